This is an optimization exercise on Yosys and OpenROAD, whose aim is small area, a short achievable clock period and few clock cycles per item, not a production implementation. RTL that was checked went through simulation tests only; none was proved equivalent to the original. Runs are listed by start time; runs that overlapped did not see each other's results, and the first one shown may already differ from the original design. The series may have gaps, and a smaller design here may also do less where the tests do not look. Function not checked in runs 4 to 6: the RTL went through the layout flow alone. Power figures rest on the tool's default switching activity, not on a simulated workload.

[flow/config.mk]
export PLATFORM = sky130hd
export DESIGN_NAME = ex_muldiv
export DESIGN_NICKNAME = ex_muldiv
export VERILOG_FILES = /design/flow/design.v
export SDC_FILE = /design/flow/constraint.sdc
export NUM_CORES = 4
export LEC_CHECK = 0
export CAP_MARGIN = 20
export CORE_MARGIN = 2
export CORE_UTILIZATION = 40
export SLEW_MARGIN = 20
[flow/constraint.sdc]
create_clock -name core_clock -period 12.0 [get_ports {clk}]
set_input_delay 2.4000 -clock core_clock [delete_from_list [all_inputs] [get_ports {clk}]]
set_output_delay 2.4000 -clock core_clock [all_outputs]
set_load 0.01 [all_outputs]
[flow/design.v]
package ex_muldiv_pkg;
    localparam int XLEN = 32;
    localparam logic [4:0] ALU_NOP  = 5'h00;
    localparam logic [4:0] ALU_MULT = 5'h18;
    localparam logic [4:0] ALU_DIV  = 5'h1A;
    typedef enum logic [1:0] {
        MD_IDLE = 2'd0,
        MD_DIV  = 2'd1,
        MD_DONE = 2'd2
    } md_state_e;
    function automatic logic [XLEN-1:0] magnitude(input logic [XLEN-1:0] v, input logic is_signed);
        magnitude = (is_signed && v[XLEN-1]) ? -v : v;
    endfunction
endpackage
module ex_muldiv_div_iter
(
    input  logic [2*ex_muldiv_pkg::XLEN-1:0] rq_i,
    input  logic [ex_muldiv_pkg::XLEN-1:0]   divisor_i,
    output logic [2*ex_muldiv_pkg::XLEN-1:0] rq_o
);
    logic [ex_muldiv_pkg::XLEN:0] shifted_rem;
    logic [ex_muldiv_pkg::XLEN:0] diff;
    assign shifted_rem = rq_i[2*ex_muldiv_pkg::XLEN-1:ex_muldiv_pkg::XLEN-1];
    assign diff        = shifted_rem - {1'b0, divisor_i};
    always_comb begin
        if (!diff[ex_muldiv_pkg::XLEN]) begin
            rq_o = {diff[ex_muldiv_pkg::XLEN-1:0], rq_i[ex_muldiv_pkg::XLEN-2:0], 1'b1};
        end else begin
            rq_o = {rq_i[2*ex_muldiv_pkg::XLEN-2:0], 1'b0};
        end
    end
endmodule
module ex_muldiv
#(
    parameter int DIV_CYCLES = ex_muldiv_pkg::XLEN
) (
    input  logic            clk,
    input  logic            rst,
    input  logic [4:0]      ALUop_i,
    input  logic            signed_i,
    input  logic [ex_muldiv_pkg::XLEN-1:0] oprand1_i,
    input  logic [ex_muldiv_pkg::XLEN-1:0] oprand2_i,
    input  logic            flush_i,
    output logic            pauseRequest_o,
    output logic            valid_o,
    output logic [1:0]      writeHILO_o,
    output logic [ex_muldiv_pkg::XLEN-1:0] HI_o,
    output logic [ex_muldiv_pkg::XLEN-1:0] LO_o
);
    localparam int CNT_W = $clog2(DIV_CYCLES);
    localparam logic [CNT_W-1:0] CNT_LAST = CNT_W'(DIV_CYCLES - 1);
    ex_muldiv_pkg::md_state_e         state_q, state_d;
    logic [CNT_W-1:0]  cnt_q, cnt_d;
    logic [2*ex_muldiv_pkg::XLEN-1:0] rq_q, rq_d;
    logic [ex_muldiv_pkg::XLEN-1:0]   dvs_q, dvs_d;
    logic              neg_quot_q, neg_quot_d;
    logic              neg_rem_q, neg_rem_d;
    logic              valid_q, valid_d;
    logic [ex_muldiv_pkg::XLEN-1:0]   hi_q, hi_d;
    logic [ex_muldiv_pkg::XLEN-1:0]   lo_q, lo_d;
    logic              is_mult, is_div;
    logic [2*ex_muldiv_pkg::XLEN-1:0] mul_a, mul_b, product;
    logic [2*ex_muldiv_pkg::XLEN-1:0] rq_step;
    logic [ex_muldiv_pkg::XLEN-1:0]   quot_fix, rem_fix;
    assign is_mult = (ALUop_i == ex_muldiv_pkg::ALU_MULT);
    assign is_div  = (ALUop_i == ex_muldiv_pkg::ALU_DIV);
    assign mul_a   = {{ex_muldiv_pkg::XLEN{signed_i & oprand1_i[ex_muldiv_pkg::XLEN-1]}}, oprand1_i};
    assign mul_b   = {{ex_muldiv_pkg::XLEN{signed_i & oprand2_i[ex_muldiv_pkg::XLEN-1]}}, oprand2_i};
    assign product = mul_a * mul_b;
    ex_muldiv_div_iter u_div_iter (
        .rq_i      (rq_q),
        .divisor_i (dvs_q),
        .rq_o      (rq_step)
    );
    assign quot_fix = neg_quot_q ? -rq_step[ex_muldiv_pkg::XLEN-1:0]      : rq_step[ex_muldiv_pkg::XLEN-1:0];
    assign rem_fix  = neg_rem_q  ? -rq_step[2*ex_muldiv_pkg::XLEN-1:ex_muldiv_pkg::XLEN] : rq_step[2*ex_muldiv_pkg::XLEN-1:ex_muldiv_pkg::XLEN];
    always_comb begin
        state_d    = state_q;
        cnt_d      = cnt_q;
        rq_d       = rq_q;
        dvs_d      = dvs_q;
        neg_quot_d = neg_quot_q;
        neg_rem_d  = neg_rem_q;
        valid_d    = 1'b0;
        hi_d       = hi_q;
        lo_d       = lo_q;
        unique case (state_q)
            ex_muldiv_pkg::MD_IDLE: begin
                if (is_mult) begin
                    hi_d    = product[2*ex_muldiv_pkg::XLEN-1:ex_muldiv_pkg::XLEN];
                    lo_d    = product[ex_muldiv_pkg::XLEN-1:0];
                    valid_d = 1'b1;
                    state_d = ex_muldiv_pkg::MD_DONE;
                end else if (is_div && oprand2_i == '0) begin
                    hi_d    = oprand1_i;
                    lo_d    = '1;
                    valid_d = 1'b1;
                    state_d = ex_muldiv_pkg::MD_DONE;
                end else if (is_div) begin
                    rq_d       = {{ex_muldiv_pkg::XLEN{1'b0}}, ex_muldiv_pkg::magnitude(oprand1_i, signed_i)};
                    dvs_d      = ex_muldiv_pkg::magnitude(oprand2_i, signed_i);
                    neg_quot_d = signed_i & (oprand1_i[ex_muldiv_pkg::XLEN-1] ^ oprand2_i[ex_muldiv_pkg::XLEN-1]);
                    neg_rem_d  = signed_i & oprand1_i[ex_muldiv_pkg::XLEN-1];
                    cnt_d      = '0;
                    state_d    = ex_muldiv_pkg::MD_DIV;
                end
            end
            ex_muldiv_pkg::MD_DIV: begin
                rq_d  = rq_step;
                cnt_d = cnt_q + CNT_W'(1);
                if (cnt_q == CNT_LAST) begin
                    hi_d    = rem_fix;
                    lo_d    = quot_fix;
                    valid_d = 1'b1;
                    state_d = ex_muldiv_pkg::MD_DONE;
                end
            end
            ex_muldiv_pkg::MD_DONE: state_d = ex_muldiv_pkg::MD_IDLE;
            default: state_d = ex_muldiv_pkg::MD_IDLE;
        endcase
        if (flush_i) begin
            state_d = ex_muldiv_pkg::MD_IDLE;
            valid_d = 1'b0;
            hi_d    = hi_q;
            lo_d    = lo_q;
        end
    end
    always_ff @(posedge clk or negedge rst) begin
        if (!rst) begin
            state_q    <= ex_muldiv_pkg::MD_IDLE;
            cnt_q      <= '0;
            rq_q       <= '0;
            dvs_q      <= '0;
            neg_quot_q <= 1'b0;
            neg_rem_q  <= 1'b0;
            valid_q    <= 1'b0;
            hi_q       <= '0;
            lo_q       <= '0;
        end else begin
            state_q    <= state_d;
            cnt_q      <= cnt_d;
            rq_q       <= rq_d;
            dvs_q      <= dvs_d;
            neg_quot_q <= neg_quot_d;
            neg_rem_q  <= neg_rem_d;
            valid_q    <= valid_d;
            hi_q       <= hi_d;
            lo_q       <= lo_d;
        end
    end
    assign pauseRequest_o = ((state_q == ex_muldiv_pkg::MD_IDLE) && (is_mult || is_div) && !flush_i)
                          || (state_q == ex_muldiv_pkg::MD_DIV);
    assign valid_o        = valid_q;
    assign writeHILO_o    = valid_q ? 2'b11 : 2'b00;
    assign HI_o           = hi_q;
    assign LO_o           = lo_q;
endmodule
[flow/run.sh]
#!/bin/bash
# synth_recipe.tcl (not shown) runs the flow's synth.tcl, then flattens the netlist and writes it again
# the make line also repeats each setting of config.mk as NAME=value (left out here)
make -C /OpenROAD-flow-scripts/flow DESIGN_CONFIG=/design/flow/config.mk WORK_HOME=/design/flow/orfs CLKGATE_MAP_FILE= SYNTH_SCRIPT=/design/flow/synth_recipe.tcl finish
==> results_dict.tcl, run 1 <==
set metrics [dict create \
    status "timing/DRC/antenna clean" \
    fin_crit_sh 0.932 \
    grt_max_degree 90 \
    endpoint_kind "register" \
    final_cells 7445 \
    syn_nets 7292 \
    highest_layer "met5" \
    synth_compound_area_frac 0.0871 \
    avgSynthCellArea_um2 8.69 \
    die_w_um 360 \
    netlist-cell-type-count 93 \
    hold_violations 0 \
    finalSetupTns_ns 0 \
    cp.required_ns 12.32 \
    grt_pass1_wl_mm 261 \
    synthAdderAreaFrac 0.506 \
    final_common_cell "inv_1" \
    overflow 0 \
    synth-edff-count 0 \
    fillers 12400 \
    cts_made_buffers 17 \
    cts_max_level 4 \
    core_um2 126000 \
    r2r.worst_path.cells 20 \
    crit_slowest_cell "clkdlybuf4s50_1" \
    synth_mux_area_frac 0.00735 \
    dp_hpwl_mm 132 \
    synthXorXnorAreaFrac 0.0352 \
    gp_congestion 0.959 \
    grt_pass1_vias 42400 \
    initial_core_util 0.404 \
    placed_cells 7400 \
    synth_area_um2 50700 \
    cpPeakStageDelay_ns 0.66 \
    rows 130 \
    synth-simple-area-share 0.164 \
    synth_seq_cells 170 \
    rr_startpoint "rq_q[31]$_DFFE_PN0P_" \
    synthFlopType "dfrtp_1" \
    synthCells 5842 \
    cp_common_cell "fa_1" \
    multi_input_area_um2 40600 \
    track_usage 0.264 \
    yosysTopAreaCell "fa_1" \
    worst_pin_slew_ns 1.15 \
    wl_per_cell_um 22.7 \
    syn2layout_area_growth_pct 7.27 \
    crit_fanout 23 \
    cts_setup_buffers 0 \
    pin_count 141 \
    wl_met1_mm 71.8 \
    worstReg2RegEnd "lo_q[30]$_DFFE_PN0P_" \
    seqCellArea_um2 4250 \
    yosysWarnings 2 \
    cts_resized 0 \
    maxSlewViolCount 0 \
    met2_length_mm 76.0 \
    min_period_ns 11.19 \
    final_cell_mix "inv_1 (1181), fa_1 (1126), nand2_1 (959)" \
    ys_async_sr_fraction 1.00 \
    setup_viol 0 \
    cts_max_path_buffers 2 \
    wirelength_mm 169 \
    design_area_um2 54400 \
    dieArea_um2 130000 \
    synth.area.top_cells "fa_1 (44%), inv_1 (8.7%), dfrtp_1 (8.4%), nand2_1 (7.1%), ha_1 (6.2%)" \
    synth_comb_area_leader "adder cells" \
    rsz0062_at_grt "no" \
    max_freq_ghz 0.0894 \
    via_count 40400 \
    die_h_um 360 \
    routed-wl-met3_mm 15.2 \
    port_buffers 140 \
    antenna_found_initial 16 \
    clock_latency_ns 0.46 \
    root_buffer "clkbuf_16" \
    hold_buffers 0 \
    nNetsFinal 7219 \
    drv_cap 0 \
    first_iter_violations 3965 \
    slew_headroom 0.235 \
    drive_above_1_share 0.0443 \
    r2r_setup_slack_ns 5.81 \
    min_path_type "register to register" \
    holdPathEnd "lo_q[2]$_DFFE_PN0P_" \
    dpl_cell_area_um2 53800 \
    first_pass_iters 6 \
    min_path_cells 2 \
    yosys.area.top_type_share 0.444 \
    drc 0 \
    cp.arrival_ns 11.50 \
    critPathLaunchType "primary input" \
    skew_ns 0.0153 \
    crit_type "primary input to register" \
    cts.clk_slew.worst_paths_ns 0.08 \
    viasPerCell 5.43 \
    cts.sinks 170 \
    cts_tree "built" \
    seq_area_frac_synth 0.0838 \
    hp-start "lo_q[2]$_DFFE_PN0P_" \
    antenna_left 0 \
]
-- critical path, delay by kind of cell --
family	cells	cell delay, ns
adders and majority gates	9	4.34
AOI/OAI and AO/OA	11	3.14
buffers and inverters	8	1.32
and+or+nand+nor	2	0.30
-- area by class of cell --
cell class | instances | share of cell area
sequential | 170 | 0.0782
antenna | 13 | 0.000598
clock buffer | 19 | 0.00832
tap | 1650 | 0.0379
clock inverter | 13 | 0.00306
timing repair buffer | 277 | 0.0437
multi-input combinational | 4118 | 0.746
inverter | 1185 | 0.0817
-- synthesized netlist by cell type (24+ instances only) --
cell      count
o31ai_1      29
xor2_1       92
clkbuf_1    282
xnor2_1     112
mux2i_1      35
ha_1        251
or3_1        26
a21oi_1     165
o21ai_0     249
nor3_1       41
and3_1       27
nor2_1      177
nand2b_1     28
inv_1      1181
o22ai_1      29
a21o_1       57
dfrtp_1     170
nand3_1      79
fa_1       1126
buf_1        61
and2_1      348
nand2_1     960
o211ai_1     24
-- per-stage QoR --
step | util | setup WS (ns) | hold WS (ns)
floorplan | - | 1.47 | 0.485
global placement | 0.428 | 0.571 | 0.455
detailed placement | 0.428 | 0.464 | 0.458
CTS | 0.433 | 0.958 | 0.473
global route | 0.433 | 0.464 | 0.498
finish | 0.433 | 0.812 | 0.467
-- routing by layer --
layer,vias to the layer above,track usage
met2,1762,0.413
met1,20900,0.369
li1,17500,-
met5,-,0
met4,8,0.0822
met3,258,0.0512
-- logic make-up after synthesis --
logic type                 count (synthesis)
AOI/OAI and AO/OA                        707
adders and majority gates               1377
xor gates and xnor gates                 204
muxes                                     37
and+or+nand+nor                         1793
DFF                                      170
buffers and inverters                   1554
-- flip-flops by register name, indices dropped and copies added, names as in the netlist --
signal and count:
hi_q 32, rq_q 64, cnt_q 5, lo_q 32
valid_q 1, neg_rem_q 1, state_q 2, neg_quot_q 1
dvs_q 32
-- worst max-delay path by stage --
stage / start / to / slack (ns) / depth (start not counted)
global route: signed_i / hi_q[30]$_DFFE_PN0P_ / 0.46 / 28
floorplan: signed_i / hi_q[26]$_DFFE_PN0P_ / 1.47 / 31
detailed placement: oprand1_i[26] / hi_q[26]$_DFFE_PN0P_ / 0.46 / 28
global placement: oprand2_i[1] / hi_q[26]$_DFFE_PN0P_ / 0.57 / 30
finish: oprand2_i[1] / hi_q[26]$_DFFE_PN0P_ / 0.81 / 30
CTS: oprand1_i[26] / hi_q[26]$_DFFE_PN0P_ / 0.96 / 28
Testbench counts, summed over its fixed seeds: cycles 37,344, ops 3,200.
Power of run 1 is not shown: default switching activity piles up to over one toggle a cycle in this logic, so the estimate is an artifact.
==> run 2: changes to the inputs <==
==> flow/design.v (replaced) <==
package ex_muldiv_pkg;
    localparam int XLEN = 32;
    localparam logic [4:0] ALU_NOP  = 5'h00;
    localparam logic [4:0] ALU_MULT = 5'h18;
    localparam logic [4:0] ALU_DIV  = 5'h1A;
    localparam int MUL_K  = 8;
    localparam int MUL_NG = 5;
    localparam int DIV_W  = 35;
endpackage
module ex_muldiv_div_iter
(
    input  logic [ex_muldiv_pkg::XLEN-1:0]  rem_i,
    input  logic [ex_muldiv_pkg::DIV_W-1:0] dvs_i,
    input  logic                            cin_i,
    output logic [ex_muldiv_pkg::XLEN-1:0]  rem_o,
    output logic                            qbit_o
);
    logic [ex_muldiv_pkg::DIV_W:0] diff;
    assign diff   = {{(ex_muldiv_pkg::DIV_W-ex_muldiv_pkg::XLEN+1){1'b0}}, rem_i}
                  + {dvs_i[ex_muldiv_pkg::DIV_W-1], dvs_i}
                  + {{ex_muldiv_pkg::DIV_W{1'b0}}, cin_i};
    assign qbit_o = ~diff[ex_muldiv_pkg::DIV_W];
    assign rem_o  = qbit_o ? diff[ex_muldiv_pkg::XLEN-1:0] : rem_i;
endmodule
module ex_muldiv
(
    input  logic            clk,
    input  logic            rst,
    input  logic [4:0]      ALUop_i,
    input  logic            signed_i,
    input  logic [ex_muldiv_pkg::XLEN-1:0] oprand1_i,
    input  logic [ex_muldiv_pkg::XLEN-1:0] oprand2_i,
    input  logic            flush_i,
    output logic            pauseRequest_o,
    output logic            valid_o,
    output logic [1:0]      writeHILO_o,
    output logic [ex_muldiv_pkg::XLEN-1:0] HI_o,
    output logic [ex_muldiv_pkg::XLEN-1:0] LO_o
);
    localparam int XL = ex_muldiv_pkg::XLEN;
    localparam int K  = ex_muldiv_pkg::MUL_K;      
    localparam int NG = ex_muldiv_pkg::MUL_NG;     
    localparam int ND = K / 2;                     
    localparam int WA = XL + 2;                    
    localparam int WS = WA + K;                    
    localparam int WP = XL + 3;                    
    localparam int WD = ex_muldiv_pkg::DIV_W;      
    localparam int WL = K * NG;                    
    logic is_mult, is_div, is_op;
    assign is_mult = (ALUop_i == ex_muldiv_pkg::ALU_MULT);
    assign is_div  = (ALUop_i == ex_muldiv_pkg::ALU_DIV);
    assign is_op   = is_mult | is_div;
    logic sa, sb;
    assign sa = signed_i & oprand1_i[XL-1];
    assign sb = signed_i & oprand2_i[XL-1];
    logic          busy_q, done_q, div_q;
    logic [4:0]    cnt_q;
    logic [WA-1:0] acc_q;
    logic [WL-1:0] low_q;
    logic [WD-1:0] dvs_q;
    logic          cin_q, negq_q, negr_q;
    logic [WL:0] bx;
    assign bx = {{(WL-XL){sb}}, oprand2_i, 1'b0};
    logic [XL:0]   bsgn;
    logic [NG-1:0] last;
    assign bsgn = {sb, oprand2_i} ^ {(XL+1){sb}};
    always_comb begin
        for (int j = 0; j < NG; j++) begin
            if (K*(j+1)-1 > XL) last[j] = 1'b1;
            else                last[j] = ~|(bsgn >> (K*(j+1)-1));
        end
    end
    logic [K:0] bwin, win;
    always_comb begin
        bwin = bx[K:0];
        for (int j = 1; j < NG; j++)
            if (cnt_q[2:0] == 3'(j)) bwin = bx[K*j +: K+1];
    end
    assign win = is_div ? (sa ? {{K{1'b1}}, 1'b0} : {{(K-1){1'b0}}, 2'b10}) : bwin;
    logic [WP-1:0] mcand, mcand2;
    assign mcand  = {{(WP-XL){sa}}, oprand1_i};           
    assign mcand2 = {mcand[WP-2:0], 1'b0};
    logic [ND+1:0][WS-1:0] term;
    logic [WS-1:0] negv;
    always_comb begin
        negv = '0;
        for (int i = 0; i < ND; i++) begin
            logic b0, b1, b2, one, two, neg;
            logic [WP-1:0] pp;
            b0  = win[2*i];
            b1  = win[2*i+1];
            b2  = win[2*i+2];
            one = b1 ^ b0;
            two = (b2 & ~b1 & ~b0) | (~b2 & b1 & b0);
            neg = b2;
            pp  = ((one ? mcand : '0) | (two ? mcand2 : '0)) ^ {WP{neg}};
            term[i+1] = WS'({{(WS-WP){pp[WP-1]}}, pp} << (2*i));
            negv[2*i] = neg;
        end
        term[0]    = busy_q ? {{K{acc_q[WA-1]}}, acc_q} : '0;
        term[ND+1] = negv;
    end
    function automatic logic [2*WS-1:0] csa(input logic [WS-1:0] x, y, z);
        logic [WS-1:0] s, c;
        s = x ^ y ^ z;
        c = ((x & y) | (x & z) | (y & z)) << 1;
        csa = {s, c};
    endfunction
    logic [WS-1:0] sum;
    always_comb begin
        logic [WS-1:0] s1, c1, s2, c2, s3, c3, s4, c4;
        {s1, c1} = csa(term[0], term[1], term[2]);
        {s2, c2} = csa(term[3], term[4], term[5]);
        {s3, c3} = csa(s1, c1, s2);
        {s4, c4} = csa(s3, c3, c2);
        sum = s4 + c4;
    end
    function automatic logic [5:0] lzc32(input logic [31:0] x);
        logic [31:0] v;
        logic [4:0]  z;
        v = x;
        z[4] = ~|v[31:16]; if (z[4]) v = {v[15:0], 16'b0};
        z[3] = ~|v[31:24]; if (z[3]) v = {v[23:0], 8'b0};
        z[2] = ~|v[31:28]; if (z[2]) v = {v[27:0], 4'b0};
        z[1] = ~|v[31:30]; if (z[1]) v = {v[29:0], 2'b0};
        z[0] = ~v[31];
        lzc32 = (x == '0) ? 6'd32 : {1'b0, z};
    endfunction
    logic [6:0] la, lb, sh;
    logic       dz, noq;
    logic [4:0] ncyc;
    assign la   = 7'd32 - 7'(lzc32(oprand1_i ^ {XL{sa}})) + 7'(sa);
    assign lb   = 7'd32 - 7'(lzc32(oprand2_i ^ {XL{sb}}));
    assign sh   = la - lb;
    assign dz   = (oprand2_i == '0);
    assign noq  = sh[6] | dz;
    assign ncyc = sh[5:1] + 5'd1;
    logic [WD-1:0] bsx, dvs_init;
    assign bsx      = {{(WD-XL){sb}}, oprand2_i};
    assign dvs_init = ((bsx << 1) << {sh[5:1], 1'b0}) ^ {WD{~sb}};
    logic [XL-1:0] rem1, rem2;
    logic          q1, q2;
    ex_muldiv_div_iter u_step1 (
        .rem_i  (acc_q[XL-1:0]),
        .dvs_i  (dvs_q),
        .cin_i  (cin_q),
        .rem_o  (rem1),
        .qbit_o (q1)
    );
    ex_muldiv_div_iter u_step2 (
        .rem_i  (rem1),
        .dvs_i  ({dvs_q[WD-1], dvs_q[WD-1:1]}),
        .cin_i  (cin_q),
        .rem_o  (rem2),
        .qbit_o (q2)
    );
    logic          busy_d, done_d, div_d;
    logic [4:0]    cnt_d;
    logic [WA-1:0] acc_d;
    logic [WL-1:0] low_d;
    logic [WD-1:0] dvs_d;
    logic          cin_d, negq_d, negr_d;
    always_comb begin
        busy_d = 1'b0;
        done_d = 1'b0;
        div_d  = div_q;
        cnt_d  = '0;
        acc_d  = acc_q;
        low_d  = low_q;
        dvs_d  = dvs_q;
        cin_d  = cin_q;
        negq_d = negq_q;
        negr_d = negr_q;
        if (!busy_q) begin
            div_d  = is_div;
            negq_d = is_div & ~dz & (sa ^ sb);
            negr_d = is_div & sa;
            cin_d  = ~sb;
            dvs_d  = dvs_init;
            if (is_div) begin
                acc_d = sum[WA-1:0];
                low_d[XL-1:0] = dz ? '1 : '0;
                cnt_d = ncyc;
            end else begin
                acc_d = sum[WS-1:K];
                low_d[K-1:0] = sum[K-1:0];
                cnt_d = 5'd1;
            end
            if (is_op && !done_q) begin
                if (is_div ? noq : last[0]) done_d = 1'b1;
                else                        busy_d = 1'b1;
            end else begin
                cnt_d = '0;
            end
        end else if (div_q) begin
            acc_d         = {{(WA-XL){1'b0}}, rem2};
            low_d[XL-1:0] = {low_q[XL-3:0], q1, q2};
            dvs_d         = {{2{dvs_q[WD-1]}}, dvs_q[WD-1:2]};
            cnt_d         = cnt_q - 5'd1;
            if (cnt_q == 5'd1) done_d = 1'b1;
            else               busy_d = 1'b1;
        end else begin
            acc_d = sum[WS-1:K];
            for (int j = 1; j < NG; j++)
                if (cnt_q[2:0] == 3'(j)) low_d[K*j +: K] = sum[K-1:0];
            cnt_d = cnt_q + 5'd1;
            if (last[cnt_q[2:0]]) done_d = 1'b1;
            else                  busy_d = 1'b1;
        end
        if (flush_i) begin
            busy_d = 1'b0;
            done_d = 1'b0;
            cnt_d  = '0;
        end
    end
    always_ff @(posedge clk or negedge rst) begin
        if (!rst) begin
            busy_q <= 1'b0;
            done_q <= 1'b0;
            cnt_q  <= '0;
        end else begin
            busy_q <= busy_d;
            done_q <= done_d;
            cnt_q  <= cnt_d;
        end
    end
    always_ff @(posedge clk) begin
        div_q  <= div_d;
        acc_q  <= acc_d;
        low_q  <= low_d;
        dvs_q  <= dvs_d;
        cin_q  <= cin_d;
        negq_q <= negq_d;
        negr_q <= negr_d;
    end
    logic [2:0]      nsel;
    logic [2*XL-1:0] res;
    assign nsel = div_q ? 3'(XL / K) : cnt_q[2:0];
    always_comb begin
        res = {{(2*XL-WA){acc_q[WA-1]}}, acc_q};
        for (int j = 1; j <= NG; j++)
            if (nsel == 3'(j))
                res = ({{(2*XL-WA){acc_q[WA-1]}}, acc_q} << (K*j))
                    | ((2*XL)'(low_q) & (((2*XL)'(1) << (K*j)) - (2*XL)'(1)));
    end
    assign HI_o = (res[2*XL-1:XL] ^ {XL{negr_q}}) + XL'(negr_q);
    assign LO_o = (res[XL-1:0]    ^ {XL{negq_q}}) + XL'(negq_q);
    assign pauseRequest_o = is_op & ~done_q;
    assign valid_o        = done_q;
    assign writeHILO_o    = {done_q, done_q};
endmodule
==> run 2 against run 1 <==
  * Still clean
  * Maximum frequency up 8.3%
  * Setup slack improved by 0.86 ns
  * Register-to-register slack lost 3.1 ns
  * Non-clock buffer count decreased by 74
  * Critical path type unchanged
  * Highest routed layer is now met4
==> results_dict.tcl, run 2 <==
set metrics [dict create \
    max_freq_ghz 0.0968 \
    core_um2 64200 \
    drc 0 \
    die_h_um 258 \
    cpPeakStageDelay_ns 0.57 \
    synth_area_um2 25900 \
    maxSlewViolCount 0 \
    netlist-cell-type-count 101 \
    cp.required_ns 12.30 \
    synth_seq_cells 120 \
    grt_pass1_wl_mm 144 \
    syn2layout_area_growth_pct 10.5 \
    rsz0062_at_grt "no" \
    track_usage 0.276 \
    port_buffers 140 \
    critPathLaunchType "primary input" \
    seq_area_frac_synth 0.125 \
    wl_per_cell_um 22.3 \
    syn_nets 3802 \
    clock_latency_ns 0.43 \
    cts_setup_buffers 0 \
    initial_core_util 0.403 \
    root_buffer "clkbuf_16" \
    dp_hpwl_mm 73.9 \
    skew_ns 0.0115 \
    cts_max_path_buffers 2 \
    synth-simple-area-share 0.185 \
    synth_compound_area_frac 0.252 \
    reg.largest.list "low_q x40, dvs_q x35, acc_q x34" \
    dieArea_um2 66800 \
    cp.arrival_ns 10.63 \
    drv_cap 0 \
    hold_violations 0 \
    min_path_type "register to register" \
    cts_tree "built" \
    synthXorXnorAreaFrac 0.146 \
    ys_async_sr_fraction 0.0583 \
    status "timing/DRC/antenna clean" \
    synthTopCellsByCount "xnor2_1 (316), nand2_1 (294), inv_1 (256), nor2_1 (256), a21oi_1 (233)" \
    synthAdderAreaFrac 0.169 \
    viasPerCell 6.04 \
    setup_viol 0 \
    avgSynthCellArea_um2 7.51 \
    cts.clk_slew.worst_paths_ns 0.06 \
    synth_mux_area_frac 0.0466 \
    yosysWarnings 1 \
    final_common_cell "xnor2_1" \
    grt_pass1_vias 24000 \
    hold_buffers 0 \
    fin_crit_sh 0.861 \
    rows 93 \
    gp_congestion 0.948 \
    first_pass_iters 6 \
    pin_count 141 \
    crit_slowest_cell "a21oi_1" \
    wirelength_mm 95.6 \
    largest_register_ffs 40 \
    nNetsFinal 3779 \
    worst_pin_slew_ns 1.08 \
    slew_headroom 0.280 \
    antenna_found_initial 3 \
    finalSetupTns_ns 0 \
    crit_type "primary input to register" \
    crit_fanout 24 \
    cts_resized 0 \
    yosysTopAreaCell "xnor2_1" \
    final_cell_mix "xnor2_1 (312), nand2_1 (294), inv_1 (255)" \
    drive_above_1_share 0.0498 \
    yosys.area.top_type_share 0.107 \
    cts.sinks 120 \
    synthFlopType "edfxtp_1" \
    cts_made_buffers 17 \
    min_period_ns 10.33 \
    synth-edff-count 79 \
    cp_top_family "compound AO/OA/AOI/OAI gates" \
    synth_comb_area_leader "compound AO/OA/AOI/OAI gates" \
    overflow 0 \
    cp.buffers_inverters 7 \
    synth.most_common_cell "xnor2_1" \
    regMostFlops "low_q" \
    synthCells 3447 \
    endpoint_kind "register" \
    via_count 25900 \
    antenna_left 0 \
    cts_max_level 4 \
    grt_max_degree 80 \
    synth.area.top_cells "xnor2_1 (11%), edfxtp_1 (9.2%), fa_1 (8.6%), ha_1 (8.3%), a22oi_1 (4.6%)" \
    die_w_um 258 \
    first_iter_violations 3002 \
]
## run 2: cell types whose count changed in the layout (fill, tap and decap cells not counted), sizes merged, moves of 69 or more
cell    change
dfrtp     -163
xnor2     +204
buf       -113
edfxtp     +79
and2      -296
a21oi      +69
mux2i      +72
ha         -80
nand2     -668
a22oi     +155
inv       -920
nor2       +78
fa       -1015
## run 2: final cells by class
type | count | area (um^2)
Antenna cell | 1 | 2.50
Multi-Input combinational cell | 2817 | 20900
Inverter | 265 | 995
Tap cell | 855 | 1070
Timing Repair Buffer | 203 | 1870
Clock buffer | 17 | 425
Sequential cell | 120 | 3230
Clock inverter | 15 | 150
Fill cell | 6624 | 35600
## run 2: tightest hold or removal path, cell delays in order, from the launching register on
cell	delay, ns
edfxtp_1	0.39
nand2_1	0.06
o21ai_0	0.06
## run 2: final timing paths
check,from,endpoint,slack [ns],cells past startpoint
worst min-delay path,low_q[4]$_DFFE_PP_,low_q[6]$_DFFE_PP_,0.62,2
worst min register to register,low_q[4]$_DFFE_PP_,low_q[6]$_DFFE_PP_,0.62,2
max in group asynchronous,rst,busy_q$_DFF_PN0_,9.40,1
min in group asynchronous,rst,cnt_q[0]$_DFF_PN0_,2.27,1
worst max register to register,cnt_q[1]$_DFF_PN0_,acc_q[30]$_DFF_P_,2.69,29
worst max-delay path,ALUop_i[3],acc_q[30]$_DFF_P_,1.67,29
## run 2: logic make-up (layout without fill, tap and decap cells)
group,count (synthesis),count (layout)
compound gates,998,998
simple gates,985,985
buf+inv,510,500
xor+xnor,432,432
fa+ha+maj,284,284
flops,120,120
mux,118,118
other cells,0,1
## run 2: per-stage QoR
| step | utilization | instances | hold slack [ns] | cell area (um^2) | setup slack, ns |
|---|---|---|---|---|---|
| 3_3_place_gp | 0.436 | 4260 | 0.592 | 28000 | 1.52 |
| 5_1_grt | 0.445 | 4292 | 0.649 | 28600 | 1.27 |
| 2_1_floorplan | - | 3447 | 0.524 | 25900 | 3.00 |
| 6_report | 0.446 | 4293 | 0.624 | 28600 | 1.67 |
| 4_1_cts | 0.445 | 4292 | 0.604 | 28600 | 1.83 |
| 3_5_place_dp | 0.436 | 4260 | 0.588 | 28000 | 1.39 |
## run 2: metal layers
metal | wire, um | vias up | global-route usage
met2 | 43100 | 1169 | 0.446
met4 | 4070 | 0 | 0.103
met5 | 0 | - | 0
li1 | - | 12200 | -
met3 | 7880 | 226 | 0.0342
met1 | 40600 | 12300 | 0.377
Testbench counts for the RTL of run 2, summed over its fixed seeds: cycles 12,861, ops 3,200.
Power of run 2 is left out for the same reason.
==> run 3: changes to the inputs <==
--- a/flow/config.mk
+++ b/flow/config.mk
@@ -8,4 +8,5 @@
 export CAP_MARGIN = 20
 export CORE_MARGIN = 2
 export CORE_UTILIZATION = 40
+export SETUP_SLACK_MARGIN = 5
 export SLEW_MARGIN = 20
==> run 3 against run 2 <==
  * Die area is the same
  * Non-clock buffer count up 278
  * Global-route usage increased by 3.9 points
  * Maximum frequency rose by 28%
  * Clock skew barely moved
  * Synthesized cell count stayed put
  * Still clean on timing, DRC and antenna
  * Worst hold slack got worse by 0.020 ns
  * Setup slack improved by 2.2 ns
  * Cell count grew 7.0%
==> results_dict.tcl, run 3 <==
set metrics [dict create \
    worst_pin_slew_ns 1.15 \
    synth-edff-count 79 \
    r2r.worst_path.cells 32 \
    pin_count 141 \
    crit_fanout 6 \
    min_path_cells 2 \
    synthCells 3447 \
    viasPerCell 6.28 \
    holdPathEnd "low_q[6]$_DFFE_PP_" \
    rr_startpoint "cnt_q[1]$_DFF_PN0_" \
    endpoint_kind "register" \
    design_area_um2 35300 \
    yosys.area.top_type_share 0.107 \
    seq_area_frac_synth 0.125 \
    skew_ns 0.0114 \
    via_count 28800 \
    maxSlewViolCount 0 \
    cts_made_buffers 17 \
    rsz0062_at_grt "yes" \
    slew_headroom 0.223 \
    hold_violations 0 \
    port_buffers 140 \
    initial_core_util 0.403 \
    wl_per_cell_um 24.7 \
    max_freq_ghz 0.124 \
    antenna_left 0 \
    worstReg2RegEnd "acc_q[30]$_DFF_P_" \
    overflow 0 \
    grt_pass1_vias 26600 \
    seqCellArea_um2 3250 \
    root_buffer "clkbuf_16" \
    dp_hpwl_mm 74.7 \
    synthTopCellsByCount "xnor2_1 (316), nand2_1 (294), inv_1 (256), nor2_1 (256), a21oi_1 (233)" \
    drive_above_1_share 0.266 \
    setup_viol 0 \
    core_um2 64200 \
    grt_pass1_wl_mm 163 \
    min_period_ns 8.10 \
    antenna_found_initial 3 \
    cts.sinks 120 \
    crit_type "primary input to register" \
    netlist-cell-type-count 101 \
    clock_latency_ns 0.44 \
    dieArea_um2 66800 \
    place_ws_ns 1.57 \
    timing.hold.ws_ns 0.604 \
    wirelength_mm 113 \
    hp-start "low_q[4]$_DFFE_PP_" \
    synth_seq_cells 120 \
    r2r_setup_slack_ns 4.16 \
    syn2layout_area_growth_pct 36.2 \
    synthFlopType "edfxtp_1" \
    die_w_um 258 \
    first_iter_violations 3614 \
    fin_crit_sh 0.675 \
    grt_max_degree 89 \
    cp.required_ns 12.28 \
    yosysTopAreaCell "xnor2_1" \
    dpl_cell_area_um2 28600 \
    ys_async_sr_fraction 0.0583 \
    synth.area.top_cells "xnor2_1 (11%), edfxtp_1 (9.2%), fa_1 (8.6%), ha_1 (8.3%), a22oi_1 (4.6%)" \
    rows 93 \
    largest_register_ffs 40 \
    cp.arrival_ns 8.38 \
    drv_cap 0 \
    cpPeakStageDelay_ns 0.51 \
    critPathLaunchType "primary input" \
    final_common_cell "nand2_1" \
    synth_area_um2 25900 \
    die_h_um 258 \
    gp_congestion 0.967 \
    track_usage 0.315 \
    reg.largest.list "low_q x40, dvs_q x35, acc_q x34" \
    hold_buffers 0 \
    final_cell_mix "nand2_1 (280), xnor2_1 (263), buf_4 (249)" \
    drc 0 \
    fillers 5798 \
    synth.most_common_cell "xnor2_1" \
    min_path_type "register to register" \
    finalSetupTns_ns 0 \
    yosysWarnings 1 \
    nNetsFinal 4076 \
    syn_nets 3802 \
    setup_ws_ns 3.90 \
    crit_slowest_cell "fa_1" \
    cts.clk_slew.worst_paths_ns 0.06 \
    avgSynthCellArea_um2 7.51 \
    cts_max_level 4 \
    cts_tree "built" \
    status "timing/DRC/antenna clean" \
    multi_input_area_um2 24400 \
    cts_max_path_buffers 2 \
    regMostFlops "low_q" \
    first_pass_iters 7 \
]
==> run 3: cell counts after synthesis <==
Identical to the previous run, type by type.
==> run 3: final cells by class <==
type	instances	area share
antenna	6	0.000426
clock buffer	17	0.0121
clock inverter	14	0.00493
inverter	265	0.0310
multi-input combinational	2831	0.693
sequential	120	0.0920
tap	855	0.0303
timing repair buffer	481	0.135
timing repair inverter	5	0.00163
==> run 3: how the worst max path moves through the flow <==
stage,start,end,depth (start not counted),slack [ns]
global placement,signed_i,acc_q[30]$_DFF_P_,28,1.72
floorplan,oprand2_i[9],acc_q[26]$_DFF_P_,27,3.91
finish,oprand2_i[17],acc_q[30]$_DFF_P_,29,3.90
global route,oprand2_i[17],acc_q[30]$_DFF_P_,29,3.78
CTS,oprand2_i[14],acc_q[30]$_DFF_P_,28,4.10
detailed placement,signed_i,acc_q[30]$_DFF_P_,28,1.57
==> run 3: through the flow <==
stage / instances / util
2_1_floorplan: 3447 / -
3_3_place_gp: 4252 / 0.445
3_5_place_dp: 4252 / 0.445
4_1_cts: 4501 / 0.520
5_1_grt: 4588 / 0.549
6_report: 4594 / 0.549
==> run 3: logic make-up after synthesis <==
logic type                 count (synthesis)  share of synthesized area
and+or+nand+nor                          985                      0.185
buffers and inverters                    510                     0.0760
muxes                                    118                     0.0466
AOI/OAI and AO/OA                        998                      0.252
DFF                                      120                      0.125
adders and majority gates                284                      0.169
xor gates and xnor gates                 432                      0.146
==> run 3: critical path: cells and delay by family <==
family,cells,cell delay [ns]
AO/OA/AOI/OAI,13,2.68
XOR/XNOR,1,0.17
adder cells (fa/ha/maj),4,1.67
buffers and inverters,6,0.75
multiplexers,1,0.10
AND/OR/NAND/NOR,4,0.61
==> run 3: metal layers <==
metal,global-route usage,share of wire
met5,0,0.000097
met3,0.0670,0.10
met4,0.169,0.071
met1,0.409,0.39
met2,0.491,0.43
==> run 3: repair_timing <==
| item | CTS | global route |
|---|---|---|
| gates resized for setup | 635 | 316 |
| gates cloned | 30 | 1 |
| setup endpoints to repair | 152 | 128 |
| setup buffers | 188 | 86 |
| pin swaps | 238 | 185 |
Power of run 3 is left out for the same reason.
==> run 4: changes to the inputs <==
==> flow/design.v (replaced) <==
package ex_muldiv_pkg;
    localparam int XLEN = 32;
    localparam logic [4:0] ALU_NOP  = 5'h00;
    localparam logic [4:0] ALU_MULT = 5'h18;
    localparam logic [4:0] ALU_DIV  = 5'h1A;
    localparam int MUL_K  = 8;
    localparam int MUL_NG = 5;
    localparam int DIV_W  = 35;
endpackage
module ex_muldiv_div_iter
(
    input  logic [ex_muldiv_pkg::XLEN-1:0]  rem_i,
    input  logic [ex_muldiv_pkg::DIV_W-1:0] dvs_i,
    input  logic                            cin_i,
    output logic [ex_muldiv_pkg::XLEN-1:0]  rem_o,
    output logic                            qbit_o
);
    logic [ex_muldiv_pkg::DIV_W:0] diff;
    assign diff   = {{(ex_muldiv_pkg::DIV_W-ex_muldiv_pkg::XLEN+1){1'b0}}, rem_i}
                  + {dvs_i[ex_muldiv_pkg::DIV_W-1], dvs_i}
                  + {{ex_muldiv_pkg::DIV_W{1'b0}}, cin_i};
    assign qbit_o = ~diff[ex_muldiv_pkg::DIV_W];
    assign rem_o  = qbit_o ? diff[ex_muldiv_pkg::XLEN-1:0] : rem_i;
endmodule
module ex_muldiv
(
    input  logic            clk,
    input  logic            rst,
    input  logic [4:0]      ALUop_i,
    input  logic            signed_i,
    input  logic [ex_muldiv_pkg::XLEN-1:0] oprand1_i,
    input  logic [ex_muldiv_pkg::XLEN-1:0] oprand2_i,
    input  logic            flush_i,
    output logic            pauseRequest_o,
    output logic            valid_o,
    output logic [1:0]      writeHILO_o,
    output logic [ex_muldiv_pkg::XLEN-1:0] HI_o,
    output logic [ex_muldiv_pkg::XLEN-1:0] LO_o
);
    localparam int XL = ex_muldiv_pkg::XLEN;
    localparam int K  = ex_muldiv_pkg::MUL_K;      
    localparam int NG = ex_muldiv_pkg::MUL_NG;     
    localparam int ND = K / 2;                     
    localparam int WA = XL + 2;                    
    localparam int WS = WA + K;                    
    localparam int WD = ex_muldiv_pkg::DIV_W;      
    localparam int WL = K * NG;                    
    logic is_mult, is_div, is_op;
    assign is_mult = (ALUop_i == ex_muldiv_pkg::ALU_MULT);
    assign is_div  = (ALUop_i == ex_muldiv_pkg::ALU_DIV);
    assign is_op   = is_mult | is_div;
    logic sa, sb;
    assign sa = signed_i & oprand1_i[XL-1];
    assign sb = signed_i & oprand2_i[XL-1];
    logic          busy_q, done_q, dsh_q;
    logic [NG:0]   gsel_q;            
    logic          div_q, last_q, cin_q, negq_q, negr_q;
    logic [4:0]    cnt_q;
    logic [5:0]    lza_q, lzb_q;      
    logic [3*ND-1:0] bc_q;            
    logic [WA-1:0] acc_q;
    logic [WL-1:0] low_q;
    logic [WD-1:0] x_q;               
    logic [WL:0] bx;
    assign bx = {{(WL-XL){sb}}, oprand2_i, 1'b0};
    logic [XL:0]   bsgn;
    logic [NG-1:0] last;
    assign bsgn = {sb, oprand2_i} ^ {(XL+1){sb}};
    always_comb begin
        for (int j = 0; j < NG; j++) begin
            if (K*(j+1)-1 > XL) last[j] = 1'b1;
            else                last[j] = ~|(bsgn >> (K*(j+1)-1));
        end
    end
    logic [K:0] win;
    logic       win_last;
    always_comb begin
        win      = '0;
        win_last = 1'b0;
        for (int j = 0; j < NG; j++) begin
            win      = win | (bx[K*j +: K+1] & {(K+1){gsel_q[j]}});
            win_last = win_last | (last[j] & gsel_q[j]);
        end
    end
    logic [3*ND-1:0] bc_next;
    always_comb begin
        for (int i = 0; i < ND; i++) begin
            logic b0, b1, b2;
            b0 = win[2*i];
            b1 = win[2*i+1];
            b2 = win[2*i+2];
            bc_next[3*i]   = b1 ^ b0;                                    
            bc_next[3*i+1] = (b2 & ~b1 & ~b0) | (~b2 & b1 & b0);         
            bc_next[3*i+2] = b2;                                         
        end
    end
    logic [WD-1:0] m1, m2;
    assign m1 = x_q;
    assign m2 = {x_q[WD-2:0], 1'b0};
    logic [ND+1:0][WS-1:0] term;
    always_comb begin
        logic [WS-1:0] negv;
        negv = '0;
        for (int i = 0; i < ND; i++) begin
            logic [WD-1:0] pp;
            pp = ((bc_q[3*i] ? m1 : '0) | (bc_q[3*i+1] ? m2 : '0)) ^ {WD{bc_q[3*i+2]}};
            term[i+1] = WS'({{(WS-WD){pp[WD-1]}}, pp} << (2*i));
            negv[2*i] = bc_q[3*i+2];
        end
        term[0]    = {{K{acc_q[WA-1]}}, acc_q};
        term[ND+1] = negv;
    end
    function automatic logic [2*WS-1:0] csa(input logic [WS-1:0] x, y, z);
        logic [WS-1:0] s, c;
        s = x ^ y ^ z;
        c = ((x & y) | (x & z) | (y & z)) << 1;
        csa = {s, c};
    endfunction
    logic [WS-1:0] sum;
    always_comb begin
        logic [WS-1:0] s1, c1, s2, c2, s3, c3, s4, c4;
        {s1, c1} = csa(term[1], term[2], term[3]);
        {s2, c2} = csa(term[4], term[0], term[5]);
        {s3, c3} = csa(s1, c1, s2);
        {s4, c4} = csa(s3, c3, c2);
        sum = s4 + c4;
    end
    function automatic logic [5:0] lzc32(input logic [31:0] x);
        logic [31:0] v;
        logic [4:0]  z;
        v = x;
        z[4] = ~|v[31:16]; if (z[4]) v = {v[15:0], 16'b0};
        z[3] = ~|v[31:24]; if (z[3]) v = {v[23:0], 8'b0};
        z[2] = ~|v[31:28]; if (z[2]) v = {v[27:0], 4'b0};
        z[1] = ~|v[31:30]; if (z[1]) v = {v[29:0], 2'b0};
        z[0] = ~v[31];
        lzc32 = (x == '0) ? 6'd32 : {1'b0, z};
    endfunction
    logic [5:0] lza, lzb;
    logic [6:0] sh;
    logic       dz, noq;
    assign lza = lzc32(oprand1_i ^ {XL{sa}});
    assign lzb = lzc32(oprand2_i ^ {XL{sb}});
    assign dz  = (oprand2_i == '0);
    assign noq = ({1'b0, lzb} + 7'(sa) < {1'b0, lza}) | dz;
    assign sh  = {1'b0, lzb_q} + 7'(negr_q) - {1'b0, lza_q};
    logic [XL-1:0] rem1, rem2;
    logic          q1, q2;
    ex_muldiv_div_iter u_step1 (
        .rem_i  (acc_q[XL-1:0]),
        .dvs_i  (x_q),
        .cin_i  (cin_q),
        .rem_o  (rem1),
        .qbit_o (q1)
    );
    ex_muldiv_div_iter u_step2 (
        .rem_i  (rem1),
        .dvs_i  ({x_q[WD-1], x_q[WD-1:1]}),
        .cin_i  (cin_q),
        .rem_o  (rem2),
        .qbit_o (q2)
    );
    logic          busy_d, done_d, dsh_d;
    logic [NG:0]   gsel_d;
    logic          div_d, last_d, cin_d, negq_d, negr_d;
    logic [4:0]    cnt_d;
    logic [5:0]    lza_d, lzb_d;
    logic [3*ND-1:0] bc_d;
    logic [WA-1:0] acc_d;
    logic [WL-1:0] low_d;
    logic [WD-1:0] x_d;
    always_comb begin
        busy_d = 1'b0;
        done_d = 1'b0;
        dsh_d  = 1'b0;
        gsel_d = (NG+1)'(1);
        div_d  = div_q;
        last_d = win_last;
        cin_d  = cin_q;
        negq_d = negq_q;
        negr_d = negr_q;
        cnt_d  = cnt_q;
        lza_d  = lza;
        lzb_d  = lzb;
        bc_d   = bc_next;
        acc_d  = acc_q;
        low_d  = low_q;
        x_d    = x_q;
        if (dsh_q) begin
            x_d    = ((x_q << 1) << {sh[5:1], 1'b0}) ^ {WD{cin_q}};
            cnt_d  = sh[5:1] + 5'd1;
            busy_d = 1'b1;
        end else if (busy_q && div_q) begin
            acc_d         = {{(WA-XL){1'b0}}, rem2};
            low_d[XL-1:0] = {low_q[XL-3:0], q1, q2};
            x_d           = {{2{x_q[WD-1]}}, x_q[WD-1:2]};
            cnt_d         = cnt_q - 5'd1;
            if (cnt_q == 5'd1) done_d = 1'b1;
            else               busy_d = 1'b1;
        end else if (busy_q) begin
            acc_d = sum[WS-1:K];
            for (int j = 0; j < NG; j++)
                if (gsel_q[j+1]) low_d[K*j +: K] = sum[K-1:0];
            if (last_q) begin
                done_d = 1'b1;
                gsel_d = gsel_q;
            end else begin
                busy_d = 1'b1;
                gsel_d = gsel_q << 1;
            end
        end else if (is_op && !done_q) begin
            div_d  = is_div;
            negq_d = is_div & ~dz & (sa ^ sb);
            negr_d = is_div & sa;
            cin_d  = ~sb;
            if (is_div) begin
                acc_d         = {{(WA-XL){1'b0}}, (oprand1_i ^ {XL{sa}}) + XL'(sa)};
                x_d           = {{(WD-XL){sb}}, oprand2_i};
                low_d[XL-1:0] = dz ? '1 : '0;
                if (noq) done_d = 1'b1;
                else     dsh_d  = 1'b1;
            end else begin
                acc_d  = '0;
                x_d    = {{(WD-XL){sa}}, oprand1_i};
                busy_d = 1'b1;
                gsel_d = gsel_q << 1;
            end
        end
        if (flush_i) begin
            busy_d = 1'b0;
            done_d = 1'b0;
            dsh_d  = 1'b0;
            gsel_d = (NG+1)'(1);
        end
    end
    always_ff @(posedge clk or negedge rst) begin
        if (!rst) begin
            busy_q <= 1'b0;
            done_q <= 1'b0;
            dsh_q  <= 1'b0;
            gsel_q <= (NG+1)'(1);
        end else begin
            busy_q <= busy_d;
            done_q <= done_d;
            dsh_q  <= dsh_d;
            gsel_q <= gsel_d;
        end
    end
    always_ff @(posedge clk) begin
        div_q  <= div_d;
        last_q <= last_d;
        cin_q  <= cin_d;
        negq_q <= negq_d;
        negr_q <= negr_d;
        cnt_q  <= cnt_d;
        lza_q  <= lza_d;
        lzb_q  <= lzb_d;
        bc_q   <= bc_d;
        acc_q  <= acc_d;
        low_q  <= low_d;
        x_q    <= x_d;
    end
    logic [2*XL-1:0] prod;
    always_comb begin
        prod = '0;
        for (int j = 1; j <= NG; j++)
            prod = prod | ((({{(2*XL-WA){acc_q[WA-1]}}, acc_q} << (K*j))
                         | ((2*XL)'(low_q) & (((2*XL)'(1) << (K*j)) - (2*XL)'(1))))
                         & {(2*XL){gsel_q[j]}});
    end
    logic [XL-1:0] dhi, dlo;
    assign dhi = (acc_q[XL-1:0] ^ {XL{negr_q}}) + XL'(negr_q);
    assign dlo = (low_q[XL-1:0] ^ {XL{negq_q}}) + XL'(negq_q);
    assign HI_o = div_q ? dhi : prod[2*XL-1:XL];
    assign LO_o = div_q ? dlo : prod[XL-1:0];
    assign pauseRequest_o = is_op & ~done_q;
    assign valid_o        = done_q;
    assign writeHILO_o    = {done_q, done_q};
endmodule
==> run 4 against run 3 <==
  * Cell count is 2.9% higher
  * Non-clock buffer count is 164 lower
  * Utilization is 8.8 points lower
  * Via count is 2.1% higher
  * Critical path depth is 2 lower
  * Clock-buffer cell count is 3 higher
  * Sequential share of layout area is 3.8 points higher
==> results_dict.tcl, run 4 <==
set metrics [dict create \
    status "timing/DRC/antenna clean" \
    dpl_cell_area_um2 31000 \
    die_h_um 273 \
    cts_made_buffers 17 \
    track_usage 0.293 \
    slew_headroom 0.304 \
    final_cells 4725 \
    syn2layout_area_growth_pct 14.2 \
    antenna_left 0 \
    grt_max_degree 69 \
    cts.clk_slew.worst_paths_ns 0.08 \
    r2r.worst_path.cells 27 \
    seq_area_frac_synth 0.148 \
    dieArea_um2 74500 \
    synthTopCellsByCount "nand2_1 (321), xnor2_1 (312), a21oi_1 (306)" \
    first_pass_iters 6 \
    antenna_found_initial 4 \
    fin_crit_sh 0.578 \
    port_buffers 140 \
    drv_cap 0 \
    ys_async_sr_fraction 0.0592 \
    initial_core_util 0.404 \
    yosysWarnings 1 \
    die_w_um 273 \
    root_buffer "clkbuf_16" \
    worst_pin_slew_ns 1.03 \
    holdPathEnd "gsel_q[0]$_DFFE_PN1P_" \
    yosys.area.top_type_share 0.122 \
    hp-start "gsel_q[0]$_DFFE_PN1P_" \
    rr_startpoint "cin_q$_DFFE_PP_" \
    synthCells 3760 \
    synth-edff-count 118 \
    rsz0062_at_grt "no" \
    setup_viol 0 \
    grt_busiest_layer "met2" \
    cts_max_path_buffers 2 \
    rows 98 \
    multi_input_area_um2 22800 \
    cp.arrival_ns 7.16 \
    seqCellArea_um2 4290 \
    seqPwrFrac 0.108 \
    pin_count 141 \
    synth.area.top_cells "edfxtp_1 (12%), xnor2_1 (9.4%), fa_1 (8.0%), ha_1 (7.6%), a21oi_1 (5.3%)" \
    grt_pass1_vias 27200 \
    place_ws_ns 3.63 \
    min_path_type "register to register" \
    viasPerCell 6.23 \
    grt.met2_usage 0.470 \
    cts_max_level 4 \
    cp.required_ns 12.22 \
    synthFlopType "edfxtp_1" \
    skew_ns 0.0151 \
    drc 0 \
    wl_per_cell_um 24.2 \
    maxSlewViolCount 0 \
    regMostFlops "low_q" \
    timing.hold.ws_ns 0.585 \
    totalPowerFinal_mw 5.89 \
    synth_area_um2 28900 \
    powerDensity_nw_per_um2 178 \
    cts_tree "built" \
    placed_cells 4599 \
    nNetsFinal 4124 \
    final_cell_mix "nand2_1 (321), xnor2_1 (308), a21oi_1 (303)" \
    endpoint_kind "register" \
    reg.largest.list "low_q x40, x_q x35, acc_q x34" \
    leakage_nw 13.5 \
    syn_nets 4123 \
    largest_register_ffs 40 \
    critPathLaunchType "register" \
    min_path_cells 2 \
    r2r_setup_slack_ns 5.07 \
    final_common_cell "nand2_1" \
    final_util 0.461 \
    synth_seq_cells 152 \
    min_period_ns 6.93 \
    hold_buffers 0 \
    finalSetupTns_ns 0 \
    cts.sinks 152 \
    pwr-share-clk 0.097 \
    fillers 7176 \
    synth.most_common_cell "nand2_1" \
    internal-power_mw 2.84 \
    crit_type "register to register" \
    comb_power_share 0.794 \
    crit_fanout 15 \
    via_count 29500 \
    hold_violations 0 \
    grt_use_met3 0.0460 \
    worstReg2RegEnd "acc_q[17]$_DFFE_PP_" \
    dp_hpwl_mm 83.3 \
    setup_ws_ns 5.07 \
    switching_share 0.517 \
    wirelength_mm 114 \
    max_freq_ghz 0.144 \
    clock_latency_ns 0.50 \
    first_iter_violations 3329 \
    drive_above_1_share 0.102 \
    design_area_um2 33000 \
    met1_usage 0.389 \
    ir_drop_uv 171 \
    gp_congestion 0.963 \
    overflow 0 \
    core_um2 71600 \
    switching_power_mw 3.04 \
    avgSynthCellArea_um2 7.70 \
    yosysTopAreaCell "edfxtp_1" \
    grt_pass1_wl_mm 168 \
    netlist-cell-type-count 110 \
]
==> run 4: changes by cell type after synthesis, moves of 15 or more <==
cell	change
a22oi_1	+42
a21oi_1	+73
nand2_1	+27
inv_1	+45
nand3_1	-15
a222oi_1	+31
o21ai_0	-42
clkbuf_1	+89
edfxtp_1	+39
a221oi_1	+21
mux2i_1	+17
and2_1	-31
nor2_1	-31
==> run 4: repair_timing <==
action | in CTS | in global routing
resized for setup | 33 | 105
gates cloned | 5 | 5
pin swaps | 10 | 38
endpoints found under the setup margin | 55 | 43
setup buffers | 27 | 56
==> run 4: worst max path at each step <==
stage          slack (ns)             endpoint  cells after the start       startpoint
2_1_floorplan        5.15      dsh_q$_DFF_PN0_                     24         signed_i
3_3_place_gp         3.66      dsh_q$_DFF_PN0_                     22    oprand2_i[31]
3_5_place_dp         3.63      dsh_q$_DFF_PN0_                     22    oprand2_i[31]
4_1_cts              4.96      dsh_q$_DFF_PN0_                     22    oprand2_i[20]
5_1_grt              4.89   acc_q[8]$_DFFE_PP_                     28  cin_q$_DFFE_PP_
6_report             5.07  acc_q[17]$_DFFE_PP_                     27  cin_q$_DFFE_PP_
==> run 4: cells by family (layout without fill, tap and decap cells) <==
logic type	count (synthesis)	in the layout	share of synthesized area
compound gates	1142	1142	0.268
mux	139	139	0.0495
simple gates	972	972	0.166
xor+xnor	427	427	0.129
fa+ha+maj	290	290	0.155
flops	152	152	0.148
buf+inv	638	652	0.0848
other cells	0	1	0
==> run 4: layer usage <==
metal	vias up	routed length, um
li1	13500	-
met5	-	0
met1	14200	46900
met2	1550	51700
met4	0	5140
met3	263	10500
==> run 4: area by class of cell <==
cell class	count	share of cell area
clock inverters	12	0.00435
well taps	950	0.0360
multi-input cells	2970	0.690
inverters	303	0.0349
repair buffers	317	0.0920
clock buffers	20	0.0132
flip-flops and latches	152	0.130
diodes	1	0.0000757
==> run 4: worst max-delay path, cell delays in order, from the launching register on <==
cell	delay (ns)
edfxtp_1	0.42
buf_12	0.16
fa_1	0.46
a211o_1	0.32
a211o_1	0.30
nand3_1	0.11
a21oi_1	0.10
and3b_2	0.33
o22ai_4	0.11
a41oi_4	0.31
buf_4	0.18
buf_12	0.10
bufbuf_16	0.28
a21oi_1	0.10
ha_1	0.27
a211oi_2	0.27
or3b_4	0.44
o21a_4	0.24
and4_4	0.22
o21ai_4	0.21
nand2_1	0.12
a311o_1	0.38
a21bo_2	0.27
a31oi_4	0.17
buf_12	0.15
buf_12	0.15
mux2i_1	0.30
a22oi_1	0.13
==> run 4: power groups by stage <==
stage | combinational, mW | sequential, mW | clock (mW)
floorplan | 3.43 | 0.634 | 0
CTS | 4.55 | 0.639 | 0.576
finish | 4.68 | 0.638 | 0.572
detailed placement | 4.49 | 0.659 | 0
global placement | 4.48 | 0.658 | 0
global route | 5.18 | 0.639 | 0.595
==> run 5: changes to the inputs <==
--- a/flow/design.v
+++ b/flow/design.v
@@ -169,36 +169,40 @@
     logic [WA-1:0] acc_d;
     logic [WL-1:0] low_d;
     logic [WD-1:0] x_d;
+    logic [XL-1:0] neg_out;
+    assign neg_out = (acc_q[XL-1:0] ^ {XL{negr_q}}) + XL'(negr_q);
     always_comb begin
         busy_d = 1'b0;
         done_d = 1'b0;
         dsh_d  = 1'b0;
         gsel_d = (NG+1)'(1);
-        div_d  = div_q;
+        div_d  = is_div;
         last_d = win_last;
-        cin_d  = cin_q;
-        negq_d = negq_q;
-        negr_d = negr_q;
-        cnt_d  = cnt_q;
+        cin_d  = ~sb;
+        negq_d = is_div & ~dz & (sa ^ sb);
+        negr_d = is_div & sa & ~noq;
+        cnt_d  = cnt_q - 5'd1;
         lza_d  = lza;
         lzb_d  = lzb;
         bc_d   = bc_next;
-        acc_d  = acc_q;
+        acc_d  = is_div ? {{(WA-XL){1'b0}}, oprand1_i} : '0;
+        x_d    = is_div ? {{(WD-XL){sb}}, oprand2_i} : {{(WD-XL){sa}}, oprand1_i};
         low_d  = low_q;
-        x_d    = x_q;
+        low_d[XL-1:0] = dz ? '1 : '0;
         if (dsh_q) begin
             x_d    = ((x_q << 1) << {sh[5:1], 1'b0}) ^ {WD{cin_q}};
             cnt_d  = sh[5:1] + 5'd1;
+            acc_d  = {{(WA-XL){1'b0}}, neg_out};
             busy_d = 1'b1;
         end else if (busy_q && div_q) begin
             acc_d         = {{(WA-XL){1'b0}}, rem2};
             low_d[XL-1:0] = {low_q[XL-3:0], q1, q2};
             x_d           = {{2{x_q[WD-1]}}, x_q[WD-1:2]};
-            cnt_d         = cnt_q - 5'd1;
             if (cnt_q == 5'd1) done_d = 1'b1;
             else               busy_d = 1'b1;
         end else if (busy_q) begin
             acc_d = sum[WS-1:K];
+            low_d = low_q;
             for (int j = 0; j < NG; j++)
                 if (gsel_q[j+1]) low_d[K*j +: K] = sum[K-1:0];
             if (last_q) begin
@@ -209,19 +213,10 @@
                 gsel_d = gsel_q << 1;
             end
         end else if (is_op && !done_q) begin
-            div_d  = is_div;
-            negq_d = is_div & ~dz & (sa ^ sb);
-            negr_d = is_div & sa;
-            cin_d  = ~sb;
             if (is_div) begin
-                acc_d         = {{(WA-XL){1'b0}}, (oprand1_i ^ {XL{sa}}) + XL'(sa)};
-                x_d           = {{(WD-XL){sb}}, oprand2_i};
-                low_d[XL-1:0] = dz ? '1 : '0;
                 if (noq) done_d = 1'b1;
                 else     dsh_d  = 1'b1;
             end else begin
-                acc_d  = '0;
-                x_d    = {{(WD-XL){sa}}, oprand1_i};
                 busy_d = 1'b1;
                 gsel_d = gsel_q << 1;
             end
@@ -269,7 +264,7 @@
                          & {(2*XL){gsel_q[j]}});
     end
     logic [XL-1:0] dhi, dlo;
-    assign dhi = (acc_q[XL-1:0] ^ {XL{negr_q}}) + XL'(negr_q);
+    assign dhi = neg_out;
     assign dlo = (low_q[XL-1:0] ^ {XL{negq_q}}) + XL'(negq_q);
     assign HI_o = div_q ? dhi : prod[2*XL-1:XL];
     assign LO_o = div_q ? dlo : prod[XL-1:0];
--- a/flow/config.mk
+++ b/flow/config.mk
@@ -5,6 +5,7 @@
 export SDC_FILE = /design/flow/constraint.sdc
 export NUM_CORES = 4
 export LEC_CHECK = 0
+export ABC_AREA = 1
 export CAP_MARGIN = 20
 export CORE_MARGIN = 2
 export CORE_UTILIZATION = 40
==> run 5 against run 4 <==
  * Register-to-register slack gained 0.13 ns
  * Still clean on timing, DRC and antenna
  * Highest routed layer is now met5
  * Sequential power is 15% higher
  * Critical path type is now register to primary output
  * First-iteration DRC count is 5.3% higher
  * Cell count increased by 9.0%
  * Global-route usage up 5.4 points
==> results_dict.tcl, run 5 <==
set metrics [dict create \
    netlist-cell-type-count 70 \
    cp.buffers_inverters 2 \
    critPathLaunchType "register" \
    initial_core_util 0.405 \
    grt_pass1_vias 28600 \
    final_common_cell "nand2_1" \
    internal-power_mw 3.07 \
    synthFlopType "dfxtp_1" \
    clock_latency_ns 0.52 \
    root_buffer "clkbuf_16" \
    rows 95 \
    reg.largest.list "low_q x40, x_q x35, acc_q x34" \
    status "timing/DRC/antenna clean" \
    skew_ns 0.0165 \
    regMostFlops "low_q" \
    ir_drop_uv 169 \
    drive_above_1_share 0.0545 \
    cts.clk_slew.worst_paths_ns 0.08 \
    comb_power_share 0.827 \
    synthTopCellsByCount "nand2_1 (843), inv_1 (607), nor2_1 (319)" \
    seqPwrFrac 0.096 \
    switching_power_mw 4.59 \
    track_usage 0.347 \
    cp_cell_sequence "xnor2_1 -> nor2_1 -> inv_1 -> nor2_1 -> nand3_1 -> nor3_1 -> nand3_2 -> nor4_1 -> nand3_1 -> xor2_2 -> nor2_1 -> a31oi_1 -> clkdlybuf4s50_1" \
    endpoint_kind "primary output" \
    worst_pin_slew_ns 1.13 \
    fillers 7173 \
    syn2layout_area_growth_pct 11.5 \
    placed_cells 5106 \
    hold_violations 0 \
    die_w_um 265 \
    rsz0062_at_grt "yes" \
    timing.hold.ws_ns 0.525 \
    min_path_type "register to register" \
    wirelength_mm 124 \
    hold_buffers 0 \
    antenna_found_initial 3 \
    yosysTopAreaCell "nand2_1" \
    grt_pass1_wl_mm 183 \
    cts_max_level 4 \
    final_cell_mix "nand2_1 (843), inv_1 (605), nor2_1 (313)" \
    switching_share 0.599 \
    fin_crit_sh 0.573 \
    avgSynthCellArea_um2 6.46 \
    cpPeakStageDelay_ns 0.62 \
    synth_area_um2 27200 \
    pwr-share-clk 0.077 \
    first_iter_violations 3504 \
    cts.sinks 152 \
    pin_count 141 \
    gp_congestion 1.04 \
    final_util 0.451 \
    diodes 0 \
    port_buffers 140 \
    yosysWarnings 1 \
    first_pass_iters 10 \
    synth.most_common_cell "nand2_1" \
    crit_type "register to primary output" \
    drv_cap 0 \
    dpl_cell_area_um2 29400 \
    synth-edff-count 41 \
    finalSetupTns_ns 0 \
    cp.required_ns 9.60 \
    cts_max_path_buffers 2 \
    design_area_um2 30400 \
    crit_fanout 6 \
    cp_top_family "simple AND/OR/NAND/NOR gates" \
    seq_area_frac_synth 0.128 \
    dp_hpwl_mm 98.8 \
    die_h_um 265 \
    yosys.area.top_type_share 0.116 \
    maxSlewViolCount 0 \
    nNetsFinal 4624 \
    max_freq_ghz 0.145 \
    synthCells 4216 \
    leakage_nw 13.8 \
    setup_ws_ns 5.13 \
    slew_headroom 0.244 \
    largest_register_ffs 40 \
    core_um2 67300 \
    totalPowerFinal_mw 7.66 \
    viasPerCell 5.84 \
    via_count 30100 \
    powerDensity_nw_per_um2 252 \
    grt_max_degree 77 \
    crit_slowest_cell "clkdlybuf4s50_1" \
    overflow 0 \
    min_period_ns 6.87 \
    synth.area.top_cells "nand2_1 (12%), xor2_1 (9.6%), fa_1 (8.5%), inv_1 (8.4%), ha_1 (7.9%)" \
    place_ws_ns 3.86 \
    ys_async_sr_fraction 0.0592 \
    synth_seq_cells 152 \
    cts_tree "built" \
    wl_per_cell_um 24.1 \
    cp_common_cell "nor2_1" \
    dieArea_um2 70200 \
    cp.arrival_ns 4.47 \
    setup_viol 0 \
    cts_made_buffers 17 \
    final_cells 5149 \
    antenna_left 0 \
    drc 0 \
    seqCellArea_um2 3530 \
    multi_input_area_um2 20700 \
    syn_nets 4577 \
]
run 5: cell types whose count changed after synthesis, moves of 122 or more:
cell / before / now
nand2_1: 321 / 843
xor2_1: 115 / 300
o22ai_1: 22 / 168
o21ai_0: 158 / 291
clkbuf_1: 280 / 137
xnor2_1: 312 / 129
inv_1: 301 / 607
mux2i_1: 124 / 2
nand3_1: 70 / 218
a22oi_1: 199 / 10
run 5: what timing repair did:
item                       4_1_cts  5_1_grt
gates cloned                     0        1
pin swaps                        0        3
setup endpoints to repair       48       57
setup buffers                    3        7
gates resized for setup         17       44
run 5: cells by family after synthesis:
family	after synthesis	synth area share
muxes	2	0.000735
adders and majority gates	288	0.164
and+or+nand+nor	1568	0.246
xor gates and xnor gates	432	0.140
buffers and inverters	840	0.120
DFF	152	0.128
AOI/OAI and AO/OA	934	0.201
run 5: path summary, 6_finish.rpt:
kind / depth (start not counted) / startpoint / slack (ns) / endpoint
worst max-delay path: 13 / acc_q[3]$_DFF_P_ / 5.13 / HI_o[27]
worst min-delay path: 1 / cnt_q[0]$_DFF_P_ / 0.52 / cnt_q[0]$_DFF_P_
max in group asynchronous: 1 / rst / 9.46 / dsh_q$_DFF_PN0_
worst min register to register: 1 / cnt_q[0]$_DFF_P_ / 0.52 / cnt_q[0]$_DFF_P_
worst max register to register: 25 / x_q[2]$_DFF_P_ / 5.20 / acc_q[29]$_DFF_P_
min in group asynchronous: 1 / rst / 2.19 / gsel_q[2]$_DFFE_PN0P_
run 5: power groups by stage:
stage	Combinational, mW	Clock [mW]	Sequential, mW
2_1_floorplan	4.45	0	0.671
3_3_place_gp	6.16	0	0.734
3_5_place_dp	6.13	0	0.734
4_1_cts	6.18	0.593	0.723
5_1_grt	7.04	0.611	0.733
6_report	6.33	0.590	0.734
run 5: area by class of cell:
cell class              count  area share
multi-input cells        3225       0.681
flip-flops and latches    152       0.116
inverters                 655      0.0811
repair buffers            212      0.0656
well taps                 873      0.0360
clock buffers              17      0.0140
clock inverters            15     0.00585
run 5: layer usage:
layer  vias to the layer above  routed length [um]  track usage
met2                      1591               52200        0.517
met4                         2                6180        0.158
li1                      14100                   -            -
met5                         -                  13            0
met1                     14100               50800        0.456
met3                       275               14700        0.109
==> run 6: changes to the inputs <==
==> flow/flow/run.sh (new file) <==
#!/bin/bash
set -euo pipefail
MARGIN=$(cat flow/margin.txt)
bash standard.sh SETUP_SLACK_MARGIN="$MARGIN" finish > standard_flow.log 2>&1
==> flow/flow/margin.txt (new file) <==
6.5
==> flow/standard.sh (new file) <==
#!/bin/bash
# synth_recipe.tcl (not shown) runs the flow's synth.tcl, then flattens the netlist and writes it again
# the make line also repeats each setting of config.mk as NAME=value (left out here)
make -C /OpenROAD-flow-scripts/flow DESIGN_CONFIG=/design/flow/config.mk WORK_HOME=/design/flow/orfs CLKGATE_MAP_FILE= SYNTH_SCRIPT=/design/flow/synth_recipe.tcl "${@:-finish}"
--- a/flow/config.mk
+++ b/flow/config.mk
@@ -5,9 +5,7 @@
 export SDC_FILE = /design/flow/constraint.sdc
 export NUM_CORES = 4
 export LEC_CHECK = 0
-export ABC_AREA = 1
 export CAP_MARGIN = 20
 export CORE_MARGIN = 2
 export CORE_UTILIZATION = 40
-export SETUP_SLACK_MARGIN = 5
 export SLEW_MARGIN = 20
removed: flow/run.sh
==> run 6 against run 5 <==
  * Wire length fell by 2.5%
  * Cell count decreased by 11%
  * Sequential share of layout area fell by 0.70 points
  * Largest cell class unchanged
  * Highest routed layer unchanged
==> results_dict.tcl, run 6 <==
set metrics [dict create \
    status "timing/DRC/antenna clean" \
    crit_fanout 7 \
    cp-endpoint "acc_q[28]$_DFF_P_" \
    synth_seq_cells 152 \
    crit_slowest_cell "a2111o_1" \
    core_um2 66900 \
    syn2layout_area_growth_pct 23.5 \
    wl_per_cell_um 26.3 \
    largest_register_ffs 40 \
    setup_viol 0 \
    avgSynthCellArea_um2 7.46 \
    pin_count 141 \
    reg.largest.list "low_q x40, x_q x35, acc_q x34" \
    yosysWarnings 1 \
    cts_max_level 4 \
    via_count 29400 \
    skew_ns 0.0141 \
    synthTopCellsByCount "nand2_1 (311), a21oi_1 (304), inv_1 (298), xnor2_1 (298), clkbuf_1 (247)" \
    drive_above_1_share 0.184 \
    final_common_cell "nand2_1" \
    diodes 0 \
    powerDensity_nw_per_um2 207 \
    cts.sinks 152 \
    place_ws_ns 3.88 \
    dieArea_um2 69300 \
    antenna_left 0 \
    nNetsFinal 4071 \
    clock_latency_ns 0.50 \
    drc 0 \
    rows 95 \
    wirelength_mm 121 \
    port_buffers 140 \
    fin_crit_sh 0.573 \
    viasPerCell 6.39 \
    rr_startpoint "cin_q$_DFF_P_" \
    r2r_setup_slack_ns 5.13 \
    final_cell_mix "nand2_1 (297), inv_1 (295), xnor2_1 (273)" \
    hold_violations 0 \
    min_period_ns 6.87 \
    synth.most_common_cell "nand2_1" \
    cts_made_buffers 17 \
    overflow 0 \
    hold_buffers 0 \
    synthCells 3608 \
    r2r.worst_path.cells 31 \
    grt_max_degree 74 \
    netlist-cell-type-count 100 \
    track_usage 0.336 \
    synth_area_um2 26900 \
    dpl_cell_area_um2 29100 \
    min_path_type "register to register" \
    dp_hpwl_mm 82.9 \
    leakage_nw 14.0 \
    maxSlewViolCount 0 \
    root_buffer "clkbuf_16" \
    worstReg2RegEnd "acc_q[28]$_DFF_P_" \
    cts_max_path_buffers 2 \
    grt_pass1_vias 27400 \
    finalSetupTns_ns 0 \
    cpPeakStageDelay_ns 0.55 \
    grt_pass1_wl_mm 177 \
    cts_tree "built" \
    cp.arrival_ns 7.23 \
    regMostFlops "low_q" \
    worst_pin_slew_ns 1.20 \
    max_freq_ghz 0.145 \
    endpoint_kind "register" \
    cts.clk_slew.worst_paths_ns 0.07 \
    yosysTopAreaCell "xnor2_1" \
    slew_headroom 0.200 \
    cp_common_cell "buf_12" \
    rsz0062_at_grt "yes" \
    gp_congestion 1.03 \
    drv_cap 0 \
    synth-edff-count 41 \
    crit_type "register to register" \
    synthFlopType "dfxtp_1" \
    synth.area.top_cells "xnor2_1 (9.7%), fa_1 (8.6%), ha_1 (8.0%), dfxtp_1 (7.6%), a21oi_1 (5.7%)" \
    syn_nets 3969 \
    first_pass_iters 10 \
    totalPowerFinal_mw 6.87 \
    critPathLaunchType "register" \
    ys_async_sr_fraction 0.0592 \
    initial_core_util 0.402 \
    cp.required_ns 12.36 \
    die_h_um 263 \
    design_area_um2 33200 \
    crit_start "cin_q$_DFF_P_" \
    seq_area_frac_synth 0.130 \
    die_w_um 263 \
    yosys.area.top_type_share 0.0970 \
    setup_ws_ns 5.13 \
    antenna_found_initial 3 \
    first_iter_violations 3970 \
    ir_drop_uv 229 \
]
## run 6: logic make-up (layout without fill, tap and decap cells)
logic type | count (synthesis) | after routing | synth area share
multiplexers | 109 | 109 | 0.0419
XOR/XNOR | 399 | 399 | 0.130
buffers and inverters | 610 | 724 | 0.0865
flip-flops | 152 | 152 | 0.130
AND/OR/NAND/NOR | 922 | 923 | 0.164
adder cells (fa/ha/maj) | 288 | 288 | 0.166
AO/OA/AOI/OAI | 1128 | 1128 | 0.282
## run 6: area by class of cell
class	instances	area [um^2]
multi-input cells	2847	22900
flip-flops and latches	152	3630
clock buffers	19	464
fillers	6479	33700
well taps	873	1090
repair buffers	390	3870
clock inverters	13	149
inverters	302	1160
## run 6: metal layers
metal  wire length (um)  track usage  up-vias  share of wire
li1                   -            -    13100              -
met1              48900        0.450    14100           0.40
met2              52000        0.516     1778           0.43
met3              12800       0.0658      386           0.11
met4               7110        0.167        2          0.059
met5                 13            0        -        0.00011
## run 6: worst min path at each step
stage | to | slack [ns] | from | depth (start not counted)
after detailed placement | cnt_q[0]$_DFF_P_ | 0.49 | cnt_q[0]$_DFF_P_ | 1
final | cnt_q[0]$_DFF_P_ | 0.50 | cnt_q[0]$_DFF_P_ | 1
after CTS | cnt_q[0]$_DFF_P_ | 0.50 | cnt_q[0]$_DFF_P_ | 1
after global placement | cnt_q[0]$_DFF_P_ | 0.47 | cnt_q[0]$_DFF_P_ | 1
after floorplan | cnt_q[0]$_DFF_P_ | 0.45 | cnt_q[0]$_DFF_P_ | 1
after global routing | cnt_q[0]$_DFF_P_ | 0.55 | cnt_q[0]$_DFF_P_ | 1
## run 6: through the flow
step / utilization / std cells / hold slack [ns]
2_1_floorplan: - / 3608 / 0.454
3_3_place_gp: 0.435 / 4391 / 0.473
3_5_place_dp: 0.435 / 4391 / 0.488
4_1_cts: 0.475 / 4532 / 0.504
5_1_grt: 0.496 / 4596 / 0.545
6_report: 0.496 / 4596 / 0.499
## run 6: worst max-delay path, delay by kind of cell, from the launching register on
kind            cells  cell delay (ns)
compound gates     13             3.34
fa+ha+maj           2             0.57
buf+inv             9             1.24
flops               1             0.34
simple gates        7             1.20
## run 6: what timing repair did
action	in CTS	in global routing
setup endpoints to repair	107	86
gates resized for setup	450	219
hold endpoints to repair	0	0
gates cloned	18	3
setup buffers	91	61
pin swaps	90	87
## run 6: where the power goes
part / switching, mW / internal [mW] / leakage [nW]
clock: 0.276 / 0.313 / 0.306
combinational: 3.24 / 2.34 / 12.3
sequential: 0.112 / 0.591 / 1.45
total: 3.63 / 3.24 / 14.0
==> run 7: changes to the inputs <==
==> flow/design.v (replaced) <==
package ex_muldiv_pkg;
    localparam int XLEN = 32;
    localparam logic [4:0] ALU_NOP  = 5'h00;
    localparam logic [4:0] ALU_MULT = 5'h18;
    localparam logic [4:0] ALU_DIV  = 5'h1A;
    localparam int MUL_K  = 8;
    localparam int MUL_NG = 5;
    localparam int DIV_W  = 35;
endpackage
module ex_muldiv_div_iter
(
    input  logic [ex_muldiv_pkg::XLEN-1:0]  rem_i,
    input  logic [ex_muldiv_pkg::DIV_W-1:0] dvs_i,
    input  logic                            cin_i,
    output logic [ex_muldiv_pkg::XLEN-1:0]  rem_o,
    output logic                            qbit_o
);
    logic [ex_muldiv_pkg::XLEN:0] diff;
    ex_muldiv_bkadd #(.W(ex_muldiv_pkg::XLEN)) u_add (
        .a_i    (rem_i),
        .b_i    (dvs_i[ex_muldiv_pkg::XLEN-1:0]),
        .cin_i  (cin_i),
        .sum_o  (diff[ex_muldiv_pkg::XLEN-1:0]),
        .cout_o (diff[ex_muldiv_pkg::XLEN])
    );
    assign qbit_o = diff[ex_muldiv_pkg::XLEN] & (&dvs_i[ex_muldiv_pkg::DIV_W-1:ex_muldiv_pkg::XLEN]);
    assign rem_o  = qbit_o ? diff[ex_muldiv_pkg::XLEN-1:0] : rem_i;
endmodule
module ex_muldiv_bkadd
#(
    parameter int W = 32
) (
    input  logic [W-1:0] a_i,
    input  logic [W-1:0] b_i,
    input  logic         cin_i,
    output logic [W-1:0] sum_o,
    output logic         cout_o
);
    localparam int LV = $clog2(W);
    logic [W-1:0] p, g, pp, gg;
    always_comb begin
        p  = a_i ^ b_i;
        g  = a_i & b_i;
        gg = g;
        pp = p;
        gg[0] = g[0] | (p[0] & cin_i);
        for (int l = 0; l < LV; l++)
            for (int i = 2*(1<<l)-1; i < W; i = i + 2*(1<<l)) begin
                gg[i] = gg[i] | (pp[i] & gg[i-(1<<l)]);
                pp[i] = pp[i] & pp[i-(1<<l)];
            end
        for (int l = LV-2; l >= 0; l--)
            for (int i = 3*(1<<l)-1; i < W; i = i + 2*(1<<l)) begin
                gg[i] = gg[i] | (pp[i] & gg[i-(1<<l)]);
                pp[i] = pp[i] & pp[i-(1<<l)];
            end
    end
    assign sum_o  = p ^ {gg[W-2:0], cin_i};
    assign cout_o = gg[W-1];
endmodule
module ex_muldiv
(
    input  logic            clk,
    input  logic            rst,
    input  logic [4:0]      ALUop_i,
    input  logic            signed_i,
    input  logic [ex_muldiv_pkg::XLEN-1:0] oprand1_i,
    input  logic [ex_muldiv_pkg::XLEN-1:0] oprand2_i,
    input  logic            flush_i,
    output logic            pauseRequest_o,
    output logic            valid_o,
    output logic [1:0]      writeHILO_o,
    output logic [ex_muldiv_pkg::XLEN-1:0] HI_o,
    output logic [ex_muldiv_pkg::XLEN-1:0] LO_o
);
    localparam int XL = ex_muldiv_pkg::XLEN;
    localparam int K  = ex_muldiv_pkg::MUL_K;      
    localparam int NG = ex_muldiv_pkg::MUL_NG;     
    localparam int ND = K / 2;                     
    localparam int WD = ex_muldiv_pkg::DIV_W;      
    localparam int WX = XL + 2 + K + 2;            
    localparam int WL = K * NG;                    
    logic is_mult, is_div, is_op;
    assign is_mult = (ALUop_i == ex_muldiv_pkg::ALU_MULT);
    assign is_div  = (ALUop_i == ex_muldiv_pkg::ALU_DIV);
    assign is_op   = is_mult | is_div;
    logic sa, sb;
    assign sa = signed_i & oprand1_i[XL-1];
    assign sb = signed_i & oprand2_i[XL-1];
    logic            busy_q, done_q, dsh_q;
    logic [NG-1:0]   gsel_q;          
    logic            div_q, cin_q, negq_q, negr_q;
    logic [4:0]      cnt_q;
    logic [5:0]      lza_q, lzb_q;    
    logic [3*ND-1:0] bc_q;            
    logic [2*XL-1:0] acc_q;           
    logic [WD-1:0]   x_q;             
    function automatic logic [NG-1:0] lastg(input logic [XL-1:0] v, input logic sgn);
        logic [XL:0] m;
        m = {sgn, v} ^ {(XL+1){sgn}};
        for (int j = 0; j < NG; j++) begin
            if (K*(j+1)-1 > XL) lastg[j] = 1'b1;
            else                lastg[j] = ~|(m >> (K*(j+1)-1));
        end
    endfunction
    logic [NG-1:0] lasta, lastb, last, top;
    logic          swap, msgn;
    logic [XL-1:0] mplr;
    assign lasta = lastg(oprand1_i, sa);
    assign lastb = lastg(oprand2_i, sb);
    assign swap  = |(lasta & ~lastb);
    assign last  = swap ? lasta : lastb;
    assign top   = last & ~{last[NG-2:0], 1'b0};         
    assign mplr  = swap ? oprand1_i : oprand2_i;
    assign msgn  = swap ? sa : sb;
    logic [WL:0] bx;
    assign bx = {{(WL-XL){msgn}}, mplr, 1'b0};
    logic [NG-1:0] fsel;
    logic [K:0]    win;
    assign fsel = busy_q ? (gsel_q >> 1) : top;
    always_comb begin
        win = '0;
        for (int j = 0; j < NG; j++)
            win = win | (bx[K*j +: K+1] & {(K+1){fsel[j]}});
    end
    logic [3*ND-1:0] bc_next;
    always_comb begin
        for (int i = 0; i < ND; i++) begin
            logic b0, b1, b2;
            b0 = win[2*i];
            b1 = win[2*i+1];
            b2 = win[2*i+2];
            bc_next[3*i]   = b1 ^ b0;                                    
            bc_next[3*i+1] = (b2 & ~b1 & ~b0) | (~b2 & b1 & b0);         
            bc_next[3*i+2] = b2;                                         
        end
    end
    logic [WD-1:0] m1, m2;
    assign m1 = x_q;
    assign m2 = {x_q[WD-2:0], 1'b0};
    logic [ND+1:0][WX-1:0] term;
    always_comb begin
        logic [WX-1:0] negv;
        negv = '0;
        for (int i = 0; i < ND; i++) begin
            logic [WD-1:0] pp;
            pp = ((bc_q[3*i] ? m1 : '0) | (bc_q[3*i+1] ? m2 : '0)) ^ {WD{bc_q[3*i+2]}};
            term[i+1] = WX'({{(WX-WD){pp[WD-1]}}, pp} << (2*i));
            negv[2*i] = bc_q[3*i+2];
        end
        term[0]    = {2'b00, acc_q[WX-K-3:0], {K{1'b0}}};
        term[ND+1] = negv;
    end
    function automatic logic [2*WX-1:0] csa(input logic [WX-1:0] x, y, z);
        logic [WX-1:0] s, c;
        s = x ^ y ^ z;
        c = ((x & y) | (x & z) | (y & z)) << 1;
        csa = {s, c};
    endfunction
    logic [2*XL-WX+1:0] up_0, up_p1, up_m1;
    assign up_0  = acc_q[2*XL-K-1:WX-K-2];
    ex_muldiv_bkadd #(.W(2*XL-WX+2)) u_upp (
        .a_i (up_0), .b_i ('0), .cin_i (1'b1), .sum_o (up_p1), .cout_o ()
    );
    ex_muldiv_bkadd #(.W(2*XL-WX+2)) u_upm (
        .a_i (up_0), .b_i ('1), .cin_i (1'b0), .sum_o (up_m1), .cout_o ()
    );
    logic [WX-1:0]   lsum, s4, c4;
    logic [2*XL-1:0] prod_next;
    assign lsum = s4 + c4;
    always_comb begin
        logic [WX-1:0] s1, c1, s2, c2, s3, c3;
        {s1, c1} = csa(term[1], term[2], term[3]);
        {s2, c2} = csa(term[4], term[0], term[5]);
        {s3, c3} = csa(s1, c1, s2);
        {s4, c4} = csa(s3, c3, c2);
        prod_next = {lsum[WX-1] ? up_m1 : (lsum[WX-2] ? up_p1 : up_0), lsum[WX-3:0]};
    end
    function automatic logic [5:0] lzc32(input logic [31:0] x);
        logic [31:0] v;
        logic [4:0]  z;
        v = x;
        z[4] = ~|v[31:16]; if (z[4]) v = {v[15:0], 16'b0};
        z[3] = ~|v[31:24]; if (z[3]) v = {v[23:0], 8'b0};
        z[2] = ~|v[31:28]; if (z[2]) v = {v[27:0], 4'b0};
        z[1] = ~|v[31:30]; if (z[1]) v = {v[29:0], 2'b0};
        z[0] = ~v[31];
        lzc32 = (x == '0) ? 6'd32 : {1'b0, z};
    endfunction
    logic [5:0] lza, lzb;
    logic [6:0] sh;
    logic       dz, noq;
    assign lza = lzc32(oprand1_i ^ {XL{sa}});
    assign lzb = lzc32(oprand2_i ^ {XL{sb}});
    assign dz  = (oprand2_i == '0);
    assign sh  = {1'b0, lzb_q} + 7'(negr_q) - {1'b0, lza_q};
    logic [XL:0] sma;
    always_comb begin
        sma = {1'b0, oprand1_i ^ {XL{sa}}};
        for (int d = 1; d < XL; d = d * 2) sma = sma | (sma >> d);
        sma = sa ? {sma[XL-1:0], 1'b1} : sma;
    end
    assign noq = |({1'b0, oprand2_i ^ {XL{sb}}} & ~sma) | dz;
    logic [XL-1:0] rem1, rem2;
    logic          q1, q2;
    ex_muldiv_div_iter u_step1 (
        .rem_i  (acc_q[2*XL-1:XL]),
        .dvs_i  (x_q),
        .cin_i  (cin_q),
        .rem_o  (rem1),
        .qbit_o (q1)
    );
    ex_muldiv_div_iter u_step2 (
        .rem_i  (rem1),
        .dvs_i  ({x_q[WD-1], x_q[WD-1:1]}),
        .cin_i  (cin_q),
        .rem_o  (rem2),
        .qbit_o (q2)
    );
    logic [XL-1:0] neg_hi, neg_lo;
    ex_muldiv_bkadd #(.W(XL)) u_neg_hi (
        .a_i (acc_q[2*XL-1:XL] ^ {XL{negr_q}}), .b_i ('0), .cin_i (negr_q), .sum_o (neg_hi), .cout_o ()
    );
    ex_muldiv_bkadd #(.W(XL)) u_neg_lo (
        .a_i (acc_q[XL-1:0] ^ {XL{negq_q}}), .b_i ('0), .cin_i (negq_q), .sum_o (neg_lo), .cout_o ()
    );
    logic            busy_d, done_d, dsh_d;
    logic [NG-1:0]   gsel_d;
    logic            div_d, cin_d, negq_d, negr_d;
    logic [4:0]      cnt_d;
    logic [5:0]      lza_d, lzb_d;
    logic [3*ND-1:0] bc_d;
    logic [2*XL-1:0] acc_d;
    logic [WD-1:0]   x_d;
    always_comb begin
        busy_d = 1'b0;
        done_d = 1'b0;
        dsh_d  = 1'b0;
        gsel_d = fsel;
        div_d  = is_div;
        cin_d  = ~sb;
        negq_d = is_div & ~dz & (sa ^ sb);
        negr_d = is_div & sa & ~noq;
        cnt_d  = cnt_q - 5'd1;
        lza_d  = lza;
        lzb_d  = lzb;
        bc_d   = bc_next;
        acc_d  = is_div ? {oprand1_i, dz ? {XL{1'b1}} : {XL{1'b0}}} : '0;
        x_d    = (is_div | swap) ? {{(WD-XL){sb}}, oprand2_i} : {{(WD-XL){sa}}, oprand1_i};
        if (dsh_q) begin
            x_d    = ((x_q << 1) << {sh[5:1], 1'b0}) ^ {WD{cin_q}};
            cnt_d  = sh[5:1] + 5'd1;
            acc_d  = {neg_hi, acc_q[XL-1:0]};
            busy_d = 1'b1;
        end else if (busy_q && div_q) begin
            acc_d = {rem2, acc_q[XL-3:0], q1, q2};
            x_d   = {{2{x_q[WD-1]}}, x_q[WD-1:2]};
            if (cnt_q == 5'd1) done_d = 1'b1;
            else               busy_d = 1'b1;
        end else if (busy_q) begin
            acc_d = prod_next;
            if (gsel_q[0]) done_d = 1'b1;
            else           busy_d = 1'b1;
        end else if (is_op && !done_q) begin
            if (is_div) begin
                if (noq) done_d = 1'b1;
                else     dsh_d  = 1'b1;
            end else begin
                busy_d = 1'b1;
            end
        end
        if (flush_i) begin
            busy_d = 1'b0;
            done_d = 1'b0;
            dsh_d  = 1'b0;
        end
    end
    always_ff @(posedge clk or negedge rst) begin
        if (!rst) begin
            busy_q <= 1'b0;
            done_q <= 1'b0;
            dsh_q  <= 1'b0;
        end else begin
            busy_q <= busy_d;
            done_q <= done_d;
            dsh_q  <= dsh_d;
        end
    end
    always_ff @(posedge clk) begin
        gsel_q <= gsel_d;
        div_q  <= div_d;
        cin_q  <= cin_d;
        negq_q <= negq_d;
        negr_q <= negr_d;
        cnt_q  <= cnt_d;
        lza_q  <= lza_d;
        lzb_q  <= lzb_d;
        bc_q   <= bc_d;
        acc_q  <= acc_d;
        x_q    <= x_d;
    end
    assign HI_o = neg_hi;
    assign LO_o = neg_lo;
    assign pauseRequest_o = is_op & ~done_q;
    assign valid_o        = done_q;
    assign writeHILO_o    = {done_q, done_q};
endmodule
==> flow/run.sh (new file) <==
#!/bin/bash
# synth_recipe.tcl (not shown) runs the flow's synth.tcl, then flattens the netlist and writes it again
# the make line also repeats each setting of config.mk as NAME=value (left out here)
make -C /OpenROAD-flow-scripts/flow DESIGN_CONFIG=/design/flow/config.mk WORK_HOME=/design/flow/orfs CLKGATE_MAP_FILE= SYNTH_SCRIPT=/design/flow/synth_recipe.tcl finish
--- a/flow/config.mk
+++ b/flow/config.mk
@@ -8,4 +8,5 @@
 export CAP_MARGIN = 20
 export CORE_MARGIN = 2
 export CORE_UTILIZATION = 40
+export SETUP_SLACK_MARGIN = 5
 export SLEW_MARGIN = 20
removed: flow/flow/run.sh
removed: flow/flow/margin.txt
removed: flow/standard.sh
==> run 7 against run 6 <==
  * Area after synthesis down 3.7%
  * Sequential cell count decreased by 12
  * Global-route usage is 5.0 points lower
  * Critical path type is now primary input to register
  * Clock-buffer cell count is 2 lower
==> results_dict.tcl, run 7 <==
set metrics [dict create \
    status "timing/DRC/antenna clean" \
    min_path_cells 2 \
    cts.sinks 140 \
    crit_fanout 12 \
    powerDensity_nw_per_um2 280 \
    core_um2 64200 \
    comb_power_share 0.848 \
    reg.largest.list "acc_q x64, x_q x35, bc_q x12" \
    skew_ns 0.0173 \
    viasPerCell 6.03 \
    internal-power_mw 3.40 \
    min_path_type "register to register" \
    slew_headroom 0.267 \
    ys_async_sr_fraction 0.0214 \
    synth_seq_cells 140 \
    wl_per_cell_um 23.7 \
    antenna_left 0 \
    cp.arrival_ns 7.21 \
    gp_congestion 0.998 \
    cts_made_buffers 17 \
    crit_type "primary input to register" \
    drv_cap 0 \
    diodes 0 \
    wl_met1_mm 42.3 \
    worstReg2RegEnd "acc_q[62]$_DFF_P_" \
    syn2layout_area_growth_pct 10.2 \
    track_usage 0.286 \
    rr_startpoint "cin_q$_DFF_P_" \
    critPathLaunchType "primary input" \
    timing.hold.ws_ns 0.477 \
    synthFlopType "dfxtp_1" \
    syn_nets 3759 \
    fin_crit_sh 0.566 \
    cts_tree "built" \
    seqPwrFrac 0.083 \
    die_h_um 258 \
    cts_max_path_buffers 2 \
    synth_area_um2 25900 \
    first_iter_violations 2790 \
    initial_core_util 0.403 \
    via_count 25000 \
    r2r_setup_slack_ns 5.41 \
    overflow 0 \
    endpoint_kind "register" \
    worst_pin_slew_ns 1.10 \
    ir_drop_uv 219 \
    wirelength_mm 98.0 \
    cts.clk_slew.worst_paths_ns 0.07 \
    largest_register_ffs 64 \
    routed-wl-met3_mm 8.90 \
    synthCells 3327 \
    maxSlewViolCount 0 \
    max_freq_ghz 0.147 \
    finalSetupTns_ns 0 \
    design_area_um2 28500 \
    yosysWarnings 3 \
    grt_pass1_vias 23600 \
    setup_viol 0 \
    drive_above_1_share 0.0623 \
    hold_violations 0 \
    clock_latency_ns 0.50 \
    root_buffer "clkbuf_16" \
    avgSynthCellArea_um2 7.79 \
    met2_length_mm 42.7 \
    final_common_cell "inv_1" \
    pwr-share-clk 0.068 \
    dp_hpwl_mm 74.3 \
    antenna_found_initial 0 \
    hp-start "x_q[12]$_DFF_P_" \
    cts_max_level 4 \
    totalPowerFinal_mw 8.00 \
    switching_share 0.575 \
    drc 0 \
    r2r.worst_path.cells 28 \
    synth-edff-count 33 \
    grt_pass1_wl_mm 147 \
    pin_count 141 \
    synth.area.top_cells "fa_1 (11%), xnor2_1 (11%), ha_1 (10%), dfxtp_1 (8.0%), a21oi_1 (5.1%)" \
    grt_max_degree 65 \
    min_period_ns 6.79 \
    regMostFlops "acc_q" \
    dpl_cell_area_um2 27800 \
    switching_power_mw 4.59 \
    yosysTopAreaCell "fa_1" \
    first_pass_iters 7 \
    leakage_nw 12.6 \
    nNetsFinal 3707 \
    rows 93 \
    die_w_um 258 \
    cp.required_ns 12.42 \
    holdPathEnd "x_q[10]$_DFF_P_" \
    rsz0062_at_grt "yes" \
    final_cell_mix "inv_1 (322), xnor2_1 (319), a21oi_1 (260)" \
    synthTopCellsByCount "inv_1 (323), xnor2_1 (320), a21oi_1 (263)" \
    port_buffers 140 \
    yosys.area.top_type_share 0.111 \
    netlist-cell-type-count 102 \
    dieArea_um2 66800 \
    highest_layer "met4" \
    crit_start "oprand1_i[30]" \
    synth.most_common_cell "inv_1" \
    seq_area_frac_synth 0.122 \
]
## run 7: changes by cell type after synthesis, sizes merged, moves of 25 or more
cell	previous run	this run
nand2	311	232
a22oi	192	143
ha	173	216
a21oi	305	264
a221oi	52	13
a21o	78	46
a211oi	64	33
a222oi	31	0
nor2	226	196
fa	115	143
mux2i	98	125
o21ai	161	136
## run 7: worst max-delay path by stage
| stage | endpoint |
|---|---|
| after CTS | LO_o[31] |
| after global placement | lzb_q[0]$_SDFF_PP0_ |
| after detailed placement | acc_q[38]$_DFF_P_ |
| final | done_q$_DFF_PN0_ |
| after floorplan | HI_o[31] |
| after global routing | acc_q[62]$_DFF_P_ |
## run 7: power by group through the flow
stage,Sequential [mW],Combinational (mW),Clock [mW]
6_report,0.667,6.78,0.546
5_1_grt,0.675,7.51,0.568
4_1_cts,0.666,6.65,0.553
3_5_place_dp,0.677,6.59,0
3_3_place_gp,0.678,6.66,0
2_1_floorplan,0.602,4.90,0
## run 7: cells by family (layout without fill, tap and decap cells)
kind of cell               after synthesis  after routing  share of synthesized area
buffers and inverters                  601            561                     0.0906
xor gates and xnor gates               407            407                      0.138
muxes                                  141            141                     0.0553
DFF                                    140            140                      0.122
AOI/OAI and AO/OA                      895            896                      0.232
and+or+nand+nor                        784            784                      0.148
adders and majority gates              359            359                      0.215
## run 7: critical path, cell delays in order
cell	delay, ns
clkdlybuf4s50_1	0.75
or4_4	0.69
o22ai_4	0.25
nand3_2	0.30
nor3_1	0.73
nand3_1	0.31
a21oi_1	0.87
a21oi_1	0.32
a311o_1	0.37
a211oi_2	0.20
## run 7: metal layers
layer / global-route usage / vias up
met2: 0.441 / 1300
met3: 0.0531 / 221
met5: 0 / -
met4: 0.116 / 0
met1: 0.394 / 11900
li1: - / 11600
## run 7: repair_timing
| action | CTS | global route |
|---|---|---|
| pin swaps | 2 | 2 |
| hold buffers | 0 | 0 |
| endpoints found under the hold margin | 0 | 0 |
| cloned | 1 | 1 |
| setup endpoints to repair | 35 | 61 |
| setup buffers | 1 | 4 |
| gates resized for setup | 10 | 30 |
## run 7: layout make-up
class | instances | area, um^2
Clock inverter | 15 | 139
Clock buffer | 17 | 425
Timing Repair Buffer | 204 | 1960
Multi-Input combinational cell | 2587 | 20600
Inverter | 325 | 1220
Fill cell | 6526 | 35700
Sequential cell | 140 | 3170
Tap cell | 855 | 1070
## run 7: per-stage QoR
stage	util	setup WS (ns)	cells
after CTS	0.442	5.01	4138
after global placement	0.432	4.45	4104
after global routing	0.444	4.94	4143
after floorplan	-	5.53	3327
final	0.444	5.21	4143
after detailed placement	0.432	4.30	4104
Testbench counts for the RTL of run 7, summed over its fixed seeds: cycles 14,207, ops 3,200.
==> run 8: changes to the inputs <==
==> flow/flow/run.sh (new file) <==
#!/bin/bash
set -euo pipefail
bash standard.sh BUFFER_PORTS_ARGS="-buffer_cell sky130_fd_sc_hd__buf_1" SETUP_SLACK_MARGIN=5.5 finish > standard_flow.log 2>&1
==> flow/standard.sh (new file) <==
#!/bin/bash
# synth_recipe.tcl (not shown) runs the flow's synth.tcl, then flattens the netlist and writes it again
# the make line also repeats each setting of config.mk as NAME=value (left out here)
make -C /OpenROAD-flow-scripts/flow DESIGN_CONFIG=/design/flow/config.mk WORK_HOME=/design/flow/orfs CLKGATE_MAP_FILE= SYNTH_SCRIPT=/design/flow/synth_recipe.tcl "${@:-finish}"
--- a/flow/config.mk
+++ b/flow/config.mk
@@ -8,5 +8,4 @@
 export CAP_MARGIN = 20
 export CORE_MARGIN = 2
 export CORE_UTILIZATION = 40
-export SETUP_SLACK_MARGIN = 5
 export SLEW_MARGIN = 20
removed: flow/run.sh
==> run 8 against run 7 <==
  * Critical endpoint is now lza_q[1]$_SDFF_PP0_
  * First-iteration DRC count shrank 7.7%
  * Wire length grew 0.85%
  * Via count grew 0.26%
==> results_dict.tcl, run 8 <==
set metrics [dict create \
    overflow 0 \
    grt_pass1_wl_mm 148 \
    cts_made_buffers 17 \
    status "timing/DRC/antenna clean" \
    largest_register_ffs 64 \
    dieArea_um2 66800 \
    highest_layer "met5" \
    drive_above_1_share 0.0724 \
    antenna_found_initial 1 \
    synth_seq_cells 140 \
    dp_hpwl_mm 73.9 \
    yosysTopAreaCell "fa_1" \
    initial_core_util 0.403 \
    maxSlewViolCount 0 \
    clock_latency_ns 0.51 \
    ys_async_sr_fraction 0.0214 \
    hp-start "cnt_q[0]$_DFF_P_" \
    avgSynthCellArea_um2 7.79 \
    syn2layout_area_growth_pct 7.83 \
    seq_area_frac_synth 0.122 \
    cts_max_level 4 \
    rr_startpoint "acc_q[53]$_DFF_P_" \
    gp_congestion 0.997 \
    routed-wl-met3_mm 8.78 \
    min_path_cells 1 \
    syn_nets 3759 \
    synthTopCellsByCount "inv_1 (323), xnor2_1 (320), a21oi_1 (263)" \
    grt_pass1_vias 23800 \
    synth_area_um2 25900 \
    cts.clk_slew.worst_paths_ns 0.08 \
    fin_crit_sh 0.532 \
    synth.most_common_cell "inv_1" \
    drv_cap 0 \
    antenna_left 0 \
    final_cell_mix "inv_1 (322), xnor2_1 (317), a21oi_1 (258)" \
    reg.largest.list "acc_q x64, x_q x35, bc_q x12" \
    nNetsFinal 3719 \
    critPathLaunchType "primary input" \
    met2_length_mm 43.5 \
    endpoint_kind "register" \
    r2r.worst_path.cells 26 \
    r2r_setup_slack_ns 5.74 \
    wl_per_cell_um 23.8 \
    cts_max_path_buffers 2 \
    worst_pin_slew_ns 1.19 \
    wirelength_mm 98.8 \
    first_iter_violations 2576 \
    die_h_um 258 \
    holdPathEnd "cnt_q[0]$_DFF_P_" \
    crit_fanout 18 \
    synthFlopType "dfxtp_1" \
    core_um2 64200 \
    max_freq_ghz 0.157 \
    hold_buffers 0 \
    cp.required_ns 12.31 \
    synth.area.top_cells "fa_1 (11%), xnor2_1 (11%), ha_1 (10%), dfxtp_1 (8.0%), a21oi_1 (5.1%)" \
    crit_type "primary input to register" \
    synthCells 3327 \
    rows 93 \
    cts_tree "built" \
    track_usage 0.290 \
    hold_violations 0 \
    via_count 25000 \
    synth-edff-count 33 \
    final_common_cell "inv_1" \
    grt_max_degree 72 \
    yosys.area.top_type_share 0.111 \
    netlist-cell-type-count 102 \
    finalSetupTns_ns 0 \
    port_buffers 140 \
    root_buffer "clkbuf_16" \
    min_path_type "register to register" \
    first_pass_iters 9 \
    setup_viol 0 \
    diodes 0 \
    cp.arrival_ns 6.69 \
    die_w_um 258 \
    yosysWarnings 3 \
    cts.sinks 140 \
    slew_headroom 0.199 \
    viasPerCell 6.02 \
    worstReg2RegEnd "acc_q[62]$_DFF_P_" \
    rsz0062_at_grt "no" \
    min_period_ns 6.38 \
    drc 0 \
    pin_count 141 \
    regMostFlops "acc_q" \
    skew_ns 0.0248 \
    wl_met1_mm 41.9 \
]
run 8: cells by family (layout without fill, tap and decap cells):
family,after synthesis,after routing,synth area share
mux,141,141,0.0553
simple gates,784,784,0.148
compound gates,895,897,0.232
xor+xnor,407,407,0.138
buf+inv,601,572,0.0906
flops,140,140,0.122
fa+ha+maj,359,359,0.215
run 8: final cells by class:
class                      instances  area (um^2)
clock buffer                      18          439
clock inverter                    14          150
fill                            6631        36300
inverter                         325         1220
multi-input combinational       2588        20700
sequential                       140         3190
tap                              855         1070
timing repair buffer             215         1200
run 8: timing repair:
item,CTS,global route
setup endpoints to repair,38,38
setup buffers,5,5
cloned,3,1
pin swaps,5,10
resized for setup,29,38
run 8: layer usage:
layer | GRT usage | up-vias
li1 | - | 11600
met2 | 0.451 | 1281
met1 | 0.389 | 11900
met4 | 0.135 | 2
met3 | 0.0513 | 244
met5 | 0 | -
run 8: worst max-delay path: stages:
cell and delay [ns]:
buf_1 0.67, nand3_1 0.35, o21ai_0 0.39, and4_1 0.75, nand3_1 0.14, a21oi_1 0.18, o211ai_1 0.16, o21bai_1 0.49
o21ai_0 0.17, a211o_1 0.33, nor3_1 0.66
run 8: how the worst max path moves through the flow:
stage	to	from
detailed placement	acc_q[0]$_DFFE_PN_	cin_q$_DFF_P_
CTS	acc_q[62]$_DFF_P_	cin_q$_DFF_P_
finish	lza_q[1]$_SDFF_PP0_	oprand1_i[18]
floorplan	HI_o[31]	negr_q$_DFF_P_
global route	LO_o[31]	acc_q[0]$_DFFE_PN_
global placement	acc_q[0]$_DFFE_PN_	cin_q$_DFF_P_
run 8: through the flow:
step	hold WS [ns]	setup WS (ns)	instances	utilization	area [um^2]
after detailed placement	0.489	4.32	4109	0.419	26900
after global placement	0.475	4.43	4109	0.419	26900
final	0.504	5.62	4155	0.435	27900
after CTS	0.506	5.50	4149	0.432	27700
after floorplan	0.453	5.53	3327	-	25900
after global routing	0.523	5.47	4155	0.435	27900
Power of run 8 is not shown: the default activity estimate is doubtful for this run.
==> run 9: changes to the inputs <==
==> flow/flow/run.sh (replaced) <==
#!/bin/bash
set -euo pipefail
bash standard.sh BUFFER_PORTS_ARGS="-buffer_cell sky130_fd_sc_hd__buf_1" SETUP_SLACK_MARGIN=6.5 finish > standard_flow.log 2>&1
==> run 9 against run 8 <==
  * Global-route usage grew 0.54 points
  * Maximum frequency rose by 6.6%
  * Highest routed layer is now met4
  * Setup slack better by 0.40 ns
  * Non-clock buffer count increased by 105
  * First-iteration DRC count is 24% higher
  * Critical path depth increased by 17
  * Via count up 3.4%
  * Area after synthesis unchanged
==> results_dict.tcl, run 9 <==
set metrics [dict create \
    setup_viol 0 \
    rsz0062_at_grt "yes" \
    crit_fanout 30 \
    cp.required_ns 12.43 \
    clock_latency_ns 0.49 \
    min_path_type "register to register" \
    synth_area_um2 25900 \
    avgSynthCellArea_um2 7.79 \
    wirelength_mm 102 \
    largest_register_ffs 64 \
    cts_tree "built" \
    endpoint_kind "register" \
    finalSetupTns_ns 0 \
    synthCells 3327 \
    first_pass_iters 8 \
    skew_ns 0.0138 \
    cts_made_buffers 17 \
    drive_above_1_share 0.146 \
    drc 0 \
    regMostFlops "acc_q" \
    cts.sinks 140 \
    routed-wl-met3_mm 10.8 \
    viasPerCell 6.07 \
    synth.most_common_cell "inv_1" \
    wl_per_cell_um 23.9 \
    crit_type "register to register" \
    nNetsFinal 3828 \
    reg.largest.list "acc_q x64, x_q x35, bc_q x12" \
    grt_pass1_wl_mm 152 \
    first_iter_violations 3196 \
    synthTopCellsByCount "inv_1 (323), xnor2_1 (320), a21oi_1 (263)" \
    port_buffers 140 \
    initial_core_util 0.403 \
    synth-edff-count 33 \
    cp_common_cell "a21o_1" \
    drv_cap 0 \
    grt_max_degree 53 \
    max_freq_ghz 0.167 \
    wl_met1_mm 42.3 \
    track_usage 0.295 \
    highest_layer "met4" \
    grt_pass1_vias 24600 \
    syn2layout_area_growth_pct 16.0 \
    die_h_um 258 \
    syn_nets 3759 \
    critPathLaunchType "register" \
    min_period_ns 5.99 \
    cp.arrival_ns 6.41 \
    yosysWarnings 3 \
    fin_crit_sh 0.499 \
    pin_count 141 \
    netlist-cell-type-count 102 \
    antenna_left 0 \
    synth.area.top_cells "fa_1 (11%), xnor2_1 (11%), ha_1 (10%), dfxtp_1 (8.0%), a21oi_1 (5.1%)" \
    final_cell_mix "inv_1 (317), xnor2_1 (311), a21oi_1 (241)" \
    hold_violations 0 \
    status "timing/DRC/antenna clean" \
    synth_seq_cells 140 \
    met2_length_mm 43.8 \
    hold_buffers 0 \
    overflow 0 \
    gp_congestion 0.982 \
    synthFlopType "dfxtp_1" \
    cpPeakStageDelay_ns 0.45 \
    yosysTopAreaCell "fa_1" \
    antenna_found_initial 1 \
    rows 93 \
    crit_slowest_cell "fa_1" \
    cts_max_path_buffers 2 \
    dieArea_um2 66800 \
    ys_async_sr_fraction 0.0214 \
    cts_max_level 4 \
    yosys.area.top_type_share 0.111 \
    final_common_cell "inv_1" \
    maxSlewViolCount 0 \
    via_count 25900 \
    dp_hpwl_mm 73.1 \
    slew_headroom 0.227 \
    cts.clk_slew.worst_paths_ns 0.07 \
    root_buffer "clkbuf_16" \
    core_um2 64200 \
    seq_area_frac_synth 0.122 \
    die_w_um 258 \
    worst_pin_slew_ns 1.15 \
]
## run 9: cell counts after synthesis
Identical to the previous run, type by type.
## run 9: area by class of cell
cell class	count	area, um^2
Inverter	325	1230
Antenna cell	1	2.50
Clock buffer	22	497
Clock inverter	9	60.1
Tap cell	855	1070
Multi-Input combinational cell	2592	21600
Timing Repair Buffer	320	2360
Sequential cell	140	3240
Fill cell	6404	34200
## run 9: layer usage
metal,vias to the layer above,global-route usage
met3,267,0.0538
met5,-,0
li1,11800,-
met4,0,0.132
met1,12300,0.403
met2,1559,0.454
## run 9: repair_timing
item                                   4_1_cts  5_1_grt
endpoints found under the hold margin        0        0
setup buffers                               65       46
pin swaps                                   47       34
setup endpoints to repair                  141       90
cloned                                       9        8
gates resized for setup                    218      102
## run 9: logic make-up (layout without fill, tap and decap cells)
kind of cell | after synthesis | count (layout) | synth area share
flip-flops | 140 | 140 | 0.122
AND/OR/NAND/NOR | 784 | 785 | 0.148
multiplexers | 141 | 141 | 0.0553
other | 0 | 1 | 0
AO/OA/AOI/OAI | 895 | 900 | 0.232
XOR/XNOR | 407 | 407 | 0.138
adder cells (fa/ha/maj) | 359 | 359 | 0.215
buffers and inverters | 601 | 676 | 0.0906
## run 9: final timing paths
path / depth (start not counted) / slack (ns) / to / startpoint
setup / recovery: 28 / 6.01 / acc_q[58]$_DFF_P_ / cin_q$_DFF_P_
hold / removal: 1 / 0.54 / cnt_q[0]$_DFF_P_ / cnt_q[0]$_DFF_P_
setup reg to reg: 28 / 6.01 / acc_q[58]$_DFF_P_ / cin_q$_DFF_P_
hold reg to reg: 1 / 0.54 / cnt_q[0]$_DFF_P_ / cnt_q[0]$_DFF_P_
max in group asynchronous: 1 / 10.09 / busy_q$_DFF_PN0_ / rst
min in group asynchronous: 1 / 1.72 / done_q$_DFF_PN0_ / rst
## run 9: stage by stage
stage | instance area (um^2) | worst slack [ns] | hold WS, ns | utilization | cells
2_1_floorplan | 26000 | 6.28 | 0.453 | - | 3327
5_1_grt | 30100 | 5.80 | 0.566 | 0.468 | 4263
3_5_place_dp | 26900 | 4.73 | 0.514 | 0.419 | 4104
4_1_cts | 29100 | 6.13 | 0.543 | 0.454 | 4209
3_3_place_gp | 26900 | 4.87 | 0.488 | 0.419 | 4104
6_report | 30100 | 6.01 | 0.543 | 0.468 | 4264
## run 9: worst max-delay path, delay by kind of cell (launching register included)
family          cells  cell delay [ns]
flops               1             0.34
mux                 1             0.40
fa+ha+maj           4             1.39
simple gates        4             0.54
buf+inv             4             0.69
compound gates     15             2.53
Power of run 9 is not shown: the default activity estimate is doubtful for this run.
==> run 10: changes to the inputs <==
==> flow/flow/run.sh (replaced) <==
#!/bin/bash
set -euo pipefail
bash standard.sh BUFFER_PORTS_ARGS="-buffer_cell sky130_fd_sc_hd__buf_1" SETUP_SLACK_MARGIN=7 finish > standard_flow.log 2>&1
==> run 10 against run 9 <==
  * First-iteration DRC count decreased by 4.6%
  * Critical path type unchanged
  * Critical endpoint unchanged
  * Sequential share of layout area decreased by 0.71 points
  * Non-clock buffer count increased by 100
  * Still clean
  * Utilization increased by 3.9 points
  * Clock skew increased by 0.0033 ns
==> results_dict.tcl, run 10 <==
set metrics [dict create \
    synth_area_um2 25900 \
    synth-simple-area-share 0.148 \
    reg.largest.list "acc_q x64, x_q x35, bc_q x12" \
    place_ws_ns 4.44 \
    root_buffer "clkbuf_16" \
    hold_buffers 0 \
    hold_violations 0 \
    final_common_cell "inv_1" \
    synth_mux_area_frac 0.0553 \
    yosysWarnings 3 \
    syn_nets 3759 \
    ys_async_sr_fraction 0.0214 \
    crit_type "register to register" \
    cts_tree "built" \
    multi_input_area_um2 22700 \
    avgSynthCellArea_um2 7.79 \
    synth.most_common_cell "inv_1" \
    fin_crit_sh 0.503 \
    drc 0 \
    drive_above_1_share 0.232 \
    cp.required_ns 12.41 \
    skew_ns 0.0171 \
    cp_common_cell "fa_2" \
    max_freq_ghz 0.166 \
    grt_max_degree 53 \
    status "timing/DRC/antenna clean" \
    synthXorXnorAreaFrac 0.138 \
    endpoint_kind "register" \
    cp_top_family "compound AO/OA/AOI/OAI gates" \
    syn2layout_area_growth_pct 25.7 \
    rsz0062_at_grt "yes" \
    viasPerCell 6.15 \
    seqCellArea_um2 3270 \
    cts_made_buffers 17 \
    cpPeakStageDelay_ns 0.46 \
    min_path_type "register to register" \
    synth_seq_cells 140 \
    first_iter_violations 3050 \
    first_pass_iters 6 \
    final_cell_mix "inv_1 (311), xnor2_1 (286), a21oi_1 (235)" \
    dp_hpwl_mm 73.1 \
    synthFlopType "dfxtp_1" \
    pin_count 141 \
    regMostFlops "acc_q" \
    grt_pass1_vias 25200 \
    slew_headroom 0.335 \
    yosys.area.top_type_share 0.111 \
    synth-edff-count 33 \
    core_um2 64200 \
    setup_viol 0 \
    die_h_um 258 \
    largest_register_ffs 64 \
    fillers 6017 \
    nNetsFinal 3930 \
    rows 93 \
    synth_compound_area_frac 0.232 \
    drv_cap 0 \
    cp.buffers_inverters 3 \
    clock_latency_ns 0.49 \
    initial_core_util 0.403 \
    cts.sinks 140 \
    synthTopCellsByCount "inv_1 (323), xnor2_1 (320), a21oi_1 (263)" \
    crit_slowest_cell "fa_2" \
    dpl_cell_area_um2 27100 \
    setup_ws_ns 5.97 \
    antenna_left 0 \
    yosysTopAreaCell "fa_1" \
    design_area_um2 32600 \
    track_usage 0.304 \
    netlist-cell-type-count 102 \
    grt_pass1_wl_mm 156 \
    synthCells 3327 \
    crit_fanout 3 \
    final_util 0.507 \
    gp_congestion 0.978 \
    dieArea_um2 66800 \
    finalSetupTns_ns 0 \
    worst_pin_slew_ns 0.988 \
    wirelength_mm 107 \
    min_period_ns 6.03 \
    cts_max_path_buffers 2 \
    overflow 0 \
    synth_comb_area_leader "compound AO/OA/AOI/OAI gates" \
    maxSlewViolCount 0 \
    cts.clk_slew.worst_paths_ns 0.07 \
    via_count 26900 \
    port_buffers 140 \
    synth.area.top_cells "fa_1 (11%), xnor2_1 (11%), ha_1 (10%), dfxtp_1 (8.0%), a21oi_1 (5.1%)" \
    seq_area_frac_synth 0.122 \
    cts_max_level 4 \
    antenna_found_initial 2 \
    wl_per_cell_um 24.6 \
    critPathLaunchType "register" \
    die_w_um 258 \
    synthAdderAreaFrac 0.215 \
    cp.arrival_ns 6.44 \
]
run 10: cell count changes in the layout (fill, tap and decap cells not counted), moves of 18 or more:
| cell | before | now |
|---|---|---|
| a22oi_2 | 0 | 18 |
| buf_6 | 25 | 75 |
| buf_4 | 130 | 178 |
| buf_2 | 9 | 39 |
| ha_1 | 209 | 183 |
| buf_1 | 127 | 70 |
| xnor2_1 | 311 | 286 |
| xnor2_2 | 8 | 33 |
| a22oi_1 | 143 | 125 |
run 10: stage by stage:
| step | cells | hold slack, ns |
|---|---|---|
| 2_1_floorplan | 3327 | 0.453 |
| 3_3_place_gp | 4096 | 0.490 |
| 3_5_place_dp | 4097 | 0.487 |
| 4_1_cts | 4271 | 0.500 |
| 5_1_grt | 4366 | 0.548 |
| 6_report | 4367 | 0.505 |
run 10: final cells by class:
type	instances	area share
multi-input combinational	2593	0.697
timing repair buffer	420	0.112
sequential	140	0.101
inverter	325	0.0385
tap	855	0.0329
clock buffer	23	0.0157
clock inverter	9	0.00219
timing repair inverter	1	0.000346
antenna	1	0.0000769
run 10: repair_timing:
item,in CTS,in global routing
pin swaps,78,100
resized for setup,358,294
setup endpoints to repair,162,123
setup buffers,128,87
cloned,14,8
run 10: final timing paths:
check,from,to,slack [ns],depth (start not counted)
min in group asynchronous,rst,done_q$_DFF_PN0_,1.74,1
max reg2reg,cin_q$_DFF_P_,acc_q[58]$_DFF_P_,5.97,28
min reg2reg,cnt_q[0]$_DFF_P_,cnt_q[0]$_DFF_P_,0.51,1
max,cin_q$_DFF_P_,acc_q[58]$_DFF_P_,5.97,28
max in group asynchronous,rst,dsh_q$_DFF_PN0_,10.03,1
min,cnt_q[0]$_DFF_P_,cnt_q[0]$_DFF_P_,0.51,1
run 10: cells by family (layout without fill, tap and decap cells):
group / after synthesis / after routing
XOR/XNOR: 407 / 407
multiplexers: 141 / 141
AO/OA/AOI/OAI: 895 / 901
flip-flops: 140 / 140
buffers and inverters: 601 / 778
AND/OR/NAND/NOR: 784 / 785
other: 0 / 1
adder cells (fa/ha/maj): 359 / 359
run 10: per-layer routing:
metal	global-route usage	up-vias	share of wire	wire [um]
met3	0.0588	403	0.10	11100
met1	0.406	12800	0.40	43300
met5	0	-	0	0
met2	0.467	1663	0.43	46100
li1	-	12000	-	-
met4	0.155	0	0.064	6830
run 10: worst register-to-register path: cells and delay by family (launching register included):
kind | cells | cell delay [ns]
buffers and inverters | 3 | 0.21
muxes | 1 | 0.33
adders and majority gates | 5 | 1.54
and+or+nand+nor | 6 | 1.01
AOI/OAI and AO/OA | 13 | 2.47
DFF | 1 | 0.36
Power of run 10 is not shown: the default activity estimate is doubtful for this run.
==> run 11: changes to the inputs <==
==> flow/flow/run.sh (replaced) <==
#!/bin/bash
set -euo pipefail
bash standard.sh BUFFER_PORTS_ARGS="-buffer_cell sky130_fd_sc_hd__buf_1" SETUP_SLACK_MARGIN=6 finish > standard_flow.log 2>&1
==> run 11 against run 10 <==
  * First-iteration DRC count decreased by 9.2%
  * Utilization down 6.0 points
  * Clock-buffer cell count fell by 6
  * Still clean on timing, DRC and antenna
  * Critical path depth fell by 4
==> results_dict.tcl, run 11 <==
set metrics [dict create \
    status "timing/DRC/antenna clean" \
    synth.area.top_cells "fa_1 (11%), xnor2_1 (11%), ha_1 (10%), dfxtp_1 (8.0%), a21oi_1 (5.1%)" \
    cts.sinks 140 \
    endpoint_kind "register" \
    synth_area_um2 25900 \
    cts_tree "built" \
    crit_fanout 37 \
    cpPeakStageDelay_ns 0.62 \
    seq_area_frac_synth 0.122 \
    synthFlopType "dfxtp_1" \
    largest_register_ffs 64 \
    synthTopCellsByCount "inv_1 (323), xnor2_1 (320), a21oi_1 (263)" \
    ys_async_sr_fraction 0.0214 \
    fillers 6545 \
    die_h_um 258 \
    netlist-cell-type-count 102 \
    skew_ns 0.0158 \
    port_buffers 140 \
    core_um2 64200 \
    critPathLaunchType "register" \
    worstReg2RegEnd "acc_q[62]$_DFF_P_" \
    slew_headroom 0.268 \
    cp.buffers_inverters 1 \
    yosysWarnings 3 \
    diodes 0 \
    cp_top_family "compound AO/OA/AOI/OAI gates" \
    fin_crit_sh 0.505 \
    gp_congestion 0.964 \
    antenna_left 0 \
    root_buffer "clkbuf_16" \
    cp_num_cells 24 \
    synth-edff-count 33 \
    pin_count 141 \
    nNetsFinal 3739 \
    dp_hpwl_mm 73.8 \
    rr_startpoint "acc_q[39]$_DFF_P_" \
    synth.most_common_cell "inv_1" \
    dieArea_um2 66800 \
    cp.required_ns 12.44 \
    cts_max_path_buffers 2 \
    final_common_cell "inv_1" \
    drv_cap 0 \
    initial_core_util 0.403 \
    via_count 25100 \
    max_freq_ghz 0.165 \
    cp.arrival_ns 6.49 \
    yosysTopAreaCell "fa_1" \
    crit_slowest_cell "dfxtp_1" \
    rows 93 \
    r2r.worst_path.cells 24 \
    maxSlewViolCount 0 \
    cp_cell_sequence "ha_1 -> a21oi_1 -> nor2_1 -> o31ai_2 -> a31oi_2 -> o21ai_2 -> a211oi_2 -> nor2_4 -> buf_12 -> mux2i_1 -> ha_1 -> nor2b_2 -> o31a_1 -> or4_4 -> a21o_4 -> a31o_4 -> a21oi_4 -> nand2_2 -> a21o_1 -> a21oi_2 -> fa_2 -> nor3_2 -> a21oi_2 -> a2bb2oi_1" \
    cts_made_buffers 17 \
    first_pass_iters 6 \
    final_cell_mix "inv_1 (319), xnor2_1 (315), a21oi_1 (252)" \
    overflow 0 \
    finalSetupTns_ns 0 \
    cts_max_level 4 \
    antenna_found_initial 1 \
    track_usage 0.291 \
    die_w_um 258 \
    wl_per_cell_um 23.8 \
    crit_type "register to register" \
    cts.clk_slew.worst_paths_ns 0.08 \
    worst_pin_slew_ns 1.09 \
    cp-endpoint "acc_q[62]$_DFF_P_" \
    grt_max_degree 72 \
    hold_buffers 0 \
    syn2layout_area_growth_pct 10.8 \
    first_iter_violations 2768 \
    syn_nets 3759 \
    grt_pass1_wl_mm 149 \
    reg.largest.list "acc_q x64, x_q x35, bc_q x12" \
    drc 0 \
    r2r_setup_slack_ns 5.95 \
    hold_violations 0 \
    avgSynthCellArea_um2 7.79 \
    synth_seq_cells 140 \
    regMostFlops "acc_q" \
    clock_latency_ns 0.51 \
    rsz0062_at_grt "yes" \
    setup_viol 0 \
    timing.hold.ws_ns 0.505 \
    grt_pass1_vias 24000 \
    wirelength_mm 99.3 \
    synthCells 3327 \
    yosys.area.top_type_share 0.111 \
    viasPerCell 6.02 \
    min_path_type "register to register" \
    drive_above_1_share 0.0991 \
    min_period_ns 6.05 \
    crit_start "acc_q[39]$_DFF_P_" \
]
## run 11: how the worst min path moves through the flow
| stage | startpoint | end | slack (ns) | cells past startpoint |
|---|---|---|---|---|
| finish | cnt_q[0]$_DFF_P_ | cnt_q[0]$_DFF_P_ | 0.51 | 1 |
| global route | cnt_q[0]$_DFF_P_ | cnt_q[0]$_DFF_P_ | 0.56 | 1 |
| CTS | cnt_q[0]$_DFF_P_ | cnt_q[0]$_DFF_P_ | 0.51 | 1 |
| detailed placement | cnt_q[0]$_DFF_P_ | cnt_q[0]$_DFF_P_ | 0.49 | 1 |
| global placement | cnt_q[0]$_DFF_P_ | cnt_q[0]$_DFF_P_ | 0.48 | 1 |
| floorplan | cnt_q[0]$_DFF_P_ | cnt_q[0]$_DFF_P_ | 0.45 | 1 |
## run 11: layer usage
layer	track usage	vias to the layer above	share of wire
met5	0	-	0.00018
met4	0.121	2	0.041
met3	0.0500	213	0.095
met2	0.449	1354	0.44
met1	0.400	11900	0.43
li1	-	11600	-
## run 11: cell type report
class / instances / area [um^2] / area share
clock buffers: 17 / 425 / 0.0148
clock inverters: 15 / 151 / 0.00528
inverters: 325 / 1220 / 0.0426
multi-input cells: 2588 / 21000 / 0.733
flip-flops and latches: 140 / 3230 / 0.113
well taps: 855 / 1070 / 0.0373
repair buffers: 235 / 1570 / 0.0549
## run 11: per-stage QoR
| stage | instances | setup WS (ns) | cell area, um^2 | utilization |
|---|---|---|---|---|
| after global routing | 4175 | 5.73 | 28700 | 0.447 |
| after detailed placement | 4099 | 4.50 | 26900 | 0.418 |
| after floorplan | 3327 | 5.96 | 25900 | - |
| after global placement | 4099 | 4.62 | 26900 | 0.418 |
| final | 4175 | 5.95 | 28700 | 0.447 |
| after CTS | 4149 | 6.01 | 28000 | 0.437 |
## run 11: kinds of logic (layout without fill, tap and decap cells)
family,Yosys count,count (layout),synth area share
buffers and inverters,601,592,0.0906
xor gates and xnor gates,407,407,0.138
and+or+nand+nor,784,784,0.148
muxes,141,141,0.0553
DFF,140,140,0.122
adders and majority gates,359,359,0.215
AOI/OAI and AO/OA,895,897,0.232
## run 11: timing repair
action                     in CTS  in global routing
gates resized for setup       108                 88
gates cloned                    5                  1
pin swaps                      18                 20
setup buffers                  13                 25
setup endpoints to repair      81                 59
Power of run 11 is not shown: the default activity estimate is doubtful for this run.
==> run 12: changes to the inputs <==
--- a/flow/design.v
+++ b/flow/design.v
@@ -148,8 +148,8 @@
             term[i+1] = WX'({{(WX-WD){pp[WD-1]}}, pp} << (2*i));
             negv[2*i] = bc_q[3*i+2];
         end
-        term[0]    = {2'b00, acc_q[WX-K-3:0], {K{1'b0}}};
-        term[ND+1] = negv;
+        term[0]    = {2'b00, acc_q[WX-K-3:0], negv[K-1:0]};
+        term[ND+1] = '0;
     end
     function automatic logic [2*WX-1:0] csa(input logic [WX-1:0] x, y, z);
         logic [WX-1:0] s, c;
@@ -171,9 +171,9 @@
     always_comb begin
         logic [WX-1:0] s1, c1, s2, c2, s3, c3;
         {s1, c1} = csa(term[1], term[2], term[3]);
-        {s2, c2} = csa(term[4], term[0], term[5]);
-        {s3, c3} = csa(s1, c1, s2);
-        {s4, c4} = csa(s3, c3, c2);
+        {s2, c2} = csa(s1, c1, term[4]);
+        {s4, c4} = csa(s2, c2, term[0]);
+        {s3, c3} = {2*WX{1'b0}};
         prod_next = {lsum[WX-1] ? up_m1 : (lsum[WX-2] ? up_p1 : up_0), lsum[WX-3:0]};
     end
     function automatic logic [5:0] lzc32(input logic [31:0] x);
==> run 12 against run 11 <==
  * Critical path type unchanged
  * Critical endpoint is now acc_q[32]$_DFF_P_
  * Global-route usage increased by 0.25 points
  * Non-clock buffer count rose by 49
  * First-iteration DRC count is 5.6% lower
==> results_dict.tcl, run 12 <==
set metrics [dict create \
    crit_slowest_cell "fa_2" \
    antenna_found_initial 1 \
    worst_pin_slew_ns 1.16 \
    final_common_cell "a21oi_1" \
    cpPeakStageDelay_ns 0.39 \
    synthFlopType "dfxtp_1" \
    yosysWarnings 3 \
    largest_register_ffs 64 \
    slew_headroom 0.219 \
    dpl_cell_area_um2 26100 \
    drive_above_1_share 0.118 \
    max_freq_ghz 0.168 \
    maxSlewViolCount 0 \
    syn2layout_area_growth_pct 14.1 \
    dieArea_um2 64400 \
    wirelength_mm 97.3 \
    synthCells 3167 \
    crit_fanout 6 \
    netlist-cell-type-count 101 \
    skew_ns 0.0142 \
    status "timing/DRC/antenna clean" \
    cp.required_ns 12.39 \
    r2r_setup_slack_ns 6.03 \
    nNetsFinal 3597 \
    ys_async_sr_fraction 0.0214 \
    wl_per_cell_um 24.0 \
    root_buffer "clkbuf_16" \
    core_um2 61700 \
    dp_hpwl_mm 69.7 \
    drv_cap 0 \
    cts_made_buffers 17 \
    min_path_type "register to register" \
    cp_common_cell "fa_2" \
    synth_seq_cells 140 \
    antenna_left 0 \
    endpoint_kind "register" \
    die_h_um 254 \
    highest_layer "met4" \
    cts.sinks 140 \
    port_buffers 140 \
    final_cell_mix "a21oi_1 (236), nand2_1 (228), nor2_1 (222)" \
    drc 0 \
    first_pass_iters 7 \
    finalSetupTns_ns 0 \
    viasPerCell 6.14 \
    via_count 24900 \
    cts_tree "built" \
    yosys.area.top_type_share 0.114 \
    routed-wl-met3_mm 8.81 \
    setup_viol 0 \
    rows 91 \
    reg.largest.list "acc_q x64, x_q x35, bc_q x12" \
    grt_pass1_wl_mm 144 \
    yosysTopAreaCell "fa_1" \
    fin_crit_sh 0.497 \
    synthTopCellsByCount "a21oi_1 (246), nand2_1 (237), nor2_1 (231)" \
    met2_length_mm 43.1 \
    synth_area_um2 24900 \
    die_w_um 254 \
    regMostFlops "acc_q" \
    hold_violations 0 \
    synth.area.top_cells "fa_1 (11%), ha_1 (9.0%), dfxtp_1 (8.3%), xnor2_1 (7.8%), xor2_1 (5.9%)" \
    cp.arrival_ns 6.36 \
    gp_congestion 0.983 \
    pin_count 141 \
    track_usage 0.293 \
    grt_max_degree 82 \
    syn_nets 3562 \
    first_iter_violations 2612 \
    rsz0062_at_grt "yes" \
    cts_max_level 4 \
    synth.most_common_cell "a21oi_1" \
    wl_met1_mm 40.3 \
    initial_core_util 0.404 \
    design_area_um2 28500 \
    synth-edff-count 33 \
    seq_area_frac_synth 0.126 \
    crit_type "register to register" \
    avgSynthCellArea_um2 7.88 \
    min_period_ns 5.97 \
    clock_latency_ns 0.50 \
    cts.clk_slew.worst_paths_ns 0.07 \
    grt_pass1_vias 23200 \
    cts_max_path_buffers 2 \
    overflow 0 \
    critPathLaunchType "register" \
]
-- run 12: cell types whose count changed after synthesis, moves of 22 or more --
cell / previous run / this run
inv_1: 323 / 187
xnor2_1: 320 / 223
xor2_1: 87 / 169
ha_1: 216 / 180
nor2_1: 195 / 231
nand3_1: 78 / 53
a211oi_1: 32 / 54
clkbuf_1: 226 / 204
-- run 12: metal layers --
layer	vias up	global-route usage
met5	-	0
met4	0	0.140
met3	288	0.0537
met2	1323	0.458
met1	11900	0.390
li1	11300	-
-- run 12: cells by family after synthesis --
kind of cell | Yosys count | synth area share
AOI/OAI and AO/OA | 890 | 0.241
DFF | 140 | 0.126
adders and majority gates | 322 | 0.204
and+or+nand+nor | 813 | 0.158
xor gates and xnor gates | 392 | 0.138
buffers and inverters | 461 | 0.0718
muxes | 149 | 0.0605
-- run 12: path summary, 6_finish.rpt --
kind,start,end,depth (start not counted)
hold / removal,cnt_q[0]$_DFF_P_,cnt_q[0]$_DFF_P_,1
max in group asynchronous,rst,dsh_q$_DFF_PN0_,1
min in group asynchronous,rst,done_q$_DFF_PN0_,1
hold reg to reg,cnt_q[0]$_DFF_P_,cnt_q[0]$_DFF_P_,1
setup / recovery,cin_q$_DFF_P_,acc_q[32]$_DFF_P_,29
setup reg to reg,cin_q$_DFF_P_,acc_q[32]$_DFF_P_,29
-- run 12: per-stage QoR --
step	instances	setup WS (ns)	hold WS, ns	util
2_1_floorplan	3167	6.02	0.453	-
3_3_place_gp	3950	4.30	0.468	0.423
3_5_place_dp	3950	4.15	0.489	0.423
4_1_cts	4011	5.92	0.497	0.443
5_1_grt	4052	5.89	0.538	0.461
6_report	4053	6.03	0.494	0.461
-- run 12: timing repair --
action / 4_1_cts / 5_1_grt
hold endpoints to repair: 0 / 0
resized for setup: 99 / 162
hold buffers: 0 / 0
gates cloned: 4 / 6
setup buffers: 25 / 35
endpoints found under the setup margin: 105 / 86
pin swaps: 22 / 67
-- run 12: final cells by class --
type	instances	area (um^2)
sequential	140	3200
tap	837	1050
inverter	191	731
multi-input combinational	2568	20800
antenna	1	2.50
fill	6265	33300
clock buffer	17	425
timing repair buffer	284	2080
clock inverter	15	150
-- run 12: critical path: cells and delay by family, from the launching register on --
family	cells	cell delay (ns)
compound gates	11	2.27
buf+inv	7	0.82
mux	1	0.32
flops	1	0.36
simple gates	6	0.87
fa+ha+maj	4	1.19
Testbench counts for the RTL of run 12, summed over its fixed seeds: cycles 14,207, ops 3,200.
Power of run 12 is not shown: the default activity estimate is doubtful for this run.
==> run 13: changes to the inputs <==
==> flow/flow/run.sh (replaced) <==
#!/bin/bash
set -euo pipefail
bash standard.sh BUFFER_PORTS_ARGS="-buffer_cell sky130_fd_sc_hd__buf_1" SETUP_SLACK_MARGIN=6.5 finish > standard_flow.log 2>&1
==> run 13 against run 12 <==
  * Wire length up 4.0%
  * Area after synthesis unchanged
  * Cell area up 8.1%
  * Sequential cell count unchanged
  * Non-clock buffer count up 114
  * Sequential share of layout area down 0.63 points
  * Via count up 3.5%
  * Critical endpoint is now acc_q[61]$_DFF_P_
  * Largest cell class unchanged
==> results_dict.tcl, run 13 <==
set metrics [dict create \
    synth_seq_cells 140 \
    cts_made_buffers 17 \
    synth.most_common_cell "a21oi_1" \
    wl_per_cell_um 24.3 \
    yosys.area.top_type_share 0.114 \
    rsz0062_at_grt "yes" \
    initial_core_util 0.404 \
    fillers 5874 \
    status "timing/DRC/antenna clean" \
    antenna_left 0 \
    setup_viol 0 \
    clock_latency_ns 0.50 \
    cp_common_cell "fa_2" \
    synth.area.top_cells "fa_1 (11%), ha_1 (9.0%), dfxtp_1 (8.3%), xnor2_1 (7.8%), xor2_1 (5.9%)" \
    track_usage 0.303 \
    synthCells 3167 \
    holdPathEnd "cnt_q[0]$_DFF_P_" \
    viasPerCell 6.18 \
    crit_fanout 5 \
    die_w_um 254 \
    regMostFlops "acc_q" \
    skew_ns 0.0159 \
    maxSlewViolCount 0 \
    crit_type "register to register" \
    synth-edff-count 33 \
    die_h_um 254 \
    min_path_cells 1 \
    synthFlopType "dfxtp_1" \
    antenna_found_initial 2 \
    min_period_ns 5.96 \
    cts_max_level 4 \
    synth_area_um2 24900 \
    core_um2 61700 \
    drive_above_1_share 0.195 \
    first_iter_violations 3059 \
    placed_cells 3933 \
    rows 91 \
    slew_headroom 0.278 \
    port_buffers 140 \
    reg.largest.list "acc_q x64, x_q x35, bc_q x12" \
    syn2layout_area_growth_pct 23.3 \
    overflow 0 \
    min_path_type "register to register" \
    dp_hpwl_mm 68.9 \
    hp-start "cnt_q[0]$_DFF_P_" \
    critPathLaunchType "register" \
    grt_max_degree 95 \
    nNetsFinal 3712 \
    largest_register_ffs 64 \
    seq_area_frac_synth 0.126 \
    fin_crit_sh 0.497 \
    r2r.worst_path.cells 28 \
    final_cell_mix "a21oi_1 (222), nand2_1 (222), xnor2_1 (217)" \
    wirelength_mm 101 \
    cp.required_ns 12.34 \
    avgSynthCellArea_um2 7.88 \
    max_freq_ghz 0.168 \
    rr_startpoint "cin_q$_DFF_P_" \
    pin_count 141 \
    drv_cap 0 \
    finalSetupTns_ns 0 \
    syn_nets 3562 \
    first_pass_iters 9 \
    hold_violations 0 \
    r2r_setup_slack_ns 6.04 \
    drc 0 \
    worst_pin_slew_ns 1.05 \
    dieArea_um2 64400 \
    root_buffer "clkbuf_16" \
    ys_async_sr_fraction 0.0214 \
    endpoint_kind "register" \
    cts_tree "built" \
    worstReg2RegEnd "acc_q[61]$_DFF_P_" \
    grt_pass1_vias 24200 \
    gp_congestion 0.998 \
    grt_pass1_wl_mm 149 \
    cts.sinks 140 \
    final_util 0.499 \
    yosysWarnings 3 \
    cpPeakStageDelay_ns 0.43 \
    synthTopCellsByCount "a21oi_1 (246), nand2_1 (237), nor2_1 (231)" \
    netlist-cell-type-count 101 \
    crit_slowest_cell "a2111oi_4" \
    cp.arrival_ns 6.30 \
    final_cells 4168 \
    cts_max_path_buffers 2 \
    yosysTopAreaCell "fa_1" \
    via_count 25700 \
    cts.clk_slew.worst_paths_ns 0.07 \
]
## run 13: layout make-up
| type | instances | area (um^2) | area share |
|---|---|---|---|
| multi-input combinational | 2569 | 21700 | 0.704 |
| inverter | 191 | 728 | 0.0237 |
| sequential | 140 | 3270 | 0.106 |
| clock inverter | 13 | 165 | 0.00537 |
| clock buffer | 19 | 443 | 0.0144 |
| timing repair buffer | 398 | 3440 | 0.112 |
| tap | 837 | 1050 | 0.0340 |
| antenna | 1 | 2.50 | 0.0000813 |
## run 13: repair_timing
action | 4_1_cts | 5_1_grt
pin swaps | 137 | 97
gates resized for setup | 328 | 181
gates cloned | 16 | 9
setup endpoints to repair | 128 | 75
endpoints found under the hold margin | 0 | 0
setup buffers | 136 | 41
hold buffers | 0 | 0
## run 13: per-layer routing
layer  GRT usage  share of wire  vias to the layer above
li1            -              -                    11600
met1       0.410           0.41                    12300
met2       0.456           0.43                     1560
met3      0.0603           0.11                      325
met4       0.153          0.057                        0
met5           0              0                        -
## run 13: cells by family (layout without fill, tap and decap cells)
logic type	after synthesis	after routing	share of synthesized area
adders and majority gates	322	322	0.204
AOI/OAI and AO/OA	890	892	0.241
and+or+nand+nor	813	814	0.158
other	0	1	0
DFF	140	140	0.126
xor gates and xnor gates	392	392	0.138
muxes	149	149	0.0605
buffers and inverters	461	621	0.0718
## run 13: worst max-delay path by stage
stage                    from                 to  depth (start not counted)
3_5_place_dp    cin_q$_DFF_P_  acc_q[40]$_DFF_P_                         27
6_report        cin_q$_DFF_P_  acc_q[61]$_DFF_P_                         28
2_1_floorplan  negr_q$_DFF_P_           HI_o[31]                         16
3_3_place_gp    cin_q$_DFF_P_  acc_q[40]$_DFF_P_                         27
4_1_cts         cin_q$_DFF_P_  acc_q[63]$_DFF_P_                         30
5_1_grt         cin_q$_DFF_P_  acc_q[61]$_DFF_P_                         28
## run 13: stage by stage
stage	hold slack (ns)	area, um^2	setup WS, ns
after floorplan	0.453	25000	6.43
after global placement	0.486	26000	4.20
after detailed placement	0.499	26000	3.97
after CTS	0.510	29500	6.21
after global routing	0.549	30800	5.90
final	0.504	30800	6.04
## run 13: worst max-delay path, delay by kind of cell, from the launching register on
family / cells / cell delay [ns]
DFF: 1 / 0.36
AOI/OAI and AO/OA: 10 / 2.35
adders and majority gates: 4 / 1.14
buffers and inverters: 6 / 0.80
xor gates and xnor gates: 1 / 0.14
and+or+nand+nor: 7 / 0.98
Power of run 13 is not shown: the default activity estimate is doubtful for this run.
==> run 14: changes to the inputs <==
==> flow/flow/run.sh (replaced) <==
#!/bin/bash
set -euo pipefail
bash standard.sh BUFFER_PORTS_ARGS="-buffer_cell sky130_fd_sc_hd__buf_1" SETUP_SLACK_MARGIN=5.75 finish > standard_flow.log 2>&1
==> run 14 against run 13 <==
  * Still clean
  * Area after synthesis unchanged
  * Utilization decreased by 5.2 points
  * Clock-buffer cell count increased by 1
  * Die area unchanged
  * Clock skew increased by 0.0066 ns
  * Global-route usage decreased by 1.5 points
  * Cell count decreased by 3.6%
  * Critical path type unchanged
  * Largest cell class unchanged
==> results_dict.tcl, run 14 <==
set metrics [dict create \
    die_h_um 254 \
    wirelength_mm 94.2 \
    clock_latency_ns 0.50 \
    hp-start "cnt_q[0]$_DFF_P_" \
    cp_top_family "compound AO/OA/AOI/OAI gates" \
    die_w_um 254 \
    final_cell_mix "a21oi_1 (242), nand2_1 (233), nor2_1 (223)" \
    multi_input_area_um2 20400 \
    synth-edff-count 33 \
    synthFlopType "dfxtp_1" \
    min_path_type "register to register" \
    crit_fanout 11 \
    cts_max_level 4 \
    viasPerCell 6.06 \
    setup_viol 0 \
    maxSlewViolCount 0 \
    seq_area_frac_synth 0.126 \
    min_period_ns 6.10 \
    fin_crit_sh 0.508 \
    worstReg2RegEnd "acc_q[59]$_DFF_P_" \
    dieArea_um2 64400 \
    synthTopCellsByCount "a21oi_1 (246), nand2_1 (237), nor2_1 (231)" \
    rsz0062_at_grt "no" \
    syn_nets 3562 \
    cpPeakStageDelay_ns 0.45 \
    max_freq_ghz 0.164 \
    gp_congestion 0.963 \
    skew_ns 0.0225 \
    ys_async_sr_fraction 0.0214 \
    fillers 6349 \
    root_buffer "clkbuf_16" \
    cts_made_buffers 17 \
    crit_type "register to register" \
    synth.most_common_cell "a21oi_1" \
    antenna_found_initial 1 \
    wl_per_cell_um 23.4 \
    drv_cap 0 \
    synth.area.top_cells "fa_1 (11%), ha_1 (9.0%), dfxtp_1 (8.3%), xnor2_1 (7.8%), xor2_1 (5.9%)" \
    drc 0 \
    synthCells 3167 \
    worst_pin_slew_ns 1.12 \
    core_um2 61700 \
    cp.required_ns 12.34 \
    critPathLaunchType "register" \
    r2r.worst_path.cells 29 \
    cts.sinks 140 \
    first_pass_iters 7 \
    yosysWarnings 3 \
    reg.largest.list "acc_q x64, x_q x35, bc_q x12" \
    drive_above_1_share 0.0878 \
    holdPathEnd "cnt_q[0]$_DFF_P_" \
    hold_violations 0 \
    nNetsFinal 3560 \
    initial_core_util 0.404 \
    cts_tree "built" \
    first_iter_violations 2680 \
    rows 91 \
    yosysTopAreaCell "fa_1" \
    dp_hpwl_mm 69.1 \
    grt_max_degree 70 \
    syn2layout_area_growth_pct 10.5 \
    netlist-cell-type-count 101 \
    port_buffers 140 \
    largest_register_ffs 64 \
    antenna_left 0 \
    synth_area_um2 24900 \
    cp.buffers_inverters 4 \
    endpoint_kind "register" \
    avgSynthCellArea_um2 7.88 \
    synth_seq_cells 140 \
    pin_count 141 \
    yosys.area.top_type_share 0.114 \
    seqCellArea_um2 3180 \
    grt_pass1_vias 23100 \
    track_usage 0.287 \
    cts.clk_slew.worst_paths_ns 0.07 \
    slew_headroom 0.253 \
    crit_slowest_cell "a2111oi_4" \
    final_common_cell "a21oi_1" \
    r2r_setup_slack_ns 5.90 \
    overflow 0 \
    grt_pass1_wl_mm 141 \
    rr_startpoint "cin_q$_DFF_P_" \
    cts_max_path_buffers 2 \
    cp.arrival_ns 6.44 \
    via_count 24400 \
    min_path_cells 1 \
    finalSetupTns_ns 0 \
    status "timing/DRC/antenna clean" \
    regMostFlops "acc_q" \
]
run 14: cell types whose count changed in the layout (fill, tap and decap cells not counted), moves of 18 or more:
cell	before	now
dfxtp_4	24	5
buf_4	183	78
ha_4	21	2
o21ai_0	98	121
buf_1	120	138
dfxtp_1	59	92
a21oi_2	24	6
a21oi_1	222	242
ha_1	146	174
buf_12	28	7
run 14: final cells by class:
cell class	instances	area share
clock inverters	12	0.00359
flip-flops and latches	140	0.115
well taps	837	0.0380
clock buffers	20	0.0173
inverters	191	0.0261
repair buffers	247	0.0584
diodes	2	0.000182
multi-input cells	2568	0.741
run 14: worst max-delay path by stage:
stage / slack [ns] / from / end / cells past startpoint
detailed placement: 3.89 / cin_q$_DFF_P_ / acc_q[40]$_DFF_P_ / 27
finish: 5.90 / cin_q$_DFF_P_ / acc_q[59]$_DFF_P_ / 29
global placement: 4.03 / cin_q$_DFF_P_ / acc_q[40]$_DFF_P_ / 27
global route: 5.71 / x_q[8]$_DFF_P_ / acc_q[63]$_DFF_P_ / 18
floorplan: 5.85 / negq_q$_DFF_P_ / LO_o[31] / 15
CTS: 5.75 / cin_q$_DFF_P_ / acc_q[55]$_DFF_P_ / 29
run 14: repair_timing:
action | in CTS | in global routing
setup endpoints to repair | 91 | 46
setup buffers | 9 | 21
gates cloned | 4 | 3
resized for setup | 52 | 72
pin swaps | 6 | 24
hold buffers | 0 | 0
run 14: cells by family (layout without fill, tap and decap cells):
group | count (synthesis) | after routing | synth area share
xor gates and xnor gates | 392 | 392 | 0.138
DFF | 140 | 140 | 0.126
buffers and inverters | 461 | 470 | 0.0718
muxes | 149 | 149 | 0.0605
other | 0 | 2 | 0
adders and majority gates | 322 | 322 | 0.204
and+or+nand+nor | 813 | 814 | 0.158
AOI/OAI and AO/OA | 890 | 891 | 0.241
run 14: layer usage:
layer  up-vias  GRT usage  wire, um
met2      1226      0.441     41300
met5         -          0        13
met1     11600      0.383     39400
met3       259     0.0494      8180
li1      11300          -         -
met4         2      0.155      5280
run 14: metrics by stage:
step	cell area, um^2	setup WS, ns	utilization	hold WS (ns)	cells
2_1_floorplan	24900	5.85	-	0.453	3167
3_3_place_gp	26100	4.03	0.422	0.473	3946
3_5_place_dp	26100	3.89	0.422	0.485	3946
4_1_cts	27000	5.75	0.438	0.496	3991
5_1_grt	27600	5.71	0.447	0.543	4015
6_report	27600	5.90	0.447	0.498	4017
Power of run 14 is not shown: the default activity estimate is doubtful for this run.
==> run 15: changes to the inputs <==
==> flow/flow/run.sh (replaced) <==
#!/bin/bash
set -euo pipefail
bash standard.sh BUFFER_PORTS_ARGS="-buffer_cell sky130_fd_sc_hd__buf_1" SETUP_SLACK_MARGIN=6 finish > standard_flow.log 2>&1
--- a/flow/config.mk
+++ b/flow/config.mk
@@ -5,6 +5,7 @@
 export SDC_FILE = /design/flow/constraint.sdc
 export NUM_CORES = 4
 export LEC_CHECK = 0
+export ABC_AREA = 1
 export CAP_MARGIN = 20
 export CORE_MARGIN = 2
 export CORE_UTILIZATION = 40
==> run 15 against run 14 <==
  * Global-route usage rose by 2.7 points
  * Critical path depth fell by 11
  * Via count rose by 12%
  * Wire length rose by 8.6%
==> results_dict.tcl, run 15 <==
set metrics [dict create \
    cp.arrival_ns 3.60 \
    finalSetupTns_ns 0 \
    cts_tree "built" \
    dp_hpwl_mm 78.8 \
    skew_ns 0.0164 \
    cts_made_buffers 17 \
    viasPerCell 5.70 \
    root_buffer "clkbuf_16" \
    yosys.area.top_type_share 0.150 \
    drv_cap 0 \
    setup_viol 0 \
    final_util 0.448 \
    rsz0062_at_grt "yes" \
    track_usage 0.314 \
    grt.met2_usage 0.502 \
    crit_slowest_cell "dfxtp_4" \
    r2r_setup_slack_ns 6.25 \
    initial_core_util 0.405 \
    synth_seq_cells 140 \
    cts.sinks 140 \
    yosysWarnings 3 \
    reg.largest.list "acc_q x64, x_q x35, bc_q x12" \
    hold_violations 0 \
    cpPeakStageDelay_ns 0.38 \
    cts.clk_slew.worst_paths_ns 0.07 \
    dpl_cell_area_um2 26000 \
    first_iter_violations 2946 \
    regMostFlops "acc_q" \
    design_area_um2 27600 \
    ys_async_sr_fraction 0.0214 \
    worst_pin_slew_ns 1.07 \
    status "timing/DRC/antenna clean" \
    fin_crit_sh 0.500 \
    die_h_um 254 \
    yosysTopAreaCell "nand2_1" \
    slew_headroom 0.284 \
    die_w_um 254 \
    timing.hold.ws_ns 0.541 \
    cp.required_ns 9.60 \
    nNetsFinal 4326 \
    min_period_ns 6.00 \
    min_path_type "register to register" \
    core_um2 61700 \
    avgSynthCellArea_um2 6.45 \
    multi_input_area_um2 19600 \
    synth-edff-count 33 \
    clock_latency_ns 0.51 \
    seqCellArea_um2 3170 \
    rows 91 \
    cts_max_path_buffers 2 \
    diodes 0 \
    maxSlewViolCount 0 \
    pin_count 141 \
    antenna_found_initial 1 \
    synth.most_common_cell "nand2_1" \
    synthFlopType "dfxtp_1" \
    wirelength_mm 102 \
    drc 0 \
    gp_congestion 0.983 \
    overflow 0 \
    synthCells 3875 \
    syn2layout_area_growth_pct 10.6 \
    met1_usage 0.403 \
    grt_max_degree 71 \
    grt_use_met3 0.0525 \
    grt_pass1_wl_mm 154 \
    wl_per_cell_um 21.4 \
    cts_max_level 4 \
    first_pass_iters 6 \
    via_count 27300 \
    max_freq_ghz 0.167 \
    port_buffers 140 \
    hold_buffers 0 \
    synthTopCellsByCount "nand2_1 (1000), inv_1 (430), nor2_1 (280)" \
    largest_register_ffs 64 \
    drive_above_1_share 0.0657 \
    endpoint_kind "primary output" \
    final_common_cell "nand2_1" \
    grt_busiest_layer "met2" \
    synth.area.top_cells "nand2_1 (15%), fa_1 (11%), ha_1 (9.0%), dfxtp_1 (8.3%), xor2_1 (7.9%)" \
    crit_type "register to primary output" \
    fillers 6715 \
    synth_area_um2 25000 \
    dieArea_um2 64500 \
    critPathLaunchType "register" \
    final_cell_mix "nand2_1 (987), inv_1 (426), nand3_1 (272)" \
    crit_fanout 4 \
    seq_area_frac_synth 0.126 \
    syn_nets 4270 \
    netlist-cell-type-count 58 \
    antenna_left 0 \
    cp_cell_sequence "buf_12 -> ha_2 -> ha_4 -> nand2_2 -> nor2_4 -> nand2_4 -> nor2_4 -> nand4_1 -> nor2_2 -> and3_4 -> and3_4 -> and2_4 -> nand4_1 -> nor2_1 -> ha_2 -> xnor2_2 -> xor2_1 -> buf_2" \
    grt_pass1_vias 25700 \
]
==> run 15: per-stage QoR <==
stage               setup slack [ns]  cells
floorplan                       6.02   3875
global placement                4.32   4697
detailed placement              4.26   4697
CTS                             5.86   4754
global route                    5.82   4781
finish                          6.00   4781
==> run 15: cell families after synthesis <==
group,share of synthesized area
multiplexers,0.00120
XOR/XNOR,0.106
AO/OA/AOI/OAI,0.177
adder cells (fa/ha/maj),0.204
AND/OR/NAND/NOR,0.281
buffers and inverters,0.105
flip-flops,0.126
==> run 15: per-layer routing <==
layer	part of all wire	vias to the layer above
li1	-	12900
met1	0.41	12800
met2	0.45	1396
met3	0.083	254
met4	0.061	0
met5	0	-
==> run 15: area by class of cell <==
cell class,instances,share of cell area
clock inverters,14,0.00743
inverters,474,0.0666
repair buffers,228,0.0484
clock buffers,18,0.0159
multi-input cells,3069,0.709
well taps,837,0.0379
repair inverters,1,0.000272
flip-flops and latches,140,0.115
==> run 15: critical path, delay by kind of cell (launching register included) <==
kind / cells / cell delay (ns)
AND/OR/NAND/NOR: 11 / 1.52
adder cells (fa/ha/maj): 3 / 0.56
flip-flops: 1 / 0.38
XOR/XNOR: 2 / 0.32
buffers and inverters: 2 / 0.30
==> run 15: worst paths after layout <==
kind / start / endpoint / cells past startpoint
max in group asynchronous: rst / busy_q$_DFF_PN0_ / 1
min in group asynchronous: rst / done_q$_DFF_PN0_ / 1
setup reg to reg: x_q[4]$_DFF_P_ / acc_q[33]$_DFF_P_ / 20
hold reg to reg: cnt_q[2]$_DFF_P_ / cnt_q[2]$_DFF_P_ / 2
setup / recovery: negr_q$_DFF_P_ / HI_o[31] / 18
hold / removal: cnt_q[2]$_DFF_P_ / cnt_q[2]$_DFF_P_ / 2
==> run 15: repair_timing <==
item	CTS	global route
gates cloned	3	2
pin swaps	14	27
setup buffers	22	25
resized for setup	78	63
endpoints found under the setup margin	99	62
Power of run 15 is not shown: the default activity estimate is doubtful for this run.
==> run 16: changes to the inputs <==
==> flow/flow/run.sh (replaced) <==
#!/bin/bash
set -euo pipefail
bash standard.sh BUFFER_PORTS_ARGS="-buffer_cell sky130_fd_sc_hd__buf_1" SETUP_SLACK_MARGIN=6.25 finish > standard_flow.log 2>&1
==> run 16 against run 15 <==
  * Still clean on timing, DRC and antenna
  * Clock skew up 0.0011 ns
  * Clock-buffer cell count up 2
  * Worst hold slack worse by 0.00053 ns
  * Sequential share of layout area down 0.24 points
  * Non-clock buffer count up 39
  * Synthesized cell count unchanged
  * Wire length up 1.8%
  * Global-route usage about the same
  * Maximum frequency up 0.64%
  * Register-to-register slack better by 0.16 ns
  * First-iteration DRC count up 7.7%
  * Critical endpoint unchanged
  * Highest routed layer unchanged
==> results_dict.tcl, run 16 <==
set metrics [dict create \
    status "timing/DRC/antenna clean" \
    drive_above_1_share 0.0943 \
    root_buffer "clkbuf_16" \
    viasPerCell 5.70 \
    initial_core_util 0.405 \
    placed_cells 4696 \
    avgSynthCellArea_um2 6.45 \
    synth.most_common_cell "nand2_1" \
    rsz0062_at_grt "yes" \
    first_iter_violations 3172 \
    final_common_cell "nand2_1" \
    nNetsFinal 4371 \
    finalSetupTns_ns 0 \
    min_path_cells 2 \
    track_usage 0.314 \
    slew_headroom 0.314 \
    wl_per_cell_um 21.6 \
    overflow 0 \
    cts_made_buffers 17 \
    crit_type "register to primary output" \
    maxSlewViolCount 0 \
    largest_register_ffs 64 \
    synthTopCellsByCount "nand2_1 (1000), inv_1 (430), nor2_1 (280)" \
    place_ws_ns 4.75 \
    yosys.area.top_type_share 0.150 \
    grt_max_degree 71 \
    netlist-cell-type-count 58 \
    endpoint_kind "primary output" \
    gp_congestion 1.01 \
    synth.area.top_cells "nand2_1 (15%), fa_1 (11%), ha_1 (9.0%), dfxtp_1 (8.3%), xor2_1 (7.9%)" \
    first_pass_iters 6 \
    timing.hold.ws_ns 0.540 \
    critPathLaunchType "register" \
    core_um2 61700 \
    multi_input_area_um2 19900 \
    pin_count 141 \
    synth_seq_cells 140 \
    die_h_um 254 \
    dieArea_um2 64500 \
    synth_area_um2 25000 \
    yosysTopAreaCell "nand2_1" \
    r2r.worst_path.cells 21 \
    min_path_type "register to register" \
    drc 0 \
    seqCellArea_um2 3190 \
    skew_ns 0.0175 \
    cts_max_path_buffers 2 \
    cp.arrival_ns 3.56 \
    syn2layout_area_growth_pct 13.6 \
    rows 91 \
    worst_pin_slew_ns 1.03 \
    die_w_um 254 \
    fin_crit_sh 0.497 \
    fillers 6594 \
    reg.largest.list "acc_q x64, x_q x35, bc_q x12" \
    regMostFlops "acc_q" \
    via_count 27500 \
    cts_max_level 4 \
    min_period_ns 5.96 \
    ys_async_sr_fraction 0.0214 \
    syn_nets 4270 \
    setup_viol 0 \
    drv_cap 0 \
    hold_buffers 0 \
    synthFlopType "dfxtp_1" \
    antenna_found_initial 0 \
    crit_fanout 6 \
    cts_tree "built" \
    dp_hpwl_mm 78.7 \
    final_cells 4827 \
    setup_ws_ns 6.04 \
    port_buffers 140 \
    grt_pass1_wl_mm 154 \
    cts.sinks 140 \
    cts.clk_slew.worst_paths_ns 0.07 \
    clock_latency_ns 0.51 \
    cp.required_ns 9.60 \
    max_freq_ghz 0.168 \
    yosysWarnings 3 \
    synth-edff-count 33 \
    antenna_left 0 \
    final_cell_mix "nand2_1 (982), inv_1 (418), nor2_1 (269)" \
    wirelength_mm 104 \
    hold_violations 0 \
    synthCells 3875 \
    seq_area_frac_synth 0.126 \
    grt_pass1_vias 25500 \
]
run 16: cell counts after synthesis:
No cell type changed its count.
run 16: what timing repair did:
item / in CTS / in global routing
endpoints found under the setup margin: 116 / 96
gates resized for setup: 113 / 147
setup buffers: 43 / 43
pin swaps: 16 / 33
cloned: 5 / 7
run 16: final timing paths:
check / startpoint / to / slack (ns)
worst max-delay path: negr_q$_DFF_P_ / HI_o[31] / 6.04
worst min-delay path: cnt_q[2]$_DFF_P_ / cnt_q[2]$_DFF_P_ / 0.54
worst max register to register: x_q[26]$_DFF_P_ / acc_q[44]$_DFF_P_ / 6.41
worst min register to register: cnt_q[2]$_DFF_P_ / cnt_q[2]$_DFF_P_ / 0.54
max in group asynchronous: rst / busy_q$_DFF_PN0_ / 10.13
min in group asynchronous: rst / done_q$_DFF_PN0_ / 1.70
run 16: layout make-up:
class	instances	share of cell area
diodes	1	0.0000882
clock buffers	20	0.0168
clock inverters	12	0.00525
inverters	474	0.0656
multi-input cells	3073	0.702
flip-flops and latches	140	0.112
well taps	837	0.0369
repair buffers	267	0.0608
repair inverters	3	0.000661
run 16: cell families after synthesis:
| group | synth area share |
|---|---|
| AO/OA/AOI/OAI | 0.177 |
| XOR/XNOR | 0.106 |
| adder cells (fa/ha/maj) | 0.204 |
| buffers and inverters | 0.105 |
| flip-flops | 0.126 |
| multiplexers | 0.00120 |
| AND/OR/NAND/NOR | 0.281 |
run 16: through the flow:
| stage | instance area (um^2) | util |
|---|---|---|
| after floorplan | 25000 | - |
| after global placement | 26000 | 0.422 |
| after detailed placement | 26000 | 0.422 |
| after CTS | 27400 | 0.445 |
| after global routing | 28400 | 0.460 |
| final | 28400 | 0.460 |
run 16: routing by layer:
metal  vias up  global-route usage  part of all wire  wire length (um)
met5         -                   0                 0                 0
met4         0               0.175             0.061              6370
met3       266              0.0590             0.088              9130
met2      1426               0.495              0.44             46300
met1     12900               0.404              0.41             42400
li1      13000                   -                 -                 -
run 16: critical path: stages, from the launching register on:
cell     delay (ns)
dfxtp_2        0.33
buf_12         0.14
buf_8          0.14
xnor2_2        0.14
inv_2          0.07
nand2_2        0.06
nor2_4         0.14
nand2_2        0.09
nor2_4         0.09
nand4_1        0.15
nor2_2         0.15
and3_4         0.20
and3_4         0.20
and2_4         0.15
nand4_1        0.13
nor2_1         0.15
ha_2           0.20
xnor2_2        0.11
xor2_1         0.22
buf_2          0.17
Power of run 16 is not shown: the default activity estimate is doubtful for this run.
==> run 17: changes to the inputs <==
==> flow/flow/run.sh (replaced) <==
#!/bin/bash
set -euo pipefail
bash standard.sh BUFFER_PORTS_ARGS="-buffer_cell sky130_fd_sc_hd__buf_1" SETUP_SLACK_MARGIN=6 finish > standard_flow.log 2>&1
--- a/flow/config.mk
+++ b/flow/config.mk
@@ -8,5 +8,5 @@
 export ABC_AREA = 1
 export CAP_MARGIN = 20
 export CORE_MARGIN = 2
-export CORE_UTILIZATION = 40
+export CORE_UTILIZATION = 47
 export SLEW_MARGIN = 20
==> run 17 against run 16 <==
  * Die area decreased by 15%
  * Clock skew decreased by 0.00087 ns
  * Utilization increased by 6.4 points
  * Maximum frequency decreased by 1.1%
  * Wire length increased by 0.13%
  * Area after synthesis unchanged
  * Highest routed layer is now met5
==> results_dict.tcl, run 17 <==
set metrics [dict create \
    status "timing/DRC/antenna clean" \
    synthCells 3875 \
    yosysWarnings 3 \
    rsz0062_at_grt "yes" \
    crit_fanout 4 \
    cts_tree "built" \
    ys_async_sr_fraction 0.0214 \
    root_buffer "clkbuf_16" \
    synthTopCellsByCount "nand2_1 (1000), inv_1 (430), nor2_1 (280)" \
    cts.sinks 140 \
    dieArea_um2 55000 \
    cp.required_ns 9.60 \
    grt_pass1_vias 25800 \
    antenna_left 0 \
    synth-edff-count 33 \
    synth_area_um2 25000 \
    cts_max_level 4 \
    cts_max_path_buffers 2 \
    via_count 27100 \
    synth_seq_cells 140 \
    die_w_um 235 \
    dp_hpwl_mm 80.0 \
    wl_per_cell_um 22.5 \
    seq_area_frac_synth 0.126 \
    syn_nets 4270 \
    final_cells 4634 \
    rr_startpoint "x_q[26]$_DFF_P_" \
    grt_pass1_wl_mm 156 \
    pin_count 141 \
    track_usage 0.376 \
    fin_crit_sh 0.502 \
    crit_type "register to primary output" \
    crit_start "negr_q$_DFF_P_" \
    initial_core_util 0.476 \
    min_path_type "register to register" \
    hold_violations 0 \
    fillers 5601 \
    placed_cells 4547 \
    largest_register_ffs 64 \
    skew_ns 0.0166 \
    drive_above_1_share 0.0694 \
    first_pass_iters 5 \
    wirelength_mm 104 \
    hold_buffers 0 \
    gp_congestion 1.00 \
    netlist-cell-type-count 58 \
    cts.clk_slew.worst_paths_ns 0.06 \
    seqCellArea_um2 3170 \
    avgSynthCellArea_um2 6.45 \
    setup_viol 0 \
    synthFlopType "dfxtp_1" \
    clock_latency_ns 0.51 \
    cp.arrival_ns 3.62 \
    maxSlewViolCount 0 \
    yosysTopAreaCell "nand2_1" \
    slew_headroom 0.297 \
    synth.area.top_cells "nand2_1 (15%), fa_1 (11%), ha_1 (9.0%), dfxtp_1 (8.3%), xor2_1 (7.9%)" \
    hp-start "cnt_q[2]$_DFF_P_" \
    place_ws_ns 4.72 \
    min_path_cells 2 \
    critPathLaunchType "register" \
    final_common_cell "nand2_1" \
    port_buffers 140 \
    drc 0 \
    die_h_um 235 \
    diodes 0 \
    synth.most_common_cell "nand2_1" \
    first_iter_violations 3012 \
    nNetsFinal 4328 \
    rows 84 \
    drv_cap 0 \
    max_freq_ghz 0.166 \
    core_um2 52600 \
    final_cell_mix "nand2_1 (985), inv_1 (426), nor2_1 (270), nand3_1 (270), o21ai_0 (251)" \
    endpoint_kind "primary output" \
    cts_made_buffers 17 \
    setup_ws_ns 5.98 \
    multi_input_area_um2 19600 \
    yosys.area.top_type_share 0.150 \
    grt_max_degree 71 \
    viasPerCell 5.85 \
    antenna_found_initial 1 \
    syn2layout_area_growth_pct 10.1 \
    finalSetupTns_ns 0 \
    worst_pin_slew_ns 1.04 \
    reg.largest.list "acc_q x64, x_q x35, bc_q x12" \
    regMostFlops "acc_q" \
    r2r.worst_path.cells 24 \
    min_period_ns 6.02 \
    overflow 0 \
]
## run 17: cell counts after synthesis
No cell type changed its count.
## run 17: worst paths after layout
path	to	slack [ns]
max	HI_o[31]	5.98
min	cnt_q[2]$_DFF_P_	0.52
max reg2reg	acc_q[46]$_DFF_P_	6.28
min reg2reg	cnt_q[2]$_DFF_P_	0.52
max in group asynchronous	dsh_q$_DFF_PN0_	10.15
min in group asynchronous	done_q$_DFF_PN0_	1.69
## run 17: worst max-delay path, stage by stage (launching register included)
cell and delay (ns):
dfxtp_4 0.45, xor2_2 0.19, ha_4 0.18, nand2_4 0.05, nor2_4 0.11, nand2_2 0.09, nor2_4 0.09, nand4_1 0.25
nor2_2 0.22, and3_4 0.21, and3_4 0.21, and2_4 0.15, nand4_1 0.11, nor2_1 0.13, ha_2 0.20, xnor2_2 0.11
xor2_1 0.20, buf_2 0.16
## run 17: layout make-up
cell class                 instances  share of cell area
clock buffer                      22              0.0188
clock inverter                    10             0.00368
inverter                         474              0.0666
multi-input combinational       3069               0.713
sequential                       140               0.115
tap                              688              0.0313
timing repair buffer             230              0.0509
timing repair inverter             1            0.000273
## run 17: timing repair
action                     4_1_cts  5_1_grt
gates cloned                     2        5
pin swaps                       15       22
setup buffers                   28       20
setup endpoints to repair       81       61
resized for setup               86       62
## run 17: cells by family (layout without fill, tap and decap cells)
group	after synthesis	in the layout	synth area share
adder cells (fa/ha/maj)	322	322	0.204
XOR/XNOR	302	302	0.106
buffers and inverters	667	737	0.105
multiplexers	3	3	0.00120
AND/OR/NAND/NOR	1679	1680	0.281
AO/OA/AOI/OAI	762	762	0.177
flip-flops	140	140	0.126
## run 17: per-stage QoR
stage	util	hold slack, ns	cell area (um^2)
3_5_place_dp	0.492	0.515	25900
3_3_place_gp	0.492	0.510	25800
5_1_grt	0.524	0.585	27500
6_report	0.524	0.522	27500
2_1_floorplan	-	0.490	25000
4_1_cts	0.514	0.525	27000
## run 17: per-layer routing
| layer | vias up | global-route usage | part of all wire |
|---|---|---|---|
| met2 | 1310 | 0.597 | 0.45 |
| met1 | 12700 | 0.473 | 0.41 |
| met3 | 292 | 0.0786 | 0.081 |
| met4 | 2 | 0.214 | 0.064 |
| met5 | - | 0 | 0.00050 |
| li1 | 12800 | - | - |
Power of run 17 is not shown: the default activity estimate is doubtful for this run.
==> run 18: changes to the inputs <==
--- a/flow/config.mk
+++ b/flow/config.mk
@@ -8,5 +8,5 @@
 export ABC_AREA = 1
 export CAP_MARGIN = 20
 export CORE_MARGIN = 2
-export CORE_UTILIZATION = 47
+export CORE_UTILIZATION = 35
 export SLEW_MARGIN = 20
==> run 18 against run 17 <==
  * Maximum frequency fell by 1.0%
  * Area after synthesis is the same
  * Cell area rose by 1.3%
  * Non-clock buffer count is 7 higher
  * Global-route usage decreased by 10 points
  * Register-to-register slack better by 0.05 ns
  * Setup slack lost 0.062 ns
  * Synthesized cell count is the same
  * Clock-buffer cell count is 1 lower
  * First-iteration DRC count is 4.7% lower
  * Critical path type unchanged
==> results_dict.tcl, run 18 <==
set metrics [dict create \
    largest_register_ffs 64 \
    yosysWarnings 3 \
    syn_nets 4270 \
    min_path_type "register to register" \
    grt_pass1_vias 25600 \
    seq_area_frac_synth 0.126 \
    track_usage 0.275 \
    cp.required_ns 9.60 \
    fin_crit_sh 0.507 \
    dp_hpwl_mm 80.4 \
    cts_tree "built" \
    yosysTopAreaCell "nand2_1" \
    die_w_um 271 \
    grt_max_degree 71 \
    setup_viol 0 \
    viasPerCell 5.53 \
    design_area_um2 27900 \
    r2r_setup_slack_ns 6.33 \
    die_h_um 271 \
    cpPeakStageDelay_ns 0.34 \
    core_um2 70400 \
    placed_cells 4803 \
    overflow 0 \
    crit_fanout 9 \
    nNetsFinal 4334 \
    synthTopCellsByCount "nand2_1 (1000), inv_1 (430), nor2_1 (280)" \
    drc 0 \
    antenna_left 0 \
    min_period_ns 6.09 \
    cp_cell_sequence "buf_12 -> buf_12 -> inv_4 -> buf_12 -> nand2_1 -> nand3_2 -> nor2_4 -> nand4_1 -> nor2_2 -> and3_4 -> and3_4 -> and2_4 -> nand4_1 -> nor2_1 -> ha_2 -> xnor2_2 -> xor2_2 -> buf_2" \
    pin_count 141 \
    cts_made_buffers 17 \
    diodes 0 \
    synth.most_common_cell "nand2_1" \
    wirelength_mm 104 \
    cts_max_level 4 \
    antenna_found_initial 3 \
    avgSynthCellArea_um2 6.45 \
    critPathLaunchType "register" \
    worst_pin_slew_ns 0.970 \
    crit_slowest_cell "dfxtp_2" \
    yosys.area.top_type_share 0.150 \
    synthCells 3875 \
    clock_latency_ns 0.51 \
    slew_headroom 0.353 \
    reg.largest.list "acc_q x64, x_q x35, bc_q x12" \
    synth_seq_cells 140 \
    gp_congestion 0.977 \
    dpl_cell_area_um2 26200 \
    hold_violations 0 \
    cp.arrival_ns 3.69 \
    netlist-cell-type-count 58 \
    rows 97 \
    grt_pass1_wl_mm 156 \
    dieArea_um2 73600 \
    via_count 27100 \
    synth-edff-count 33 \
    cts.clk_slew.worst_paths_ns 0.07 \
    first_iter_violations 2871 \
    drive_above_1_share 0.0711 \
    wl_per_cell_um 21.2 \
    initial_core_util 0.355 \
    status "timing/DRC/antenna clean" \
    ys_async_sr_fraction 0.0214 \
    cp_common_cell "buf_12" \
    regMostFlops "acc_q" \
    final_cell_mix "nand2_1 (986), inv_1 (424), nand3_1 (270)" \
    first_pass_iters 6 \
    crit_type "register to primary output" \
    root_buffer "clkbuf_16" \
    syn2layout_area_growth_pct 11.5 \
    synth_area_um2 25000 \
    rsz0062_at_grt "yes" \
    synth.area.top_cells "nand2_1 (15%), fa_1 (11%), ha_1 (9.0%), dfxtp_1 (8.3%), xor2_1 (7.9%)" \
    drv_cap 0 \
    final_cells 4892 \
    port_buffers 140 \
    endpoint_kind "primary output" \
    skew_ns 0.0149 \
    cts_max_path_buffers 2 \
    finalSetupTns_ns 0 \
    maxSlewViolCount 0 \
    final_common_cell "nand2_1" \
    cts.sinks 140 \
    synthFlopType "dfxtp_1" \
    max_freq_ghz 0.164 \
]
run 18: cell types whose count changed in the layout (fill, tap and decap cells not counted), sizes merged:
cell,delta
buf,+9
nand2,-1
clkdlybuf4s15,+1
clkbuf,-4
clkinvlp,+3
inv,+2
clkinv,-4
run 18: per-stage QoR:
step / hold slack (ns) / utilization / setup slack, ns
after floorplan: 0.490 / - / 6.02
after global placement: 0.522 / 0.372 / 5.19
after detailed placement: 0.530 / 0.372 / 5.00
after CTS: 0.539 / 0.389 / 5.74
after global routing: 0.568 / 0.396 / 5.71
final: 0.543 / 0.396 / 5.91
run 18: layer usage:
layer / vias up / GRT usage / share of wire
met2: 1263 / 0.446 / 0.45
met5: - / 0 / 0.000097
met4: 2 / 0.130 / 0.052
li1: 12900 / - / -
met1: 12700 / 0.363 / 0.42
met3: 214 / 0.0355 / 0.076
run 18: cells by family (layout without fill, tap and decap cells):
family          count (synthesis)  count (layout)  share of synthesized area
flops                         140             140                      0.126
fa+ha+maj                     322             322                      0.204
xor+xnor                      302             302                      0.106
compound gates                762             762                      0.177
simple gates                 1679            1679                      0.281
mux                             3               3                    0.00120
buf+inv                       667             744                      0.105
run 18: worst paths after layout:
check	startpoint	endpoint	cells after the start
worst min register to register	cnt_q[2]$_DFF_P_	cnt_q[2]$_DFF_P_	2
worst min-delay path	cnt_q[2]$_DFF_P_	cnt_q[2]$_DFF_P_	2
worst max-delay path	negr_q$_DFF_P_	HI_o[31]	18
max in group asynchronous	rst	busy_q$_DFF_PN0_	1
min in group asynchronous	rst	done_q$_DFF_PN0_	1
worst max register to register	x_q[4]$_DFF_P_	acc_q[40]$_DFF_P_	21
run 18: cell type report:
class                           instances  area, um^2
Fill cell                            7718       42500
Clock buffer                           21         460
Tap cell                              940        1180
Timing Repair inverter                  1        7.51
Clock inverter                         11         110
Inverter                              474        1840
Multi-Input combinational cell       3068       19600
Sequential cell                       140        3170
Timing Repair Buffer                  237        1480
run 18: worst max-delay path, delay by kind of cell (launching register included):
family | cells | cell delay, ns
xor+xnor | 2 | 0.38
fa+ha+maj | 1 | 0.23
buf+inv | 5 | 0.66
flops | 1 | 0.34
simple gates | 10 | 1.51
run 18: timing repair:
action                     in CTS  in global routing
setup buffers                  36                 16
cloned                          2                  2
hold buffers                    0                  0
pin swaps                      18                 20
gates resized for setup        81                 84
setup endpoints to repair      82                 89
Power of run 18 is not shown: the default activity estimate is doubtful for this run.

==> re-timing with driven ports <==
In the flow no input, the clock included, has a driving cell. The finished layouts below were timed again as built, in two steps. Step 1 (the two cells are an assumption about what drives the block):
set clk [get_ports {clk}]
set_driving_cell -lib_cell sky130_fd_sc_hd__clkbuf_16 $clk
set_driving_cell -lib_cell sky130_fd_sc_hd__buf_2 [delete_from_list [all_inputs] $clk]
Step 2, shift: input delay + t, output delay - t, t = (earliest + latest rising clock arrival at the registers) / 2. This alone moves slack from input paths to output paths. Slacks: ideal ports / drivers / drivers and shift; pairs: ideal ports / drivers.
| run | t (ns) | slack for setup (ns) | worst data-port slew with drivers (ns) |
|---|---|---|---|
| run 1 | 0.509 | 0.812 / 0.842 / 0.333 | 0.19 |
| run 2 | 0.482 | 1.667 / 1.693 / 1.211 | 0.04 |
| run 3 | 0.490 | 3.903 / 3.913 / 3.423 | 0.06 |
| run 4 | 0.558 | 5.068 / 5.054 / 4.619 | 0.07 |
| run 5 | 0.571 | 5.127 / 5.063 / 4.985 | 0.07 |
| run 6 | 0.558 | 5.125 / 5.125 / 4.985 | 0.07 |
| run 7 | 0.545 | 5.206 / 5.223 / 4.687 | 0.05 |
| run 8 | 0.558 | 5.615 / 5.647 / 5.089 | 0.05 |
| run 9 | 0.546 | 6.013 / 6.013 / 6.013 | 0.05 |
| run 10 | 0.546 | 5.967 / 5.967 / 5.967 | 0.06 |
| run 11 | 0.555 | 5.946 / 5.946 / 5.665 | 0.05 |
| run 12 | 0.554 | 6.032 / 6.032 / 5.680 | 0.05 |
| run 13 | 0.551 | 6.037 / 6.037 / 5.969 | 0.06 |
| run 14 | 0.548 | 5.899 / 5.899 / 5.435 | 0.07 |
| run 15 | 0.571 | 6.002 / 5.937 / 5.765 | 0.05 |
| run 16 | 0.562 | 6.041 / 5.976 / 5.948 | 0.06 |
| run 17 | 0.562 | 5.976 / 5.913 / 5.775 | 0.06 |
| run 18 | 0.571 | 5.914 / 5.850 / 5.766 | 0.06 |
After both steps setup and hold are still met in every run listed. The setup slack of run 8, which loses most, moves by +0.032 ns with the drivers and by -0.526 ns with both steps.
